This design comes from an exercise in tuning for small area on the open sky130 flow, not from production work.
At most, simulation tests tie the RTL to the original design; equivalence was not proved.
Order is by start time. A run may have started before the one above it ended, and the first run may already hold edits.
Not every run is shown, and edits may drop behaviour that the tests do not exercise.
Function not checked in runs 19 and 23: the RTL went through the layout flow alone.
Power and IR drop assume default switching activity.

==> flow/design.v <==
module laneMotion
#(
	parameter [1:0] speed = 2'd1,
	parameter dir = 1'b0,
	parameter [13-1:0] enable = {13{1'b0}},
	parameter [10*13-1:0] start = {10*13{1'b0}}
)
(
	input logic update,
	input logic rst,
	input logic moveTick,
	output logic [10*13-1:0] carX
);
	localparam [9:0] step = {8'd0, speed};
	localparam [9:0] screenEdge = 10'(640);
	logic [10*13-1:0] nextX;
	always_comb
	begin
		for (int i = 0; i < 13; i++)
		begin
			if (dir == 1'b0)
			begin
				if (carX[10*i +: 10] >= screenEdge)
					nextX[10*i +: 10] = 10'd0;
				else
					nextX[10*i +: 10] = carX[10*i +: 10] + step;
			end
			else
			begin
				if (carX[10*i +: 10] == 10'd0)
					nextX[10*i +: 10] = screenEdge;
				else
					nextX[10*i +: 10] = carX[10*i +: 10] - step;
			end
		end
	end
	always_ff @(posedge update)
	begin
		for (int i = 0; i < 13; i++)
		begin
			if (rst)
				carX[10*i +: 10] <= start[10*i +: 10];
			else if (moveTick && enable[i])
				carX[10*i +: 10] <= nextX[10*i +: 10];
		end
	end
endmodule
module carHitDetect
#(
	parameter [9:0] row = 10'd0,
	parameter [13-1:0] enable = {13{1'b0}}
)
(
	input logic update,
	input logic rst,
	input logic [9:0] xCount,
	input logic [9:0] yCount,
	input logic [10*13-1:0] carX,
	output logic [13-1:0] laneHits
);
	localparam [9:0] rowTop = row;
	localparam [9:0] rowBottom = 10'(row + 17);
	logic inRow;
	logic [9:0] carRight [13];
	logic [13-1:0] hitNow;
	always_comb
	begin
		inRow = (yCount > rowTop) && (yCount < rowBottom);
		for (int i = 0; i < 13; i++)
		begin
			carRight[i] = carX[10*i +: 10] + 10'(17);
			hitNow[i] = inRow && (xCount > carX[10*i +: 10]) && (xCount < carRight[i]);
		end
	end
	always_ff @(posedge update)
	begin
		if (rst)
			laneHits <= '0;
		else
			laneHits <= hitNow & enable;
	end
endmodule
module trafficGenerator
(
	input logic update,
	input logic rst,
	input logic moveTick,
	input logic [9:0] xCount,
	input logic [9:0] yCount,
	output logic [115-1:0] traffic
);
	function automatic [9:0] laneRow(input integer l);
		case (l)
			0: laneRow = 10'd74;
			1: laneRow = 10'd99;
			2: laneRow = 10'd124;
			3: laneRow = 10'd149;
			4: laneRow = 10'd174;
			5: laneRow = 10'd199;
			6: laneRow = 10'd224;
			7: laneRow = 10'd249;
			8: laneRow = 10'd274;
			9: laneRow = 10'd299;
			10: laneRow = 10'd324;
			11: laneRow = 10'd349;
			12: laneRow = 10'd374;
			13: laneRow = 10'd399;
			14: laneRow = 10'd424;
			default: laneRow = '0;
		endcase
	endfunction
	function automatic [1:0] laneSpeed(input integer l);
		case (l)
			0: laneSpeed = 2'd1;
			1: laneSpeed = 2'd2;
			2: laneSpeed = 2'd2;
			3: laneSpeed = 2'd1;
			4: laneSpeed = 2'd1;
			5: laneSpeed = 2'd2;
			6: laneSpeed = 2'd1;
			7: laneSpeed = 2'd1;
			8: laneSpeed = 2'd1;
			9: laneSpeed = 2'd2;
			10: laneSpeed = 2'd1;
			11: laneSpeed = 2'd2;
			12: laneSpeed = 2'd1;
			13: laneSpeed = 2'd2;
			14: laneSpeed = 2'd1;
			default: laneSpeed = '0;
		endcase
	endfunction
	function automatic [0:0] laneDir(input integer l);
		case (l)
			0: laneDir = 1'b0;
			1: laneDir = 1'b0;
			2: laneDir = 1'b1;
			3: laneDir = 1'b0;
			4: laneDir = 1'b1;
			5: laneDir = 1'b1;
			6: laneDir = 1'b0;
			7: laneDir = 1'b0;
			8: laneDir = 1'b0;
			9: laneDir = 1'b0;
			10: laneDir = 1'b1;
			11: laneDir = 1'b1;
			12: laneDir = 1'b0;
			13: laneDir = 1'b1;
			14: laneDir = 1'b1;
			default: laneDir = '0;
		endcase
	endfunction
	function automatic [6:0] laneBase(input integer l);
		case (l)
			0: laneBase = 7'd0;
			1: laneBase = 7'd10;
			2: laneBase = 7'd21;
			3: laneBase = 7'd30;
			4: laneBase = 7'd36;
			5: laneBase = 7'd45;
			6: laneBase = 7'd58;
			7: laneBase = 7'd65;
			8: laneBase = 7'd66;
			9: laneBase = 7'd72;
			10: laneBase = 7'd82;
			11: laneBase = 7'd91;
			12: laneBase = 7'd97;
			13: laneBase = 7'd103;
			14: laneBase = 7'd108;
			default: laneBase = '0;
		endcase
	endfunction
	function automatic [3:0] laneSlots(input integer l);
		case (l)
			0: laneSlots = 4'd10;
			1: laneSlots = 4'd11;
			2: laneSlots = 4'd9;
			3: laneSlots = 4'd6;
			4: laneSlots = 4'd9;
			5: laneSlots = 4'd13;
			6: laneSlots = 4'd7;
			7: laneSlots = 4'd1;
			8: laneSlots = 4'd6;
			9: laneSlots = 4'd10;
			10: laneSlots = 4'd9;
			11: laneSlots = 4'd6;
			12: laneSlots = 4'd6;
			13: laneSlots = 4'd5;
			14: laneSlots = 4'd7;
			default: laneSlots = '0;
		endcase
	endfunction
	function automatic [13-1:0] laneEnable(input integer l);
		case (l)
			0: laneEnable = 13'b0001111111111;
			1: laneEnable = 13'b0000101010101;
			2: laneEnable = 13'b0000011011011;
			3: laneEnable = 13'b0000000000000;
			4: laneEnable = 13'b0000110110110;
			5: laneEnable = 13'b1011101101101;
			6: laneEnable = 13'b0000001111111;
			7: laneEnable = 13'b0000000000000;
			8: laneEnable = 13'b0000000111111;
			9: laneEnable = 13'b0000110111101;
			10: laneEnable = 13'b0000111111111;
			11: laneEnable = 13'b0000000111111;
			12: laneEnable = 13'b0000000000000;
			13: laneEnable = 13'b0000000011111;
			14: laneEnable = 13'b0000001011101;
			default: laneEnable = '0;
		endcase
	endfunction
	function automatic [10*13-1:0] laneStart(input integer l);
		case (l)
			0: laneStart = {10'd0, 10'd0, 10'd0, 10'd610, 10'd580, 10'd510, 10'd440, 10'd370, 10'd300, 10'd230, 10'd160, 10'd90, 10'd20};
			1: laneStart = {10'd0, 10'd0, 10'd0, 10'd0, 10'd580, 10'd0, 10'd440, 10'd0, 10'd300, 10'd0, 10'd160, 10'd0, 10'd20};
			2: laneStart = {10'd0, 10'd0, 10'd0, 10'd0, 10'd0, 10'd520, 10'd450, 10'd0, 10'd310, 10'd240, 10'd0, 10'd100, 10'd30};
			3: laneStart = {10'd0, 10'd0, 10'd0, 10'd0, 10'd0, 10'd0, 10'd0, 10'd0, 10'd0, 10'd0, 10'd0, 10'd0, 10'd0};
			4: laneStart = {10'd0, 10'd0, 10'd0, 10'd0, 10'd580, 10'd510, 10'd0, 10'd370, 10'd300, 10'd0, 10'd160, 10'd90, 10'd0};
			5: laneStart = {10'd130, 10'd0, 10'd470, 10'd610, 10'd580, 10'd0, 10'd440, 10'd370, 10'd0, 10'd230, 10'd160, 10'd0, 10'd20};
			6: laneStart = {10'd0, 10'd0, 10'd0, 10'd0, 10'd0, 10'd0, 10'd495, 10'd570, 10'd415, 10'd310, 10'd200, 10'd115, 10'd20};
			7: laneStart = {10'd0, 10'd0, 10'd0, 10'd0, 10'd0, 10'd0, 10'd0, 10'd0, 10'd0, 10'd0, 10'd0, 10'd0, 10'd0};
			8: laneStart = {10'd0, 10'd0, 10'd0, 10'd0, 10'd0, 10'd0, 10'd0, 10'd570, 10'd465, 10'd365, 10'd255, 10'd150, 10'd30};
			9: laneStart = {10'd0, 10'd0, 10'd0, 10'd0, 10'd510, 10'd440, 10'd0, 10'd315, 10'd250, 10'd190, 10'd130, 10'd0, 10'd10};
			10: laneStart = {10'd0, 10'd0, 10'd0, 10'd0, 10'd580, 10'd520, 10'd450, 10'd385, 10'd310, 10'd240, 10'd170, 10'd100, 10'd30};
			11: laneStart = {10'd0, 10'd0, 10'd0, 10'd0, 10'd0, 10'd0, 10'd0, 10'd570, 10'd450, 10'd330, 10'd210, 10'd110, 10'd20};
			12: laneStart = {10'd0, 10'd0, 10'd0, 10'd0, 10'd0, 10'd0, 10'd0, 10'd0, 10'd0, 10'd0, 10'd0, 10'd0, 10'd0};
			13: laneStart = {10'd0, 10'd0, 10'd0, 10'd0, 10'd0, 10'd0, 10'd0, 10'd0, 10'd570, 10'd440, 10'd290, 10'd150, 10'd24};
			14: laneStart = {10'd0, 10'd0, 10'd0, 10'd0, 10'd0, 10'd0, 10'd495, 10'd0, 10'd415, 10'd310, 10'd200, 10'd0, 10'd20};
			default: laneStart = '0;
		endcase
	endfunction
	for (genvar l = 0; l < 15; l++)
	begin : lanes
		localparam int base = laneBase(l);
		localparam int slots = laneSlots(l);
		logic [10*13-1:0] carX;
		logic [13-1:0] laneHits;
		laneMotion #(
			.speed(laneSpeed(l)),
			.dir(laneDir(l)),
			.enable(laneEnable(l)),
			.start(laneStart(l))
		) u_motion (
			.update(update),
			.rst(rst),
			.moveTick(moveTick),
			.carX(carX)
		);
		carHitDetect #(
			.row(laneRow(l)),
			.enable(laneEnable(l))
		) u_hit (
			.update(update),
			.rst(rst),
			.xCount(xCount),
			.yCount(yCount),
			.carX(carX),
			.laneHits(laneHits)
		);
		assign traffic[base +: slots] = laneHits[slots-1:0];
	end
endmodule
==> flow/run.sh <==
#!/bin/bash
# synth_recipe.tcl (not shown) runs the flow's synth.tcl, then flattens the netlist and writes it again
# the make line also repeats each setting of config.mk as NAME=value (left out here)
make -C /OpenROAD-flow-scripts/flow DESIGN_CONFIG=/design/flow/config.mk WORK_HOME=/design/flow/orfs CLKGATE_MAP_FILE= SYNTH_SCRIPT=/design/flow/synth_recipe.tcl finish
==> flow/config.mk <==
export PLATFORM = sky130hd
export DESIGN_NAME = trafficGenerator
export DESIGN_NICKNAME = trafficGenerator
export VERILOG_FILES = /design/flow/design.v
export SDC_FILE = /design/flow/constraint.sdc
export NUM_CORES = 4
export LEC_CHECK = 0
export CAP_MARGIN = 20
export CORE_MARGIN = 2
export CORE_UTILIZATION = 40
export SLEW_MARGIN = 20
==> flow/constraint.sdc <==
create_clock -name core_clock -period 5.0 [get_ports {update}]
set_input_delay 1.0000 -clock core_clock [delete_from_list [all_inputs] [get_ports {update}]]
set_output_delay 1.0000 -clock core_clock [all_outputs]
set_load 0.01 [all_outputs]
==> summary.txt, run 1 <==
Setup CP Type: reg2out
area occupied by multi-input gates: 56070 um^2
Wirelength per Cell: 17.11 um
Routed Antenna Nets: 0
Crit-path slowest cell: clkdlybuf4s50_1
first-pass GRT wire length: 347.0 mm
PD cells: 243.0 nW/um^2
post-synth top area share: 26.16%
Clock Path Buffers: 3
Critical Path AT: 1.96 ns
most common cell in the netlist: ha_1
FF+latch area: 17100 um^2
First-pass DRT Iterations: 5
cell chain of the critical path: clkdlybuf4s50_1
max cap viols: 0
Crit path required time: 4.00 ns
gp weighted congestion: 0.8621
Clock transition at path regs: 0.06 ns
Total GRT Usage: 20.87%
crit-path max cell delay: 0.63 ns
CTS tree: done
DRC: 0
Tmin final: 2.957 ns
worst hold path class: reg2reg
pins over their slew limit: 0
final std cells w/o fill: 12355
ranking of synthesized cells by area: ha_1 26%, dfxtp_1 22%, xnor2_1 10%
fillers: 19193
Post-CTS Setup Repair Bufs: 0
cell depth of the worst setup path: 1
Clk Latency, worst-skew pair: 0.78 ns
CP delay by family, top: buffers and inverters
largest net degree at the start of global routing: 90
initial antenna violation count: 1
Std-Cell Rows: 162
Congestion Overflow GR: 0
H-tree depth: 3
Crit Path Max Fanout: 1
period utilization: 59.14%
number of inserted diodes: 0
Core ar.: 194600 um^2
total wire length: 211.4 mm
post-synthesis async set-or-reset flop share: 0%
TritonCTS Sinks: 854
flip-flop and latch count after synthesis: 854
Syn Inst Count: 9745
largest area contributor in the netlist: ha_1
Setup TNS: 0 ns
R2R cell count: 9
Top FF cell, synth: dfxtp_1
fraction of layout cells with a size suffix above 1: 3.455%
synth-to-layout area growth: 9.945%
die span in x: 446.2 um
IO Port Bufs: 103
Worst-Margin Slew: 0.9323 ns
# resized after CTS: 0
hold buffers post-CTS: 0
top cells by count, synth: 1635 x ha_1, 943 x inv_1, 925 x xnor2_1
final hold viol count: 0
Via density: 5.542
RSZ-0062 raised after global routing: false
hold-critical path depth: 2
fin nets: 11373
I/O Pins: 138
post-synthesis sequential area ratio: 21.86%
startpoint type of the worst setup path: flop
Critical Path Sink Type: primary output
Syn Std Cell Area: 78200 um^2
HPWL Detailed: 150.6 mm
Leak: 36.93 nW
Max VDD drop: 0.2871 mV
starting density of the core: 40.19%
outcome: timing/DRC/antenna clean
DRT iter0 DRCs: 3872
count of different cell masters after synthesis: 76
synthesized area per cell: 8.025 um^2
number of flops mapped to enable cells by yosys: 0
Num CTS Buffers: 111
vias in the first global route: 67641
max_slew headroom: 37.85%
Syn. warnings: 43
Buf/Inv on CP: 1
dpl cells: 12144
Worst Skew: 0.04266 ns
chip height: 446.2 um
die area: 199100 um^2
maximum clock rate: 338.2 MHz
via count: 68472
Root Buffer: clkbuf_16
final setup fails: 0
==> per-layer routing <==
| metal | vias to the layer above | track usage, % | share of wire [%] |
|---|---|---|---|
| met5 | - | 0 | 0.0062 |
| met3 | 319 | 2.125 | 3.1 |
| met4 | 2 | 6.414 | 2.9 |
| met1 | 32475 | 27.06 | 47 |
| met2 | 1007 | 36.20 | 47 |
| li1 | 34669 | - | - |
==> cell type report <==
type                    instances  area share [%]
inverters                     951           4.172
clock buffers                 146           3.581
repair buffers                196           2.421
multi-input cells            7601           65.22
flip-flops and latches        854           19.88
well taps                    2542           3.699
clock inverters                65           1.026
==> cell families after synthesis <==
group,after synthesis,synth area share (%)
buffers and inverters,1323,6.608
XOR/XNOR,927,10.38
AND/OR/NAND/NOR,3022,19.18
flip-flops,854,21.86
adder cells (fa/ha/maj),1635,26.16
other,1,0.004795
AO/OA/AOI/OAI,1961,15.52
multiplexers,22,0.2832
==> cell usage in the layout, fill, tap and decap left out, types with 91 or more instances in the layout <==
| cell type | Yosys | layout |
|---|---|---|
| clkdlybuf4s50_1 | 0 | 91 |
| and3_1 | 102 | 102 |
| xnor2_1 | 925 | 925 |
| nor2_1 | 869 | 869 |
| nor4_1 | 178 | 178 |
| ha_1 | 1635 | 1635 |
| a21o_1 | 167 | 167 |
| nand2_1 | 530 | 530 |
| o21ai_0 | 537 | 536 |
| nand4_1 | 337 | 337 |
| a211oi_1 | 171 | 171 |
| a21oi_1 | 600 | 600 |
| nor3_1 | 329 | 328 |
| clkbuf_16 | 0 | 111 |
| nand3_1 | 292 | 292 |
| inv_1 | 943 | 942 |
| dfxtp_1 | 854 | 854 |
==> stage by stage <==
step | setup slack [ns] | area [um^2] | hold WS (ns) | power (mW) | util (%)
2_1_floorplan | 1.121 | 78330 | 0.4319 | 10.98 | -
3_3_place_gp | 1.406 | 82020 | 0.4394 | 12.14 | 42.15
3_5_place_dp | 1.387 | 82020 | 0.4454 | 12.33 | 42.15
4_1_cts | 1.908 | 85980 | 0.4545 | 21.16 | 44.19
5_1_grt | 1.968 | 85980 | 0.4816 | 22.18 | 44.19
6_report | 2.043 | 85980 | 0.4549 | 20.90 | 44.19
==> flip-flops by register name (all words and copies together), names as in the netlist <==
signal,cells
lanes.u_motion.carX,773
lanes.u_hit.laneHits,81
==> path summary, 6_finish.rpt <==
| path | start | endpoint | slack (ns) |
|---|---|---|---|
| max | lanes[6].u_hit.laneHits[1] | traffic[59] | 2.04 |
| min | lanes[11].u_motion.carX[18] | lanes[11].u_motion.carX[18] | 0.45 |
| max reg2reg | lanes[9].u_motion.carX[52] | lanes[9].u_hit.laneHits[5] | 2.39 |
| min reg2reg | lanes[11].u_motion.carX[18] | lanes[11].u_motion.carX[18] | 0.45 |
==> report_power, final <==
group	total [mW]	internal, mW	switching (mW)
clock	8.69	5.19	3.49
sequential	7.53	7.10	0.426
combinational	4.68	1.97	2.71
total	20.9	14.3	6.63
==> inputs of run 2 (changes only) <==
==> flow/design.v (replaced) <==
module trafficGenerator
(
	input logic update,
	input logic rst,
	input logic moveTick,
	input logic [9:0] xCount,
	input logic [9:0] yCount,
	output logic [115-1:0] traffic
);
	localparam [3:0] NONE = 4'd15;
	logic [9:0] ph1;
	logic [8:0] ph2;
	logic oddCar;
	logic [3:0] laneCode;
	logic spd2, left;
	always_comb
	begin
		laneCode = NONE;
		spd2 = 1'b0;
		left = 1'b0;
		if (yCount > 10'd74 && yCount < 10'd91) begin laneCode = 4'd0; spd2 = 1'b0; left = 1'b0; end
		if (yCount > 10'd99 && yCount < 10'd116) begin laneCode = 4'd1; spd2 = 1'b1; left = 1'b0; end
		if (yCount > 10'd124 && yCount < 10'd141) begin laneCode = 4'd2; spd2 = 1'b1; left = 1'b1; end
		if (yCount > 10'd174 && yCount < 10'd191) begin laneCode = 4'd4; spd2 = 1'b0; left = 1'b1; end
		if (yCount > 10'd199 && yCount < 10'd216) begin laneCode = 4'd5; spd2 = 1'b1; left = 1'b1; end
		if (yCount > 10'd224 && yCount < 10'd241) begin laneCode = 4'd3; spd2 = 1'b0; left = 1'b0; end
		if (yCount > 10'd274 && yCount < 10'd291) begin laneCode = 4'd8; spd2 = 1'b0; left = 1'b0; end
		if (yCount > 10'd299 && yCount < 10'd316) begin laneCode = oddCar ? 4'd7 : 4'd6; spd2 = 1'b1; left = 1'b0; end
		if (yCount > 10'd324 && yCount < 10'd341) begin laneCode = 4'd10; spd2 = 1'b0; left = 1'b1; end
		if (yCount > 10'd349 && yCount < 10'd366) begin laneCode = 4'd11; spd2 = 1'b1; left = 1'b1; end
		if (yCount > 10'd399 && yCount < 10'd416) begin laneCode = 4'd13; spd2 = 1'b1; left = 1'b1; end
		if (yCount > 10'd424 && yCount < 10'd441) begin laneCode = 4'd14; spd2 = 1'b0; left = 1'b1; end
	end
	logic [9:0] modM, hi, lo, base;
	logic [4:0] k;
	logic xValid;
	logic [10:0] diff;
	logic [9:0] q;
	logic [4:0] qk;
	always_comb
	begin
		modM = spd2 ? 10'd642 : 10'd641;
		xValid = (xCount != 10'd0) && (xCount < modM + 10'd16);
		lo = (xCount >= 10'd16) ? xCount - 10'd16 : 10'd0;
		hi = (xCount >= modM) ? modM - 10'd1 : xCount - 10'd1;
		k = 5'(hi - lo);
		if (!left)
			base = lo;
		else if (hi == 10'd0)
			base = 10'd0;
		else
			base = modM - hi;
		diff = {1'b0, base} - (spd2 ? {1'b0, ph2, 1'b0} : {1'b0, ph1});
		q = diff[10] ? 10'(diff + {1'b0, modM}) : diff[9:0];
		qk = {1'b0, q[3:0]} + k;
	end
	logic [3:0] lane;
	logic [5:0] qHigh;
	logic [3:0] qLow, qkLow;
	logic qkCarry;
	always_ff @(posedge update)
	begin
		if (rst)
		begin
			ph1 <= 10'd0;
			ph2 <= 9'd17;
			oddCar <= 1'b1;
			lane <= NONE;
		end
		else
		begin
			if (moveTick)
			begin
				ph1 <= (ph1 == 10'd640) ? 10'd0 : ph1 + 10'd1;
				ph2 <= (ph2 == 9'd320) ? 9'd0 : ph2 + 9'd1;
				if (ph2 == 9'd180)
					oddCar <= 1'b0;
			end
			lane <= xValid ? laneCode : NONE;
		end
		qHigh <= q[9:4];
		qLow <= q[3:0];
		qkLow <= qk[3:0];
		qkCarry <= qk[4];
	end
	function automatic logic inWindow(input logic [5:0] a, input logic [3:0] b,
		input logic [5:0] qh, input logic [3:0] ql, input logic [3:0] qkl, input logic qkc);
		inWindow = ((qh == a) && (ql <= b) && (qkc || (qkl >= b)))
			|| ((qh == a - 6'd1) && qkc && (qkl >= b));
	endfunction
	assign traffic[0] = (lane == 4'd0) && inWindow(6'd1, 4'd4, qHigh, qLow, qkLow, qkCarry);
	assign traffic[1] = (lane == 4'd0) && inWindow(6'd5, 4'd10, qHigh, qLow, qkLow, qkCarry);
	assign traffic[2] = (lane == 4'd0) && inWindow(6'd10, 4'd0, qHigh, qLow, qkLow, qkCarry);
	assign traffic[3] = (lane == 4'd0) && inWindow(6'd14, 4'd6, qHigh, qLow, qkLow, qkCarry);
	assign traffic[4] = (lane == 4'd0) && inWindow(6'd18, 4'd12, qHigh, qLow, qkLow, qkCarry);
	assign traffic[5] = (lane == 4'd0) && inWindow(6'd23, 4'd2, qHigh, qLow, qkLow, qkCarry);
	assign traffic[6] = (lane == 4'd0) && inWindow(6'd27, 4'd8, qHigh, qLow, qkLow, qkCarry);
	assign traffic[7] = (lane == 4'd0) && inWindow(6'd31, 4'd14, qHigh, qLow, qkLow, qkCarry);
	assign traffic[8] = (lane == 4'd0) && inWindow(6'd36, 4'd4, qHigh, qLow, qkLow, qkCarry);
	assign traffic[9] = (lane == 4'd0) && inWindow(6'd38, 4'd2, qHigh, qLow, qkLow, qkCarry);
	assign traffic[10] = (lane == 4'd1) && inWindow(6'd39, 4'd4, qHigh, qLow, qkLow, qkCarry);
	assign traffic[12] = (lane == 4'd1) && inWindow(6'd7, 4'd14, qHigh, qLow, qkLow, qkCarry);
	assign traffic[14] = (lane == 4'd1) && inWindow(6'd16, 4'd10, qHigh, qLow, qkLow, qkCarry);
	assign traffic[16] = (lane == 4'd1) && inWindow(6'd25, 4'd6, qHigh, qLow, qkLow, qkCarry);
	assign traffic[18] = (lane == 4'd1) && inWindow(6'd34, 4'd2, qHigh, qLow, qkLow, qkCarry);
	assign traffic[21] = (lane == 4'd2) && inWindow(6'd36, 4'd2, qHigh, qLow, qkLow, qkCarry);
	assign traffic[22] = (lane == 4'd2) && inWindow(6'd31, 4'd12, qHigh, qLow, qkLow, qkCarry);
	assign traffic[24] = (lane == 4'd2) && inWindow(6'd23, 4'd0, qHigh, qLow, qkLow, qkCarry);
	assign traffic[25] = (lane == 4'd2) && inWindow(6'd18, 4'd10, qHigh, qLow, qkLow, qkCarry);
	assign traffic[27] = (lane == 4'd2) && inWindow(6'd9, 4'd14, qHigh, qLow, qkLow, qkCarry);
	assign traffic[28] = (lane == 4'd2) && inWindow(6'd5, 4'd8, qHigh, qLow, qkLow, qkCarry);
	assign traffic[37] = (lane == 4'd4) && inWindow(6'd34, 4'd7, qHigh, qLow, qkLow, qkCarry);
	assign traffic[38] = (lane == 4'd4) && inWindow(6'd30, 4'd1, qHigh, qLow, qkLow, qkCarry);
	assign traffic[40] = (lane == 4'd4) && inWindow(6'd21, 4'd5, qHigh, qLow, qkLow, qkCarry);
	assign traffic[41] = (lane == 4'd4) && inWindow(6'd16, 4'd15, qHigh, qLow, qkLow, qkCarry);
	assign traffic[43] = (lane == 4'd4) && inWindow(6'd8, 4'd3, qHigh, qLow, qkLow, qkCarry);
	assign traffic[44] = (lane == 4'd4) && inWindow(6'd3, 4'd13, qHigh, qLow, qkLow, qkCarry);
	assign traffic[45] = (lane == 4'd5) && inWindow(6'd36, 4'd12, qHigh, qLow, qkLow, qkCarry);
	assign traffic[47] = (lane == 4'd5) && inWindow(6'd28, 4'd0, qHigh, qLow, qkLow, qkCarry);
	assign traffic[48] = (lane == 4'd5) && inWindow(6'd23, 4'd10, qHigh, qLow, qkLow, qkCarry);
	assign traffic[50] = (lane == 4'd5) && inWindow(6'd14, 4'd14, qHigh, qLow, qkLow, qkCarry);
	assign traffic[51] = (lane == 4'd5) && inWindow(6'd10, 4'd8, qHigh, qLow, qkLow, qkCarry);
	assign traffic[53] = (lane == 4'd5) && inWindow(6'd1, 4'd12, qHigh, qLow, qkLow, qkCarry);
	assign traffic[54] = (lane == 4'd5) && inWindow(6'd40, 4'd0, qHigh, qLow, qkLow, qkCarry);
	assign traffic[55] = (lane == 4'd5) && inWindow(6'd8, 4'd10, qHigh, qLow, qkLow, qkCarry);
	assign traffic[57] = (lane == 4'd5) && inWindow(6'd29, 4'd14, qHigh, qLow, qkLow, qkCarry);
	assign traffic[58] = (lane == 4'd3) && inWindow(6'd1, 4'd4, qHigh, qLow, qkLow, qkCarry);
	assign traffic[59] = (lane == 4'd3) && inWindow(6'd7, 4'd3, qHigh, qLow, qkLow, qkCarry);
	assign traffic[60] = (lane == 4'd3) && inWindow(6'd12, 4'd8, qHigh, qLow, qkLow, qkCarry);
	assign traffic[61] = (lane == 4'd3) && inWindow(6'd19, 4'd6, qHigh, qLow, qkLow, qkCarry);
	assign traffic[62] = (lane == 4'd3) && inWindow(6'd25, 4'd15, qHigh, qLow, qkLow, qkCarry);
	assign traffic[63] = (lane == 4'd3) && inWindow(6'd35, 4'd10, qHigh, qLow, qkLow, qkCarry);
	assign traffic[64] = (lane == 4'd3) && inWindow(6'd30, 4'd15, qHigh, qLow, qkLow, qkCarry);
	assign traffic[66] = (lane == 4'd8) && inWindow(6'd1, 4'd14, qHigh, qLow, qkLow, qkCarry);
	assign traffic[67] = (lane == 4'd8) && inWindow(6'd9, 4'd6, qHigh, qLow, qkLow, qkCarry);
	assign traffic[68] = (lane == 4'd8) && inWindow(6'd15, 4'd15, qHigh, qLow, qkLow, qkCarry);
	assign traffic[69] = (lane == 4'd8) && inWindow(6'd22, 4'd13, qHigh, qLow, qkLow, qkCarry);
	assign traffic[70] = (lane == 4'd8) && inWindow(6'd29, 4'd1, qHigh, qLow, qkLow, qkCarry);
	assign traffic[71] = (lane == 4'd8) && inWindow(6'd35, 4'd10, qHigh, qLow, qkLow, qkCarry);
	assign traffic[72] = (lane[3:1] == 3'd3) && inWindow(6'd38, 4'd10, qHigh, qLow, qkLow, qkCarry);
	assign traffic[74] = (lane[3:1] == 3'd3) && inWindow(6'd6, 4'd0, qHigh, qLow, qkLow, qkCarry);
	assign traffic[75] = (lane[3:1] == 3'd3) && inWindow(6'd9, 4'd12, qHigh, qLow, qkLow, qkCarry);
	assign traffic[76] = (lane[3:1] == 3'd3) && inWindow(6'd13, 4'd8, qHigh, qLow, qkLow, qkCarry);
	assign traffic[77] = ((lane == 4'd6) && inWindow(6'd17, 4'd8, qHigh, qLow, qkLow, qkCarry))
		|| ((lane == 4'd7) && inWindow(6'd17, 4'd9, qHigh, qLow, qkLow, qkCarry));
	assign traffic[79] = (lane[3:1] == 3'd3) && inWindow(6'd25, 4'd6, qHigh, qLow, qkLow, qkCarry);
	assign traffic[80] = (lane[3:1] == 3'd3) && inWindow(6'd29, 4'd12, qHigh, qLow, qkLow, qkCarry);
	assign traffic[82] = (lane == 4'd10) && inWindow(6'd38, 4'd3, qHigh, qLow, qkLow, qkCarry);
	assign traffic[83] = (lane == 4'd10) && inWindow(6'd33, 4'd13, qHigh, qLow, qkLow, qkCarry);
	assign traffic[84] = (lane == 4'd10) && inWindow(6'd29, 4'd7, qHigh, qLow, qkLow, qkCarry);
	assign traffic[85] = (lane == 4'd10) && inWindow(6'd25, 4'd1, qHigh, qLow, qkLow, qkCarry);
	assign traffic[86] = (lane == 4'd10) && inWindow(6'd20, 4'd11, qHigh, qLow, qkLow, qkCarry);
	assign traffic[87] = (lane == 4'd10) && inWindow(6'd16, 4'd0, qHigh, qLow, qkLow, qkCarry);
	assign traffic[88] = (lane == 4'd10) && inWindow(6'd11, 4'd15, qHigh, qLow, qkLow, qkCarry);
	assign traffic[89] = (lane == 4'd10) && inWindow(6'd7, 4'd9, qHigh, qLow, qkLow, qkCarry);
	assign traffic[90] = (lane == 4'd10) && inWindow(6'd3, 4'd13, qHigh, qLow, qkLow, qkCarry);
	assign traffic[91] = (lane == 4'd11) && inWindow(6'd36, 4'd12, qHigh, qLow, qkLow, qkCarry);
	assign traffic[92] = (lane == 4'd11) && inWindow(6'd31, 4'd2, qHigh, qLow, qkLow, qkCarry);
	assign traffic[93] = (lane == 4'd11) && inWindow(6'd24, 4'd14, qHigh, qLow, qkLow, qkCarry);
	assign traffic[94] = (lane == 4'd11) && inWindow(6'd17, 4'd6, qHigh, qLow, qkLow, qkCarry);
	assign traffic[95] = (lane == 4'd11) && inWindow(6'd9, 4'd14, qHigh, qLow, qkLow, qkCarry);
	assign traffic[96] = (lane == 4'd11) && inWindow(6'd2, 4'd6, qHigh, qLow, qkLow, qkCarry);
	assign traffic[103] = (lane == 4'd13) && inWindow(6'd36, 4'd8, qHigh, qLow, qkLow, qkCarry);
	assign traffic[104] = (lane == 4'd13) && inWindow(6'd28, 4'd10, qHigh, qLow, qkLow, qkCarry);
	assign traffic[105] = (lane == 4'd13) && inWindow(6'd19, 4'd14, qHigh, qLow, qkLow, qkCarry);
	assign traffic[106] = (lane == 4'd13) && inWindow(6'd10, 4'd8, qHigh, qLow, qkLow, qkCarry);
	assign traffic[107] = (lane == 4'd13) && inWindow(6'd2, 4'd6, qHigh, qLow, qkLow, qkCarry);
	assign traffic[108] = (lane == 4'd14) && inWindow(6'd38, 4'd13, qHigh, qLow, qkLow, qkCarry);
	assign traffic[110] = (lane == 4'd14) && inWindow(6'd27, 4'd9, qHigh, qLow, qkLow, qkCarry);
	assign traffic[111] = (lane == 4'd14) && inWindow(6'd20, 4'd11, qHigh, qLow, qkLow, qkCarry);
	assign traffic[112] = (lane == 4'd14) && inWindow(6'd14, 4'd2, qHigh, qLow, qkLow, qkCarry);
	assign traffic[114] = (lane == 4'd14) && inWindow(6'd9, 4'd2, qHigh, qLow, qkLow, qkCarry);
	assign traffic[11] = 1'b0;
	assign traffic[13] = 1'b0;
	assign traffic[15] = 1'b0;
	assign traffic[17] = 1'b0;
	assign traffic[19] = 1'b0;
	assign traffic[20] = 1'b0;
	assign traffic[23] = 1'b0;
	assign traffic[26] = 1'b0;
	assign traffic[29] = 1'b0;
	assign traffic[30] = 1'b0;
	assign traffic[31] = 1'b0;
	assign traffic[32] = 1'b0;
	assign traffic[33] = 1'b0;
	assign traffic[34] = 1'b0;
	assign traffic[35] = 1'b0;
	assign traffic[36] = 1'b0;
	assign traffic[39] = 1'b0;
	assign traffic[42] = 1'b0;
	assign traffic[46] = 1'b0;
	assign traffic[49] = 1'b0;
	assign traffic[52] = 1'b0;
	assign traffic[56] = 1'b0;
	assign traffic[65] = 1'b0;
	assign traffic[73] = 1'b0;
	assign traffic[78] = 1'b0;
	assign traffic[81] = 1'b0;
	assign traffic[97] = 1'b0;
	assign traffic[98] = 1'b0;
	assign traffic[99] = 1'b0;
	assign traffic[100] = 1'b0;
	assign traffic[101] = 1'b0;
	assign traffic[102] = 1'b0;
	assign traffic[109] = 1'b0;
	assign traffic[113] = 1'b0;
endmodule
==> summary.txt, run 2 <==
DRT iter0 DRCs: 881
Worst R2R End: qkCarry
Leak: 3.710 nW
final std cells w/o fill: 1336
H-tree depth: 2
Final WS setup: -2.049 ns
maximum clock rate: 141.9 MHz
hold-critical path depth: 2
Clock transition at path regs: 0.06 ns
die area: 15950 um^2
startpoint type of the worst setup path: primary input
initial antenna violation count: 0
Buf/Inv on CP: 21
clock share of power: 15.1%
Crit-path slowest cell: a221oi_4
Setup CP Type: in2reg
number of flops mapped to enable cells by yosys: 0
fin nets: 1209
starting density of the core: 40.99%
Placed Area: 8244 um^2
Tmin final: 7.049 ns
ranking of synthesized cells by area: dfxtp_1 13%, nor2_1 8.1%, a22oi_1 6.3%
most frequent cells in the layout: 200 x buf_4, 121 x nor2_1, 93 x clkdlybuf4s50_1
max reg flops: 10
Clock Path Buffers: 2
biggest regs: ph1: 10 flops, ph2: 9 flops, qHigh: 6 flops
most common cell in the netlist: nor2_1
period utilization: 141.0%
Core ar.: 14590 um^2
max cap viols: 0
final hold viol count: 0
Max VDD drop: 0.1669 mV
Top FF cell, synth: dfxtp_1
Gate power share: 65.2%
Critical Path AT: 7.22 ns
Crit path required time: 5.17 ns
Root Buffer: clkbuf_16
Place WS: -2.869 ns
sequential power share: 19.7%
vias in the first global route: 7390
First-pass DRT Iterations: 7
cell mode on critical path: buf_4
max_slew headroom: 26.93%
Critical Path Sink Type: flop
Total GRT Usage: 27.79%
first-pass GRT wire length: 36.72 mm
largest area contributor in the netlist: dfxtp_1
IO Port Bufs: 103
Congestion Overflow GR: 0
post-synthesis sequential area ratio: 13.05%
Worst-Margin Slew: 1.089 ns
die span in x: 126.3 um
total wire length: 23.18 mm
dpl cells: 1265
Num CTS Buffers: 5
Worst Skew: 0.01062 ns
R2R setup slack: 1.17 ns
synthesized area per cell: 6.867 um^2
Std-Cell Rows: 44
CTS tree: done
RSZ-0062 raised after global routing: true
most common library cell in the layout ignoring fill and taps: buf_4
via count: 7611
largest net degree at the start of global routing: 18
Setup TNS: -17.98 ns
crit-path max cell delay: 0.44 ns
pins over their slew limit: 0
count of different cell masters after synthesis: 87
post-synthesis async set-or-reset flop share: 0%
SO Viols: setup timing
final setup fails: 15
Hold Crit Start: ph2[8]
gp weighted congestion: 0.9692
DRC: 0
chip height: 126.3 um
Via density: 5.697
Routed Antenna Nets: 0
HPWL Detailed: 17.20 mm
PD cells: 299.4 nW/um^2
top cells by count, synth: 129 x nor2_1, 72 x nand2_1, 53 x a21oi_1
Biggest register: ph1
R2R cell count: 19
I/O Pins: 138
outcome: finished with violations
sw frac: 47.63%
Syn Inst Count: 871
number of inserted diodes: 0
post-route design area: 9439 um^2
hold-critical path endpoint: ph2[8]
TritonCTS Sinks: 39
Wirelength per Cell: 17.35 um
P_sw: 1.346 mW
reg2reg start: ph1[0]
flip-flop and latch count after synthesis: 39
Clk Latency, worst-skew pair: 0.29 ns
fraction of layout cells with a size suffix above 1: 31.51%
worst hold path class: reg2reg
Syn Std Cell Area: 5981 um^2
post-synth top area share: 13.05%
CP delay by family, top: buffers and inverters
synth-to-layout area growth: 57.82%
P_int: 1.480 mW
Syn. warnings: 1
Crit Path Max Fanout: 6
## run 2: cell types whose count changed after synthesis, sizes merged, moves of 547 or more
cell | before | now
inv | 944 | 36
ha | 1635 | 28
a21oi | 600 | 53
nor2 | 869 | 131
dfxtp | 854 | 39
xnor2 | 925 | 25
## run 2: what timing repair did
| item | 4_1_cts | 5_1_grt |
|---|---|---|
| hold buffers | 0 | 0 |
| resized for setup | 126 | 60 |
| endpoints found under the setup margin | 15 | 15 |
| pin swaps | 58 | 52 |
| setup buffers | 60 | 26 |
| endpoints found under the hold margin | 0 | 0 |
## run 2: layer usage
layer  wire length [um]  part of all wire [%]  up-vias  track usage [%]
met3               1875                   8.1       70            5.905
met1               9274                    40     3532            33.38
met4                903                   3.9        0            9.308
li1                   -                     -     3625                -
met5                  0                     0        -                0
met2              11120                    48      384            49.18
## run 2: how the worst max path moves through the flow
stage          startpoint      end  slack (ns)  cells past startpoint
5_1_grt         yCount[7]  qkCarry       -2.31                     34
3_3_place_gp    yCount[7]  qkCarry       -2.77                     36
6_report        yCount[1]  qkCarry       -2.05                     41
3_5_place_dp    yCount[7]  qkCarry       -2.87                     36
4_1_cts         yCount[7]  qkCarry       -1.96                     35
2_1_floorplan   yCount[7]  qkCarry       -2.24                     32
## run 2: cell families (layout without fill, tap and decap cells)
logic type	after synthesis	in the layout	synth area share (%)
multiplexers	17	17	2.866
other	1	34	0.06270
flip-flops	39	39	13.05
buffers and inverters	119	367	10.25
AND/OR/NAND/NOR	394	394	32.89
adder cells (fa/ha/maj)	35	35	8.201
AO/OA/AOI/OAI	215	215	25.08
XOR/XNOR	51	51	7.594
## run 2: worst register-to-register path: cells and delay by family, from the launching register on
kind | cells | cell delay, ns
AO/OA/AOI/OAI | 4 | 0.84
XOR/XNOR | 3 | 0.43
adder cells (fa/ha/maj) | 4 | 1.26
buffers and inverters | 4 | 0.35
flip-flops | 1 | 0.45
AND/OR/NAND/NOR | 4 | 0.40
## run 2: power by group through the flow
stage               clock (mW)  combinational [mW]  sequential (mW)
floorplan                    0                1.13            0.420
global placement             0                1.51            0.556
detailed placement           0                1.51            0.554
CTS                      0.431                1.75            0.548
global route             0.445                1.99            0.568
finish                   0.426                1.84            0.557
## run 2: area by class of cell
type,count,area (um^2)
Multi-Input combinational cell,746,5330
Fill cell,1297,5150
Timing Repair Buffer,322,2755
Sequential cell,39,780.7
Tap cell,184,230.2
Inverter,37,146.4
Clock buffer,5,125.1
Clock inverter,3,71.32
## run 2: stage by stage
step	hold slack [ns]	util, %	power, mW
3_3_place_gp	0.5483	56.51	2.061
4_1_cts	0.5721	62.97	2.733
5_1_grt	0.6030	64.70	2.999
3_5_place_dp	0.5522	56.51	2.069
6_report	0.5736	64.70	2.826
2_1_floorplan	0.4329	-	1.550
==> inputs of run 3 (changes only) <==
==> flow/design.v (replaced) <==
module trafficGenerator
(
	input logic update,
	input logic rst,
	input logic moveTick,
	input logic [9:0] xCount,
	input logic [9:0] yCount,
	output logic [115-1:0] traffic
);
	localparam [3:0] NONE = 4'd7;
	logic [9:0] ph1;
	logic [8:0] ph2;
	logic oddCar;
	logic spd2, left;
	assign spd2 = (yCount >= 10'd96 && yCount < 10'd160) || (yCount >= 10'd192 && yCount < 10'd224)
		|| (yCount >= 10'd296 && yCount < 10'd320) || (yCount >= 10'd344 && yCount < 10'd416);
	assign left = (yCount >= 10'd120 && yCount < 10'd224) || yCount >= 10'd320;
	logic [3:0] laneCode;
	always_comb
	begin
		laneCode = NONE;
		if (yCount > 10'd74 && yCount < 10'd91) laneCode = 4'd0;
		if (yCount > 10'd99 && yCount < 10'd116) laneCode = 4'd8;
		if (yCount > 10'd124 && yCount < 10'd141) laneCode = 4'd9;
		if (yCount > 10'd174 && yCount < 10'd191) laneCode = 4'd1;
		if (yCount > 10'd199 && yCount < 10'd216) laneCode = 4'd10;
		if (yCount > 10'd224 && yCount < 10'd241) laneCode = 4'd2;
		if (yCount > 10'd274 && yCount < 10'd291) laneCode = 4'd3;
		if (yCount > 10'd299 && yCount < 10'd316) laneCode = oddCar ? 4'd15 : 4'd14;
		if (yCount > 10'd324 && yCount < 10'd341) laneCode = 4'd4;
		if (yCount > 10'd349 && yCount < 10'd366) laneCode = 4'd11;
		if (yCount > 10'd399 && yCount < 10'd416) laneCode = 4'd12;
		if (yCount > 10'd424 && yCount < 10'd441) laneCode = 4'd5;
	end
	function automatic logic [10:0] fastAdd(input logic [10:0] a, input logic [10:0] b, input logic cin);
		logic [10:0] g, p, gg, pp, gn, pn;
		g = a & b;
		p = a ^ b;
		gg = g;
		pp = p;
		gg[0] = g[0] | (p[0] & cin);
		for (int d = 1; d < 11; d = d * 2)
		begin
			gn = gg;
			pn = pp;
			for (int i = d; i < 11; i++)
			begin
				gn[i] = gg[i] | (pp[i] & gg[i - d]);
				pn[i] = pp[i] & pp[i - d];
			end
			gg = gn;
			pp = pn;
		end
		fastAdd = p ^ {gg[9:0], cin};
	endfunction
	logic [9:0] lo;
	logic [10:0] loRight, loLeft, opA, opB, diff;
	logic [9:0] phX;
	logic [3:0] k;
	logic xValid;
	always_comb
	begin
		xValid = (xCount != 10'd0) && (xCount < (spd2 ? 10'd658 : 10'd657));
		lo = (xCount[9:4] != 6'd0) ? {6'(xCount[9:4] - 6'd1), xCount[3:0]} : 10'd0;
		if (xCount[9:4] == 6'd0)
			k = 4'(xCount[3:0] - 4'd1);
		else if (xCount > (spd2 ? 10'd642 : 10'd641))
			k = 4'((spd2 ? 10'd657 : 10'd656) - xCount);
		else
			k = 4'd15;
		loRight = {1'b0, lo};
		loLeft = fastAdd({1'b0, lo}, 11'h7ff - 11'd640, 1'b0);
		phX = spd2 ? {ph2, 1'b0} : ph1;
		opA = left ? loLeft : loRight;
		opB = left ? {1'b0, phX} : ~{1'b0, phX};
		diff = fastAdd(opA, opB, !left);
	end
	logic [3:0] lane;
	logic [10:0] qRaw;
	logic [3:0] kReg;
	always_ff @(posedge update)
	begin
		if (rst)
		begin
			ph1 <= 10'd0;
			ph2 <= 9'd11;
			oddCar <= 1'b1;
			lane <= NONE;
		end
		else
		begin
			if (moveTick)
			begin
				ph1 <= (ph1[9] && ph1[7]) ? 10'd0 : ph1 + 10'd1;
				ph2 <= (ph2[8] && ph2[6]) ? 9'd0 : ph2 + 9'd1;
				if (ph2 == 9'd174)
					oddCar <= 1'b0;
			end
			lane <= xValid ? laneCode : NONE;
		end
		qRaw <= diff;
		kReg <= k;
	end
	logic [9:0] q;
	logic [4:0] qk;
	logic [10:0] qFull;
	assign qFull = fastAdd(qRaw, qRaw[10] ? (lane[3] ? 11'd642 : 11'd641) : 11'd0, 1'b0);
	assign q = qFull[9:0];
	assign qk = {1'b0, q[3:0]} + {1'b0, kReg};
	function automatic logic inWindow(input logic [5:0] a, input logic [3:0] b,
		input logic [9:0] q, input logic [4:0] qk);
		inWindow = ((q[9:4] == a) && (q[3:0] <= b) && (qk[4] || (qk[3:0] >= b)))
			|| ((q[9:4] == a - 6'd1) && qk[4] && (qk[3:0] >= b));
	endfunction
	assign traffic[0] = (lane == 4'd0) && inWindow(6'd1, 4'd4, q, qk);
	assign traffic[1] = (lane == 4'd0) && inWindow(6'd5, 4'd10, q, qk);
	assign traffic[2] = (lane == 4'd0) && inWindow(6'd10, 4'd0, q, qk);
	assign traffic[3] = (lane == 4'd0) && inWindow(6'd14, 4'd6, q, qk);
	assign traffic[4] = (lane == 4'd0) && inWindow(6'd18, 4'd12, q, qk);
	assign traffic[5] = (lane == 4'd0) && inWindow(6'd23, 4'd2, q, qk);
	assign traffic[6] = (lane == 4'd0) && inWindow(6'd27, 4'd8, q, qk);
	assign traffic[7] = (lane == 4'd0) && inWindow(6'd31, 4'd14, q, qk);
	assign traffic[8] = (lane == 4'd0) && inWindow(6'd36, 4'd4, q, qk);
	assign traffic[9] = (lane == 4'd0) && inWindow(6'd38, 4'd2, q, qk);
	assign traffic[10] = (lane == 4'd8) && inWindow(6'd40, 4'd0, q, qk);
	assign traffic[12] = (lane == 4'd8) && inWindow(6'd8, 4'd10, q, qk);
	assign traffic[14] = (lane == 4'd8) && inWindow(6'd17, 4'd6, q, qk);
	assign traffic[16] = (lane == 4'd8) && inWindow(6'd26, 4'd2, q, qk);
	assign traffic[18] = (lane == 4'd8) && inWindow(6'd34, 4'd14, q, qk);
	assign traffic[21] = (lane == 4'd9) && inWindow(6'd3, 4'd5, q, qk);
	assign traffic[22] = (lane == 4'd9) && inWindow(6'd7, 4'd11, q, qk);
	assign traffic[24] = (lane == 4'd9) && inWindow(6'd16, 4'd7, q, qk);
	assign traffic[25] = (lane == 4'd9) && inWindow(6'd20, 4'd13, q, qk);
	assign traffic[27] = (lane == 4'd9) && inWindow(6'd29, 4'd9, q, qk);
	assign traffic[28] = (lane == 4'd9) && inWindow(6'd33, 4'd15, q, qk);
	assign traffic[37] = (lane == 4'd1) && inWindow(6'd5, 4'd10, q, qk);
	assign traffic[38] = (lane == 4'd1) && inWindow(6'd10, 4'd0, q, qk);
	assign traffic[40] = (lane == 4'd1) && inWindow(6'd18, 4'd12, q, qk);
	assign traffic[41] = (lane == 4'd1) && inWindow(6'd23, 4'd2, q, qk);
	assign traffic[43] = (lane == 4'd1) && inWindow(6'd31, 4'd14, q, qk);
	assign traffic[44] = (lane == 4'd1) && inWindow(6'd36, 4'd4, q, qk);
	assign traffic[45] = (lane == 4'd10) && inWindow(6'd2, 4'd11, q, qk);
	assign traffic[47] = (lane == 4'd10) && inWindow(6'd11, 4'd7, q, qk);
	assign traffic[48] = (lane == 4'd10) && inWindow(6'd15, 4'd13, q, qk);
	assign traffic[50] = (lane == 4'd10) && inWindow(6'd24, 4'd9, q, qk);
	assign traffic[51] = (lane == 4'd10) && inWindow(6'd28, 4'd15, q, qk);
	assign traffic[53] = (lane == 4'd10) && inWindow(6'd37, 4'd11, q, qk);
	assign traffic[54] = (lane == 4'd10) && inWindow(6'd39, 4'd9, q, qk);
	assign traffic[55] = (lane == 4'd10) && inWindow(6'd30, 4'd13, q, qk);
	assign traffic[57] = (lane == 4'd10) && inWindow(6'd9, 4'd9, q, qk);
	assign traffic[58] = (lane == 4'd2) && inWindow(6'd1, 4'd4, q, qk);
	assign traffic[59] = (lane == 4'd2) && inWindow(6'd7, 4'd3, q, qk);
	assign traffic[60] = (lane == 4'd2) && inWindow(6'd12, 4'd8, q, qk);
	assign traffic[61] = (lane == 4'd2) && inWindow(6'd19, 4'd6, q, qk);
	assign traffic[62] = (lane == 4'd2) && inWindow(6'd25, 4'd15, q, qk);
	assign traffic[63] = (lane == 4'd2) && inWindow(6'd35, 4'd10, q, qk);
	assign traffic[64] = (lane == 4'd2) && inWindow(6'd30, 4'd15, q, qk);
	assign traffic[66] = (lane == 4'd3) && inWindow(6'd1, 4'd14, q, qk);
	assign traffic[67] = (lane == 4'd3) && inWindow(6'd9, 4'd6, q, qk);
	assign traffic[68] = (lane == 4'd3) && inWindow(6'd15, 4'd15, q, qk);
	assign traffic[69] = (lane == 4'd3) && inWindow(6'd22, 4'd13, q, qk);
	assign traffic[70] = (lane == 4'd3) && inWindow(6'd29, 4'd1, q, qk);
	assign traffic[71] = (lane == 4'd3) && inWindow(6'd35, 4'd10, q, qk);
	assign traffic[72] = (lane[3:1] == 3'd7) && inWindow(6'd39, 4'd6, q, qk);
	assign traffic[74] = (lane[3:1] == 3'd7) && inWindow(6'd6, 4'd12, q, qk);
	assign traffic[75] = (lane[3:1] == 3'd7) && inWindow(6'd10, 4'd8, q, qk);
	assign traffic[76] = (lane[3:1] == 3'd7) && inWindow(6'd14, 4'd4, q, qk);
	assign traffic[77] = ((lane == 4'd14) && inWindow(6'd18, 4'd4, q, qk))
		|| ((lane == 4'd15) && inWindow(6'd18, 4'd5, q, qk));
	assign traffic[79] = (lane[3:1] == 3'd7) && inWindow(6'd26, 4'd2, q, qk);
	assign traffic[80] = (lane[3:1] == 3'd7) && inWindow(6'd30, 4'd8, q, qk);
	assign traffic[82] = (lane == 4'd4) && inWindow(6'd1, 4'd14, q, qk);
	assign traffic[83] = (lane == 4'd4) && inWindow(6'd6, 4'd4, q, qk);
	assign traffic[84] = (lane == 4'd4) && inWindow(6'd10, 4'd10, q, qk);
	assign traffic[85] = (lane == 4'd4) && inWindow(6'd15, 4'd0, q, qk);
	assign traffic[86] = (lane == 4'd4) && inWindow(6'd19, 4'd6, q, qk);
	assign traffic[87] = (lane == 4'd4) && inWindow(6'd24, 4'd1, q, qk);
	assign traffic[88] = (lane == 4'd4) && inWindow(6'd28, 4'd2, q, qk);
	assign traffic[89] = (lane == 4'd4) && inWindow(6'd32, 4'd8, q, qk);
	assign traffic[90] = (lane == 4'd4) && inWindow(6'd36, 4'd4, q, qk);
	assign traffic[91] = (lane == 4'd11) && inWindow(6'd2, 4'd11, q, qk);
	assign traffic[92] = (lane == 4'd11) && inWindow(6'd8, 4'd5, q, qk);
	assign traffic[93] = (lane == 4'd11) && inWindow(6'd14, 4'd9, q, qk);
	assign traffic[94] = (lane == 4'd11) && inWindow(6'd22, 4'd1, q, qk);
	assign traffic[95] = (lane == 4'd11) && inWindow(6'd29, 4'd9, q, qk);
	assign traffic[96] = (lane == 4'd11) && inWindow(6'd37, 4'd1, q, qk);
	assign traffic[103] = (lane == 4'd12) && inWindow(6'd2, 4'd15, q, qk);
	assign traffic[104] = (lane == 4'd12) && inWindow(6'd10, 4'd13, q, qk);
	assign traffic[105] = (lane == 4'd12) && inWindow(6'd19, 4'd9, q, qk);
	assign traffic[106] = (lane == 4'd12) && inWindow(6'd28, 4'd15, q, qk);
	assign traffic[107] = (lane == 4'd12) && inWindow(6'd37, 4'd1, q, qk);
	assign traffic[108] = (lane == 4'd5) && inWindow(6'd1, 4'd4, q, qk);
	assign traffic[110] = (lane == 4'd5) && inWindow(6'd12, 4'd8, q, qk);
	assign traffic[111] = (lane == 4'd5) && inWindow(6'd19, 4'd6, q, qk);
	assign traffic[112] = (lane == 4'd5) && inWindow(6'd25, 4'd15, q, qk);
	assign traffic[114] = (lane == 4'd5) && inWindow(6'd30, 4'd15, q, qk);
	assign traffic[11] = 1'b0;
	assign traffic[13] = 1'b0;
	assign traffic[15] = 1'b0;
	assign traffic[17] = 1'b0;
	assign traffic[19] = 1'b0;
	assign traffic[20] = 1'b0;
	assign traffic[23] = 1'b0;
	assign traffic[26] = 1'b0;
	assign traffic[29] = 1'b0;
	assign traffic[30] = 1'b0;
	assign traffic[31] = 1'b0;
	assign traffic[32] = 1'b0;
	assign traffic[33] = 1'b0;
	assign traffic[34] = 1'b0;
	assign traffic[35] = 1'b0;
	assign traffic[36] = 1'b0;
	assign traffic[39] = 1'b0;
	assign traffic[42] = 1'b0;
	assign traffic[46] = 1'b0;
	assign traffic[49] = 1'b0;
	assign traffic[52] = 1'b0;
	assign traffic[56] = 1'b0;
	assign traffic[65] = 1'b0;
	assign traffic[73] = 1'b0;
	assign traffic[78] = 1'b0;
	assign traffic[81] = 1'b0;
	assign traffic[97] = 1'b0;
	assign traffic[98] = 1'b0;
	assign traffic[99] = 1'b0;
	assign traffic[100] = 1'b0;
	assign traffic[101] = 1'b0;
	assign traffic[102] = 1'b0;
	assign traffic[109] = 1'b0;
	assign traffic[113] = 1'b0;
endmodule
--- a/flow/config.mk
+++ b/flow/config.mk
@@ -6,4 +6,5 @@
 export NUM_CORES = 4
 export LEC_CHECK = 0
+export ABC_AREA = 1
 export CAP_MARGIN = 20
 export CORE_MARGIN = 2
==> summary.txt, run 3 <==
Clk Latency, worst-skew pair: 0.28 ns
max reg flops: 11
Total GRT Usage: 26.83%
maximum clock rate: 207.0 MHz
final std cells w/o fill: 1347
pins over their slew limit: 0
PD cells: 482.7 nW/um^2
Wirelength per Cell: 16.09 um
Clock Path Buffers: 2
DRT iter0 DRCs: 658
Biggest register: qRaw
Root Buffer: clkbuf_16
post-synthesis sequential area ratio: 13.47%
synthesized area per cell: 5.525 um^2
max cap viols: 0
Critical Path AT: 3.83 ns
DRC: 0
sw frac: 60.56%
Design Power: 3.534 mW
final core utilization: 52.14%
vias in the first global route: 6415
Syn. warnings: 1
Placed Area: 6988 um^2
worst hold path class: reg2reg
count of different cell masters after synthesis: 49
largest net degree at the start of global routing: 21
Num CTS Buffers: 5
Core ar.: 14040 um^2
sequential power share: 11.8%
clock share of power: 8.5%
RSZ-0062 raised after global routing: true
post-synthesis async set-or-reset flop share: 0%
Max VDD drop: 0.2861 mV
First-pass DRT Iterations: 6
flip-flop and latch count after synthesis: 39
outcome: timing/DRC/antenna clean
CTS tree: done
top cells by count, synth: 267 x nand2_1, 146 x inv_1, 128 x nor2_1
IO Port Bufs: 103
number of inserted diodes: 0
Syn Inst Count: 1049
chip height: 124.4 um
Congestion Overflow GR: 0
dpl cells: 1336
final hold viol count: 0
Setup CP Type: reg2out
Crit Path Max Fanout: 6
post-route design area: 7322 um^2
fraction of layout cells with a size suffix above 1: 7.284%
die area: 15470 um^2
Std-Cell Rows: 43
Leak: 3.713 nW
Syn Std Cell Area: 5796 um^2
fin nets: 1218
TritonCTS Sinks: 39
Worst-Margin Slew: 0.7425 ns
H-tree depth: 2
synth-to-layout area growth: 26.34%
Critical Path Sink Type: primary output
HPWL Detailed: 17.97 mm
period utilization: 96.62%
biggest regs: qRaw: 11 flops, ph1: 10 flops, ph2: 9 flops
startpoint type of the worst setup path: flop
ranking of synthesized cells by area: nand2_1 17%, dfxtp_1 13%, inv_1 9.5%
final setup fails: 0
post-synth top area share: 17.29%
total wire length: 21.67 mm
most common cell in the netlist: nand2_1
die span in x: 124.4 um
most common library cell in the layout ignoring fill and taps: nand2_1
Clock transition at path regs: 0.06 ns
Routed Antenna Nets: 0
number of flops mapped to enable cells by yosys: 0
I/O Pins: 138
starting density of the core: 41.27%
P_int: 1.394 mW
R2R setup slack: 2.69 ns
Setup TNS: 0 ns
largest area contributor in the netlist: nand2_1
first-pass GRT wire length: 34.11 mm
initial antenna violation count: 0
Crit path required time: 4.00 ns
P_sw: 2.140 mW
Via density: 5.273
Gate power share: 79.7%
Top FF cell, synth: dfxtp_1
via count: 7103
Tmin final: 4.831 ns
max_slew headroom: 50.31%
gp weighted congestion: 1.009
most frequent cells in the layout: 264 x nand2_1, 144 x inv_1, 122 x nor2_1
Worst Skew: 0.01136 ns
## run 3: cell types whose count changed in the layout (fill, tap and decap cells not counted), moves of 19 or more
| cell | change |
|---|---|
| buf_4 | -177 |
| nand2_1 | +197 |
| a22oi_1 | -49 |
| clkdlybuf4s50_1 | -20 |
| nand3_1 | +81 |
| dlymetal6s2s_1 | +30 |
| nor3_1 | -19 |
| o21ai_0 | +22 |
| inv_1 | +120 |
| buf_6 | -22 |
| a21oi_1 | +61 |
## run 3: layer usage
metal	track usage, %	share of wire, %
met4	10.58	4.6
met1	33.80	42
met5	0	0
met3	2.663	6.0
met2	46.93	48
## run 3: per-stage QoR
step / hold WS [ns] / worst slack (ns)
after floorplan: 0.4387 / 0.9494
after global placement: 0.4729 / 0.2296
after detailed placement: 0.4712 / 0.1939
after CTS: 0.4807 / 0.009389
after global routing: 0.5055 / -0.1027
final: 0.4793 / 0.1689
## run 3: worst paths after layout
| check | to | startpoint | cells after the start |
|---|---|---|---|
| max | traffic[111] | qRaw[10] | 15 |
| min reg2reg | ph1[8] | ph1[8] | 1 |
| max reg2reg | qRaw[8] | ph2[2] | 11 |
| min | ph1[8] | ph1[8] | 1 |
## run 3: repair_timing
action	CTS	global route
setup buffers	0	3
hold buffers	0	0
endpoints found under the setup margin	33	73
pin swaps	0	3
resized for setup	5	52
gates cloned	0	0
## run 3: layout make-up
type	instances	area [um^2]
fillers	1502	6720
multi-input cells	842	4307
repair buffers	127	1299
flip-flops and latches	39	782.0
inverters	151	568.0
well taps	180	225.2
clock buffers	6	128.9
clock inverters	2	12.51
## run 3: cells by family after synthesis
family	after synthesis	synth area share (%)
compound gates	188	18.01
xor+xnor	30	4.534
fa+ha+maj	29	6.649
buf+inv	201	15.76
flops	39	13.47
mux	1	0.1727
other cells	1	0.06470
simple gates	560	41.34
## run 3: worst max-delay path, cell delays in order (launching register included)
cell and delay, ns:
dfxtp_2 0.34, inv_1 0.05, nor2_1 0.04, ha_1 0.22
fa_1 0.54, inv_1 0.10, fa_1 0.43, or2_1 0.24
nand2_1 0.08, inv_1 0.09, o21ai_2 0.28, nor2_1 0.09
nor2_2 0.21, nand2_1 0.13, a21oi_1 0.16, clkdlybuf4s50_1 0.56
## run 3: power groups by stage
stage                     logic [mW]  clock network (mW)  registers (mW)
after floorplan                 1.69                   0           0.409
after global placement          2.55                   0           0.421
after detailed placement        2.53                   0           0.421
after CTS                       2.56               0.308           0.415
after global routing            3.06               0.319           0.426
final                           2.82               0.302           0.417
==> inputs of run 4 (changes only) <==
--- a/flow/config.mk
+++ b/flow/config.mk
@@ -6,5 +6,4 @@
 export NUM_CORES = 4
 export LEC_CHECK = 0
-export ABC_AREA = 1
 export CAP_MARGIN = 20
 export CORE_MARGIN = 2
==> summary.txt, run 4 <==
outcome: timing/DRC/antenna clean
Worst-Margin Slew: 0.9040 ns
post-synthesis async set-or-reset flop share: 0%
maximum clock rate: 204.5 MHz
Top FF cell, synth: dfxtp_1
First-pass DRT Iterations: 6
met3 GRT Util: 2.747%
Gate power share: 82.0%
Worst Skew: 0.007527 ns
count of different cell masters after synthesis: 88
Routed Antenna Nets: 0
via count: 6805
Crit path required time: 4.00 ns
gp weighted congestion: 1.087
number of inserted diodes: 0
most common cell in the netlist: nor2_1
initial antenna violation count: 0
Hold Crit Start: ph1[9]
TritonCTS Sinks: 39
number of flops mapped to enable cells by yosys: 0
post-synthesis sequential area ratio: 13.62%
Crit Path Max Fanout: 5
HPWL Detailed: 17.32 mm
CP startpoint: qRaw[10]
fin nets: 1017
synth-to-layout area growth: 34.21%
startpoint type of the worst setup path: flop
Tmin final: 4.891 ns
Total GRT Usage: 27.35%
Setup TNS: 0 ns
final core utilization: 55.20%
die span in x: 123.7 um
Leak: 3.528 nW
fraction of layout cells with a size suffix above 1: 16.98%
max_slew headroom: 38.18%
Core ar.: 13930 um^2
I/O Pins: 138
dpl cells: 1124
Place WS: 0.01776 ns
DRT iter0 DRCs: 644
Clk Latency, worst-skew pair: 0.28 ns
Biggest register: qRaw
Clock Path Buffers: 2
clock share of power: 8.2%
vias in the first global route: 6275
period utilization: 97.82%
sw frac: 54.61%
ranking of synthesized cells by area: dfxtp_1 14%, nor2_1 6.8%, ha_1 5.7%
total wire length: 21.81 mm
final setup fails: 0
Setup CP Type: reg2out
final std cells w/o fill: 1146
first-pass GRT wire length: 32.99 mm
Max VDD drop: 0.4027 mV
pins over their slew limit: 0
Final WS setup: 0.1089 ns
GR peak layer: met2
Wirelength per Cell: 19.03 um
reg2reg start: ph1[0]
M1 GR Usage: 34.08%
max reg flops: 11
Syn. warnings: 1
Num CTS Buffers: 5
post-synth top area share: 13.62%
Congestion Overflow GR: 0
Std-Cell Rows: 43
starting density of the core: 41.13%
CTS tree: done
P_sw: 2.410 mW
Via density: 5.938
sequential power share: 9.8%
H-tree depth: 2
max cap viols: 0
worst hold path class: reg2reg
P_int: 2.004 mW
largest net degree at the start of global routing: 19
Clock transition at path regs: 0.06 ns
chip height: 123.7 um
die area: 15300 um^2
flip-flop and latch count after synthesis: 39
Root Buffer: clkbuf_16
biggest regs: qRaw: 11 flops, ph1: 10 flops, ph2: 9 flops
synthesized area per cell: 6.922 um^2
Syn Inst Count: 828
PD cells: 573.8 nW/um^2
most common library cell in the layout ignoring fill and taps: nor2_1
Critical Path Sink Type: primary output
top cells by count, synth: 104 x nor2_1, 86 x nand2_1, 59 x a21oi_1
largest area contributor in the netlist: dfxtp_1
Critical Path AT: 3.89 ns
final hold viol count: 0
IO Port Bufs: 103
hold buffers post-CTS: 0
most frequent cells in the layout: 97 x nor2_1, 83 x nand2_1, 68 x buf_4
met2 Use GR: 46.98%
DRC: 0
Syn Std Cell Area: 5732 um^2
run 4: cell count changes after synthesis, sizes merged, moves of 28 or more:
cell / previous run / this run
a21oi: 107 / 63
inv: 148 / 22
nand2: 272 / 88
nand3: 102 / 25
nor2: 143 / 109
nor3: 19 / 47
run 4: final timing paths:
kind            endpoint  slack (ns)  cells after the start
min               ph1[9]        0.52                      2
min reg2reg       ph1[9]        0.52                      2
max reg2reg     qRaw[10]        2.13                     12
max          traffic[50]        0.11                     14
run 4: power groups by stage:
stage | combinational (mW) | clock (mW) | sequential (mW)
floorplan | 1.83 | 0 | 0.398
global placement | 2.83 | 0 | 0.434
detailed placement | 2.81 | 0 | 0.438
CTS | 3.03 | 0.366 | 0.431
global route | 3.84 | 0.380 | 0.442
finish | 3.62 | 0.360 | 0.433
run 4: metal layers:
| metal | routed length, um | up-vias |
|---|---|---|
| li1 | - | 3212 |
| met1 | 8881 | 3172 |
| met2 | 10380 | 344 |
| met3 | 1550 | 77 |
| met4 | 995 | 0 |
| met5 | 0 | - |
run 4: cell type report:
| cell class | count | area (um^2) |
|---|---|---|
| Clock buffer | 5 | 125.1 |
| Clock inverter | 3 | 43.79 |
| Fill cell | 1329 | 6242 |
| Inverter | 22 | 82.58 |
| Multi-Input combinational cell | 725 | 4787 |
| Sequential cell | 39 | 780.7 |
| Tap cell | 180 | 225.2 |
| Timing Repair Buffer | 172 | 1648 |
run 4: stage by stage:
stage / hold slack [ns] / power (mW) / instance area, um^2
2_1_floorplan: 0.4274 / 2.227 / 5856
3_3_place_gp: 0.4968 / 3.262 / 7078
3_5_place_dp: 0.5070 / 3.252 / 7078
4_1_cts: 0.5202 / 3.824 / 7350
5_1_grt: 0.5335 / 4.662 / 7692
6_report: 0.5184 / 4.414 / 7692
run 4: cells by family (layout without fill, tap and decap cells):
logic type | Yosys count | in the layout | share of synthesized area (%)
simple gates | 367 | 367 | 32.11
flops | 39 | 39 | 13.62
compound gates | 223 | 223 | 26.50
fa+ha+maj | 29 | 29 | 6.723
mux | 16 | 16 | 2.794
other cells | 1 | 34 | 0.06543
xor+xnor | 56 | 56 | 8.950
buf+inv | 97 | 202 | 9.234
run 4: worst max-delay path, stage by stage, from the launching register on:
cell and delay (ns):
dfxtp_1 0.34, nor2b_1 0.18, ha_2 0.23, fa_2 0.46
inv_2 0.11, fa_2 0.46, nor2b_2 0.20, and2_2 0.27
nor2_2 0.14, nor2_1 0.07, a21oi_2 0.20, buf_4 0.16
a22oi_1 0.08, nor3_2 0.15, clkdlybuf4s50_1 0.56
run 4: repair_timing:
item                       CTS  global route
resized for setup           25            81
gates cloned                 0             0
setup buffers                4            10
pin swaps                    0             7
setup endpoints to repair   51            77
==> inputs of run 5 (changes only) <==
==> flow/design.v (replaced) <==
module trafficGenerator
(
	input logic update,
	input logic rst,
	input logic moveTick,
	input logic [9:0] xCount,
	input logic [9:0] yCount,
	output logic [115-1:0] traffic
);
	localparam [3:0] NONE = 4'd7;
	logic [9:0] ph1;
	logic [8:0] ph2;
	logic oddCar;
	logic spd2, left;
	assign spd2 = (yCount >= 10'd96 && yCount < 10'd160) || (yCount >= 10'd192 && yCount < 10'd224)
		|| (yCount >= 10'd296 && yCount < 10'd320) || (yCount >= 10'd344 && yCount < 10'd416);
	assign left = (yCount >= 10'd120 && yCount < 10'd224) || yCount >= 10'd320;
	logic [3:0] laneCode;
	always_comb
	begin
		laneCode = NONE;
		if (yCount > 10'd74 && yCount < 10'd91) laneCode = 4'd0;
		if (yCount > 10'd99 && yCount < 10'd116) laneCode = 4'd8;
		if (yCount > 10'd124 && yCount < 10'd141) laneCode = 4'd9;
		if (yCount > 10'd174 && yCount < 10'd191) laneCode = 4'd1;
		if (yCount > 10'd199 && yCount < 10'd216) laneCode = 4'd10;
		if (yCount > 10'd224 && yCount < 10'd241) laneCode = 4'd2;
		if (yCount > 10'd274 && yCount < 10'd291) laneCode = 4'd3;
		if (yCount > 10'd299 && yCount < 10'd316) laneCode = oddCar ? 4'd15 : 4'd14;
		if (yCount > 10'd324 && yCount < 10'd341) laneCode = 4'd4;
		if (yCount > 10'd349 && yCount < 10'd366) laneCode = 4'd11;
		if (yCount > 10'd399 && yCount < 10'd416) laneCode = 4'd12;
		if (yCount > 10'd424 && yCount < 10'd441) laneCode = 4'd5;
	end
	function automatic logic [10:0] fastAdd(input logic [10:0] a, input logic [10:0] b, input logic cin);
		logic [10:0] g, p, gg, pp, gn, pn;
		g = a & b;
		p = a ^ b;
		gg = g;
		pp = p;
		gg[0] = g[0] | (p[0] & cin);
		for (int d = 1; d < 11; d = d * 2)
		begin
			gn = gg;
			pn = pp;
			for (int i = d; i < 11; i++)
			begin
				gn[i] = gg[i] | (pp[i] & gg[i - d]);
				pn[i] = pp[i] & pp[i - d];
			end
			gg = gn;
			pp = pn;
		end
		fastAdd = p ^ {gg[9:0], cin};
	endfunction
	logic [9:0] lo;
	logic [10:0] loRight, loLeft, opA, opB, diff;
	logic [9:0] phX;
	logic [3:0] k;
	logic xValid;
	always_comb
	begin
		xValid = (xCount != 10'd0) && (xCount < (spd2 ? 10'd658 : 10'd657));
		lo = (xCount[9:4] != 6'd0) ? {6'(xCount[9:4] - 6'd1), xCount[3:0]} : 10'd0;
		if (xCount[9:4] == 6'd0)
			k = 4'(xCount[3:0] - 4'd1);
		else if (xCount > (spd2 ? 10'd642 : 10'd641))
			k = 4'((spd2 ? 10'd657 : 10'd656) - xCount);
		else
			k = 4'd15;
		loRight = {1'b0, lo};
		loLeft = {4'({1'b0, lo[9:7]} - 4'd5), lo[6:0]};
		phX = spd2 ? {ph2, 1'b0} : ph1;
		opA = left ? loLeft : loRight;
		opB = left ? {1'b0, phX} : ~{1'b0, phX};
		diff = fastAdd(opA, opB, !left);
	end
	logic [3:0] lane;
	logic [10:0] qRaw;
	logic [3:0] kReg;
	always_ff @(posedge update)
	begin
		if (rst)
		begin
			ph1 <= 10'd320;
			ph2 <= 9'd195;
			oddCar <= 1'b1;
			lane <= NONE;
		end
		else
		begin
			if (moveTick)
			begin
				ph1 <= (ph1[9] && ph1[7]) ? 10'd0 : ph1 + 10'd1;
				ph2 <= (ph2[8] && ph2[6]) ? 9'd0 : ph2 + 9'd1;
				if (ph2 == 9'd37)
					oddCar <= 1'b0;
			end
			lane <= xValid ? laneCode : NONE;
		end
		qRaw <= diff;
		kReg <= k;
	end
	logic [9:0] q;
	logic [4:0] qk;
	logic [10:0] qFull;
	assign qFull = fastAdd(qRaw, qRaw[10] ? (lane[3] ? 11'd642 : 11'd641) : 11'd0, 1'b0);
	assign q = qFull[9:0];
	assign qk = {1'b0, q[3:0]} + {1'b0, kReg};
	function automatic logic inWindow(input logic [5:0] a, input logic [3:0] b,
		input logic [9:0] q, input logic [4:0] qk);
		inWindow = ((q[9:4] == a) && (q[3:0] <= b) && (qk[4] || (qk[3:0] >= b)))
			|| ((q[9:4] == a - 6'd1) && qk[4] && (qk[3:0] >= b));
	endfunction
	logic [51:0] inWin;
	assign inWin[0] = inWindow(6'd2, 4'd8, q, qk);   
	assign inWin[1] = inWindow(6'd2, 4'd13, q, qk);   
	assign inWin[2] = inWindow(6'd3, 4'd2, q, qk);   
	assign inWin[3] = inWindow(6'd3, 4'd12, q, qk);   
	assign inWin[4] = inWindow(6'd4, 4'd1, q, qk);   
	assign inWin[5] = inWindow(6'd5, 4'd0, q, qk);   
	assign inWin[6] = inWindow(6'd5, 4'd15, q, qk);   
	assign inWin[7] = inWindow(6'd7, 4'd8, q, qk);   
	assign inWin[8] = inWindow(6'd8, 4'd2, q, qk);   
	assign inWin[9] = inWindow(6'd9, 4'd1, q, qk);   
	assign inWin[10] = inWindow(6'd10, 4'd15, q, qk);   
	assign inWin[11] = inWindow(6'd11, 4'd14, q, qk);   
	assign inWin[12] = inWindow(6'd12, 4'd8, q, qk);   
	assign inWin[13] = inWindow(6'd13, 4'd12, q, qk);   
	assign inWin[14] = inWindow(6'd15, 4'd10, q, qk);   
	assign inWin[15] = inWindow(6'd16, 4'd4, q, qk);   
	assign inWin[16] = inWindow(6'd16, 4'd6, q, qk);   
	assign inWin[17] = inWindow(6'd16, 4'd14, q, qk);   
	assign inWin[18] = inWindow(6'd17, 4'd0, q, qk);   
	assign inWin[19] = inWindow(6'd18, 4'd2, q, qk);   
	assign inWin[20] = inWindow(6'd20, 4'd0, q, qk);   
	assign inWin[21] = inWindow(6'd20, 4'd10, q, qk);   
	assign inWin[22] = inWindow(6'd21, 4'd5, q, qk);   
	assign inWin[23] = inWindow(6'd21, 4'd15, q, qk);   
	assign inWin[24] = inWindow(6'd22, 4'd8, q, qk);   
	assign inWin[25] = inWindow(6'd23, 4'd14, q, qk);   
	assign inWin[26] = inWindow(6'd25, 4'd11, q, qk);   
	assign inWin[27] = inWindow(6'd25, 4'd12, q, qk);   
	assign inWin[28] = inWindow(6'd26, 4'd0, q, qk);   
	assign inWin[29] = inWindow(6'd26, 4'd5, q, qk);   
	assign inWin[30] = inWindow(6'd26, 4'd6, q, qk);   
	assign inWin[31] = inWindow(6'd27, 4'd4, q, qk);   
	assign inWin[32] = inWindow(6'd27, 4'd10, q, qk);   
	assign inWin[33] = inWindow(6'd29, 4'd7, q, qk);   
	assign inWin[34] = inWindow(6'd30, 4'd1, q, qk);   
	assign inWin[35] = inWindow(6'd30, 4'd11, q, qk);   
	assign inWin[36] = inWindow(6'd30, 4'd12, q, qk);   
	assign inWin[37] = inWindow(6'd31, 4'd6, q, qk);   
	assign inWin[38] = inWindow(6'd32, 4'd9, q, qk);   
	assign inWin[39] = inWindow(6'd32, 4'd10, q, qk);   
	assign inWin[40] = inWindow(6'd33, 4'd14, q, qk);   
	assign inWin[41] = inWindow(6'd34, 4'd7, q, qk);   
	assign inWin[42] = inWindow(6'd34, 4'd8, q, qk);   
	assign inWin[43] = inWindow(6'd35, 4'd1, q, qk);   
	assign inWin[44] = inWindow(6'd35, 4'd6, q, qk);   
	assign inWin[45] = inWindow(6'd35, 4'd7, q, qk);   
	assign inWin[46] = inWindow(6'd36, 4'd0, q, qk);   
	assign inWin[47] = inWindow(6'd37, 4'd10, q, qk);   
	assign inWin[48] = inWindow(6'd38, 4'd13, q, qk);   
	assign inWin[49] = inWindow(6'd38, 4'd14, q, qk);   
	assign inWin[50] = inWindow(6'd39, 4'd7, q, qk);   
	assign inWin[51] = inWindow(6'd39, 4'd8, q, qk);   
	assign traffic[0] = (lane == 4'd0) && inWin[22];
	assign traffic[1] = (lane == 4'd0) && inWin[26];
	assign traffic[2] = (lane == 4'd0) && inWin[34];
	assign traffic[3] = (lane == 4'd0) && inWin[41];
	assign traffic[4] = (lane == 4'd0) && inWin[48];
	assign traffic[5] = (lane == 4'd0) && inWin[2];
	assign traffic[6] = (lane == 4'd0) && inWin[7];
	assign traffic[7] = (lane == 4'd0) && inWin[11];
	assign traffic[8] = (lane == 4'd0) && inWin[15];
	assign traffic[9] = (lane == 4'd0) && inWin[19];
	assign traffic[10] = (lane == 4'd8) && inWin[18];
	assign traffic[12] = (lane == 4'd8) && inWin[27];
	assign traffic[14] = (lane == 4'd8) && inWin[42];
	assign traffic[16] = (lane == 4'd8) && inWin[2];
	assign traffic[18] = (lane == 4'd8) && inWin[11];
	assign traffic[21] = (lane == 4'd9) && inWin[30];
	assign traffic[22] = (lane == 4'd9) && inWin[36];
	assign traffic[24] = (lane == 4'd9) && inWin[51];
	assign traffic[25] = (lane == 4'd9) && inWin[3];
	assign traffic[27] = (lane == 4'd9) && inWin[12];
	assign traffic[28] = (lane == 4'd9) && inWin[17];
	assign traffic[37] = (lane == 4'd1) && inWin[26];
	assign traffic[38] = (lane == 4'd1) && inWin[34];
	assign traffic[40] = (lane == 4'd1) && inWin[48];
	assign traffic[41] = (lane == 4'd1) && inWin[2];
	assign traffic[43] = (lane == 4'd1) && inWin[11];
	assign traffic[44] = (lane == 4'd1) && inWin[15];
	assign traffic[45] = (lane == 4'd10) && inWin[27];
	assign traffic[47] = (lane == 4'd10) && inWin[42];
	assign traffic[48] = (lane == 4'd10) && inWin[49];
	assign traffic[50] = (lane == 4'd10) && inWin[7];
	assign traffic[51] = (lane == 4'd10) && inWin[11];
	assign traffic[53] = (lane == 4'd10) && inWin[21];
	assign traffic[54] = (lane == 4'd10) && inWin[24];
	assign traffic[55] = (lane == 4'd10) && inWin[13];
	assign traffic[57] = (lane == 4'd10) && inWin[39];
	assign traffic[58] = (lane == 4'd2) && inWin[22];
	assign traffic[59] = (lane == 4'd2) && inWin[31];
	assign traffic[60] = (lane == 4'd2) && inWin[38];
	assign traffic[61] = (lane == 4'd2) && inWin[50];
	assign traffic[62] = (lane == 4'd2) && inWin[6];
	assign traffic[63] = (lane == 4'd2) && inWin[14];
	assign traffic[64] = (lane == 4'd2) && inWin[10];
	assign traffic[66] = (lane == 4'd3) && inWin[23];
	assign traffic[67] = (lane == 4'd3) && inWin[33];
	assign traffic[68] = (lane == 4'd3) && inWin[46];
	assign traffic[69] = (lane == 4'd3) && inWin[1];
	assign traffic[70] = (lane == 4'd3) && inWin[9];
	assign traffic[71] = (lane == 4'd3) && inWin[14];
	assign traffic[72] = (lane[3:1] == 3'd7) && inWin[16];
	assign traffic[74] = (lane[3:1] == 3'd7) && inWin[25];
	assign traffic[75] = (lane[3:1] == 3'd7) && inWin[32];
	assign traffic[76] = (lane[3:1] == 3'd7) && inWin[37];
	assign traffic[77] = ((lane == 4'd14) && inWin[44])
		|| ((lane == 4'd15) && inWin[45]);
	assign traffic[79] = (lane[3:1] == 3'd7) && inWin[2];
	assign traffic[80] = (lane[3:1] == 3'd7) && inWin[7];
	assign traffic[82] = (lane == 4'd4) && inWin[23];
	assign traffic[83] = (lane == 4'd4) && inWin[29];
	assign traffic[84] = (lane == 4'd4) && inWin[35];
	assign traffic[85] = (lane == 4'd4) && inWin[43];
	assign traffic[86] = (lane == 4'd4) && inWin[50];
	assign traffic[87] = (lane == 4'd4) && inWin[4];
	assign traffic[88] = (lane == 4'd4) && inWin[8];
	assign traffic[89] = (lane == 4'd4) && inWin[12];
	assign traffic[90] = (lane == 4'd4) && inWin[15];
	assign traffic[91] = (lane == 4'd11) && inWin[27];
	assign traffic[92] = (lane == 4'd11) && inWin[37];
	assign traffic[93] = (lane == 4'd11) && inWin[47];
	assign traffic[94] = (lane == 4'd11) && inWin[5];
	assign traffic[95] = (lane == 4'd11) && inWin[12];
	assign traffic[96] = (lane == 4'd11) && inWin[20];
	assign traffic[103] = (lane == 4'd12) && inWin[28];
	assign traffic[104] = (lane == 4'd12) && inWin[40];
	assign traffic[105] = (lane == 4'd12) && inWin[0];
	assign traffic[106] = (lane == 4'd12) && inWin[11];
	assign traffic[107] = (lane == 4'd12) && inWin[20];
	assign traffic[108] = (lane == 4'd5) && inWin[22];
	assign traffic[110] = (lane == 4'd5) && inWin[38];
	assign traffic[111] = (lane == 4'd5) && inWin[50];
	assign traffic[112] = (lane == 4'd5) && inWin[6];
	assign traffic[114] = (lane == 4'd5) && inWin[10];
	assign traffic[11] = 1'b0;
	assign traffic[13] = 1'b0;
	assign traffic[15] = 1'b0;
	assign traffic[17] = 1'b0;
	assign traffic[19] = 1'b0;
	assign traffic[20] = 1'b0;
	assign traffic[23] = 1'b0;
	assign traffic[26] = 1'b0;
	assign traffic[29] = 1'b0;
	assign traffic[30] = 1'b0;
	assign traffic[31] = 1'b0;
	assign traffic[32] = 1'b0;
	assign traffic[33] = 1'b0;
	assign traffic[34] = 1'b0;
	assign traffic[35] = 1'b0;
	assign traffic[36] = 1'b0;
	assign traffic[39] = 1'b0;
	assign traffic[42] = 1'b0;
	assign traffic[46] = 1'b0;
	assign traffic[49] = 1'b0;
	assign traffic[52] = 1'b0;
	assign traffic[56] = 1'b0;
	assign traffic[65] = 1'b0;
	assign traffic[73] = 1'b0;
	assign traffic[78] = 1'b0;
	assign traffic[81] = 1'b0;
	assign traffic[97] = 1'b0;
	assign traffic[98] = 1'b0;
	assign traffic[99] = 1'b0;
	assign traffic[100] = 1'b0;
	assign traffic[101] = 1'b0;
	assign traffic[102] = 1'b0;
	assign traffic[109] = 1'b0;
	assign traffic[113] = 1'b0;
endmodule
--- a/flow/config.mk
+++ b/flow/config.mk
@@ -6,4 +6,5 @@
 export NUM_CORES = 4
 export LEC_CHECK = 0
+export ABC_AREA = 1
 export CAP_MARGIN = 20
 export CORE_MARGIN = 2
==> summary.txt, run 5 <==
outcome: timing/DRC/antenna clean
Wirelength per Cell: 15.30 um
number of inserted diodes: 0
Clock transition at path regs: 0.06 ns
Critical Path AT: 3.79 ns
R2R setup slack: 2.67 ns
pins over their slew limit: 0
Worst-Margin Slew: 0.6477 ns
max reg flops: 11
P_int: 1.168 mW
Crit Path Max Fanout: 5
fillers: 1445
starting density of the core: 41.27%
Total GRT Usage: 26.29%
synth-to-layout area growth: 25.45%
gp weighted congestion: 1.004
FF+latch area: 784.5 um^2
Leak: 3.074 nW
IO Port Bufs: 103
max_slew headroom: 56.46%
top cells by count, synth: 238 x nand2_1, 127 x inv_1, 114 x nor2_1
DRC: 0
Syn Inst Count: 976
Placed Area: 6616 um^2
I/O Pins: 138
first-pass GRT wire length: 30.80 mm
synthesized area per cell: 5.621 um^2
Routed Antenna Nets: 0
die area: 14670 um^2
H-tree depth: 2
clock share of power: 11.4%
number of flops mapped to enable cells by yosys: 0
post-synthesis sequential area ratio: 14.23%
ranking of synthesized cells by area: nand2_1 16%, dfxtp_1 14%, a21oi_1 9.3%
sequential power share: 14.2%
biggest regs: qRaw: 11 flops, ph1: 10 flops, ph2: 9 flops
Crit path required time: 4.00 ns
Setup CP Type: reg2out
largest family of logic cells by synthesized area: simple AND/OR/NAND/NOR gates
flip-flop and latch count after synthesis: 39
DRT iter0 DRCs: 507
post-synthesis mux area share: 0%
RSZ-0062 raised after global routing: true
Congestion Overflow GR: 0
First-pass DRT Iterations: 5
Via density: 5.150
Worst Skew: 0.005116 ns
CTS tree: done
worst hold path class: reg2reg
Biggest register: qRaw
hold buffers post-CTS: 0
count of different cell masters after synthesis: 45
Adder-Cell Fraction of Synth Area: 7.252%
Critical Path Sink Type: primary output
max cap viols: 0
Syn. warnings: 1
vias in the first global route: 6032
largest net degree at the start of global routing: 17
Tmin final: 4.793 ns
most common library cell in the layout ignoring fill and taps: nand2_1
final hold viol count: 0
Gate power share: 74.4%
initial antenna violation count: 0
Top FF cell, synth: dfxtp_1
most frequent cells in the layout: 236 x nand2_1, 126 x inv_1, 113 x nor2_1
HPWL Detailed: 16.38 mm
largest area contributor in the netlist: nand2_1
Clk Latency, worst-skew pair: 0.27 ns
TritonCTS Sinks: 39
sw frac: 59.00%
post-synthesis async set-or-reset flop share: 0%
Clock Path Buffers: 2
chip height: 121.1 um
Num CTS Buffers: 5
reg2reg start: ph2[0]
Core ar.: 13300 um^2
CP startpoint: qRaw[10]
post-synth top area share: 16.28%
compound-gate portion of the synthesized area: 16.35%
simple logic cell fraction of the synthesized area: 41.89%
P_sw: 1.681 mW
most common cell in the netlist: nand2_1
PD cells: 414.0 nW/um^2
Max VDD drop: 0.2346 mV
via count: 6499
fraction of layout cells with a size suffix above 1: 7.643%
maximum clock rate: 208.7 MHz
final setup fails: 0
post-route design area: 6883 um^2
Worst R2R End: qRaw[8]
period utilization: 95.85%
WHS: 0.4601 ns
Syn Std Cell Area: 5487 um^2
post-synthesis xor/xnor area fraction: 4.447%
startpoint type of the worst setup path: flop
Std-Cell Rows: 42
die span in x: 121.1 um
destination of the critical timing path: traffic[67]
fin nets: 1138
Root Buffer: clkbuf_16
area occupied by multi-input gates: 4031 um^2
total wire length: 19.31 mm
R2R cell count: 8
[run 5: cell count changes after synthesis, sizes merged, moves of 20 or more]
cell,change
xnor2,-20
inv,+114
a21oi,+39
nor2b,-21
nor2,+21
nand3,+65
nor3,-25
nand2,+158
[run 5: how the worst min path moves through the flow]
stage / startpoint / endpoint / slack [ns] / depth (start not counted)
6_report: oddCar / oddCar / 0.46 / 2
5_1_grt: oddCar / oddCar / 0.49 / 2
4_1_cts: oddCar / oddCar / 0.46 / 2
3_5_place_dp: oddCar / oddCar / 0.45 / 2
3_3_place_gp: oddCar / oddCar / 0.45 / 2
2_1_floorplan: oddCar / oddCar / 0.43 / 2
[run 5: kinds of logic (layout without fill, tap and decap cells)]
| family | Yosys count | after routing |
|---|---|---|
| compound gates | 167 | 167 |
| xor+xnor | 27 | 27 |
| fa+ha+maj | 30 | 30 |
| buf+inv | 189 | 266 |
| flops | 39 | 39 |
| other cells | 1 | 34 |
| simple gates | 523 | 523 |
[run 5: metrics by stage]
stage | worst slack [ns] | setup TNS (ns) | cells | util, % | power [mW]
CTS | -0.007721 | -0.007721 | 1260 | 51.15 | 2.738
floorplan | 1.024 | 0 | 1009 | - | 1.813
global placement | 0.1583 | 0 | 1252 | 49.76 | 2.401
detailed placement | 0.09931 | 0 | 1252 | 49.76 | 2.378
global route | -0.04307 | -0.1228 | 1262 | 51.77 | 3.106
finish | 0.2075 | 0 | 1262 | 51.77 | 2.850
[run 5: metal layers]
| metal | GRT usage (%) | part of all wire [%] |
|---|---|---|
| met1 | 31.88 | 42 |
| met2 | 45.93 | 47 |
| met3 | 2.867 | 6.1 |
| met4 | 13.01 | 4.7 |
| met5 | 0 | 0 |
[run 5: cell type report]
| class | count | share of cell area, % |
|---|---|---|
| well taps | 176 | 3.199 |
| flip-flops and latches | 39 | 11.40 |
| multi-input cells | 781 | 58.57 |
| clock buffers | 7 | 2.218 |
| inverters | 141 | 7.690 |
| repair buffers | 117 | 16.82 |
| clock inverters | 1 | 0.1091 |
[run 5: what timing repair did]
item	CTS	global route
pin swaps	0	3
setup endpoints to repair	12	73
hold endpoints to repair	0	0
setup buffers	0	2
gates resized for setup	5	24
[run 5: power by group through the flow]
stage	sequential, mW	clock, mW	combinational, mW
global placement	0.411	0	1.99
CTS	0.404	0.335	2.00
finish	0.404	0.326	2.12
detailed placement	0.411	0	1.97
floorplan	0.400	0	1.41
global route	0.413	0.348	2.35
[run 5: worst max-delay path, stage by stage, from the launching register on]
cell and delay, ns:
dfxtp_1 0.40, inv_1 0.06, nor2_1 0.09, ha_2 0.21, fa_1 0.43, inv_1 0.11, fa_2 0.50, inv_1 0.12
nand2_1 0.07, nor2_1 0.19, nor2_1 0.11, a21oi_2 0.27, buf_4 0.16, nand2_1 0.05, a21oi_1 0.19, clkdlybuf4s50_1 0.57
==> inputs of run 6 (changes only) <==
==> flow/flow/run.sh (new file) <==
#!/bin/bash
# The standard layout (as standard.sh runs it) with two changes:
#  - synthesis maps the logic with ABC's area script flow/area.abc (flow/synth.tcl),
#  - ports are buffered with sky130_fd_sc_hd__buf_1 instead of the flow's pick.
# Every tool's output goes to make.log here; ORFS's own logs stay under orfs/logs.
set -euo pipefail
W=$PWD
export AREA_ABC_SCRIPT=$W/flow/area.abc
export BUFFER_PORTS_ARGS="-buffer_cell sky130_fd_sc_hd__buf_1"
make -C "$FLOW_HOME" DESIGN_CONFIG="$W/config.mk" WORK_HOME="$W/orfs" CLKGATE_MAP_FILE= \
  SYNTH_SCRIPT="$W/flow/synth.tcl" finish > "$W/make.log" 2>&1
R=$W/orfs/results/$FLOW_PLATFORM/trafficGenerator/base
: # left out here: write the final layout as DEF
==> flow/flow/area.abc (new file) <==
strash
&get -n
&fraig -x
&put
scorr
dc2
strash
&get -n
&dch -f
&nf -R 1000
&put
==> flow/flow/synth.tcl (new file) <==
# The standard flow's synthesis script (synth_recipe.tcl) with one change: ABC maps the logic
# with the area script in area.abc instead of the flow's own script.
proc synth {args} { yosys synth -nofsm -noshare {*}$args }
proc abc {args} {
  set out {}
  set skip 0
  foreach a $args {
    if {$skip} { set skip 0; continue }
    if {$a eq "-script" || $a eq "-D"} { set skip 1; continue }
    lappend out $a
  }
  yosys abc -script $::env(AREA_ABC_SCRIPT) {*}$out
}
source $::env(SCRIPTS_DIR)/synth.tcl
# left out here: clear keep_hierarchy, flatten, clean up, hide names made inside functions, write 1_2_yosys.v
==> flow/standard.sh (new file) <==
#!/bin/bash
# synth_recipe.tcl (not shown) runs the flow's synth.tcl, then flattens the netlist and writes it again
# the make line also repeats each setting of config.mk as NAME=value (left out here)
make -C /OpenROAD-flow-scripts/flow DESIGN_CONFIG=/design/flow/config.mk WORK_HOME=/design/flow/orfs CLKGATE_MAP_FILE= SYNTH_SCRIPT=/design/flow/synth_recipe.tcl "${@:-finish}"
removed: flow/run.sh
==> summary.txt, run 6 <==
Num CTS Buffers: 5
First-pass DRT Iterations: 5
DRC: 0
Core ar.: 11420 um^2
fillers: 1209
PD cells: 547.9 nW/um^2
Syn. warnings: 1
startpoint type of the worst setup path: flop
Worst Skew: 0.004635 ns
Place WS: 0.2446 ns
Clock transition at path regs: 0.06 ns
worst hold path class: reg2reg
synth-to-layout area growth: 18.19%
die area: 12570 um^2
outcome: timing/DRC/antenna clean
Crit Path Max Fanout: 5
cell chain of the critical path: nor2b_1 > ha_1 > fa_1 > ha_1 > a21o_1 > a21oi_2 > xor2_1 > buf_4 > nor2_1 > a2bb2oi_1 > a32oi_1 > nor2_1 > buf_1
reg2reg start: ph2[0]
WHS: 0.4588 ns
Critical Path AT: 3.79 ns
largest net degree at the start of global routing: 15
via count: 5635
crit-path max cell delay: 0.51 ns
flip-flop and latch count after synthesis: 39
# resized after CTS: 0
Max VDD drop: 0.4454 mV
Setup CP Type: reg2out
Root Buffer: clkbuf_16
count of different cell masters after synthesis: 48
I/O Pins: 138
Clock Path Buffers: 2
most common cell in the netlist: nor2_1
Syn Inst Count: 689
Crit path required time: 4.00 ns
first-pass GRT wire length: 25.62 mm
Crit-path slowest cell: a32oi_1
Critical Path Sink Type: primary output
max cap viols: 0
post-synthesis sequential area ratio: 16.69%
maximum clock rate: 208.6 MHz
Wirelength per Cell: 16.82 um
HPWL Detailed: 13.36 mm
gp weighted congestion: 0.9717
Top FF cell, synth: dfxtp_1
number of flops mapped to enable cells by yosys: 0
number of inserted diodes: 0
max reg flops: 11
Post-CTS Setup Repair Bufs: 0
final setup fails: 0
hold-critical path depth: 2
die span in x: 112.1 um
Final WS setup: 0.2057 ns
IO Port Bufs: 103
DRT iter0 DRCs: 383
biggest regs: qRaw: 11 flops, ph1: 10 flops, ph2: 9 flops
chip height: 112.1 um
Hold Crit Start: oddCar
max_slew headroom: 43.27%
Routed Antenna Nets: 0
pins over their slew limit: 0
period utilization: 95.89%
Congestion Overflow GR: 0
starting density of the core: 40.96%
largest area contributor in the netlist: dfxtp_1
post-synth top area share: 16.69%
Via density: 5.785
RSZ-0062 raised after global routing: false
Total GRT Usage: 24.71%
post-synthesis async set-or-reset flop share: 0%
most common library cell in the layout ignoring fill and taps: nor2_1
Tmin final: 4.794 ns
Design Power: 3.028 mW
hold buffers post-CTS: 0
Worst R2R End: qRaw[10]
Biggest register: qRaw
R2R setup slack: 2.21 ns
Setup TNS: 0 ns
Placed Area: 5351 um^2
ranking of synthesized cells by area: dfxtp_1 17%, nor2_1 12%, ha_1 7.2%
final hold viol count: 0
total wire length: 16.39 mm
most frequent cells in the layout: 155 x nor2_1, 103 x buf_1, 65 x nand2_1
Std-Cell Rows: 39
fraction of layout cells with a size suffix above 1: 5.776%
CTS tree: done
initial antenna violation count: 0
Worst-Margin Slew: 0.8492 ns
TritonCTS Sinks: 39
R2R cell count: 12
synthesized area per cell: 6.788 um^2
Syn Std Cell Area: 4677 um^2
Leak: 1.988 nW
fin nets: 883
H-tree depth: 2
post-route design area: 5528 um^2
hold-critical path endpoint: oddCar
Clk Latency, worst-skew pair: 0.28 ns
top cells by count, synth: 155 x nor2_1, 66 x nand2_1, 50 x a21oi_1
vias in the first global route: 5160
-- run 6: cell types whose count changed after synthesis, moves of 14 or more --
cell / delta
nand2_1: -172
inv_1: -127
nand3_1: -69
a21oi_1: -52
nor2_1: +41
xnor2_1: +21
a32oi_1: +19
o21ai_0: -18
clkinv_1: +16
nor2b_1: +15
a22oi_1: +14
and3_1: +14
nor3_1: +14
-- run 6: cell type report --
type	instances	area, um^2	share of cell area, %
flip-flops and latches	39	782.0	14.15
clock inverters	2	12.51	0.2263
repair buffers	135	626.9	11.34
multi-input cells	628	3720	67.29
clock buffers	6	128.9	2.331
well taps	143	178.9	3.237
inverters	21	78.83	1.426
-- run 6: metal layers --
metal | wire (um) | vias to the layer above | global-route usage, %
met1 | 6664 | 2615 | 29.03
li1 | - | 2725 | -
met2 | 7980 | 249 | 44.06
met3 | 1046 | 46 | 3.834
met4 | 695 | 0 | 11.54
met5 | 0 | - | 0
-- run 6: how the worst max path moves through the flow --
stage / start / end / depth (start not counted)
3_5_place_dp: yCount[6] / qRaw[10] / 18
3_3_place_gp: yCount[7] / qRaw[10] / 18
5_1_grt: qRaw[10] / traffic[108] / 14
4_1_cts: lane[3] / traffic[105] / 14
6_report: qRaw[10] / traffic[91] / 13
2_1_floorplan: lane[3] / traffic[106] / 12
-- run 6: logic make-up (layout without fill, tap and decap cells) --
| group | count (synthesis) | in the layout | synth area share (%) |
|---|---|---|---|
| adder cells (fa/ha/maj) | 30 | 30 | 8.507 |
| multiplexers | 12 | 12 | 2.568 |
| buffers and inverters | 55 | 164 | 7.143 |
| other | 1 | 34 | 0.08018 |
| XOR/XNOR | 43 | 43 | 8.053 |
| AO/OA/AOI/OAI | 168 | 168 | 24.16 |
| AND/OR/NAND/NOR | 341 | 341 | 32.80 |
| flip-flops | 39 | 39 | 16.69 |
-- run 6: where the power goes --
| group | total [mW] | switching, mW | internal, mW | leakage, nW |
|---|---|---|---|---|
| sequential | 0.403 | 0.0436 | 0.360 | 0.322 |
| combinational | 2.32 | 1.54 | 0.784 | 1.60 |
| clock | 0.306 | 0.122 | 0.184 | 0.0669 |
-- run 6: worst max-delay path, delay by kind of cell, from the launching register on --
kind	cells	cell delay (ns)
XOR/XNOR	1	0.38
buffers and inverters	2	0.35
AO/OA/AOI/OAI	4	1.06
AND/OR/NAND/NOR	3	0.34
adder cells (fa/ha/maj)	3	0.97
flip-flops	1	0.41
-- run 6: per-stage QoR --
stage                     std cells  utilization [%]
after floorplan                 722                -
after global placement          966            46.87
after detailed placement        966            46.87
after CTS                       974            48.10
after global routing            974            48.41
final                           974            48.41
==> inputs of run 7 (changes only) <==
--- a/flow/config.mk
+++ b/flow/config.mk
@@ -7,6 +7,7 @@
 export LEC_CHECK = 0
 export ABC_AREA = 1
-export CAP_MARGIN = 20
+export CAP_MARGIN = 10
 export CORE_MARGIN = 2
-export CORE_UTILIZATION = 40
-export SLEW_MARGIN = 20
+export CORE_UTILIZATION = 50
+export CTS_BUF_LIST = sky130_fd_sc_hd__clkbuf_4
+export SLEW_MARGIN = 10
==> summary.txt, run 7 <==
First-pass DRT Iterations: 4
Critical Path Sink Type: primary output
Place WS: 0.2745 ns
post-synth top area share: 16.69%
Clock Path Buffers: 2
synth-to-layout area growth: 15.92%
worst hold path class: reg2reg
Total GRT Usage: 31.89%
PD cells: 540.8 nW/um^2
Wirelength per Cell: 17.18 um
Num CTS Buffers: 5
Crit path required time: 4.00 ns
largest net degree at the start of global routing: 15
CTS tree: done
final std cells w/o fill: 941
pins over their slew limit: 0
TritonCTS Sinks: 39
Max VDD drop: 0.3878 mV
outcome: timing/DRC/antenna clean
H-tree depth: 2
I/O Pins: 138
max cap viols: 0
post-synthesis async set-or-reset flop share: 0%
Root Buffer: clkbuf_4
fin nets: 881
most common cell in the netlist: nor2_1
top cells by count, synth: 155 x nor2_1, 66 x nand2_1, 50 x a21oi_1
synthesized area per cell: 6.788 um^2
P_int: 1.201 mW
total wire length: 16.16 mm
Clock transition at path regs: 0.10 ns
initial antenna violation count: 1
Routed Antenna Nets: 0
maximum clock rate: 209.3 MHz
Congestion Overflow GR: 0
Setup CP Type: reg2out
post-synthesis sequential area ratio: 16.69%
fraction of layout cells with a size suffix above 1: 6.634%
number of flops mapped to enable cells by yosys: 0
max_slew headroom: 58.02%
count of different cell masters after synthesis: 48
sequential power share: 13.7%
Via density: 5.998
Critical Path AT: 3.78 ns
Gate power share: 80.8%
Worst Skew: 0.01047 ns
Crit Path Max Fanout: 7
biggest regs: qRaw: 11 flops, ph1: 10 flops, ph2: 9 flops
via count: 5644
Core ar.: 9153 um^2
Clk Latency, worst-skew pair: 0.35 ns
die area: 10140 um^2
Biggest register: qRaw
final setup fails: 0
gp weighted congestion: 1.066
vias in the first global route: 5282
Design Power: 2.932 mW
DRT iter0 DRCs: 287
chip height: 100.7 um
ranking of synthesized cells by area: dfxtp_1 17%, nor2_1 12%, ha_1 7.2%
Leak: 1.963 nW
dpl cells: 930
Syn. warnings: 1
Syn Std Cell Area: 4677 um^2
IO Port Bufs: 103
first-pass GRT wire length: 25.70 mm
Final WS setup: 0.2212 ns
starting density of the core: 51.10%
most frequent cells in the layout: 155 x nor2_1, 100 x buf_1, 66 x nand2_1
flip-flop and latch count after synthesis: 39
max reg flops: 11
startpoint type of the worst setup path: flop
period utilization: 95.58%
Tmin final: 4.779 ns
sw frac: 59.06%
Std-Cell Rows: 35
clock share of power: 5.5%
largest area contributor in the netlist: dfxtp_1
HPWL Detailed: 13.02 mm
most common library cell in the layout ignoring fill and taps: nor2_1
final hold viol count: 0
Worst-Margin Slew: 0.6298 ns
DRC: 0
P_sw: 1.732 mW
Top FF cell, synth: dfxtp_1
Syn Inst Count: 689
hold buffers post-CTS: 0
die span in x: 100.7 um
## run 7: changes by cell type in the layout (fill, tap and decap cells not counted), moves of 3 or more
cell	before	now
buf_1	103	100
clkbuf_4	0	7
clkbuf_2	0	3
clkbuf_16	5	0
## run 7: cell type report
cell class	count	area [um^2]
clock inverters	1	5.005
diodes	1	2.502
clock buffers	7	52.55
fillers	912	3731
inverters	21	78.83
well taps	111	138.9
multi-input cells	628	3746
flip-flops and latches	39	782.0
repair buffers	133	615.6
## run 7: cells by family after synthesis
kind of cell	after synthesis	synth area share [%]
AND/OR/NAND/NOR	341	32.80
AO/OA/AOI/OAI	168	24.16
buffers and inverters	55	7.143
XOR/XNOR	43	8.053
flip-flops	39	16.69
adder cells (fa/ha/maj)	30	8.507
multiplexers	12	2.568
other	1	0.08018
## run 7: what timing repair did
item	CTS	global route
endpoints found under the setup margin	5	74
resized for setup	1	17
endpoints found under the hold margin	0	0
setup buffers	0	2
pin swaps	0	1
## run 7: final timing paths
check,depth (start not counted),end,from,slack [ns]
worst max-delay path,14,traffic[76],qRaw[10],0.22
worst min-delay path,2,oddCar,oddCar,0.49
worst max register to register,12,qRaw[10],ph2[0],2.21
worst min register to register,2,oddCar,oddCar,0.49
## run 7: routing by layer
| layer | GRT usage (%) | wire length (um) | up-vias |
|---|---|---|---|
| met4 | 18.65 | 871 | 0 |
| li1 | - | - | 2713 |
| met5 | 0 | 0 | - |
| met1 | 36.03 | 5907 | 2535 |
| met2 | 56.72 | 8113 | 328 |
| met3 | 4.577 | 1271 | 68 |
## run 7: critical path: stages (launching register included)
cell	delay [ns]
dfxtp_1	0.36
nor2b_1	0.15
ha_1	0.21
fa_1	0.40
xor2_1	0.27
ha_1	0.34
a21oi_2	0.25
xor2_2	0.36
o21ai_0	0.18
o21ai_0	0.17
buf_4	0.17
nor2_1	0.05
a31oi_1	0.26
nor2_1	0.09
buf_1	0.15
## run 7: stage by stage
stage	hold WS (ns)	util (%)	TNS, ns	instance area [um^2]
detailed placement	0.4768	57.70	0	5281
floorplan	0.4282	-	0	4801
global placement	0.4675	57.70	0	5281
global route	0.5134	59.23	-0.08059	5421
CTS	0.4936	58.41	0	5346
finish	0.4850	59.23	0	5421
## run 7: power by group through the flow
stage,Combinational (mW),Sequential [mW],Clock (mW)
6_report,2.37,0.401,0.161
5_1_grt,2.54,0.409,0.181
4_1_cts,2.18,0.402,0.168
3_5_place_dp,2.17,0.409,0
3_3_place_gp,2.17,0.407,0
2_1_floorplan,1.32,0.399,0
==> inputs of run 8 (changes only) <==
--- a/flow/config.mk
+++ b/flow/config.mk
@@ -11,3 +11,4 @@
 export CORE_UTILIZATION = 50
 export CTS_BUF_LIST = sky130_fd_sc_hd__clkbuf_4
+export GPL_TIMING_DRIVEN = 0
 export SLEW_MARGIN = 10
==> summary.txt, run 8 <==
post-synthesis async set-or-reset flop share: 0%
vias in the first global route: 5257
Worst R2R End: qRaw[10]
final core utilization: 62.88%
largest net degree at the start of global routing: 23
most frequent cells in the layout: 153 x nor2_1, 103 x buf_1, 63 x nand2_1
IO Port Bufs: 103
fraction of layout cells with a size suffix above 1: 10.79%
period utilization: 98.14%
Syn Std Cell Area: 4677 um^2
cell depth of the worst setup path: 13
Routed Antenna Nets: 0
Clk Latency, worst-skew pair: 0.35 ns
most common library cell in the layout ignoring fill and taps: nor2_1
Std-Cell Rows: 35
count of different cell masters after synthesis: 48
max reg flops: 11
Crit-path slowest cell: fa_2
hold buffers post-CTS: 0
fillers: 864
Buf/Inv on CP: 1
reg2reg start: ph2[0]
simple logic cell fraction of the synthesized area: 32.80%
I/O Pins: 138
most common cell in the netlist: nor2_1
synth-to-layout area growth: 23.06%
Root Buffer: clkbuf_4
first-pass GRT wire length: 25.10 mm
Adder-Cell Fraction of Synth Area: 8.507%
Worst-Margin Slew: 0.8297 ns
final setup fails: 0
post-synth top area share: 16.69%
DRC: 0
CP startpoint: qRaw[10]
synthesized area per cell: 6.788 um^2
Tmin final: 4.907 ns
Setup CP Type: reg2out
largest family of logic cells by synthesized area: simple AND/OR/NAND/NOR gates
Max VDD drop: 0.2930 mV
destination of the critical timing path: traffic[92]
Core ar.: 9153 um^2
compound-gate portion of the synthesized area: 24.16%
post-synthesis sequential area ratio: 16.69%
via count: 5803
Syn. warnings: 1
R2R cell count: 12
Clock transition at path regs: 0.12 ns
TritonCTS Sinks: 39
starting density of the core: 51.10%
R2R setup slack: 2.21 ns
final hold viol count: 0
HPWL Detailed: 12.43 mm
post-synthesis mux area share: 2.568%
Clock Path Buffers: 2
max_slew headroom: 44.57%
total wire length: 16.42 mm
Via density: 6.083
Critical Path AT: 3.91 ns
cell chain of the critical path: nor2b_1 > ha_1 > fa_2 > ha_1 > a21o_1 > a21oi_4 > xor2_4 > o21ai_2 > o21ai_2 > nor2_1 > a31oi_1 > nor2_1 > buf_1
Crit Path Max Fanout: 6
max cap viols: 0
Top FF cell, synth: dfxtp_1
chip height: 100.7 um
Num CTS Buffers: 5
initial antenna violation count: 0
crit-path max cell delay: 0.63 ns
First-pass DRT Iterations: 5
Critical Path Sink Type: primary output
Crit path required time: 4.00 ns
post-synthesis xor/xnor area fraction: 8.052%
DRT iter0 DRCs: 393
Worst Skew: 0.01978 ns
outcome: timing/DRC/antenna clean
ranking of synthesized cells by area: dfxtp_1 17%, nor2_1 12%, ha_1 7.2%
H-tree depth: 2
die span in x: 100.7 um
PD cells: 539.6 nW/um^2
pins over their slew limit: 0
largest area contributor in the netlist: dfxtp_1
biggest regs: qRaw: 11 flops, ph1: 10 flops, ph2: 9 flops
Wirelength per Cell: 17.21 um
Syn Inst Count: 689
CP delay by family, top: compound AO/OA/AOI/OAI gates
CTS tree: done
fin nets: 895
Congestion Overflow GR: 0
startpoint type of the worst setup path: flop
Total GRT Usage: 30.60%
flip-flop and latch count after synthesis: 39
Leak: 2.095 nW
worst hold path class: reg2reg
maximum clock rate: 203.8 MHz
die area: 10140 um^2
Setup TNS: 0 ns
number of inserted diodes: 0
top cells by count, synth: 155 x nor2_1, 66 x nand2_1, 50 x a21oi_1
number of flops mapped to enable cells by yosys: 0
gp weighted congestion: 1.025
Biggest register: qRaw
run 8: per-stage QoR:
| step | cell area, um^2 | total power, mW | setup slack [ns] | hold WS [ns] | instances |
|---|---|---|---|---|---|
| finish | 5756 | 3.105 | 0.09298 | 0.4971 | 954 |
| floorplan | 4801 | 1.721 | 0.5119 | 0.4282 | 722 |
| global route | 5756 | 3.266 | -0.03898 | 0.5191 | 954 |
| detailed placement | 5326 | 2.270 | -0.4380 | 0.4791 | 936 |
| global placement | 5326 | 2.264 | -0.5172 | 0.4773 | 936 |
| CTS | 5555 | 2.718 | -0.01130 | 0.5000 | 945 |
run 8: worst min-delay path by stage:
stage               startpoint     end  slack [ns]  cells past startpoint
detailed placement      oddCar  oddCar        0.48                      2
global route            oddCar  oddCar        0.52                      2
finish                  oddCar  oddCar        0.50                      2
global placement        oddCar  oddCar        0.48                      2
floorplan               oddCar  oddCar        0.43                      2
CTS                     oddCar  oddCar        0.50                      2
run 8: worst reg2reg max path: cells and delay by family (launching register included):
kind / cells / cell delay, ns
flops: 1 / 0.45
compound gates: 8 / 1.32
xor+xnor: 2 / 0.37
mux: 1 / 0.13
fa+ha+maj: 1 / 0.47
run 8: where the power goes:
part | leakage (nW) | switching [mW] | total, mW | internal, mW
clock network | 0.0307 | 0.0976 | 0.155 | 0.0575
registers | 0.322 | 0.0478 | 0.407 | 0.359
logic | 1.74 | 1.76 | 2.54 | 0.787
run 8: cells by family (layout without fill, tap and decap cells):
| group | Yosys count | in the layout |
|---|---|---|
| AOI/OAI and AO/OA | 168 | 168 |
| xor gates and xnor gates | 43 | 43 |
| adders and majority gates | 30 | 30 |
| buffers and inverters | 55 | 175 |
| DFF | 39 | 39 |
| muxes | 12 | 12 |
| other | 1 | 34 |
| and+or+nand+nor | 341 | 342 |
run 8: per-layer routing:
layer	track usage, %	part of all wire, %
met1	36.42	39
met2	52.72	49
met3	4.092	8.1
met4	17.28	4.6
met5	0	0
run 8: repair_timing:
item	in CTS	in global routing
gates cloned	0	1
resized for setup	36	23
setup buffers	1	8
endpoints found under the setup margin	79	76
pin swaps	1	6
run 8: cell type report:
type	count	area [um^2]	share of cell area, %
well taps	111	138.9	2.413
plain buffers	34	255.2	4.435
inverters	21	78.83	1.370
clock buffers	6	45.04	0.7826
repair buffers	112	454.2	7.891
flip-flops and latches	39	782.0	13.59
clock inverters	2	7.507	0.1304
multi-input cells	629	3994	69.39
==> inputs of run 9 (changes only) <==
--- a/flow/config.mk
+++ b/flow/config.mk
@@ -10,5 +10,6 @@
 export CORE_MARGIN = 2
 export CORE_UTILIZATION = 50
-export CTS_BUF_LIST = sky130_fd_sc_hd__clkbuf_4
-export GPL_TIMING_DRIVEN = 0
+export CTS_BUF_LIST = sky130_fd_sc_hd__clkbuf_8
+export CTS_CLUSTER_DIAMETER = 200
+export CTS_CLUSTER_SIZE = 50
 export SLEW_MARGIN = 10
==> summary.txt, run 9 <==
outcome: timing/DRC/antenna clean
Syn Std Cell Area: 4677 um^2
Wirelength per Cell: 17.29 um
pins over their slew limit: 0
Syn Inst Count: 689
hold-critical path depth: 2
post-synthesis sequential area ratio: 16.69%
post-synth top area share: 16.69%
CTS tree: done
PD cells: 543.7 nW/um^2
Crit Path Max Fanout: 8
DRT iter0 DRCs: 323
Place WS: 0.2745 ns
Setup CP Type: reg2out
initial antenna violation count: 0
largest net degree at the start of global routing: 15
I/O Pins: 138
biggest regs: qRaw: 11 flops, ph1: 10 flops, ph2: 9 flops
post-synthesis async set-or-reset flop share: 0%
fin nets: 880
Biggest register: qRaw
first-pass GRT wire length: 25.67 mm
HPWL Detailed: 13.02 mm
worst hold path class: reg2reg
startpoint type of the worst setup path: flop
Hold Crit Start: oddCar
Worst-Margin Slew: 0.6357 ns
Syn. warnings: 1
Leak: 1.965 nW
Adder-Cell Fraction of Synth Area: 8.507%
IO Port Bufs: 103
max_slew headroom: 57.47%
Total GRT Usage: 31.85%
chip height: 100.7 um
Worst Skew: 0.004435 ns
flip-flop and latch count after synthesis: 39
Top FF cell, synth: dfxtp_1
Critical Path AT: 3.77 ns
starting density of the core: 51.10%
ranking of synthesized cells by area: dfxtp_1 17%, nor2_1 12%, ha_1 7.2%
count of different cell masters after synthesis: 48
number of flops mapped to enable cells by yosys: 0
fraction of layout cells with a size suffix above 1: 5.435%
Clock transition at path regs: 0.07 ns
max reg flops: 11
Via density: 5.977
final core utilization: 59.19%
sw frac: 58.83%
CP delay by family, top: compound AO/OA/AOI/OAI gates
gp weighted congestion: 1.066
Clock Path Buffers: 2
simple logic cell fraction of the synthesized area: 32.80%
Congestion Overflow GR: 0
Num CTS Buffers: 5
P_int: 1.213 mW
cell chain of the critical path: nor2b_1 > ha_1 > fa_1 > xor2_1 > ha_1 > a21oi_1 > xnor2_1 > buf_4 > a21oi_1 > a21oi_1 > buf_4 > a22o_1 > nand2_1 > nor2_1 > buf_1
FF+latch area: 782.0 um^2
Tmin final: 4.767 ns
hold-critical path endpoint: oddCar
Final WS setup: 0.2329 ns
R2R setup slack: 2.19 ns
via count: 5612
CP startpoint: qRaw[10]
Core ar.: 9153 um^2
R2R cell count: 12
final setup fails: 0
max cap viols: 0
final hold viol count: 0
H-tree depth: 2
area occupied by multi-input gates: 3732 um^2
Critical Path Sink Type: primary output
clock share of power: 6.6%
most common cell in the netlist: nor2_1
total wire length: 16.23 mm
DRC: 0
post-synthesis mux area share: 2.568%
Root Buffer: clkbuf_8
post-synthesis xor/xnor area fraction: 8.052%
die span in x: 100.7 um
vias in the first global route: 5285
Setup TNS: 0 ns
largest family of logic cells by synthesized area: simple AND/OR/NAND/NOR gates
P_sw: 1.733 mW
most frequent cells in the layout: 155 x nor2_1, 103 x buf_1, 66 x nand2_1
maximum clock rate: 209.8 MHz
Worst R2R End: qRaw[10]
Buf/Inv on CP: 3
die area: 10140 um^2
sequential power share: 13.6%
Routed Antenna Nets: 0
top cells by count, synth: 155 x nor2_1, 66 x nand2_1, 50 x a21oi_1
fillers: 901
Crit-path slowest cell: fa_1
Crit path required time: 4.00 ns
crit-path max cell delay: 0.40 ns
largest area contributor in the netlist: dfxtp_1
cell mode on critical path: a21oi_1
First-pass DRT Iterations: 7
Clk Latency, worst-skew pair: 0.29 ns
compound-gate portion of the synthesized area: 24.16%
TritonCTS Sinks: 39
Std-Cell Rows: 35
Gate power share: 79.8%
synthesized area per cell: 6.788 um^2
most common library cell in the layout ignoring fill and taps: nor2_1
number of inserted diodes: 0
period utilization: 95.34%
Max VDD drop: 0.3902 mV
synth-to-layout area growth: 15.84%
reg2reg start: ph2[0]
run 9: cell counts after synthesis:
No cell type changed its count.
run 9: timing repair:
| item | in CTS | in global routing |
|---|---|---|
| hold buffers | 0 | 0 |
| gates resized for setup | 0 | 11 |
| setup endpoints to repair | 0 | 58 |
| setup buffers | 0 | 1 |
run 9: stage by stage:
step / total power [mW] / instances / hold slack (ns) / cell area (um^2)
2_1_floorplan: 1.721 / 722 / 0.4282 / 4801
3_3_place_gp: 2.574 / 930 / 0.4675 / 5281
3_5_place_dp: 2.575 / 930 / 0.4768 / 5281
4_1_cts: 2.777 / 938 / 0.4887 / 5363
5_1_grt: 3.126 / 939 / 0.5073 / 5418
6_report: 2.945 / 939 / 0.4811 / 5418
run 9: how the worst max path moves through the flow:
stage                         endpoint  slack [ns]  cells after the start
final                      traffic[86]        0.23                     15
after global routing        traffic[9]       -0.01                     13
after global placement     traffic[92]        0.43                     14
after floorplan           traffic[106]        0.51                     12
after CTS                  traffic[76]        0.06                     14
after detailed placement      qRaw[10]        0.27                     19
run 9: cell type report:
cell class                 count  area share (%)
multi-input combinational    628           68.89
clock buffer                   5           1.270
clock inverter                 3          0.2309
inverter                      21           1.455
tap                          111           2.564
sequential                    39           14.43
timing repair buffer         132           11.15
run 9: metal layers:
metal,track usage [%],vias up,share of wire [%]
li1,-,2710,-
met1,35.85,2539,37
met2,56.97,299,50
met3,4.369,64,7.9
met4,18.65,0,5.4
met5,0,-,0
run 9: logic make-up after synthesis:
logic type / count (synthesis)
AO/OA/AOI/OAI: 168
XOR/XNOR: 43
adder cells (fa/ha/maj): 30
buffers and inverters: 55
flip-flops: 39
multiplexers: 12
other: 1
AND/OR/NAND/NOR: 341
run 9: power groups by stage:
| stage | registers (mW) | logic, mW | clock network, mW |
|---|---|---|---|
| 2_1_floorplan | 0.399 | 1.32 | 0 |
| 3_3_place_gp | 0.407 | 2.17 | 0 |
| 3_5_place_dp | 0.409 | 2.17 | 0 |
| 4_1_cts | 0.402 | 2.18 | 0.200 |
| 5_1_grt | 0.409 | 2.51 | 0.212 |
| 6_report | 0.401 | 2.35 | 0.194 |
run 9: worst register-to-register path, stage by stage, from the launching register on:
cell,delay (ns)
dfxtp_1,0.42
mux2i_1,0.13
xnor2_1,0.19
fa_1,0.46
a21o_1,0.19
a21oi_1,0.23
o21bai_1,0.09
a21oi_1,0.24
o21bai_1,0.09
a21oi_1,0.24
o21bai_1,0.10
a21oi_1,0.18
xor2_1,0.17
==> inputs of run 10 (changes only) <==
==> flow/flow/area.abc (replaced) <==
strash
&get -n
&fraig -x
&put
scorr
dc2
balance
rewrite
refactor
balance
rewrite
rewrite -z
balance
refactor -z
rewrite -z
balance
dc2
strash
&get -n
&dch -f
&nf -R 1000 -p
&put
==> summary.txt, run 10 <==
outcome: timing/DRC/antenna clean
Gate power share: 75.2%
period utilization: 96.36%
chip height: 99.70 um
flip-flop and latch count after synthesis: 39
count of different cell masters after synthesis: 58
Max VDD drop: 0.3019 mV
worst hold path class: reg2reg
PD cells: 508.3 nW/um^2
Top FF cell, synth: dfxtp_1
most common cell in the netlist: nor2_1
Via density: 6.026
CP delay by family, top: compound AO/OA/AOI/OAI gates
biggest regs: qRaw: 11 flops, ph1: 10 flops, ph2: 9 flops
ranking of synthesized cells by area: dfxtp_1 17%, nor2_1 11%, ha_1 7.4%
DRC: 0
clock share of power: 9.9%
fraction of layout cells with a size suffix above 1: 6.584%
destination of the critical timing path: traffic[58]
Final WS setup: 0.1820 ns
starting density of the core: 52.00%
R2R cell count: 12
Total GRT Usage: 30.44%
final setup fails: 0
maximum clock rate: 207.6 MHz
startpoint type of the worst setup path: flop
most common library cell in the layout ignoring fill and taps: nor2_1
Crit Path Max Fanout: 8
max reg flops: 11
gp weighted congestion: 1.088
CP startpoint: qRaw[10]
Num CTS Buffers: 5
Critical Path AT: 3.82 ns
Buf/Inv on CP: 2
Syn. warnings: 1
DRT iter0 DRCs: 521
top cells by count, synth: 133 x nor2_1, 71 x nand2_1, 52 x a21oi_1
Worst R2R End: qRaw[10]
H-tree depth: 2
post-route design area: 5380 um^2
cell chain of the critical path: nor2b_1 > ha_1 > fa_2 > ha_1 > a21o_1 > a21oi_2 > xnor2_2 > nor2_1 > buf_4 > a211oi_1 > a32oi_2 > nor2_1 > buf_1
via count: 5502
Syn Inst Count: 670
Leak: 1.956 nW
HPWL Detailed: 12.65 mm
number of inserted diodes: 0
hold-critical path depth: 2
synthesized area per cell: 6.835 um^2
reg2reg start: ph1[1]
Wirelength per Cell: 16.96 um
IO Port Bufs: 103
initial antenna violation count: 0
First-pass DRT Iterations: 5
fillers: 878
total wire length: 15.49 mm
post-synthesis sequential area ratio: 17.05%
cell depth of the worst setup path: 13
CTS tree: done
fin nets: 857
pins over their slew limit: 0
crit-path max cell delay: 0.63 ns
post-synth top area share: 17.05%
TritonCTS Sinks: 39
number of flops mapped to enable cells by yosys: 0
Std-Cell Rows: 34
I/O Pins: 138
max_slew headroom: 63.26%
sequential power share: 15.0%
final core utilization: 61.10%
hold buffers post-CTS: 0
Place WS: -0.05266 ns
Clock transition at path regs: 0.08 ns
Placed Area: 5167 um^2
sw frac: 58.08%
Core ar.: 8806 um^2
Setup TNS: 0 ns
Congestion Overflow GR: 0
Syn Std Cell Area: 4579 um^2
P_int: 1.147 mW
Routed Antenna Nets: 0
Design Power: 2.735 mW
Setup CP Type: reg2out
synth-to-layout area growth: 17.49%
max cap viols: 0
Root Buffer: clkbuf_8
Crit path required time: 4.00 ns
die span in x: 99.70 um
largest net degree at the start of global routing: 15
most frequent cells in the layout: 130 x nor2_1, 103 x buf_1, 69 x nand2_1
Crit-path slowest cell: fa_2
die area: 9940 um^2
post-synthesis async set-or-reset flop share: 0%
vias in the first global route: 5003
first-pass GRT wire length: 24.45 mm
Clock Path Buffers: 2
R2R setup slack: 2.16 ns
Tmin final: 4.818 ns
final hold viol count: 0
largest area contributor in the netlist: dfxtp_1
Worst-Margin Slew: 0.5477 ns
Biggest register: qRaw
Critical Path Sink Type: primary output
Worst Skew: 0.01100 ns
P_sw: 1.588 mW
Clk Latency, worst-skew pair: 0.30 ns
-- run 10: layout make-up --
cell class                      instances  area [um^2]  area share [%]
Multi-Input combinational cell        615         3715           69.05
Sequential cell                        39        783.3           14.56
Timing Repair Buffer                  128        574.3           10.67
Tap cell                              108        135.1           2.512
Clock buffer                            5        68.82           1.279
Inverter                               15        56.30           1.047
Clock inverter                          3        47.55          0.8837
-- run 10: what timing repair did --
action | in CTS | in global routing
resized for setup | 5 | 15
endpoints found under the setup margin | 57 | 71
setup buffers | 0 | 0
-- run 10: cells by family after synthesis --
logic type | count (synthesis) | share of synthesized area (%)
fa+ha+maj | 30 | 8.688
buf+inv | 49 | 6.803
flops | 39 | 17.05
xor+xnor | 43 | 8.224
other cells | 1 | 0.08189
simple gates | 345 | 34.75
mux | 12 | 2.623
compound gates | 151 | 21.78
-- run 10: stage by stage --
step,hold slack [ns],cells
final,0.4850,913
after global routing,0.5030,913
after global placement,0.4659,905
after CTS,0.4812,913
after detailed placement,0.4705,905
after floorplan,0.4254,703
-- run 10: power groups by stage --
| stage | Sequential [mW] | Combinational, mW | Clock [mW] |
|---|---|---|---|
| 2_1_floorplan | 0.396 | 1.23 | 0 |
| 3_3_place_gp | 0.409 | 1.87 | 0 |
| 3_5_place_dp | 0.411 | 1.85 | 0 |
| 4_1_cts | 0.407 | 1.89 | 0.276 |
| 5_1_grt | 0.415 | 2.22 | 0.286 |
| 6_report | 0.409 | 2.06 | 0.269 |
-- run 10: tightest hold or removal path: stages, from the launching register on --
cell and delay [ns]:
dfxtp_1 0.33, o41ai_1 0.06, nand2_1 0.05
-- run 10: worst min path at each step --
stage            from      to  slack [ns]
5_1_grt        oddCar  oddCar        0.50
6_report       oddCar  oddCar        0.48
3_3_place_gp   oddCar  oddCar        0.47
3_5_place_dp   oddCar  oddCar        0.47
4_1_cts        oddCar  oddCar        0.48
2_1_floorplan  oddCar  oddCar        0.43
-- run 10: per-layer routing --
| layer | vias up | share of wire, % | track usage, % |
|---|---|---|---|
| met2 | 289 | 46 | 50.99 |
| met5 | - | 0 | 0 |
| li1 | 2630 | - | - |
| met3 | 50 | 8.9 | 5.552 |
| met4 | 0 | 3.5 | 11.59 |
| met1 | 2533 | 41 | 38.91 |
==> inputs of run 11 (changes only) <==
==> flow/flow/area.abc (replaced) <==
strash
&get -n
&fraig -x
&put
scorr
dc2
strash
&get -n
&dch -f
&nf -R 1000
&put
--- a/flow/config.mk
+++ b/flow/config.mk
@@ -9,5 +9,5 @@
 export CAP_MARGIN = 10
 export CORE_MARGIN = 2
-export CORE_UTILIZATION = 50
+export CORE_UTILIZATION = 60
 export CTS_BUF_LIST = sky130_fd_sc_hd__clkbuf_8
 export CTS_CLUSTER_DIAMETER = 200
==> summary.txt, run 11 <==
outcome: timing/DRC/antenna clean
R2R setup slack: 2.16 ns
largest net degree at the start of global routing: 15
P_int: 1.260 mW
TritonCTS Sinks: 39
DRC: 0
synth-to-layout area growth: 16.21%
compound-gate portion of the synthesized area: 24.16%
crit-path max cell delay: 0.43 ns
Crit-path slowest cell: fa_1
fraction of layout cells with a size suffix above 1: 5.690%
Std-Cell Rows: 32
post-synth top area share: 16.69%
sw frac: 58.05%
total wire length: 16.87 mm
Gate power share: 77.4%
final core utilization: 71.07%
vias in the first global route: 5596
dpl cells: 920
count of different cell masters after synthesis: 48
M1 GR Usage: 41.32%
number of flops mapped to enable cells by yosys: 0
clock share of power: 9.1%
Syn Inst Count: 689
hold buffers post-CTS: 0
largest family of logic cells by synthesized area: simple AND/OR/NAND/NOR gates
max cap viols: 0
Routed Antenna Nets: 0
Crit Path Max Fanout: 7
CP delay by family, top: adder cells
initial antenna violation count: 0
number of inserted diodes: 0
maximum clock rate: 205.9 MHz
Clock Path Buffers: 2
final std cells w/o fill: 928
Syn. warnings: 1
hold-critical path depth: 2
Syn Std Cell Area: 4677 um^2
DRT iter0 DRCs: 553
met2 Use GR: 69.73%
Max VDD drop: 0.3499 mV
Top FF cell, synth: dfxtp_1
die area: 8517 um^2
Clk Latency, worst-skew pair: 0.30 ns
cell depth of the worst setup path: 15
Tmin final: 4.856 ns
first-pass GRT wire length: 26.54 mm
startpoint type of the worst setup path: flop
final setup fails: 0
fin nets: 878
max_slew headroom: 37.82%
CTS tree: done
Post-CTS Setup Repair Bufs: 0
chip height: 92.29 um
Core ar.: 7647 um^2
post-synthesis async set-or-reset flop share: 0%
First-pass DRT Iterations: 5
worst hold path class: reg2reg
post-synthesis mux area share: 2.568%
pins over their slew limit: 0
HPWL Detailed: 12.97 mm
biggest regs: qRaw: 11 flops, ph1: 10 flops, ph2: 9 flops
sequential power share: 13.6%
P_sw: 1.743 mW
Worst R2R End: qRaw[10]
ranking of synthesized cells by area: dfxtp_1 17%, nor2_1 12%, ha_1 7.2%
max reg flops: 11
largest area contributor in the netlist: dfxtp_1
Clock transition at path regs: 0.07 ns
starting density of the core: 61.16%
flip-flop and latch count after synthesis: 39
Crit path required time: 4.00 ns
most common cell in the netlist: nor2_1
Root Buffer: clkbuf_8
Hold Crit Start: oddCar
hold-critical path endpoint: oddCar
R2R cell count: 12
gp weighted congestion: 1.037
Wirelength per Cell: 18.18 um
Num CTS Buffers: 5
top cells by count, synth: 155 x nor2_1, 66 x nand2_1, 50 x a21oi_1
most frequent cells in the layout: 155 x nor2_1, 102 x buf_1, 66 x nand2_1
Congestion Overflow GR: 0
post-synthesis sequential area ratio: 16.69%
final hold viol count: 0
Via density: 6.461
reg2reg start: ph2[0]
Adder-Cell Fraction of Synth Area: 8.507%
Total GRT Usage: 38.53%
Place WS: 0.1167 ns
synthesized area per cell: 6.788 um^2
most common library cell in the layout ignoring fill and taps: nor2_1
via count: 5996
fillers: 653
Worst-Margin Slew: 0.9308 ns
cell chain of the critical path: nor2b_1 > ha_1 > fa_1 > xor2_2 > ha_1 > a21oi_2 > xor2_1 > buf_4 > a21oi_1 > nor2_1 > a311oi_1 > buf_4 > a32oi_1 > nor2_1 > buf_1
Worst Skew: 0.004493 ns
H-tree depth: 2
IO Port Bufs: 103
Critical Path Sink Type: primary output
met3 GRT Util: 5.777%
Biggest register: qRaw
post-synthesis xor/xnor area fraction: 8.052%
Setup CP Type: reg2out
period utilization: 97.13%
Leak: 1.975 nW
I/O Pins: 138
die span in x: 92.29 um
PD cells: 552.6 nW/um^2
simple logic cell fraction of the synthesized area: 32.80%
CP startpoint: qRaw[10]
Critical Path AT: 3.86 ns
GR peak layer: met2
Final WS setup: 0.1436 ns
Buf/Inv on CP: 3
==> run 11: kinds of logic (layout without fill, tap and decap cells) <==
kind of cell             count (synthesis)  in the layout
multiplexers                            12             12
AND/OR/NAND/NOR                        341            341
other                                    1             34
AO/OA/AOI/OAI                          168            168
buffers and inverters                   55            159
XOR/XNOR                                43             43
flip-flops                              39             39
adder cells (fa/ha/maj)                 30             30
==> run 11: metal layers <==
layer / vias to the layer above / wire length [um]
met5: - / 0
met4: 0 / 1241
met3: 115 / 1412
met2: 429 / 8232
met1: 2749 / 5982
li1: 2703 / -
==> run 11: worst reg2reg max path, stage by stage, from the launching register on <==
cell,delay [ns]
dfxtp_1,0.41
mux2i_1,0.14
xnor2_1,0.22
fa_1,0.48
a21o_1,0.19
a21oi_1,0.22
o21bai_1,0.08
a21oi_1,0.24
o21bai_1,0.09
a21oi_1,0.24
o21bai_1,0.11
a21oi_1,0.20
xor2_1,0.16
==> run 11: power groups by stage <==
stage | clock [mW] | sequential [mW] | combinational, mW
final | 0.272 | 0.408 | 2.32
after global routing | 0.285 | 0.413 | 2.42
after CTS | 0.273 | 0.405 | 2.16
after detailed placement | 0 | 0.409 | 2.13
after global placement | 0 | 0.405 | 2.11
after floorplan | 0 | 0.399 | 1.32
==> run 11: cell type report <==
class | instances | area (um^2) | area share, %
Tap cell | 102 | 127.6 | 2.348
Sequential cell | 39 | 782.0 | 14.39
Clock inverter | 2 | 35.03 | 0.6446
Timing Repair Buffer | 130 | 590.6 | 10.87
Clock buffer | 6 | 82.58 | 1.519
Inverter | 21 | 78.83 | 1.450
Multi-Input combinational cell | 628 | 3739 | 68.78
==> run 11: metrics by stage <==
stage | total power [mW] | TNS (ns) | hold WS, ns | cell area (um^2)
finish | 3.003 | 0 | 0.4787 | 5435
global route | 3.123 | -0.01379 | 0.4940 | 5435
CTS | 2.839 | 0 | 0.4727 | 5396
detailed placement | 2.538 | 0 | 0.4488 | 5263
global placement | 2.514 | 0 | 0.4556 | 5263
floorplan | 1.721 | 0 | 0.4282 | 4801
==> run 11: worst max-delay path by stage <==
stage	slack (ns)	end
global route	-0.01	traffic[53]
detailed placement	0.12	traffic[21]
CTS	0.03	traffic[16]
global placement	0.19	traffic[21]
finish	0.14	traffic[53]
floorplan	0.51	traffic[106]
==> run 11: timing repair <==
action | in CTS | in global routing
setup endpoints to repair | 21 | 73
pin swaps | 0 | 0
resized for setup | 4 | 9
==> inputs of run 12 (changes only) <==
==> flow/flow/run.sh (replaced) <==
#!/bin/bash
# The standard layout (as standard.sh runs it) with these changes:
#  - synthesis maps the logic with ABC's area script flow/area.abc (flow/synth.tcl),
#  - ports are buffered with sky130_fd_sc_hd__buf_1 instead of the flow's pick,
#  - after the floorplan, the constant outputs share one tie cell (flow/merge_ties.tcl).
# Each tool's output goes to a log here (make.log, merge_ties.log, write_def.log);
# ORFS's own logs stay under orfs/logs.
set -euo pipefail
W=$PWD
export AREA_ABC_SCRIPT=$W/flow/area.abc
export BUFFER_PORTS_ARGS="-buffer_cell sky130_fd_sc_hd__buf_1"
R=$W/orfs/results/$FLOW_PLATFORM/trafficGenerator/base
orfs() {
  make -C "$FLOW_HOME" DESIGN_CONFIG="$W/config.mk" WORK_HOME="$W/orfs" CLKGATE_MAP_FILE= \
    SYNTH_SCRIPT="$W/flow/synth.tcl" "$@"
}
orfs floorplan > "$W/make_floorplan.log" 2>&1
TIE_ODB=$R/2_floorplan.odb openroad -no_init -exit "$W/flow/merge_ties.tcl" > "$W/merge_ties.log" 2>&1
orfs finish > "$W/make.log" 2>&1
: # left out here: write the final layout as DEF
==> flow/flow/merge_ties.tcl (new file) <==
# Drive all constant outputs from one tie cell: the floorplan gives each constant
# load a tie cell of its own.
read_db $::env(TIE_ODB)
set block [ord::get_db_block]
set keep {}
set merged 0
foreach inst [$block getInsts] {
  if {[[$inst getMaster] getName] ne "sky130_fd_sc_hd__conb_1"} { continue }
  set hiTerm [$inst findITerm HI]
  set loTerm [$inst findITerm LO]
  if {[$hiTerm getNet] ne "NULL" || [$loTerm getNet] eq "NULL"} { continue }
  set net [$loTerm getNet]
  if {$keep eq {}} { set keep $net; continue }
  foreach it [$net getITerms] {
    if {[$it getInst] eq $inst} { continue }
    $it disconnect
    $it connect $keep
  }
  foreach bt [$net getBTerms] {
    $bt disconnect
    $bt connect $keep
  }
  $loTerm disconnect
  odb::dbInst_destroy $inst
  odb::dbNet_destroy $net
  incr merged
}
if {$keep ne {}} { puts "merged $merged tie cells into [$keep getName]" }
write_db $::env(TIE_ODB)
--- a/flow/config.mk
+++ b/flow/config.mk
@@ -9,5 +9,5 @@
 export CAP_MARGIN = 10
 export CORE_MARGIN = 2
-export CORE_UTILIZATION = 60
+export CORE_UTILIZATION = 50
 export CTS_BUF_LIST = sky130_fd_sc_hd__clkbuf_8
 export CTS_CLUSTER_DIAMETER = 200
==> summary.txt, run 12 <==
outcome: timing/DRC/antenna clean
via count: 5566
startpoint type of the worst setup path: flop
FF+latch area: 782.0 um^2
R2R cell count: 12
Syn. warnings: 1
synth-to-layout area growth: 13.56%
crit-path max cell delay: 0.55 ns
synthesized area per cell: 6.788 um^2
most common library cell in the layout ignoring fill and taps: nor2_1
fillers: 940
top cells by count, synth: 155 x nor2_1, 66 x nand2_1, 50 x a21oi_1
count of different cell masters after synthesis: 48
pins over their slew limit: 0
Design Power: 2.887 mW
Crit-path slowest cell: fa_1
Worst-Margin Slew: 0.6163 ns
die span in x: 100.7 um
Std-Cell Rows: 35
Critical Path Sink Type: primary output
First-pass DRT Iterations: 5
Syn Inst Count: 689
IO Port Bufs: 103
RSZ-0062 raised after global routing: false
Biggest register: qRaw
biggest regs: qRaw: 11 flops, ph1: 10 flops, ph2: 9 flops
post-synthesis sequential area ratio: 16.69%
Placed Area: 5180 um^2
number of flops mapped to enable cells by yosys: 0
Leak: 1.856 nW
WHS: 0.4819 ns
Wirelength per Cell: 17.94 um
Top FF cell, synth: dfxtp_1
Root Buffer: clkbuf_8
largest net degree at the start of global routing: 35
flip-flop and latch count after synthesis: 39
ranking of synthesized cells by area: dfxtp_1 17%, nor2_1 12%, ha_1 7.2%
Crit path required time: 4.00 ns
die area: 10140 um^2
largest area contributor in the netlist: dfxtp_1
Via density: 6.116
hold-critical path depth: 2
Worst Skew: 0.008142 ns
Clock transition at path regs: 0.09 ns
Core ar.: 9153 um^2
vias in the first global route: 5024
fraction of layout cells with a size suffix above 1: 5.882%
area occupied by multi-input gates: 3585 um^2
H-tree depth: 2
dpl cells: 900
maximum clock rate: 209.6 MHz
most frequent cells in the layout: 155 x nor2_1, 103 x buf_1, 66 x nand2_1
Tmin final: 4.771 ns
final std cells w/o fill: 910
I/O Pins: 138
Place WS: 0.2883 ns
DRC: 0
HPWL Detailed: 13.40 mm
fin nets: 851
CP delay by family, top: adder cells
post-route design area: 5311 um^2
post-synthesis async set-or-reset flop share: 0%
total wire length: 16.32 mm
post-synth top area share: 16.69%
first-pass GRT wire length: 25.45 mm
Num CTS Buffers: 5
Buf/Inv on CP: 3
final core utilization: 58.03%
Setup TNS: 0 ns
Critical Path AT: 3.77 ns
Final WS setup: 0.2290 ns
Syn Std Cell Area: 4677 um^2
final hold viol count: 0
Crit Path Max Fanout: 8
Routed Antenna Nets: 0
Setup CP Type: reg2out
gp weighted congestion: 1.046
worst hold path class: reg2reg
number of inserted diodes: 0
CTS tree: done
cell depth of the worst setup path: 13
max cap viols: 0
max_slew headroom: 58.60%
final setup fails: 0
Clock Path Buffers: 2
Clk Latency, worst-skew pair: 0.29 ns
cell chain of the critical path: nor2b_1 > ha_1 > fa_1 > clkinv_1 > fa_1 > nor2b_1 > o21ai_0 > nor2b_1 > buf_4 > a221oi_1 > a32oi_1 > nor2_1 > buf_1
max reg flops: 11
most common cell in the netlist: nor2_1
Congestion Overflow GR: 0
Max VDD drop: 0.3248 mV
Total GRT Usage: 31.57%
cell mode on critical path: nor2b_1
TritonCTS Sinks: 39
chip height: 100.7 um
starting density of the core: 51.10%
initial antenna violation count: 0
DRT iter0 DRCs: 497
period utilization: 95.42%
PD cells: 543.6 nW/um^2
run 12: tightest hold or removal path: cells and delay by family, from the launching register on:
family | cells | cell delay [ns]
flip-flops | 1 | 0.34
AND/OR/NAND/NOR | 1 | 0.05
AO/OA/AOI/OAI | 1 | 0.06
run 12: where the power goes:
group / internal [mW] / total, mW / switching, mW
combinational: 0.766 / 2.26 / 1.50
sequential: 0.359 / 0.403 / 0.0444
clock: 0.0998 / 0.221 / 0.121
run 12: path summary, 6_finish.rpt:
check | from | end | slack [ns]
worst max register to register | ph1[1] | qRaw[10] | 2.26
worst min-delay path | oddCar | oddCar | 0.48
worst min register to register | oddCar | oddCar | 0.48
worst max-delay path | lane[3] | traffic[8] | 0.23
run 12: per-layer routing:
metal / track usage, % / share of wire, %
met5: 0 / 0
met4: 12.33 / 3.6
met3: 4.300 / 9.3
met2: 53.23 / 46
met1: 40.68 / 41
run 12: final cells by class:
type / instances / area share [%]
well taps: 111 / 2.615
flip-flops and latches: 39 / 14.72
multi-input cells: 595 / 67.49
inverters: 21 / 1.484
clock inverters: 3 / 0.4476
clock buffers: 5 / 1.296
repair buffers: 136 / 11.94
run 12: repair_timing:
action	in CTS	in global routing
hold buffers	0	0
setup buffers	0	2
cloned	0	0
pin swaps	0	1
setup endpoints to repair	3	53
gates resized for setup	1	5
run 12: cells by family (layout without fill, tap and decap cells):
family	count (synthesis)	in the layout	share of synthesized area, %
AOI/OAI and AO/OA	168	168	24.16
xor gates and xnor gates	43	43	8.053
adders and majority gates	30	30	8.507
buffers and inverters	55	165	7.143
DFF	39	39	16.69
muxes	12	12	2.568
other	1	1	0.08018
and+or+nand+nor	341	341	32.80
==> inputs of run 13 (changes only) <==
--- a/flow/config.mk
+++ b/flow/config.mk
@@ -7,5 +7,5 @@
 export LEC_CHECK = 0
 export ABC_AREA = 1
-export CAP_MARGIN = 10
+export CAP_MARGIN = 0
 export CORE_MARGIN = 2
 export CORE_UTILIZATION = 50
@@ -13,3 +13,3 @@
 export CTS_CLUSTER_DIAMETER = 200
 export CTS_CLUSTER_SIZE = 50
-export SLEW_MARGIN = 10
+export SLEW_MARGIN = 0
==> summary.txt, run 13 <==
outcome: timing/DRC/antenna clean
P_sw: 1.662 mW
Critical Path AT: 3.77 ns
DRT met1 WL: 6.655 mm
Worst R2R End: qRaw[10]
synthesized area per cell: 6.788 um^2
vias in the first global route: 5024
Max VDD drop: 0.3248 mV
max cap viols: 0
flip-flop and latch count after synthesis: 39
Core ar.: 9153 um^2
sequential power share: 14.0%
H-tree depth: 2
top cells by count, synth: 155 x nor2_1, 66 x nand2_1, 50 x a21oi_1
Placed Area: 5180 um^2
First-pass DRT Iterations: 5
Tmin final: 4.771 ns
post-synthesis mux area share: 2.568%
R2R cell count: 12
met2 routed WL: 7.564 mm
starting density of the core: 51.10%
period utilization: 95.42%
Critical Path Sink Type: primary output
Crit path required time: 4.00 ns
IO Port Bufs: 103
max_slew headroom: 58.60%
compound-gate portion of the synthesized area: 24.16%
biggest regs: qRaw: 11 flops, ph1: 10 flops, ph2: 9 flops
Hold Crit Start: oddCar
post-synthesis async set-or-reset flop share: 0%
Syn Inst Count: 689
hold buffers post-CTS: 0
fillers: 940
CTS tree: done
worst hold path class: reg2reg
Setup TNS: 0 ns
CP delay by family, top: adder cells
largest net degree at the start of global routing: 35
via count: 5566
I/O Pins: 138
DRC: 0
Clock transition at path regs: 0.09 ns
final hold viol count: 0
fin nets: 851
first-pass GRT wire length: 25.45 mm
WHS: 0.4819 ns
fraction of layout cells with a size suffix above 1: 5.882%
Gate power share: 78.4%
most common cell in the netlist: nor2_1
number of flops mapped to enable cells by yosys: 0
Wirelength per Cell: 17.94 um
Via density: 6.116
count of different cell masters after synthesis: 48
pins over their slew limit: 0
final setup fails: 0
ranking of synthesized cells by area: dfxtp_1 17%, nor2_1 12%, ha_1 7.2%
cell mode on critical path: nor2b_1
Worst Skew: 0.008142 ns
final core utilization: 58.03%
initial antenna violation count: 0
reg2reg start: ph1[1]
startpoint type of the worst setup path: flop
HPWL Detailed: 13.40 mm
simple logic cell fraction of the synthesized area: 32.80%
P_int: 1.225 mW
R2R setup slack: 2.26 ns
Buf/Inv on CP: 3
chip height: 100.7 um
gp weighted congestion: 1.046
Crit-path slowest cell: fa_1
Num CTS Buffers: 5
Syn. warnings: 1
post-synthesis sequential area ratio: 16.69%
PD cells: 543.6 nW/um^2
hold-critical path depth: 2
Leak: 1.856 nW
Syn Std Cell Area: 4677 um^2
sw frac: 57.58%
clock share of power: 7.7%
synth-to-layout area growth: 13.56%
largest family of logic cells by synthesized area: simple AND/OR/NAND/NOR gates
Root Buffer: clkbuf_8
Crit Path Max Fanout: 8
Worst-Margin Slew: 0.6163 ns
Met3 Routed Length: 1.514 mm
Max Used Layer: met4
RSZ-0062 raised after global routing: false
most common library cell in the layout ignoring fill and taps: nor2_1
Setup CP Type: reg2out
die span in x: 100.7 um
crit-path max cell delay: 0.55 ns
Routed Antenna Nets: 0
largest area contributor in the netlist: dfxtp_1
maximum clock rate: 209.6 MHz
number of inserted diodes: 0
post-synthesis xor/xnor area fraction: 8.052%
Std-Cell Rows: 35
Total GRT Usage: 31.57%
cell chain of the critical path: nor2b_1 > ha_1 > fa_1 > clkinv_1 > fa_1 > nor2b_1 > o21ai_0 > nor2b_1 > buf_4 > a221oi_1 > a32oi_1 > nor2_1 > buf_1
post-route design area: 5311 um^2
die area: 10140 um^2
DRT iter0 DRCs: 497
Congestion Overflow GR: 0
Clock Path Buffers: 2
Biggest register: qRaw
Adder-Cell Fraction of Synth Area: 8.507%
most frequent cells in the layout: 155 x nor2_1, 103 x buf_1, 66 x nand2_1
post-synth top area share: 16.69%
total wire length: 16.32 mm
TritonCTS Sinks: 39
Top FF cell, synth: dfxtp_1
max reg flops: 11
hold-critical path endpoint: oddCar
Clk Latency, worst-skew pair: 0.29 ns
[run 13: cell counts in the layout (fill, tap and decap cells not counted)]
No cell type changed its count.
[run 13: stage by stage]
stage | total power [mW] | setup WS [ns] | std cells
floorplan | 1.721 | 0.5119 | 722
global placement | 2.523 | 0.3895 | 900
detailed placement | 2.511 | 0.2883 | 900
CTS | 2.747 | 0.05470 | 908
global route | 3.084 | 0.01872 | 910
finish | 2.887 | 0.2290 | 910
[run 13: per-layer routing]
layer	track usage, %	up-vias
met2	53.23	311
met4	12.33	0
li1	-	2692
met5	0	-
met1	40.68	2517
met3	4.300	46
[run 13: what timing repair did]
action,CTS,global route
setup endpoints to repair,3,53
setup buffers,0,2
gates resized for setup,1,5
cloned,0,0
pin swaps,0,1
[run 13: area by class of cell]
class	count	area, um^2	share of cell area (%)
inverter	21	78.83	1.484
clock inverter	3	23.77	0.4476
tap	111	138.9	2.615
multi-input combinational	595	3585	67.49
clock buffer	5	68.82	1.296
timing repair buffer	136	634.4	11.94
sequential	39	782.0	14.72
[run 13: worst reg2reg max path, stage by stage (launching register included)]
cell and delay (ns):
dfxtp_1 0.43, mux2i_1 0.13, xnor2_1 0.18, fa_1 0.47
a21o_1 0.20, a21oi_1 0.22, o21bai_1 0.09, a21oi_1 0.23
o21bai_1 0.09, a21oi_1 0.22, o21bai_1 0.10, a21oi_1 0.18
xor2_1 0.15
[run 13: cells by family after synthesis]
kind of cell,after synthesis
AOI/OAI and AO/OA,168
adders and majority gates,30
xor gates and xnor gates,43
buffers and inverters,55
and+or+nand+nor,341
other,1
muxes,12
DFF,39
[run 13: how the worst max path moves through the flow]
stage / depth (start not counted) / slack (ns) / start / to
after global routing: 16 / 0.02 / lane[3] / traffic[79]
final: 13 / 0.23 / lane[3] / traffic[8]
after floorplan: 12 / 0.51 / lane[3] / traffic[106]
after global placement: 14 / 0.39 / lane[3] / traffic[92]
after detailed placement: 14 / 0.29 / lane[3] / traffic[92]
after CTS: 16 / 0.05 / lane[3] / traffic[79]
[run 13: power groups by stage]
stage	Sequential [mW]	Clock, mW	Combinational [mW]
finish	0.403	0.221	2.26
global route	0.410	0.236	2.44
CTS	0.403	0.227	2.12
detailed placement	0.410	0	2.10
global placement	0.407	0	2.12
floorplan	0.399	0	1.32
==> inputs of run 14 (changes only) <==
==> flow/flow/area.abc (replaced) <==
strash
&get -n
&fraig -x
&put
scorr
dc2
balance
rewrite
refactor
balance
rewrite
rewrite -z
balance
refactor -z
rewrite -z
balance
dc2
strash
&get -n
&dch -f
&nf -R 1000 -p
&put
--- a/flow/config.mk
+++ b/flow/config.mk
@@ -7,5 +7,5 @@
 export LEC_CHECK = 0
 export ABC_AREA = 1
-export CAP_MARGIN = 0
+export CAP_MARGIN = 10
 export CORE_MARGIN = 2
 export CORE_UTILIZATION = 50
@@ -13,3 +13,3 @@
 export CTS_CLUSTER_DIAMETER = 200
 export CTS_CLUSTER_SIZE = 50
-export SLEW_MARGIN = 0
+export SLEW_MARGIN = 10
==> summary.txt, run 14 <==
met2 Use GR: 49.58%
maximum clock rate: 204.4 MHz
Buf/Inv on CP: 1
area occupied by multi-input gates: 3566 um^2
most common cell in the netlist: nor2_1
outcome: timing/DRC/antenna clean
Std-Cell Rows: 34
synthesized area per cell: 6.835 um^2
largest net degree at the start of global routing: 35
largest area contributor in the netlist: dfxtp_1
GR peak layer: met2
initial antenna violation count: 0
post-route design area: 5186 um^2
IO Port Bufs: 103
CP delay by family, top: compound AO/OA/AOI/OAI gates
Routed Antenna Nets: 0
DRT iter0 DRCs: 579
met3 GRT Util: 4.357%
PD cells: 508.0 nW/um^2
Worst Skew: 0.01073 ns
H-tree depth: 2
flip-flop and latch count after synthesis: 39
Placed Area: 5014 um^2
Crit path required time: 4.00 ns
Post-CTS Setup Repair Bufs: 0
Leak: 1.807 nW
Max VDD drop: 0.2770 mV
Crit-path slowest cell: a311oi_1
WHS: 0.4763 ns
I/O Pins: 138
Top FF cell, synth: dfxtp_1
TritonCTS Sinks: 39
most common library cell in the layout ignoring fill and taps: nor2_1
final core utilization: 58.89%
Wirelength per Cell: 17.38 um
chip height: 99.70 um
starting density of the core: 52.00%
Tmin final: 4.892 ns
Congestion Overflow GR: 0
Hold Crit Start: oddCar
Clock Path Buffers: 2
startpoint type of the worst setup path: flop
FF+latch area: 782.0 um^2
HPWL Detailed: 12.52 mm
Clock transition at path regs: 0.08 ns
biggest regs: qRaw: 11 flops, ph1: 10 flops, ph2: 9 flops
fillers: 879
Biggest register: qRaw
final std cells w/o fill: 876
Syn Std Cell Area: 4579 um^2
CTS tree: done
cell depth of the worst setup path: 12
Worst R2R End: qRaw[10]
post-synthesis xor/xnor area fraction: 8.224%
synth-to-layout area growth: 13.25%
Setup CP Type: reg2out
reg2reg start: ph2[0]
top cells by count, synth: 133 x nor2_1, 71 x nand2_1, 52 x a21oi_1
number of inserted diodes: 0
via count: 5421
Core ar.: 8806 um^2
max reg flops: 11
Clk Latency, worst-skew pair: 0.29 ns
destination of the critical timing path: traffic[41]
CP startpoint: qRaw[10]
pins over their slew limit: 0
die area: 9940 um^2
DRC: 0
Via density: 6.188
cell chain of the critical path: nor2b_1 > ha_1 > fa_2 > ha_1 > a21o_1 > a21oi_1 > xnor2_1 > nor2_2 > a311oi_1 > a32oi_1 > nor2_1 > buf_1
largest family of logic cells by synthesized area: simple AND/OR/NAND/NOR gates
post-synth top area share: 17.05%
gp weighted congestion: 1.107
crit-path max cell delay: 0.65 ns
Syn Inst Count: 670
max_slew headroom: 46.04%
period utilization: 97.84%
final setup fails: 0
number of flops mapped to enable cells by yosys: 0
post-synthesis mux area share: 2.623%
max cap viols: 0
cell mode on critical path: ha_1
count of different cell masters after synthesis: 58
M1 GR Usage: 37.82%
final hold viol count: 0
compound-gate portion of the synthesized area: 21.78%
simple logic cell fraction of the synthesized area: 34.75%
fin nets: 820
First-pass DRT Iterations: 5
Root Buffer: clkbuf_8
Design Power: 2.635 mW
Adder-Cell Fraction of Synth Area: 8.689%
vias in the first global route: 4868
dpl cells: 868
most frequent cells in the layout: 130 x nor2_1, 103 x buf_1, 71 x nand2_1
Critical Path AT: 3.89 ns
fraction of layout cells with a size suffix above 1: 5.729%
Critical Path Sink Type: primary output
first-pass GRT wire length: 23.84 mm
ranking of synthesized cells by area: dfxtp_1 17%, nor2_1 11%, ha_1 7.4%
Num CTS Buffers: 5
post-synthesis sequential area ratio: 17.05%
Worst-Margin Slew: 0.8078 ns
R2R cell count: 12
Crit Path Max Fanout: 8
Total GRT Usage: 29.44%
die span in x: 99.70 um
worst hold path class: reg2reg
post-synthesis async set-or-reset flop share: 0%
total wire length: 15.23 mm
Syn. warnings: 1
R2R setup slack: 2.14 ns
RSZ-0062 raised after global routing: true
-- run 14: through the flow --
step	setup WS [ns]	setup TNS [ns]
3_3_place_gp	0.2872	0
4_1_cts	0.01398	0
6_report	0.1081	0
3_5_place_dp	0.1989	0
5_1_grt	-0.03327	-0.1386
2_1_floorplan	0.1561	0
-- run 14: kinds of logic (layout without fill, tap and decap cells) --
| logic type | after synthesis | after routing |
|---|---|---|
| buffers and inverters | 49 | 147 |
| multiplexers | 12 | 12 |
| XOR/XNOR | 43 | 43 |
| flip-flops | 39 | 39 |
| other | 1 | 1 |
| AND/OR/NAND/NOR | 345 | 345 |
| AO/OA/AOI/OAI | 151 | 151 |
| adder cells (fa/ha/maj) | 30 | 30 |
-- run 14: worst min-delay path by stage --
stage	to	slack [ns]	cells past startpoint
4_1_cts	oddCar	0.49	2
6_report	oddCar	0.48	2
2_1_floorplan	oddCar	0.43	2
3_5_place_dp	oddCar	0.47	2
3_3_place_gp	oddCar	0.47	2
5_1_grt	oddCar	0.52	2
-- run 14: area by class of cell --
type / instances / area share (%)
clock inverters: 2 / 0.3136
flip-flops and latches: 39 / 15.08
clock buffers: 6 / 1.592
well taps: 108 / 2.606
inverters: 15 / 1.086
multi-input cells: 582 / 68.76
repair buffers: 124 / 10.57
-- run 14: per-layer routing --
| layer | vias up | part of all wire [%] |
|---|---|---|
| met5 | - | 0 |
| met4 | 0 | 4.4 |
| met3 | 62 | 8.3 |
| met2 | 304 | 46 |
| met1 | 2460 | 41 |
| li1 | 2595 | - |
-- run 14: what timing repair did --
action,4_1_cts,5_1_grt
pin swaps,0,0
endpoints found under the setup margin,43,74
hold buffers,0,0
gates resized for setup,4,13
-- run 14: worst reg2reg max path, stage by stage (launching register included) --
cell and delay [ns]:
dfxtp_1 0.44, mux2i_1 0.13, xor2_1 0.20, fa_1 0.45, a21o_1 0.21, a21oi_1 0.25
o21bai_1 0.10, a21oi_1 0.24, o21bai_1 0.10, a21oi_1 0.24, o21bai_1 0.09, a21oi_1 0.20
xnor2_1 0.09
-- run 14: report_power, final --
part           internal, mW  switching [mW]  total [mW]
logic                 0.640            1.36        2.00
registers             0.356          0.0500       0.407
clock network         0.113           0.112       0.224
==> inputs of run 15 (changes only) <==
--- a/flow/config.mk
+++ b/flow/config.mk
@@ -13,3 +13,4 @@
 export CTS_CLUSTER_DIAMETER = 200
 export CTS_CLUSTER_SIZE = 50
+export SETUP_SLACK_MARGIN = 0.05
 export SLEW_MARGIN = 10
==> summary.txt, run 15 <==
outcome: timing/DRC/antenna clean
ranking of synthesized cells by area: dfxtp_1 17%, nor2_1 11%, ha_1 7.4%
Gate power share: 76.6%
cell chain of the critical path: nor2b_1 > ha_1 > fa_2 > clkinv_1 > fa_1 > nor2b_1 > o21ai_0 > nand2b_1 > nor2_2 > a311oi_1 > a22oi_1 > nor3_1 > buf_1
DRT iter0 DRCs: 517
P_sw: 1.566 mW
Std-Cell Rows: 34
M1 GR Usage: 37.86%
gp weighted congestion: 1.107
largest area contributor in the netlist: dfxtp_1
final std cells w/o fill: 878
Setup CP Type: reg2out
Root Buffer: clkbuf_8
area occupied by multi-input gates: 3595 um^2
final hold viol count: 0
FF+latch area: 782.0 um^2
met3 GRT Util: 4.357%
Crit-path slowest cell: fa_2
dpl cells: 868
most frequent cells in the layout: 128 x nor2_1, 103 x buf_1, 70 x nand2_1
synth-to-layout area growth: 14.13%
HPWL Detailed: 12.52 mm
starting density of the core: 52.00%
Buf/Inv on CP: 2
Clock Path Buffers: 2
hold buffers post-CTS: 0
Worst-Margin Slew: 0.8107 ns
cell mode on critical path: nor2b_1
Critical Path AT: 3.82 ns
Crit Path Max Fanout: 8
max reg flops: 11
first-pass GRT wire length: 23.85 mm
Routed Antenna Nets: 0
PD cells: 516.1 nW/um^2
Place WS: 0.1989 ns
fillers: 872
Core ar.: 8806 um^2
fraction of layout cells with a size suffix above 1: 6.883%
post-synthesis sequential area ratio: 17.05%
TritonCTS Sinks: 39
Syn. warnings: 1
total wire length: 15.26 mm
P_int: 1.131 mW
Syn Inst Count: 670
clock share of power: 8.3%
fin nets: 822
Num CTS Buffers: 5
biggest regs: qRaw: 11 flops, ph1: 10 flops, ph2: 9 flops
met2 Use GR: 49.58%
worst hold path class: reg2reg
Via density: 6.158
H-tree depth: 2
Total GRT Usage: 29.45%
final core utilization: 59.35%
crit-path max cell delay: 0.61 ns
vias in the first global route: 4867
sequential power share: 15.1%
final setup fails: 0
IO Port Bufs: 103
CTS tree: done
Tmin final: 4.818 ns
Crit path required time: 4.00 ns
via count: 5407
synthesized area per cell: 6.835 um^2
startpoint type of the worst setup path: flop
I/O Pins: 138
number of inserted diodes: 0
sw frac: 58.07%
max cap viols: 0
pins over their slew limit: 0
maximum clock rate: 207.5 MHz
chip height: 99.70 um
First-pass DRT Iterations: 5
Leak: 1.819 nW
largest net degree at the start of global routing: 35
top cells by count, synth: 133 x nor2_1, 71 x nand2_1, 52 x a21oi_1
most common cell in the netlist: nor2_1
RSZ-0062 raised after global routing: true
flip-flop and latch count after synthesis: 39
die span in x: 99.70 um
Clk Latency, worst-skew pair: 0.29 ns
period utilization: 96.36%
Syn Std Cell Area: 4579 um^2
number of flops mapped to enable cells by yosys: 0
max_slew headroom: 45.84%
Critical Path Sink Type: primary output
Setup TNS: 0 ns
GR peak layer: met2
CP delay by family, top: adder cells
Wirelength per Cell: 17.38 um
Final WS setup: 0.1818 ns
Max VDD drop: 0.2808 mV
initial antenna violation count: 0
Congestion Overflow GR: 0
R2R setup slack: 2.14 ns
count of different cell masters after synthesis: 58
most common library cell in the layout ignoring fill and taps: nor2_1
die area: 9940 um^2
Worst Skew: 0.01084 ns
DRC: 0
Biggest register: qRaw
Clock transition at path regs: 0.08 ns
Top FF cell, synth: dfxtp_1
post-synth top area share: 17.05%
post-synthesis async set-or-reset flop share: 0%
## run 15: changes by cell type in the layout (fill, tap and decap cells not counted), sizes merged
| cell | delta |
|---|---|
| buf | +2 |
## run 15: cell families (layout without fill, tap and decap cells)
| family | Yosys count | in the layout | share of synthesized area, % |
|---|---|---|---|
| AO/OA/AOI/OAI | 151 | 151 | 21.78 |
| flip-flops | 39 | 39 | 17.05 |
| AND/OR/NAND/NOR | 345 | 345 | 34.75 |
| other | 1 | 1 | 0.08189 |
| multiplexers | 12 | 12 | 2.623 |
| buffers and inverters | 49 | 149 | 6.803 |
| adder cells (fa/ha/maj) | 30 | 30 | 8.688 |
| XOR/XNOR | 43 | 43 | 8.224 |
## run 15: per-layer routing
layer / up-vias / part of all wire (%)
met2: 292 / 47
li1: 2593 / -
met5: - / 0
met1: 2461 / 41
met4: 0 / 4.2
met3: 61 / 8.4
## run 15: power by group through the flow
stage | Combinational, mW | Sequential [mW] | Clock (mW)
3_3_place_gp | 1.86 | 0.408 | 0
5_1_grt | 2.21 | 0.412 | 0.246
6_report | 2.07 | 0.407 | 0.225
4_1_cts | 1.88 | 0.404 | 0.233
2_1_floorplan | 1.23 | 0.396 | 0
3_5_place_dp | 1.85 | 0.410 | 0
## run 15: final timing paths
path	startpoint	to	cells after the start
max	qRaw[10]	traffic[88]	13
min	oddCar	oddCar	2
max reg2reg	ph2[0]	qRaw[10]	12
min reg2reg	oddCar	oddCar	2
## run 15: area by class of cell
cell class / count / share of cell area, %
inverters: 15 / 1.077
multi-input cells: 582 / 68.78
clock inverters: 2 / 0.3112
repair buffers: 126 / 10.70
clock buffers: 6 / 1.580
flip-flops and latches: 39 / 14.96
well taps: 108 / 2.586
## run 15: tightest hold or removal path, cell delays in order (launching register included)
cell and delay, ns:
dfxtp_1 0.33, o41ai_1 0.06, nand2_1 0.05
## run 15: metrics by stage
step           total power [mW]  cell area, um^2  hold WS, ns
5_1_grt                   2.869             5226       0.5193
3_3_place_gp              2.269             5014       0.4709
2_1_floorplan             1.623             4703       0.4254
4_1_cts                   2.518             5136       0.4855
6_report                  2.697             5226       0.4762
3_5_place_dp              2.260             5014       0.4724
## run 15: timing repair
| item | in CTS | in global routing |
|---|---|---|
| setup buffers | 0 | 2 |
| gates resized for setup | 5 | 18 |
| setup endpoints to repair | 58 | 72 |
==> inputs of run 16 (changes only) <==
--- a/flow/config.mk
+++ b/flow/config.mk
@@ -13,4 +13,4 @@
 export CTS_CLUSTER_DIAMETER = 200
 export CTS_CLUSTER_SIZE = 50
-export SETUP_SLACK_MARGIN = 0.05
+export PLACE_DENSITY = 0.75
 export SLEW_MARGIN = 10
==> summary.txt, run 16 <==
outcome: timing/DRC/antenna clean
sequential power share: 14.8%
Placed Area: 5074 um^2
IO Port Bufs: 103
PD cells: 518.6 nW/um^2
count of different cell masters after synthesis: 58
Syn Inst Count: 670
gp weighted congestion: 0.9891
number of inserted diodes: 0
hold buffers post-CTS: 0
Gate power share: 76.9%
Post-CTS Setup Repair Bufs: 0
Via density: 6.334
initial antenna violation count: 0
most common library cell in the layout ignoring fill and taps: nor2_1
Clk Latency, worst-skew pair: 0.31 ns
Syn Std Cell Area: 4579 um^2
Biggest register: qRaw
ranking of synthesized cells by area: dfxtp_1 17%, nor2_1 11%, ha_1 7.4%
period utilization: 96.18%
first-pass GRT wire length: 25.85 mm
Root Buffer: clkbuf_8
Crit Path Max Fanout: 9
via count: 5599
Critical Path AT: 3.81 ns
P_int: 1.108 mW
Max VDD drop: 0.2331 mV
P_sw: 1.600 mW
Tmin final: 4.809 ns
post-synthesis sequential area ratio: 17.05%
H-tree depth: 2
most frequent cells in the layout: 130 x nor2_1, 103 x buf_1, 70 x nand2_1
Leak: 1.845 nW
number of flops mapped to enable cells by yosys: 0
HPWL Detailed: 13.60 mm
I/O Pins: 138
largest net degree at the start of global routing: 35
most common cell in the netlist: nor2_1
pins over their slew limit: 0
post-synth top area share: 17.05%
total wire length: 16.55 mm
CTS tree: done
Std-Cell Rows: 34
biggest regs: qRaw: 11 flops, ph1: 10 flops, ph2: 9 flops
Clock Path Buffers: 2
final setup fails: 0
Congestion Overflow GR: 0
Crit path required time: 4.00 ns
WHS: 0.5320 ns
die span in x: 99.70 um
Final WS setup: 0.1911 ns
Wirelength per Cell: 18.73 um
Syn. warnings: 1
Worst Skew: 0.01166 ns
dpl cells: 876
top cells by count, synth: 133 x nor2_1, 71 x nand2_1, 52 x a21oi_1
Total GRT Usage: 32.45%
final std cells w/o fill: 884
final hold viol count: 0
TritonCTS Sinks: 39
Num CTS Buffers: 5
startpoint type of the worst setup path: flop
post-synthesis async set-or-reset flop share: 0%
synthesized area per cell: 6.835 um^2
Worst-Margin Slew: 0.5798 ns
Top FF cell, synth: dfxtp_1
Critical Path Sink Type: primary output
Place WS: 0.2625 ns
clock share of power: 8.3%
First-pass DRT Iterations: 5
max_slew headroom: 61.20%
post-route design area: 5223 um^2
DRT iter0 DRCs: 337
Setup CP Type: reg2out
max reg flops: 11
starting density of the core: 52.00%
fin nets: 828
RSZ-0062 raised after global routing: false
max cap viols: 0
maximum clock rate: 207.9 MHz
fraction of layout cells with a size suffix above 1: 6.701%
Clock transition at path regs: 0.08 ns
worst hold path class: reg2reg
largest area contributor in the netlist: dfxtp_1
synth-to-layout area growth: 14.04%
chip height: 99.70 um
Routed Antenna Nets: 0
Core ar.: 8806 um^2
sw frac: 59.07%
vias in the first global route: 5250
die area: 9940 um^2
DRC: 0
Setup TNS: 0 ns
flip-flop and latch count after synthesis: 39
==> run 16: cell counts after synthesis <==
Identical to the previous run, type by type.
==> run 16: cell families after synthesis <==
family                     share of synthesized area [%]
buffers and inverters                              6.803
adders and majority gates                          8.688
muxes                                              2.623
and+or+nand+nor                                    34.75
other                                            0.08189
DFF                                                17.05
AOI/OAI and AO/OA                                  21.78
xor gates and xnor gates                           8.224
==> run 16: final timing paths <==
path / start / slack (ns) / cells after the start / end
worst max-delay path: qRaw[10] / 0.19 / 13 / traffic[0]
worst min-delay path: ph1[0] / 0.53 / 2 / ph1[0]
worst max register to register: ph1[1] / 2.22 / 12 / qRaw[10]
worst min register to register: ph1[0] / 0.53 / 2 / ph1[0]
==> run 16: per-layer routing <==
metal  GRT usage [%]  up-vias  share of wire (%)
li1                -     2611                  -
met3           3.443       81                7.4
met4           21.39        0                6.7
met2           58.68      314                 50
met5               0        -                  0
met1           35.72     2593                 36
==> run 16: cell type report <==
class	count	area [um^2]
fill	868	3583
multi-input combinational	582	3548
sequential	39	782.0
timing repair buffer	132	608.1
tap	108	135.1
clock buffer	5	68.82
inverter	15	56.30
clock inverter	3	23.77
==> run 16: power groups by stage <==
stage	combinational [mW]	clock [mW]	sequential [mW]
final	2.08	0.224	0.401
after global routing	2.22	0.240	0.409
after CTS	1.97	0.227	0.401
after detailed placement	1.93	0	0.408
after global placement	1.95	0	0.406
after floorplan	1.23	0	0.396
==> run 16: through the flow <==
| stage | utilization [%] | power, mW |
|---|---|---|
| after floorplan | - | 1.623 |
| after global placement | 57.62 | 2.355 |
| after detailed placement | 57.62 | 2.343 |
| after CTS | 58.91 | 2.598 |
| after global routing | 59.31 | 2.868 |
| final | 59.31 | 2.708 |
==> run 16: what timing repair did <==
action                                  in CTS  in global routing
gates resized for setup                      3                 11
endpoints found under the setup margin      12                 72
pin swaps                                    0                  0
==> run 16: critical path, cell delays in order, from the launching register on <==
cell and delay [ns]:
dfxtp_1 0.35, nor2b_1 0.15, ha_1 0.22, fa_2 0.62
clkinv_1 0.13, fa_1 0.44, xor2_1 0.19, buf_4 0.19
nor2_1 0.12, nor2_2 0.09, a211oi_1 0.46, a32oi_2 0.24
nor2_1 0.14, buf_1 0.16
==> inputs of run 17 (changes only) <==
--- a/flow/flow/run.sh
+++ b/flow/flow/run.sh
@@ -10,4 +10,6 @@
 export AREA_ABC_SCRIPT=$W/flow/area.abc
 export BUFFER_PORTS_ARGS="-buffer_cell sky130_fd_sc_hd__buf_1"
+# one clock cluster, no dummy loads
+export CTS_ARGS="-sink_clustering_enable -repair_clock_nets -buf_list sky130_fd_sc_hd__clkbuf_8 -sink_clustering_size 50 -sink_clustering_max_diameter 500 -dont_use_dummy_load"
 R=$W/orfs/results/$FLOW_PLATFORM/trafficGenerator/base
 orfs() {
--- a/flow/config.mk
+++ b/flow/config.mk
@@ -13,4 +13,3 @@
 export CTS_CLUSTER_DIAMETER = 200
 export CTS_CLUSTER_SIZE = 50
-export PLACE_DENSITY = 0.75
 export SLEW_MARGIN = 10
==> summary.txt, run 17 <==
Crit-path slowest cell: a311oi_1
Final WS setup: 0.1647 ns
Biggest register: qRaw
DRT iter0 DRCs: 461
TritonCTS Sinks: 39
fraction of layout cells with a size suffix above 1: 5.229%
Place WS: 0.1989 ns
synth-to-layout area growth: 12.46%
initial antenna violation count: 0
CTS tree: done
die span in x: 99.70 um
PD cells: 503.4 nW/um^2
period utilization: 96.71%
vias in the first global route: 4861
dpl cells: 868
Design Power: 2.592 mW
cell chain of the critical path: nor2b_1 > ha_1 > fa_2 > ha_1 > a21o_1 > a21oi_1 > xnor2_1 > nor2_2 > a311oi_1 > a22oi_1 > nor3_1 > buf_1
Critical Path Sink Type: primary output
top cells by count, synth: 133 x nor2_1, 71 x nand2_1, 52 x a21oi_1
post-route design area: 5150 um^2
synthesized area per cell: 6.835 um^2
number of flops mapped to enable cells by yosys: 0
most frequent cells in the layout: 131 x nor2_1, 103 x buf_1, 71 x nand2_1
total wire length: 15.22 mm
Root Buffer: clkbuf_8
Worst Skew: 0.02384 ns
biggest regs: qRaw: 11 flops, ph1: 10 flops, ph2: 9 flops
Crit Path Max Fanout: 8
CP delay by family, top: compound AO/OA/AOI/OAI gates
most common library cell in the layout ignoring fill and taps: nor2_1
Clock transition at path regs: 0.07 ns
flip-flop and latch count after synthesis: 39
Clk Latency, worst-skew pair: 0.29 ns
Setup CP Type: reg2out
R2R setup slack: 2.13 ns
final std cells w/o fill: 873
Tmin final: 4.835 ns
Congestion Overflow GR: 0
max cap viols: 0
starting density of the core: 52.00%
first-pass GRT wire length: 23.84 mm
max_slew headroom: 45.96%
IO Port Bufs: 103
number of inserted diodes: 0
outcome: timing/DRC/antenna clean
Via density: 6.194
Max VDD drop: 0.2672 mV
via count: 5407
count of different cell masters after synthesis: 58
Syn Std Cell Area: 4579 um^2
Routed Antenna Nets: 0
crit-path max cell delay: 0.62 ns
Worst-Margin Slew: 0.8089 ns
maximum clock rate: 206.8 MHz
most common cell in the netlist: nor2_1
Core ar.: 8806 um^2
gp weighted congestion: 1.107
final hold viol count: 0
Clock Path Buffers: 2
RSZ-0062 raised after global routing: true
Syn. warnings: 1
WHS: 0.4806 ns
worst hold path class: reg2reg
I/O Pins: 138
Placed Area: 5014 um^2
Buf/Inv on CP: 1
DRC: 0
Num CTS Buffers: 5
Total GRT Usage: 29.44%
cell mode on critical path: ha_1
pins over their slew limit: 0
ranking of synthesized cells by area: dfxtp_1 17%, nor2_1 11%, ha_1 7.4%
Std-Cell Rows: 34
chip height: 99.70 um
Syn Inst Count: 670
Wirelength per Cell: 17.44 um
final setup fails: 0
largest net degree at the start of global routing: 35
Critical Path AT: 3.84 ns
Leak: 1.795 nW
Top FF cell, synth: dfxtp_1
die area: 9940 um^2
Post-CTS Setup Repair Bufs: 0
H-tree depth: 2
Crit path required time: 4.00 ns
post-synth top area share: 17.05%
post-synthesis async set-or-reset flop share: 0%
HPWL Detailed: 12.52 mm
startpoint type of the worst setup path: flop
fin nets: 820
largest area contributor in the netlist: dfxtp_1
max reg flops: 11
post-synthesis sequential area ratio: 17.05%
First-pass DRT Iterations: 7
[run 17: area by class of cell]
class	instances	area, um^2
clock buffer	5	68.82
fill	883	3656
inverter	15	56.30
multi-input combinational	582	3563
sequential	39	782.0
tap	108	135.1
timing repair buffer	124	544.3
[run 17: tightest hold or removal path: cells and delay by family, from the launching register on]
family,cells,cell delay [ns]
compound gates,1,0.06
simple gates,1,0.05
flops,1,0.33
[run 17: power by group]
group / total [mW] / internal, mW / switching [mW]
registers: 0.407 / 0.357 / 0.0500
clock network: 0.185 / 0.0899 / 0.0955
logic: 2.00 / 0.635 / 1.37
total: 2.59 / 1.08 / 1.51
[run 17: cells by family after synthesis]
| family | share of synthesized area [%] |
|---|---|
| flops | 17.05 |
| xor+xnor | 8.224 |
| simple gates | 34.75 |
| fa+ha+maj | 8.688 |
| compound gates | 21.78 |
| buf+inv | 6.803 |
| mux | 2.623 |
| other cells | 0.08189 |
[run 17: path summary, 6_finish.rpt]
check / startpoint / end / cells after the start
max reg2reg: ph2[0] / qRaw[10] / 12
max: qRaw[10] / traffic[88] / 12
min reg2reg: oddCar / oddCar / 2
min: oddCar / oddCar / 2
[run 17: what timing repair did]
action | 4_1_cts | 5_1_grt
cloned | 0 | 0
hold buffers | 0 | 0
resized for setup | 3 | 12
endpoints found under the setup margin | 39 | 71
[run 17: routing by layer]
layer | GRT usage, % | part of all wire, %
met1 | 37.82 | 41
met2 | 49.64 | 47
met3 | 4.357 | 7.6
met4 | 11.59 | 3.9
met5 | 0 | 0
[run 17: per-stage QoR]
step	utilization, %	setup TNS (ns)
after global routing	58.48	-0.03275
final	58.48	0
after global placement	56.93	0
after detailed placement	56.93	0
after floorplan	-	0
after CTS	57.91	0
==> inputs of run 18 (changes only) <==
--- a/flow/flow/run.sh
+++ b/flow/flow/run.sh
@@ -11,5 +11,5 @@
 export BUFFER_PORTS_ARGS="-buffer_cell sky130_fd_sc_hd__buf_1"
 # one clock cluster, no dummy loads
-export CTS_ARGS="-sink_clustering_enable -repair_clock_nets -buf_list sky130_fd_sc_hd__clkbuf_8 -sink_clustering_size 50 -sink_clustering_max_diameter 500 -dont_use_dummy_load"
+export CTS_ARGS="-sink_clustering_enable -repair_clock_nets -root_buf sky130_fd_sc_hd__clkbuf_8 -buf_list sky130_fd_sc_hd__clkbuf_4 -sink_clustering_size 50 -sink_clustering_max_diameter 500 -dont_use_dummy_load"
 R=$W/orfs/results/$FLOW_PLATFORM/trafficGenerator/base
 orfs() {
==> summary.txt, run 18 <==
outcome: timing/DRC/antenna clean
Critical Path AT: 3.84 ns
post-synth top area share: 17.05%
pins over their slew limit: 0
clock share of power: 7.2%
Leak: 1.795 nW
first-pass GRT wire length: 23.84 mm
Num CTS Buffers: 5
Setup CP Type: reg2out
biggest regs: qRaw: 11 flops, ph1: 10 flops, ph2: 9 flops
RSZ-0062 raised after global routing: true
Crit-path slowest cell: a311oi_1
FF+latch area: 782.0 um^2
DRT iter0 DRCs: 461
Core ar.: 8806 um^2
most common cell in the netlist: nor2_1
Routed Antenna Nets: 0
P_sw: 1.511 mW
Via density: 6.194
via count: 5407
synth-to-layout area growth: 12.46%
Worst Skew: 0.02384 ns
Syn. warnings: 1
fraction of layout cells with a size suffix above 1: 5.229%
reg2reg start: ph2[0]
max reg flops: 11
Wirelength per Cell: 17.44 um
number of inserted diodes: 0
post-synthesis sequential area ratio: 17.05%
TritonCTS Sinks: 39
worst hold path class: reg2reg
vias in the first global route: 4861
post-synthesis async set-or-reset flop share: 0%
Max VDD drop: 0.2672 mV
die span in x: 99.70 um
First-pass DRT Iterations: 7
PD cells: 503.4 nW/um^2
most frequent cells in the layout: 131 x nor2_1, 103 x buf_1, 71 x nand2_1
Top FF cell, synth: dfxtp_1
HPWL Detailed: 12.52 mm
cell chain of the critical path: nor2b_1 > ha_1 > fa_2 > ha_1 > a21o_1 > a21oi_1 > xnor2_1 > nor2_2 > a311oi_1 > a22oi_1 > nor3_1 > buf_1
Congestion Overflow GR: 0
sw frac: 58.27%
largest area contributor in the netlist: dfxtp_1
chip height: 99.70 um
H-tree depth: 2
Clock transition at path regs: 0.07 ns
most common library cell in the layout ignoring fill and taps: nor2_1
sequential power share: 15.7%
initial antenna violation count: 0
Crit path required time: 4.00 ns
number of flops mapped to enable cells by yosys: 0
max_slew headroom: 45.96%
Tmin final: 4.835 ns
gp weighted congestion: 1.107
startpoint type of the worst setup path: flop
hold buffers post-CTS: 0
Syn Inst Count: 670
max cap viols: 0
top cells by count, synth: 133 x nor2_1, 71 x nand2_1, 52 x a21oi_1
Clk Latency, worst-skew pair: 0.29 ns
IO Port Bufs: 103
CP startpoint: qRaw[10]
I/O Pins: 138
flip-flop and latch count after synthesis: 39
cell mode on critical path: ha_1
P_int: 1.082 mW
Placed Area: 5014 um^2
Std-Cell Rows: 34
post-route design area: 5150 um^2
Clock Path Buffers: 2
Gate power share: 77.2%
fin nets: 820
fillers: 883
Post-CTS Setup Repair Bufs: 0
Setup TNS: 0 ns
Total GRT Usage: 29.44%
synthesized area per cell: 6.835 um^2
Biggest register: qRaw
period utilization: 96.71%
total wire length: 15.22 mm
Crit Path Max Fanout: 8
CTS tree: done
die area: 9940 um^2
starting density of the core: 52.00%
ranking of synthesized cells by area: dfxtp_1 17%, nor2_1 11%, ha_1 7.4%
Critical Path Sink Type: primary output
Worst-Margin Slew: 0.8089 ns
area occupied by multi-input gates: 3563 um^2
crit-path max cell delay: 0.62 ns
largest net degree at the start of global routing: 35
DRC: 0
final setup fails: 0
final hold viol count: 0
maximum clock rate: 206.8 MHz
Hold Crit Start: oddCar
count of different cell masters after synthesis: 58
Syn Std Cell Area: 4579 um^2
Root Buffer: clkbuf_8
==> run 18: cell counts after synthesis <==
Identical to the previous run, type by type.
==> run 18: worst paths after layout <==
path | end | slack [ns] | cells after the start
setup / recovery | traffic[88] | 0.16 | 12
hold / removal | oddCar | 0.48 | 2
setup reg to reg | qRaw[10] | 2.13 | 12
hold reg to reg | oddCar | 0.48 | 2
==> run 18: metal layers <==
metal / up-vias / routed length, um / track usage, %
met1: 2492 / 6282 / 37.82
met4: 0 / 589 / 11.59
met5: - / 0 / 0
li1: 2588 / - / -
met2: 275 / 7189 / 49.64
met3: 52 / 1163 / 4.357
==> run 18: cell type report <==
| class | count | share of cell area (%) |
|---|---|---|
| repair buffers | 124 | 10.57 |
| clock buffers | 5 | 1.336 |
| multi-input cells | 582 | 69.19 |
| well taps | 108 | 2.624 |
| inverters | 15 | 1.093 |
| flip-flops and latches | 39 | 15.18 |
==> run 18: per-stage QoR <==
step	setup WS [ns]	total power [mW]	utilization, %	hold WS [ns]	instances
floorplan	0.1561	1.623	-	0.4254	703
global placement	0.2872	2.269	56.93	0.4709	868
detailed placement	0.1989	2.260	56.93	0.4724	868
CTS	0.004500	2.471	57.91	0.4844	873
global route	-0.01500	2.763	58.48	0.5181	873
finish	0.1647	2.592	58.48	0.4806	873
==> run 18: kinds of logic (layout without fill, tap and decap cells) <==
logic type / after synthesis / count (layout) / synth area share [%]
AND/OR/NAND/NOR: 345 / 345 / 34.75
AO/OA/AOI/OAI: 151 / 151 / 21.78
buffers and inverters: 49 / 144 / 6.803
XOR/XNOR: 43 / 43 / 8.224
flip-flops: 39 / 39 / 17.05
adder cells (fa/ha/maj): 30 / 30 / 8.688
multiplexers: 12 / 12 / 2.623
other: 1 / 1 / 0.08189
==> run 18: worst max-delay path: cells and delay by family, from the launching register on <==
kind / cells / cell delay (ns)
DFF: 1 / 0.42
adders and majority gates: 3 / 1.03
and+or+nand+nor: 3 / 0.50
AOI/OAI and AO/OA: 4 / 1.24
xor gates and xnor gates: 1 / 0.20
buffers and inverters: 1 / 0.17
==> run 18: repair_timing <==
action,in CTS,in global routing
endpoints found under the hold margin,0,0
endpoints found under the setup margin,39,71
resized for setup,3,12
cloned,0,0
==> run 18: power groups by stage <==
| stage | clock network [mW] | registers [mW] | logic [mW] |
|---|---|---|---|
| final | 0.185 | 0.407 | 2.00 |
| after global routing | 0.206 | 0.412 | 2.15 |
| after global placement | 0 | 0.408 | 1.86 |
| after CTS | 0.193 | 0.404 | 1.87 |
| after floorplan | 0 | 0.396 | 1.23 |
| after detailed placement | 0 | 0.410 | 1.85 |
==> inputs of run 19 (changes only) <==
--- a/flow/design.v
+++ b/flow/design.v
@@ -17,19 +17,31 @@
 	assign left = (yCount >= 10'd120 && yCount < 10'd224) || yCount >= 10'd320;
 	logic [3:0] laneCode;
+	logic [11:0] inLane;
+	assign inLane[0] = ((yCount[9:4] == 6'd4) && (yCount[3:0] >= 4'd11)) || ((yCount[9:4] == 6'd5) && (yCount[3:0] < 4'd11));
+	assign inLane[1] = ((yCount[9:4] == 6'd6) && (yCount[3:0] >= 4'd4)) || ((yCount[9:4] == 6'd7) && (yCount[3:0] < 4'd4));
+	assign inLane[2] = ((yCount[9:4] == 6'd7) && (yCount[3:0] >= 4'd13)) || ((yCount[9:4] == 6'd8) && (yCount[3:0] < 4'd13));
+	assign inLane[3] = ((yCount[9:4] == 6'd10) && (yCount[3:0] >= 4'd15)) || ((yCount[9:4] == 6'd11) && (yCount[3:0] < 4'd15));
+	assign inLane[4] = ((yCount[9:4] == 6'd12) && (yCount[3:0] >= 4'd8)) || ((yCount[9:4] == 6'd13) && (yCount[3:0] < 4'd8));
+	assign inLane[5] = ((yCount[9:4] == 6'd14) && (yCount[3:0] >= 4'd1)) || ((yCount[9:4] == 6'd15) && (yCount[3:0] < 4'd1));
+	assign inLane[6] = ((yCount[9:4] == 6'd17) && (yCount[3:0] >= 4'd3)) || ((yCount[9:4] == 6'd18) && (yCount[3:0] < 4'd3));
+	assign inLane[7] = ((yCount[9:4] == 6'd18) && (yCount[3:0] >= 4'd12)) || ((yCount[9:4] == 6'd19) && (yCount[3:0] < 4'd12));
+	assign inLane[8] = ((yCount[9:4] == 6'd20) && (yCount[3:0] >= 4'd5)) || ((yCount[9:4] == 6'd21) && (yCount[3:0] < 4'd5));
+	assign inLane[9] = ((yCount[9:4] == 6'd21) && (yCount[3:0] >= 4'd14)) || ((yCount[9:4] == 6'd22) && (yCount[3:0] < 4'd14));
+	assign inLane[10] = (yCount[9:4] == 6'd25);
+	assign inLane[11] = ((yCount[9:4] == 6'd26) && (yCount[3:0] >= 4'd9)) || ((yCount[9:4] == 6'd27) && (yCount[3:0] < 4'd9));
 	always_comb
 	begin
-		laneCode = NONE;
-		if (yCount > 10'd74 && yCount < 10'd91) laneCode = 4'd0;
-		if (yCount > 10'd99 && yCount < 10'd116) laneCode = 4'd8;
-		if (yCount > 10'd124 && yCount < 10'd141) laneCode = 4'd9;
-		if (yCount > 10'd174 && yCount < 10'd191) laneCode = 4'd1;
-		if (yCount > 10'd199 && yCount < 10'd216) laneCode = 4'd10;
-		if (yCount > 10'd224 && yCount < 10'd241) laneCode = 4'd2;
-		if (yCount > 10'd274 && yCount < 10'd291) laneCode = 4'd3;
-		if (yCount > 10'd299 && yCount < 10'd316) laneCode = oddCar ? 4'd15 : 4'd14;
-		if (yCount > 10'd324 && yCount < 10'd341) laneCode = 4'd4;
-		if (yCount > 10'd349 && yCount < 10'd366) laneCode = 4'd11;
-		if (yCount > 10'd399 && yCount < 10'd416) laneCode = 4'd12;
-		if (yCount > 10'd424 && yCount < 10'd441) laneCode = 4'd5;
+		laneCode = (|inLane) ? 4'd0 : NONE;
+		if (inLane[1]) laneCode = laneCode | 4'd8;
+		if (inLane[2]) laneCode = laneCode | 4'd9;
+		if (inLane[3]) laneCode = laneCode | 4'd1;
+		if (inLane[4]) laneCode = laneCode | 4'd10;
+		if (inLane[5]) laneCode = laneCode | 4'd2;
+		if (inLane[6]) laneCode = laneCode | 4'd3;
+		if (inLane[7]) laneCode = laneCode | (oddCar ? 4'd15 : 4'd14);
+		if (inLane[8]) laneCode = laneCode | 4'd4;
+		if (inLane[9]) laneCode = laneCode | 4'd11;
+		if (inLane[10]) laneCode = laneCode | 4'd12;
+		if (inLane[11]) laneCode = laneCode | 4'd5;
 	end
 	function automatic logic [10:0] fastAdd(input logic [10:0] a, input logic [10:0] b, input logic cin);
--- a/flow/flow/run.sh
+++ b/flow/flow/run.sh
@@ -11,5 +11,5 @@
 export BUFFER_PORTS_ARGS="-buffer_cell sky130_fd_sc_hd__buf_1"
 # one clock cluster, no dummy loads
-export CTS_ARGS="-sink_clustering_enable -repair_clock_nets -root_buf sky130_fd_sc_hd__clkbuf_8 -buf_list sky130_fd_sc_hd__clkbuf_4 -sink_clustering_size 50 -sink_clustering_max_diameter 500 -dont_use_dummy_load"
+export CTS_ARGS="-sink_clustering_enable -repair_clock_nets -buf_list sky130_fd_sc_hd__clkbuf_8 -sink_clustering_size 50 -sink_clustering_max_diameter 500 -dont_use_dummy_load"
 R=$W/orfs/results/$FLOW_PLATFORM/trafficGenerator/base
 orfs() {
==> summary.txt, run 19 <==
outcome: timing/DRC/antenna clean
Crit Path Max Fanout: 8
sequential power share: 15.4%
total wire length: 15.80 mm
FF+latch area: 783.3 um^2
P_int: 1.078 mW
Total GRT Usage: 30.25%
hold buffers post-CTS: 0
synthesized area per cell: 6.774 um^2
largest net degree at the start of global routing: 35
P_sw: 1.508 mW
H-tree depth: 2
Setup CP Type: reg2out
flip-flop and latch count after synthesis: 39
period utilization: 96.87%
CTS tree: done
post-synthesis sequential area ratio: 16.87%
die span in x: 100.2 um
Placed Area: 5040 um^2
Syn. warnings: 1
Clock transition at path regs: 0.07 ns
final hold viol count: 0
Max VDD drop: 0.2362 mV
TritonCTS Sinks: 39
ranking of synthesized cells by area: dfxtp_1 17%, nor2_1 11%, nand2_1 6.9%
Syn Inst Count: 683
Worst Skew: 0.007077 ns
Wirelength per Cell: 17.75 um
largest area contributor in the netlist: dfxtp_1
first-pass GRT wire length: 24.06 mm
number of inserted diodes: 0
final setup fails: 0
CP delay by family, top: adder cells
max cap viols: 0
number of flops mapped to enable cells by yosys: 0
Routed Antenna Nets: 0
Top FF cell, synth: dfxtp_1
IO Port Bufs: 103
chip height: 100.2 um
fin nets: 832
Critical Path Sink Type: primary output
max reg flops: 11
Buf/Inv on CP: 2
most common library cell in the layout ignoring fill and taps: nor2_1
Setup TNS: 0 ns
cell chain of the critical path: nor2b_1 > ha_1 > fa_2 > buf_4 > ha_1 > a21o_1 > a21oi_2 > xor2_1 > o21ai_0 > nand2_1 > o21ai_0 > nand3_1 > a21oi_1 > buf_1
maximum clock rate: 206.5 MHz
Root Buffer: clkbuf_8
RSZ-0062 raised after global routing: true
pins over their slew limit: 0
First-pass DRT Iterations: 4
Worst-Margin Slew: 0.6963 ns
worst hold path class: reg2reg
initial antenna violation count: 0
Critical Path AT: 3.84 ns
Crit-path slowest cell: fa_2
Via density: 6.055
starting density of the core: 50.80%
Biggest register: qRaw
post-synth top area share: 16.87%
DRC: 0
max_slew headroom: 53.41%
vias in the first global route: 4868
Syn Std Cell Area: 4627 um^2
top cells by count, synth: 136 x nor2_1, 85 x nand2_1, 44 x a21oi_1
fillers: 929
most frequent cells in the layout: 134 x nor2_1, 101 x buf_1, 84 x nand2_1
post-route design area: 5201 um^2
Std-Cell Rows: 35
Clk Latency, worst-skew pair: 0.29 ns
Crit path required time: 4.00 ns
Gate power share: 77.3%
Congestion Overflow GR: 0
post-synthesis async set-or-reset flop share: 0%
startpoint type of the worst setup path: flop
Core ar.: 9109 um^2
Tmin final: 4.843 ns
via count: 5389
synth-to-layout area growth: 12.41%
sw frac: 58.32%
Num CTS Buffers: 5
fraction of layout cells with a size suffix above 1: 5.905%
dpl cells: 882
die area: 10040 um^2
final std cells w/o fill: 890
area occupied by multi-input gates: 3592 um^2
HPWL Detailed: 12.69 mm
final core utilization: 57.10%
gp weighted congestion: 0.9840
biggest regs: qRaw: 11 flops, ph1: 10 flops, ph2: 9 flops
PD cells: 497.1 nW/um^2
Leak: 1.787 nW
clock share of power: 7.3%
DRT iter0 DRCs: 325
WHS: 0.4586 ns
count of different cell masters after synthesis: 48
most common cell in the netlist: nor2_1
Clock Path Buffers: 2
crit-path max cell delay: 0.66 ns
I/O Pins: 138
-- run 19: cell count changes in the layout (fill, tap and decap cells not counted), sizes merged, moves of 3 or more --
cell   previous run  this run
o22a              1         4
a32oi            10        14
a41oi             2         6
nor3b             1         4
a21oi            52        44
nand2            71        85
nand4             5         1
o21ai            16        24
nor2            133       136
nand3            32        20
xor2             22        26
a21o              6        10
-- run 19: power by group through the flow --
stage | Sequential [mW] | Clock (mW) | Combinational, mW
3_5_place_dp | 0.405 | 0 | 1.79
4_1_cts | 0.398 | 0.195 | 1.82
3_3_place_gp | 0.403 | 0 | 1.83
6_report | 0.398 | 0.188 | 2.00
2_1_floorplan | 0.394 | 0 | 1.23
5_1_grt | 0.405 | 0.206 | 2.14
-- run 19: cell families (layout without fill, tap and decap cells) --
family          count (synthesis)  after routing  share of synthesized area [%]
buf+inv                        51            147                          6.895
mux                            11             11                          2.407
other cells                     1              1                        0.08105
xor+xnor                       48             48                          9.086
fa+ha+maj                      28             28                          8.058
simple gates                  344            344                          33.42
flops                          39             39                          16.87
compound gates                161            161                          23.18
-- run 19: timing repair --
item	CTS	global route
endpoints found under the setup margin	24	78
pin swaps	0	6
gates resized for setup	4	19
setup buffers	0	3
hold endpoints to repair	0	0
gates cloned	0	0
-- run 19: cell type report --
cell class                      instances  share of cell area (%)
Tap cell                              111                   2.670
Inverter                               17                   1.227
Multi-Input combinational cell        593                   69.06
Clock buffer                            5                   1.323
Sequential cell                        39                   15.06
Timing Repair Buffer                  125                   10.66
-- run 19: layer usage --
| metal | GRT usage, % | vias up | share of wire, % |
|---|---|---|---|
| met1 | 35.63 | 2420 | 38 |
| li1 | - | 2608 | - |
| met2 | 52.76 | 296 | 48 |
| met5 | 0 | - | 0 |
| met3 | 4.109 | 65 | 8.2 |
| met4 | 16.86 | 0 | 5.4 |
-- run 19: worst paths after layout --
path / end / slack, ns / startpoint / cells past startpoint
setup / recovery: traffic[77] / 0.16 / lane[3] / 14
hold / removal: oddCar / 0.46 / oddCar / 1
setup reg to reg: qRaw[10] / 2.23 / ph2[1] / 14
hold reg to reg: oddCar / 0.46 / oddCar / 1
-- run 19: metrics by stage --
| stage | total power [mW] | setup WS (ns) |
|---|---|---|
| global route | 2.752 | -0.05345 |
| global placement | 2.232 | 0.2460 |
| CTS | 2.418 | 0.01764 |
| finish | 2.586 | 0.1566 |
| floorplan | 1.626 | 0.09046 |
| detailed placement | 2.199 | 0.1165 |
==> inputs of run 20 (changes only) <==
==> flow/design.v: back to that of run 5 <==
--- a/flow/config.mk
+++ b/flow/config.mk
@@ -9,5 +9,5 @@
 export CAP_MARGIN = 10
 export CORE_MARGIN = 2
-export CORE_UTILIZATION = 50
+export CORE_UTILIZATION = 55
 export CTS_BUF_LIST = sky130_fd_sc_hd__clkbuf_8
 export CTS_CLUSTER_DIAMETER = 200
==> summary.txt, run 20 <==
Via density: 6.371
outcome: timing/DRC/antenna clean
Worst Skew: 0.02163 ns
final setup fails: 0
Gate power share: 77.8%
Congestion Overflow GR: 0
number of inserted diodes: 0
count of different cell masters after synthesis: 58
Routed Antenna Nets: 0
Worst-Margin Slew: 0.6165 ns
reg2reg start: ph2[0]
Hold Crit Start: oddCar
number of flops mapped to enable cells by yosys: 0
starting density of the core: 56.30%
largest area contributor in the netlist: dfxtp_1
Total GRT Usage: 36.85%
Num CTS Buffers: 5
flip-flop and latch count after synthesis: 39
H-tree depth: 2
ranking of synthesized cells by area: dfxtp_1 17%, nor2_1 11%, ha_1 7.4%
pins over their slew limit: 0
Clk Latency, worst-skew pair: 0.30 ns
largest net degree at the start of global routing: 35
Critical Path Sink Type: primary output
DRC: 0
vias in the first global route: 5163
post-synthesis async set-or-reset flop share: 0%
post-synth top area share: 17.05%
max_slew headroom: 58.90%
final hold viol count: 0
maximum clock rate: 204.6 MHz
max cap viols: 0
CTS tree: done
WHS: 0.5223 ns
biggest regs: qRaw: 11 flops, ph1: 10 flops, ph2: 9 flops
post-synthesis sequential area ratio: 17.05%
final std cells w/o fill: 877
Setup TNS: 0 ns
Syn Std Cell Area: 4579 um^2
Top FF cell, synth: dfxtp_1
chip height: 95.25 um
Syn Inst Count: 670
Syn. warnings: 1
PD cells: 514.4 nW/um^2
most common cell in the netlist: nor2_1
via count: 5587
most common library cell in the layout ignoring fill and taps: nor2_1
gp weighted congestion: 1.099
total wire length: 16.69 mm
Critical Path AT: 3.89 ns
period utilization: 97.75%
Setup CP Type: reg2out
Crit Path Max Fanout: 5
die span in x: 95.25 um
clock share of power: 7.1%
sw frac: 58.62%
die area: 9072 um^2
Std-Cell Rows: 33
synthesized area per cell: 6.835 um^2
fraction of layout cells with a size suffix above 1: 5.570%
Biggest register: qRaw
Root Buffer: clkbuf_8
P_int: 1.099 mW
top cells by count, synth: 133 x nor2_1, 71 x nand2_1, 52 x a21oi_1
Crit path required time: 4.00 ns
Clock Path Buffers: 2
max reg flops: 11
Leak: 1.834 nW
Wirelength per Cell: 19.03 um
I/O Pins: 138
fin nets: 827
first-pass GRT wire length: 26.03 mm
TritonCTS Sinks: 39
initial antenna violation count: 0
DRT iter0 DRCs: 393
Clock transition at path regs: 0.07 ns
IO Port Bufs: 103
sequential power share: 15.1%
Max VDD drop: 0.2806 mV
Design Power: 2.657 mW
dpl cells: 870
startpoint type of the worst setup path: flop
First-pass DRT Iterations: 7
CP startpoint: qRaw[10]
Tmin final: 4.888 ns
synth-to-layout area growth: 12.79%
P_sw: 1.558 mW
worst hold path class: reg2reg
hold buffers post-CTS: 0
RSZ-0062 raised after global routing: true
HPWL Detailed: 13.46 mm
Core ar.: 8134 um^2
most frequent cells in the layout: 132 x nor2_1, 103 x buf_1, 71 x nand2_1
==> run 20: cell types whose count changed in the layout (fill, tap and decap cells not counted), moves of 4 or more <==
cell / change
a21oi_1: +7
a41oi_1: -4
nand2_1: -13
nand3_1: +12
a32oi_1: -4
buf_4: +6
o21ai_0: -4
nand4_1: +4
a21o_1: -4
==> run 20: power by group through the flow <==
stage	combinational [mW]	sequential (mW)	clock [mW]
final	2.07	0.401	0.188
after global routing	2.21	0.406	0.200
after floorplan	1.23	0.396	0
after global placement	1.92	0.404	0
after detailed placement	1.91	0.407	0
after CTS	1.92	0.400	0.189
==> run 20: critical path, stage by stage, from the launching register on <==
cell and delay (ns):
dfxtp_1 0.44, nor2b_1 0.18, ha_1 0.22, fa_2 0.47, ha_1 0.30, a21o_1 0.19, a21oi_1 0.31, xnor2_1 0.14
nor2_1 0.32, a211oi_1 0.09, buf_4 0.18, a21oi_1 0.33, nand2b_1 0.21, nor2_1 0.07, buf_1 0.14
==> run 20: per-layer routing <==
metal	track usage, %	up-vias	share of wire, %
li1	-	2595	-
met5	0	-	0
met4	23.07	0	6.8
met3	5.296	85	6.7
met1	41.07	2576	37
met2	65.49	331	49
==> run 20: kinds of logic after synthesis <==
group | Yosys count | synth area share, %
compound gates | 151 | 21.78
xor+xnor | 43 | 8.224
fa+ha+maj | 30 | 8.688
buf+inv | 49 | 6.803
flops | 39 | 17.05
mux | 12 | 2.623
other cells | 1 | 0.08189
simple gates | 345 | 34.75
==> run 20: worst paths after layout <==
path	end	slack (ns)	cells after the start
min	oddCar	0.52	2
min reg2reg	oddCar	0.52	2
max reg2reg	qRaw[10]	2.32	12
max	traffic[80]	0.11	14
==> run 20: per-stage QoR <==
step                utilization (%)  cell area (um^2)  setup slack, ns
detailed placement            62.05              5047           0.3415
finish                        63.50              5165           0.1124
global placement              62.05              5047           0.4230
floorplan                         -              4703           0.1561
CTS                           62.90              5116          0.02504
global route                  63.50              5165         -0.02595
==> run 20: area by class of cell <==
class                   count  area, um^2
clock buffers               5       68.82
multi-input cells         582        3530
inverters                  15       56.30
well taps                 105       131.4
flip-flops and latches     39       782.0
fillers                   738        2969
repair buffers            131       596.8
==> run 20: what timing repair did <==
item | 4_1_cts | 5_1_grt
endpoints found under the setup margin | 0 | 64
resized for setup | 0 | 9
setup buffers | 0 | 2
==> inputs of run 21 (changes only) <==
--- a/flow/flow/run.sh
+++ b/flow/flow/run.sh
@@ -11,5 +11,5 @@
 export BUFFER_PORTS_ARGS="-buffer_cell sky130_fd_sc_hd__buf_1"
 # one clock cluster, no dummy loads
-export CTS_ARGS="-sink_clustering_enable -repair_clock_nets -buf_list sky130_fd_sc_hd__clkbuf_8 -sink_clustering_size 50 -sink_clustering_max_diameter 500 -dont_use_dummy_load"
+export CTS_ARGS="-sink_clustering_enable -repair_clock_nets -buf_list sky130_fd_sc_hd__clkbuf_8 -sink_clustering_size 50 -sink_clustering_max_diameter 500 -dont_use_dummy_load -sink_clustering_levels 1"
 R=$W/orfs/results/$FLOW_PLATFORM/trafficGenerator/base
 orfs() {
--- a/flow/config.mk
+++ b/flow/config.mk
@@ -9,5 +9,5 @@
 export CAP_MARGIN = 10
 export CORE_MARGIN = 2
-export CORE_UTILIZATION = 55
+export CORE_UTILIZATION = 50
 export CTS_BUF_LIST = sky130_fd_sc_hd__clkbuf_8
 export CTS_CLUSTER_DIAMETER = 200
==> summary.txt, run 21 <==
outcome: timing/DRC/antenna clean
final setup fails: 0
Core ar.: 8806 um^2
top cells by count, synth: 133 x nor2_1, 71 x nand2_1, 52 x a21oi_1
synthesized area per cell: 6.835 um^2
WHS: 0.4806 ns
max reg flops: 11
flip-flop and latch count after synthesis: 39
Syn Std Cell Area: 4579 um^2
Std-Cell Rows: 34
max_slew headroom: 45.96%
Biggest register: qRaw
startpoint type of the worst setup path: flop
final core utilization: 58.48%
RSZ-0062 raised after global routing: true
worst hold path class: reg2reg
Worst-Margin Slew: 0.8089 ns
PD cells: 503.4 nW/um^2
Wirelength per Cell: 17.44 um
total wire length: 15.22 mm
Clock transition at path regs: 0.07 ns
Design Power: 2.592 mW
Leak: 1.795 nW
CTS tree: done
gp weighted congestion: 1.107
Clk Latency, worst-skew pair: 0.29 ns
fillers: 883
fin nets: 820
count of different cell masters after synthesis: 58
via count: 5407
FF+latch area: 782.0 um^2
Syn. warnings: 1
Root Buffer: clkbuf_8
largest net degree at the start of global routing: 35
Via density: 6.194
first-pass GRT wire length: 23.84 mm
number of flops mapped to enable cells by yosys: 0
period utilization: 96.71%
post-route design area: 5150 um^2
initial antenna violation count: 0
IO Port Bufs: 103
Total GRT Usage: 29.44%
Critical Path AT: 3.84 ns
biggest regs: qRaw: 11 flops, ph1: 10 flops, ph2: 9 flops
Congestion Overflow GR: 0
Placed Area: 5014 um^2
final hold viol count: 0
Routed Antenna Nets: 0
I/O Pins: 138
Critical Path Sink Type: primary output
Worst Skew: 0.02384 ns
most common library cell in the layout ignoring fill and taps: nor2_1
max cap viols: 0
pins over their slew limit: 0
Top FF cell, synth: dfxtp_1
chip height: 99.70 um
area occupied by multi-input gates: 3563 um^2
vias in the first global route: 4861
die span in x: 99.70 um
DRC: 0
fraction of layout cells with a size suffix above 1: 5.229%
Place WS: 0.1989 ns
Clock Path Buffers: 2
synth-to-layout area growth: 12.46%
post-synth top area share: 17.05%
starting density of the core: 52.00%
Num CTS Buffers: 5
Setup CP Type: reg2out
DRT iter0 DRCs: 461
Tmin final: 4.835 ns
HPWL Detailed: 12.52 mm
H-tree depth: 2
post-synthesis async set-or-reset flop share: 0%
largest area contributor in the netlist: dfxtp_1
hold buffers post-CTS: 0
Crit Path Max Fanout: 8
Final WS setup: 0.1647 ns
ranking of synthesized cells by area: dfxtp_1 17%, nor2_1 11%, ha_1 7.4%
number of inserted diodes: 0
most common cell in the netlist: nor2_1
maximum clock rate: 206.8 MHz
Max VDD drop: 0.2672 mV
most frequent cells in the layout: 131 x nor2_1, 103 x buf_1, 71 x nand2_1
Crit path required time: 4.00 ns
TritonCTS Sinks: 39
die area: 9940 um^2
First-pass DRT Iterations: 7
Syn Inst Count: 670
post-synthesis sequential area ratio: 17.05%
run 21: cell counts after synthesis:
No cell type changed its count.
run 21: cell families (layout without fill, tap and decap cells):
group	Yosys count	in the layout	synth area share, %
simple gates	345	345	34.75
compound gates	151	151	21.78
buf+inv	49	144	6.803
xor+xnor	43	43	8.224
flops	39	39	17.05
fa+ha+maj	30	30	8.688
mux	12	12	2.623
other cells	1	1	0.08189
run 21: stage by stage:
stage | setup TNS [ns] | cells
2_1_floorplan | 0 | 703
3_3_place_gp | 0 | 868
3_5_place_dp | 0 | 868
4_1_cts | 0 | 873
5_1_grt | -0.03275 | 873
6_report | 0 | 873
run 21: timing repair:
action                                  4_1_cts  5_1_grt
pin swaps                                     0        0
resized for setup                             3       12
hold endpoints to repair                      0        0
gates cloned                                  0        0
endpoints found under the setup margin       39       71
setup buffers                                 0        0
run 21: layout make-up:
class | count | share of cell area (%)
sequential | 39 | 15.18
tap | 108 | 2.624
inverter | 15 | 1.093
clock buffer | 5 | 1.336
multi-input combinational | 582 | 69.19
timing repair buffer | 124 | 10.57
run 21: critical path: stages (launching register included):
cell,delay [ns]
dfxtp_1,0.42
nor2b_1,0.18
ha_1,0.20
fa_2,0.52
ha_1,0.31
a21o_1,0.18
a21oi_1,0.23
xnor2_1,0.20
nor2_2,0.14
a311oi_1,0.62
a22oi_1,0.21
nor3_1,0.18
buf_1,0.17
run 21: metal layers:
metal | vias up | global-route usage, % | part of all wire, %
met5 | - | 0 | 0
met4 | 0 | 11.59 | 3.9
met2 | 275 | 49.64 | 47
met3 | 52 | 4.357 | 7.6
met1 | 2492 | 37.82 | 41
li1 | 2588 | - | -
run 21: final timing paths:
path	start	to	slack, ns	cells after the start
worst max-delay path	qRaw[10]	traffic[88]	0.16	12
worst min-delay path	oddCar	oddCar	0.48	2
worst min register to register	oddCar	oddCar	0.48	2
worst max register to register	ph2[0]	qRaw[10]	2.13	12
run 21: power by group:
| part | internal, mW | total (mW) | switching [mW] |
|---|---|---|---|
| sequential | 0.357 | 0.407 | 0.0500 |
| clock | 0.0899 | 0.185 | 0.0955 |
| combinational | 0.635 | 2.00 | 1.37 |
==> inputs of run 22 (changes only) <==
--- a/flow/flow/run.sh
+++ b/flow/flow/run.sh
@@ -10,6 +10,7 @@
 export AREA_ABC_SCRIPT=$W/flow/area.abc
 export BUFFER_PORTS_ARGS="-buffer_cell sky130_fd_sc_hd__buf_1"
+export GPL_KEEP_OVERFLOW=0.3
 # one clock cluster, no dummy loads
-export CTS_ARGS="-sink_clustering_enable -repair_clock_nets -buf_list sky130_fd_sc_hd__clkbuf_8 -sink_clustering_size 50 -sink_clustering_max_diameter 500 -dont_use_dummy_load -sink_clustering_levels 1"
+export CTS_ARGS="-sink_clustering_enable -repair_clock_nets -buf_list sky130_fd_sc_hd__clkbuf_8 -sink_clustering_size 50 -sink_clustering_max_diameter 500 -dont_use_dummy_load"
 R=$W/orfs/results/$FLOW_PLATFORM/trafficGenerator/base
 orfs() {
==> summary.txt, run 22 <==
outcome: timing/DRC/antenna clean
largest net degree at the start of global routing: 35
Tmin final: 4.810 ns
most frequent cells in the layout: 132 x nor2_1, 103 x buf_1, 71 x nand2_1
final core utilization: 60.94%
top cells by count, synth: 133 x nor2_1, 71 x nand2_1, 52 x a21oi_1
crit-path max cell delay: 0.54 ns
number of flops mapped to enable cells by yosys: 0
biggest regs: qRaw: 11 flops, ph1: 10 flops, ph2: 9 flops
Biggest register: qRaw
die span in x: 99.70 um
Worst-Margin Slew: 0.6097 ns
Congestion Overflow GR: 0
maximum clock rate: 207.9 MHz
startpoint type of the worst setup path: flop
Placed Area: 5270 um^2
reg2reg start: ph1[1]
IO Port Bufs: 103
Wirelength per Cell: 17.62 um
TritonCTS Sinks: 39
initial antenna violation count: 0
Syn. warnings: 1
largest area contributor in the netlist: dfxtp_1
post-synthesis sequential area ratio: 17.05%
pins over their slew limit: 0
cell depth of the worst setup path: 14
period utilization: 96.19%
post-synth top area share: 17.05%
Root Buffer: clkbuf_8
I/O Pins: 138
Critical Path Sink Type: primary output
Clock Path Buffers: 2
Syn Std Cell Area: 4579 um^2
max_slew headroom: 59.35%
Clock transition at path regs: 0.07 ns
Setup TNS: 0 ns
first-pass GRT wire length: 24.74 mm
chip height: 99.70 um
DRC: 0
hold buffers post-CTS: 0
Critical Path AT: 3.81 ns
gp weighted congestion: 1.083
hold-critical path endpoint: oddCar
RSZ-0062 raised after global routing: false
post-synthesis async set-or-reset flop share: 0%
most common library cell in the layout ignoring fill and taps: nor2_1
DRT iter0 DRCs: 524
WHS: 0.5081 ns
Crit-path slowest cell: fa_1
Core ar.: 8806 um^2
Via density: 6.093
PD cells: 542.2 nW/um^2
R2R setup slack: 2.23 ns
R2R cell count: 12
Syn Inst Count: 670
total wire length: 15.98 mm
CP delay by family, top: adder cells
Std-Cell Rows: 34
Max VDD drop: 0.2834 mV
final hold viol count: 0
Routed Antenna Nets: 0
post-route design area: 5366 um^2
Buf/Inv on CP: 3
Leak: 1.959 nW
fin nets: 854
cell chain of the critical path: nor2b_1 > ha_1 > fa_1 > clkinv_1 > fa_1 > xor2_2 > nor2_1 > buf_4 > nand2_1 > a21oi_1 > a22o_1 > nand2_1 > nor2_1 > buf_1
synth-to-layout area growth: 17.19%
Post-CTS Setup Repair Bufs: 0
via count: 5526
die area: 9940 um^2
count of different cell masters after synthesis: 58
number of inserted diodes: 0
vias in the first global route: 4920
Crit Path Max Fanout: 8
HPWL Detailed: 13.13 mm
Num CTS Buffers: 5
Worst R2R End: qRaw[10]
H-tree depth: 2
Top FF cell, synth: dfxtp_1
Crit path required time: 4.00 ns
# resized after CTS: 0
ranking of synthesized cells by area: dfxtp_1 17%, nor2_1 11%, ha_1 7.4%
hold-critical path depth: 2
Total GRT Usage: 31.23%
most common cell in the netlist: nor2_1
starting density of the core: 52.00%
First-pass DRT Iterations: 5
synthesized area per cell: 6.835 um^2
final setup fails: 0
fraction of layout cells with a size suffix above 1: 8.511%
Clk Latency, worst-skew pair: 0.30 ns
CTS tree: done
Setup CP Type: reg2out
max reg flops: 11
max cap viols: 0
worst hold path class: reg2reg
Worst Skew: 0.02424 ns
flip-flop and latch count after synthesis: 39
fillers: 823
Hold Crit Start: oddCar
-- run 22: through the flow --
stage | worst slack [ns] | std cells | total power, mW
2_1_floorplan | 0.1561 | 703 | 1.623
3_3_place_gp | 0.2784 | 902 | 2.643
5_1_grt | 0.004102 | 907 | 3.071
4_1_cts | 0.05815 | 907 | 2.805
3_5_place_dp | 0.3864 | 902 | 2.605
6_report | 0.1905 | 907 | 2.910
-- run 22: kinds of logic (layout without fill, tap and decap cells) --
kind of cell	after synthesis	after routing	synth area share, %
flip-flops	39	39	17.05
adder cells (fa/ha/maj)	30	30	8.688
buffers and inverters	49	178	6.803
multiplexers	12	12	2.623
XOR/XNOR	43	43	8.224
AND/OR/NAND/NOR	345	345	34.75
AO/OA/AOI/OAI	151	151	21.78
other	1	1	0.08189
-- run 22: power breakdown --
group          total, mW  switching, mW  internal [mW]
combinational       2.32           1.45          0.867
clock              0.188         0.0979         0.0898
sequential         0.403         0.0459          0.357
-- run 22: area by class of cell --
| cell class | count | area, um^2 | share of cell area, % |
|---|---|---|---|
| Multi-Input combinational cell | 582 | 3525 | 65.68 |
| Timing Repair Buffer | 158 | 799.5 | 14.90 |
| Sequential cell | 39 | 782.0 | 14.57 |
| Tap cell | 108 | 135.1 | 2.518 |
| Clock buffer | 5 | 68.82 | 1.282 |
| Inverter | 15 | 56.30 | 1.049 |
-- run 22: layer usage --
| metal | vias up | wire [um] | GRT usage (%) |
|---|---|---|---|
| li1 | 2653 | - | - |
| met1 | 2508 | 6383 | 39.43 |
| met2 | 306 | 7559 | 52.96 |
| met3 | 59 | 1316 | 3.725 |
| met4 | 0 | 720 | 14.75 |
| met5 | - | 0 | 0 |
-- run 22: tightest hold or removal path: stages, from the launching register on --
cell and delay [ns]:
dfxtp_1 0.33, o41ai_1 0.07, nand2_1 0.06
-- run 22: worst max path at each step --
stage                   start            to
finish               qRaw[10]  traffic[111]
global route         qRaw[10]   traffic[45]
CTS                   lane[3]    traffic[0]
detailed placement    lane[3]    traffic[0]
global placement      lane[3]    traffic[0]
floorplan           yCount[7]      qRaw[10]
==> inputs of run 23 (changes only) <==
--- a/flow/design.v
+++ b/flow/design.v
@@ -44,9 +44,10 @@
 			gn = gg;
 			pn = pp;
-			for (int i = d; i < 11; i++)
-			begin
-				gn[i] = gg[i] | (pp[i] & gg[i - d]);
-				pn[i] = pp[i] & pp[i - d];
-			end
+			for (int i = 0; i < 11; i++)
+				if ((i / d) % 2 == 1)
+				begin
+					gn[i] = gg[i] | (pp[i] & gg[(i / d) * d - 1]);
+					pn[i] = pp[i] & pp[(i / d) * d - 1];
+				end
 			gg = gn;
 			pp = pn;
--- a/flow/flow/run.sh
+++ b/flow/flow/run.sh
@@ -10,5 +10,4 @@
 export AREA_ABC_SCRIPT=$W/flow/area.abc
 export BUFFER_PORTS_ARGS="-buffer_cell sky130_fd_sc_hd__buf_1"
-export GPL_KEEP_OVERFLOW=0.3
 # one clock cluster, no dummy loads
 export CTS_ARGS="-sink_clustering_enable -repair_clock_nets -buf_list sky130_fd_sc_hd__clkbuf_8 -sink_clustering_size 50 -sink_clustering_max_diameter 500 -dont_use_dummy_load"
==> summary.txt, run 23 <==
Worst R2R End: qRaw[9]
total wire length: 15.58 mm
Crit Path Max Fanout: 6
Leak: 1.859 nW
pins over their slew limit: 0
max cap viols: 0
Critical Path Sink Type: primary output
RSZ-0062 raised after global routing: true
post-synthesis sequential area ratio: 17.08%
Setup CP Type: reg2out
First-pass DRT Iterations: 5
CP startpoint: qRaw[10]
startpoint type of the worst setup path: flop
vias in the first global route: 4965
top cells by count, synth: 153 x nor2_1, 54 x nand2_1, 40 x nor3_1
Worst Skew: 0.02672 ns
final std cells w/o fill: 881
fraction of layout cells with a size suffix above 1: 7.891%
max reg flops: 11
I/O Pins: 138
gp weighted congestion: 1.088
most common library cell in the layout ignoring fill and taps: nor2_1
Tmin final: 4.790 ns
Total GRT Usage: 31.01%
biggest regs: qRaw: 11 flops, ph1: 10 flops, ph2: 9 flops
final hold viol count: 0
most common cell in the netlist: nor2_1
chip height: 99.63 um
post-synthesis async set-or-reset flop share: 0%
Std-Cell Rows: 34
Congestion Overflow GR: 0
Clock transition at path regs: 0.07 ns
Via density: 6.104
number of inserted diodes: 0
Worst-Margin Slew: 0.6037 ns
maximum clock rate: 208.8 MHz
number of flops mapped to enable cells by yosys: 0
Root Buffer: clkbuf_8
Critical Path AT: 3.79 ns
PD cells: 534.0 nW/um^2
final setup fails: 0
Design Power: 2.829 mW
R2R setup slack: 1.96 ns
Syn Std Cell Area: 4572 um^2
Num CTS Buffers: 5
flip-flop and latch count after synthesis: 39
largest area contributor in the netlist: dfxtp_1
first-pass GRT wire length: 24.67 mm
synthesized area per cell: 6.906 um^2
post-route design area: 5298 um^2
CTS tree: done
FF+latch area: 782.0 um^2
max_slew headroom: 59.60%
most frequent cells in the layout: 151 x nor2_1, 101 x buf_1, 53 x nand2_1
DRT iter0 DRCs: 370
period utilization: 95.80%
Crit path required time: 4.00 ns
fillers: 863
Top FF cell, synth: dfxtp_1
Wirelength per Cell: 17.68 um
DRC: 0
die area: 9925 um^2
HPWL Detailed: 12.79 mm
hold buffers post-CTS: 0
outcome: timing/DRC/antenna clean
destination of the critical timing path: traffic[64]
initial antenna violation count: 0
TritonCTS Sinks: 39
H-tree depth: 2
synth-to-layout area growth: 15.87%
Biggest register: qRaw
Clock Path Buffers: 2
via count: 5378
post-synth top area share: 17.08%
Routed Antenna Nets: 0
count of different cell masters after synthesis: 50
reg2reg start: ph2[1]
area occupied by multi-input gates: 3581 um^2
IO Port Bufs: 103
R2R cell count: 12
starting density of the core: 51.92%
Max VDD drop: 0.3341 mV
ranking of synthesized cells by area: dfxtp_1 17%, nor2_1 13%, ha_1 7.7%
die span in x: 99.63 um
worst hold path class: reg2reg
Syn. warnings: 1
WHS: 0.4750 ns
largest net degree at the start of global routing: 35
Core ar.: 8806 um^2
dpl cells: 874
Clk Latency, worst-skew pair: 0.29 ns
Syn Inst Count: 662
Placed Area: 5101 um^2
fin nets: 832
run 23: cell type report:
class / count / area share (%)
clock buffer: 5 / 1.299
inverter: 16 / 1.134
multi-input combinational: 573 / 67.60
sequential: 39 / 14.76
tap: 108 / 2.551
timing repair buffer: 140 / 12.66
run 23: how the worst min path moves through the flow:
stage | slack [ns] | endpoint | startpoint | cells after the start
finish | 0.47 | oddCar | oddCar | 1
global route | 0.50 | oddCar | oddCar | 1
CTS | 0.48 | oddCar | oddCar | 1
global placement | 0.46 | oddCar | oddCar | 1
detailed placement | 0.46 | oddCar | oddCar | 1
floorplan | 0.42 | oddCar | oddCar | 1
run 23: repair_timing:
action | CTS | global route
resized for setup | 6 | 16
endpoints found under the setup margin | 46 | 81
setup buffers | 2 | 0
run 23: logic make-up after synthesis:
kind of cell             synth area share, %
other                                0.08202
flip-flops                             17.08
buffers and inverters                  6.896
adder cells (fa/ha/maj)                10.29
AO/OA/AOI/OAI                          22.09
AND/OR/NAND/NOR                        34.43
multiplexers                           2.627
XOR/XNOR                               6.514
run 23: metal layers:
| layer | share of wire (%) | track usage [%] | wire length [um] |
|---|---|---|---|
| met1 | 42 | 39.41 | 6514 |
| met2 | 46 | 51.20 | 7141 |
| met3 | 7.9 | 5.762 | 1226 |
| met4 | 4.5 | 13.80 | 696 |
| met5 | 0 | 0 | 0 |
run 23: report_power, final:
group	internal, mW	switching [mW]
clock	0.0898	0.0959
sequential	0.356	0.0344
combinational	0.791	1.46
total	1.24	1.59
run 23: stage by stage:
stage / utilization, % / setup WS, ns / setup TNS (ns)
2_1_floorplan: - / 0.3102 / 0
5_1_grt: 60.16 / -0.01440 / -0.02058
6_report: 60.16 / 0.2100 / 0
4_1_cts: 59.19 / -0.0003242 / -0.0003242
3_3_place_gp: 57.93 / 0.03778 / 0
3_5_place_dp: 57.93 / 0.01611 / 0
run 23: worst max-delay path, cell delays in order, from the launching register on:
cell	delay, ns
dfxtp_1	0.35
nor2b_1	0.15
ha_1	0.20
fa_1	0.38
and3_1	0.21
and3_1	0.21
a31o_1	0.23
ha_1	0.18
xor2_1	0.17
xnor2_2	0.25
nand2b_1	0.21
buf_4	0.22
nor2_1	0.17
nand3_1	0.11
o31ai_1	0.12
nor2b_1	0.18
buf_1	0.16

-- afterwards: timing with drivers on the ports --
The flow's constraints put no driver on any port. The routed layouts listed below were extracted and timed again, unchanged, in two steps.
Step 1: set_driving_cell puts a clkbuf_16 on update and a buf_2 on each other input, an assumption about the parent block.
Step 2 moves the port delays by t, midway between the first and last clock arrival at a register: inputs arrive t later, outputs are due t later. That takes back most of the time a late clock gives input paths.
Slacks: no drivers / after step 1 / after step 2; pairs: no drivers / after step 1.
run | t, ns | setup WS [ns] | hold slack, ns | latest minus earliest clock arrival (ns) | worst register clock-pin slew, ns
run 1 | 0.846 | 2.043 / 1.955 / 1.315 | 0.455 / 0.455 / 0.455 | 0.049 / 0.048 | 0.07 / 0.07
run 2 | 0.321 | -2.049 / -2.047 / -2.368 | 0.574 / 0.574 / 0.574 | 0.010 / 0.010 | 0.06 / 0.06
run 3 | 0.307 | 0.169 / 0.136 / 0.443 | 0.479 / 0.479 / 0.479 | 0.012 / 0.011 | 0.06 / 0.06
run 4 | 0.316 | 0.109 / 0.073 / 0.281 | 0.518 / 0.518 / 0.518 | 0.009 / 0.009 | 0.06 / 0.06
run 5 | 0.309 | 0.207 / 0.170 / 0.479 | 0.460 / 0.460 / 0.460 | 0.005 / 0.006 | 0.06 / 0.06
run 6 | 0.318 | 0.206 / 0.170 / 0.176 | 0.459 / 0.459 / 0.459 | 0.005 / 0.005 | 0.06 / 0.06
run 7 | 0.379 | 0.221 / 0.187 / 0.248 | 0.485 / 0.485 / 0.485 | 0.011 / 0.012 | 0.11 / 0.11
run 8 | 0.370 | 0.093 / 0.066 / 0.123 | 0.497 / 0.497 / 0.497 | 0.020 / 0.020 | 0.12 / 0.12
run 9 | 0.321 | 0.233 / 0.199 / 0.228 | 0.481 / 0.481 / 0.481 | 0.005 / 0.004 | 0.07 / 0.07
run 10 | 0.325 | 0.182 / 0.148 / 0.284 | 0.485 / 0.485 / 0.485 | 0.012 / 0.011 | 0.09 / 0.09
run 11 | 0.328 | 0.144 / 0.114 / 0.094 | 0.479 / 0.479 / 0.479 | 0.005 / 0.004 | 0.07 / 0.07
run 12 | 0.321 | 0.229 / 0.196 / 0.360 | 0.482 / 0.482 / 0.482 | 0.009 / 0.008 | 0.09 / 0.09
run 13 | 0.321 | 0.229 / 0.196 / 0.360 | 0.482 / 0.482 / 0.482 | 0.009 / 0.008 | 0.09 / 0.09
run 14 | 0.315 | 0.108 / 0.076 / 0.382 | 0.476 / 0.476 / 0.476 | 0.011 / 0.011 | 0.08 / 0.08
run 15 | 0.316 | 0.182 / 0.149 / 0.375 | 0.476 / 0.476 / 0.476 | 0.012 / 0.011 | 0.08 / 0.08
run 16 | 0.331 | 0.191 / 0.160 / 0.317 | 0.532 / 0.532 / 0.532 | 0.012 / 0.012 | 0.09 / 0.09
run 17 | 0.308 | 0.165 / 0.132 / 0.365 | 0.481 / 0.481 / 0.481 | 0.024 / 0.025 | 0.08 / 0.08
run 18 | 0.308 | 0.165 / 0.132 / 0.365 | 0.481 / 0.481 / 0.481 | 0.024 / 0.025 | 0.08 / 0.08
run 19 | 0.315 | 0.157 / 0.125 / 0.440 | 0.459 / 0.459 / 0.459 | 0.008 / 0.007 | 0.07 / 0.07
run 20 | 0.317 | 0.112 / 0.083 / 0.400 | 0.522 / 0.522 / 0.522 | 0.022 / 0.022 | 0.08 / 0.08
run 21 | 0.308 | 0.165 / 0.132 / 0.365 | 0.481 / 0.481 / 0.481 | 0.024 / 0.025 | 0.08 / 0.08
run 22 | 0.321 | 0.190 / 0.157 / 0.477 | 0.508 / 0.508 / 0.508 | 0.026 / 0.025 | 0.09 / 0.09
run 23 | 0.315 | 0.210 / 0.176 / 0.002 | 0.475 / 0.475 / 0.475 | 0.027 / 0.027 | 0.09 / 0.09
The setup slack of run 1, which loses most, moves by -0.088 ns with the drivers and by -0.728 ns with both steps.
